What follows belongs to an exercise in optimizing a design on an open flow for small area, a short achievable clock period and few clock cycles per item; a production flow would make more cautious choices. RTL that was checked went through simulation tests only; none was proved equivalent to the original. Runs are listed by start time; runs that overlapped did not see each other's results, and the first one shown may already differ from the original design. Not every run is shown, and edits may drop behaviour that the tests do not exercise. Function not checked in runs 2 to 8, 11, 15, 19, 24 and 25: the RTL went through the layout flow alone. Power and IR drop assume default switching activity.

## config.mk

```make
export PLATFORM = sky130hd
export DESIGN_NAME = sad_disparity_core
export DESIGN_NICKNAME = sad_disparity_core
export VERILOG_FILES = /design/flow/design.v
export SDC_FILE = /design/flow/constraint.sdc
export NUM_CORES = 4
export LEC_CHECK = 0
export CAP_MARGIN = 20
export CORE_MARGIN = 2
export CORE_UTILIZATION = 40
export SLEW_MARGIN = 20
```

## constraint.sdc

```tcl
create_clock -name core_clock -period 30.0 [get_ports {clk}]
set_input_delay 6.0000 -clock core_clock [delete_from_list [all_inputs] [get_ports {clk}]]
set_output_delay 6.0000 -clock core_clock [all_outputs]
set_load 0.01 [all_outputs]
```

## design.v

```verilog
`timescale 1ns/1ps
`default_nettype none
module sad_disparity_core #(
    parameter int CAMERA_HSIZE   = 100,
    parameter int CAMERA_VSIZE   = 100,
    parameter int PIXEL_WIDTH    = 8,
    parameter int MAX_DISP       = 16,
    parameter int WIN_SIZE       = 5,
    parameter int BUF_ADDR_WIDTH = 32,
    parameter int DISP_WIDTH     = 4,
    localparam int COST_WIDTH    = PIXEL_WIDTH + $clog2(WIN_SIZE) + 1
) (
    input  logic                      clk,
    input  logic                      rst_n,
    input  logic                      frame_start,
    output logic [BUF_ADDR_WIDTH-1:0] buf_raddr,
    output logic                      buf_rready,
    input  logic                      buf_rvalid,
    input  logic [PIXEL_WIDTH-1:0]    buf_rdata_l,
    input  logic [PIXEL_WIDTH-1:0]    buf_rdata_r,
    output logic [DISP_WIDTH-1:0]     disp_out,
    output logic                      disp_valid,
    input  logic                      disp_ready,
    output logic                      sad_done
);
    localparam int NUM_PIX = CAMERA_HSIZE * CAMERA_VSIZE;
    localparam int XW      = $clog2(CAMERA_HSIZE);
    localparam logic [BUF_ADDR_WIDTH-1:0] LAST_ADDR = BUF_ADDR_WIDTH'(NUM_PIX - 1);
    localparam logic [XW-1:0]             LAST_X    = XW'(CAMERA_HSIZE - 1);
    typedef enum logic [1:0] {
        IDLE  = 2'd0,
        READ  = 2'd1,
        FLUSH = 2'd2,
        DONE  = 2'd3
    } state_t;
    state_t state, state_nxt;
    logic [XW-1:0]          x;
    logic                   stall;
    logic                   beat;
    logic                   last_beat;
    logic [PIXEL_WIDTH-1:0] r_hist [MAX_DISP-1];
    logic [PIXEL_WIDTH-1:0] ad_line [MAX_DISP][WIN_SIZE];
    logic [COST_WIDTH-1:0]  sad [MAX_DISP];
    logic                   s1_valid;
    logic                   s1_last;
    logic [XW-1:0]          s1_x;
    logic                   disp_last;
    logic [PIXEL_WIDTH-1:0] ad [MAX_DISP];
    logic [COST_WIDTH-1:0]  sad_nxt [MAX_DISP];
    logic [DISP_WIDTH-1:0]  best_d;
    logic [COST_WIDTH-1:0]  best_s;
    logic                   found;
    assign stall      = disp_valid & ~disp_ready;
    assign buf_rready = (state == READ) & ~stall;
    assign beat       = buf_rvalid & buf_rready;
    assign last_beat  = beat & (buf_raddr == LAST_ADDR);
    assign sad_done   = (state == DONE);
    always_ff @(posedge clk or negedge rst_n) begin
        if (!rst_n) begin
            state <= IDLE;
        end else begin
            state <= state_nxt;
        end
    end
    always_comb begin
        state_nxt = state;
        case (state)
            IDLE:    if (frame_start) state_nxt = READ;
            READ:    if (last_beat) state_nxt = FLUSH;
            FLUSH:   if (disp_valid && disp_ready && disp_last) state_nxt = DONE;
            DONE:    state_nxt = IDLE;
            default: state_nxt = IDLE;
        endcase
    end
    always_comb begin
        logic [PIXEL_WIDTH-1:0] rtap;
        logic [PIXEL_WIDTH-1:0] old_ad;
        logic [COST_WIDTH-1:0]  base;
        for (int d = 0; d < MAX_DISP; d++) begin
            ad[d]      = '0;
            sad_nxt[d] = '0;
        end
        for (int d = 0; d < MAX_DISP; d++) begin
            if (d == 0) begin
                rtap = buf_rdata_r;
            end else begin
                rtap = (x == '0) ? '0 : r_hist[(d > 0) ? d - 1 : 0];
            end
            ad[d]      = (buf_rdata_l >= rtap) ? (buf_rdata_l - rtap) : (rtap - buf_rdata_l);
            old_ad     = (x == '0) ? '0 : ad_line[d][WIN_SIZE-1];
            base       = (x == '0) ? '0 : sad[d];
            sad_nxt[d] = base + COST_WIDTH'(ad[d]) - COST_WIDTH'(old_ad);
        end
    end
    always_comb begin
        best_d = '0;
        best_s = '0;
        found  = 1'b0;
        for (int d = 0; d < MAX_DISP; d++) begin
            if ((int'(s1_x) >= d + WIN_SIZE - 1) && (!found || (sad[d] < best_s))) begin
                found  = 1'b1;
                best_s = sad[d];
                best_d = DISP_WIDTH'(d);
            end
        end
    end
    always_ff @(posedge clk or negedge rst_n) begin
        if (!rst_n) begin
            buf_raddr  <= '0;
            x          <= '0;
            s1_valid   <= 1'b0;
            s1_last    <= 1'b0;
            s1_x       <= '0;
            disp_out   <= '0;
            disp_valid <= 1'b0;
            disp_last  <= 1'b0;
            for (int i = 0; i < MAX_DISP - 1; i++) r_hist[i] <= '0;
            for (int d = 0; d < MAX_DISP; d++) begin
                sad[d] <= '0;
                for (int k = 0; k < WIN_SIZE; k++) ad_line[d][k] <= '0;
            end
        end else begin
            if (state == IDLE && frame_start) begin
                buf_raddr <= '0;
                x         <= '0;
            end else if (beat) begin
                if (buf_raddr != LAST_ADDR) buf_raddr <= buf_raddr + 1'b1;
                x <= (x == LAST_X) ? '0 : x + 1'b1;
            end
            if (!stall) begin
                s1_valid <= beat;
                s1_last  <= last_beat;
                if (beat) begin
                    s1_x      <= x;
                    r_hist[0] <= buf_rdata_r;
                    for (int i = 1; i < MAX_DISP - 1; i++) begin
                        r_hist[i] <= (x == '0) ? '0 : r_hist[i-1];
                    end
                    for (int d = 0; d < MAX_DISP; d++) begin
                        sad[d]        <= sad_nxt[d];
                        ad_line[d][0] <= ad[d];
                        for (int k = 1; k < WIN_SIZE; k++) begin
                            ad_line[d][k] <= (x == '0) ? '0 : ad_line[d][k-1];
                        end
                    end
                end
                disp_valid <= s1_valid;
                disp_last  <= s1_last;
                if (s1_valid) begin
                    disp_out  <= best_d;
                end
            end
        end
    end
endmodule
`default_nettype wire
```

## run.sh

```bash
#!/bin/bash
# synth_recipe.tcl (not shown) runs the flow's synth.tcl, then flattens the netlist and writes it again
# the make line also repeats each setting of config.mk as NAME=value (left out here)
make -C /OpenROAD-flow-scripts/flow DESIGN_CONFIG=/design/flow/config.mk WORK_HOME=/design/flow/orfs CLKGATE_MAP_FILE= SYNTH_SCRIPT=/design/flow/synth_recipe.tcl finish
```

==> reports/qor.txt, run 1 <==
Library cells used by synthesis: 97
IO Port Bufs: 59
Vias per Instance: 5.37
Final clock skew: 0.0270 ns
Pwr dens: 110 nW/um^2
Filler cells: 14900
DR WL/cell: 19.1 microns
Critical path arrival: 29.26 ns
Yosys top cell area share: 39.6%
Adder-cell share of the synthesized area: 16.8%
Synth Cell Area: 63700 sq um
Mux cell area share after synthesis: 3.85%
Clock insertion delay at the later pin of the skew report: 0.73 ns
# DRC: 0
Vias in the first global route: 46700
Crit Path Max Fanout: 14
Vias post-DR: 47700
Required @ worst endpoint: 30.65 ns
Main combinational cell family by area after synthesis: compound AO/OA/AOI/OAI gates
Largest net degree at the start of global routing: 220
GRT Residual Overflow: 0
Fin crit share: 95.4%
H-tree levels: 3
Minimum clock period: 28.61 ns
Total Routing Usage GR: 20.6%
MaxCap Viol Count: 0
Area growth, synth to finish: 13.1%
Share of layout cells above drive strength 1: 10.4%
CTS clk-pin slew, worst paths: 0.06 ns
Warnings, synthesis: 6
CP dominant cell by count: ha_1
Post-synthesis register bit count: 1008
Worst path slowest cell: a2111o_1
Register area: 25200 sq um
Hold_buf cts: 0
Slew headroom: 29.6%
Post-Syn Instances: 6637
CP max stage delay: 0.44 ns
Most common cell after layout, fill and taps aside: nand2_1
Syn_area_per_cell: 9.60 sq um
Starting Density: 40.2%
Clock tree buffer depth: 3
Setup_tns: 0 ns
Actual slew at the worst max-slew pin: 1.06 ns
Max Freq: 35.0 MHz
Crit Path Class: reg -> reg
Total routed wirelength: 169000 microns
Post-synthesis sequential area ratio: 39.6%
Commonest non-fill, non-tap cells in the layout: nand2_1 (1266), dfrtp_1 (1008), ha_1 (592)
Num CTS Buffers: 112
Leakage: 0.0346 uW
Drt first pass iters: 5
Dominant cell type by area after synthesis: dfrtp_1
Simple-gate area share of the yosys netlist: 12.7%
Die width: 403 microns
Worst Hold Class: reg -> reg
CTS tree: done
Post-layout power: 7900 uW
Root Driver: clkbuf_16
Final Hold Viols: 0
GP Congestion: 0.908
Initial antenna violation count: 4
Post-DP HPWL: 118000 microns
Pins Over Slew Limit: 0
DRT iter0 DRCs: 3204
Ports: 60
# clock sinks: 1008
Site Rows: 146
Worst setup EP type: flip-flop
First-pass GRT wire length: 268000 microns
Top_reg_cell synth: dfrtp_1
Chip Height: 403 microns
Final setup fails: 0
Post-synthesis compound-gate area fraction: 18.7%
Multi-input logic area: 36400 sq um
Ys async rst share: 100%
Final ANT Viol Nets: 0
Status: no timing/DRC/antenna violations
Peak supply drop: 63.2 uV
XOR/XNOR Fraction of Synth Area: 3.75%
Worst setup SP type: flip-flop
Area of the die: 163000 sq um
Nets@finish: 7482
CORE AREA: 158000 sq um
EDFF count, synth: 0
Largest cells by area after synthesis: dfrtp_1 (40%), ha_1 (12%), nand2_1 (7.5%)
-- per-stage QoR --
stage / hold slack, ns / instance area, sq um / worst slack (ns) / std cells / utilization (%)
after floorplan: 0.444 / 63700 / 0.00764 / 6637 / -
after global placement: 0.459 / 66900 / -0.332 / 8598 / 42.2
after detailed placement: 0.462 / 66900 / -1.22 / 8598 / 42.2
after CTS: 0.476 / 70800 / 0.0336 / 8807 / 44.7
after global routing: 0.490 / 72100 / -0.350 / 8870 / 45.5
final: 0.473 / 72100 / 1.39 / 8871 / 45.5
-- power by group --
group	leakage [uW]	total [uW]	internal [uW]	switching (uW)
clock network	0.00187	1420	823	594
registers	0.0135	2240	1820	419
logic	0.0193	4240	1850	2400
total	0.0346	7900	4490	3410
-- Yosys cell counts (17+ instances only) --
library cell,number
o21ai_0,446
or2_2,17
dfrtp_1,1008
fa_1,160
a22o_1,512
nand2b_1,41
o21bai_1,91
xor2_1,98
nor3_1,35
a21o_1,118
nor2b_1,55
a211oi_1,22
nand4_1,41
buf_1,28
o211ai_1,20
nor2_1,178
a21oi_1,319
xnor2_1,175
inv_1,470
mux2_2,106
nand3_1,31
and2_1,127
clkbuf_1,277
and3_1,22
ha_1,597
nand2_1,1273
mux2i_1,117
-- worst max-delay path, delay by kind of cell (launching register included) --
kind	cells	cell delay [ns]
buffers and inverters	32	3.89
flip-flops	1	0.41
AO/OA/AOI/OAI	68	12.88
AND/OR/NAND/NOR	36	5.09
multiplexers	8	2.45
adder cells (fa/ha/maj)	15	3.80
-- layer usage --
metal	GRT usage [%]	vias up	wire length (microns)	share of wire (%)
li1	-	23100	-	-
met1	31.4	23600	84800	50
met2	31.1	804	73700	44
met3	2.34	218	6670	3.9
met4	5.17	0	4020	2.4
met5	0	-	0	0
-- path summary, 6_finish.rpt --
check,from,to,slack (ns),cells after the start
min reg2reg,ad_line[20][1],ad_line[20][1],0.47,2
max,s1_x[6],disp_out[0],1.39,159
min,ad_line[20][1],ad_line[20][1],0.47,2
max reg2reg,s1_x[6],disp_out[0],1.39,159
max in group asynchronous,rst_n,ad_line[2][1],21.38,5
min in group asynchronous,rst_n,ad_line[77][7],5.31,1
-- kinds of logic (layout without fill, tap and decap cells) --
| logic type | Yosys count | after routing |
|---|---|---|
| and+or+nand+nor | 1870 | 1872 |
| xor gates and xnor gates | 273 | 273 |
| DFF | 1008 | 1008 |
| AOI/OAI and AO/OA | 1713 | 1715 |
| other | 0 | 1 |
| buffers and inverters | 788 | 945 |
| adders and majority gates | 758 | 758 |
| muxes | 227 | 227 |
-- cell type report --
| type | count | share of cell area (%) |
|---|---|---|
| Clock inverter | 54 | 0.732 |
| Sequential cell | 1008 | 35.0 |
| Clock buffer | 154 | 4.53 |
| Antenna cell | 1 | 0.00347 |
| Multi-Input combinational cell | 4845 | 50.5 |
| Inverter | 471 | 2.45 |
| Timing Repair Buffer | 266 | 3.21 |
| Tap cell | 2072 | 3.60 |
-- repair_timing --
action,in CTS,in global routing
pin swaps,0,68
setup buffers,0,52
endpoints found under the setup margin,4,4
resized for setup,23,182
cloned,1,10
-- registers in the layout, summed over array words and instances (netlist names), 2 cells and up --
name,flops
ad_line,640
buf_raddr,32
disp_out,4
r_hist,120
s1_x,7
sad,192
state,2
x,7
Testbench counts, summed over its fixed seeds: cycles 120,048, pixels 120,000.
==> inputs of run 2 (changes only) <==
==> design.v (replaced) <==
`timescale 1ns/1ps
`default_nettype none
module sad_disparity_core #(
    parameter int CAMERA_HSIZE   = 100,
    parameter int CAMERA_VSIZE   = 100,
    parameter int PIXEL_WIDTH    = 8,
    parameter int MAX_DISP       = 16,
    parameter int WIN_SIZE       = 5,
    parameter int BUF_ADDR_WIDTH = 32,
    parameter int DISP_WIDTH     = 4,
    localparam int COST_WIDTH    = PIXEL_WIDTH + $clog2(WIN_SIZE) + 1
) (
    input  logic                      clk,
    input  logic                      rst_n,
    input  logic                      frame_start,
    output logic [BUF_ADDR_WIDTH-1:0] buf_raddr,
    output logic                      buf_rready,
    input  logic                      buf_rvalid,
    input  logic [PIXEL_WIDTH-1:0]    buf_rdata_l,
    input  logic [PIXEL_WIDTH-1:0]    buf_rdata_r,
    output logic [DISP_WIDTH-1:0]     disp_out,
    output logic                      disp_valid,
    input  logic                      disp_ready,
    output logic                      sad_done
);
    localparam int PW      = PIXEL_WIDTH;
    localparam int NUM_PIX = CAMERA_HSIZE * CAMERA_VSIZE;
    localparam int AW      = $clog2(NUM_PIX);
    localparam int XW      = $clog2(CAMERA_HSIZE);
    localparam int SW      = $clog2(WIN_SIZE * ((1 << PW) - 1) + 1);   
    localparam int NRH     = MAX_DISP + WIN_SIZE - 1;                   
    localparam int NLH     = WIN_SIZE;                                  
    localparam int CAP     = 6;                                         
    localparam int FD      = CAP - 1;                                   
    localparam int FPW     = $clog2(FD);
    localparam int FLW     = $clog2(NRH + 3) + 1;                       
    logic [FLW-1:0]   fl_cnt;
    logic             flush;
    logic             running;
    logic             reading;
    logic             rr;
    logic [AW-1:0]    addr;
    logic             addr_last;
    logic             beat;
    logic [2:0]       cnt;
    logic             iv;
    logic             pop;
    logic             done_q;
    assign flush      = ~fl_cnt[FLW-1];
    assign buf_rready = rr;
    assign buf_raddr  = BUF_ADDR_WIDTH'(addr);
    assign addr_last  = (addr == AW'(NUM_PIX - 1));
    assign beat       = buf_rvalid & rr;
    assign pop        = disp_valid & disp_ready;
    assign sad_done   = done_q;
    logic reading_nxt;
    always_comb begin
        if (reading) reading_nxt = ~(beat & addr_last);
        else         reading_nxt = ~running & frame_start;
    end
    always_ff @(posedge clk or negedge rst_n) begin
        if (!rst_n) begin
            fl_cnt  <= '0;
            running <= 1'b0;
            reading <= 1'b0;
            rr      <= 1'b0;
            addr    <= '0;
            cnt     <= '0;
            iv      <= 1'b0;
            done_q  <= 1'b0;
        end else begin
            if (flush) fl_cnt <= fl_cnt + 1'b1;
            reading <= reading_nxt;
            rr      <= reading_nxt & ~flush & ({1'b0, cnt} + iv <= 4'(CAP - 2));
            if (beat) addr <= addr_last ? '0 : addr + 1'b1;
            iv      <= beat;
            cnt     <= cnt + iv - pop;
            done_q  <= running & ~reading & ~iv & (cnt == 3'd1) & pop;
            if (done_q)                        running <= 1'b0;
            else if (~running & frame_start)   running <= 1'b1;
        end
    end
    logic [PW-1:0] il, ir;
    always_ff @(posedge clk) begin
        il <= flush ? '0 : buf_rdata_l;
        ir <= flush ? '0 : buf_rdata_r;
    end
    logic [PW-1:0] lh [1:NLH];
    logic [PW-1:0] rh [1:NRH];
    logic [SW-1:0] s  [MAX_DISP];
    logic [SW-1:0] s_nxt [MAX_DISP];
    logic          sv;
    logic [XW-1:0] scol;
    logic          hist_en;
    assign hist_en = iv | flush;
    always_comb begin
        logic [PW:0]   t1, t2;
        logic [PW-1:0] m1, m2;
        logic [PW-1:0] b;
        logic          c1, c2;
        for (int d = 0; d < MAX_DISP; d++) begin
            b  = (d == 0) ? ir : rh[(d == 0) ? 1 : d];
            t1 = {1'b0, il} - {1'b0, b};
            t2 = {1'b0, lh[NLH]} - {1'b0, rh[d + WIN_SIZE]};
            m1 = t1[PW-1:0] ^ {PW{t1[PW]}};
            m2 = t2[PW-1:0] ^ {PW{~t2[PW]}};
            c1 = t1[PW];
            c2 = ~t2[PW];
            s_nxt[d] = s[d] + SW'(m1) + {{(SW-PW){1'b1}}, m2} + SW'(c1) + SW'(c2);
        end
    end
    always_ff @(posedge clk) begin
        if (hist_en) begin
            lh[1] <= il;
            rh[1] <= ir;
            for (int j = 2; j <= NLH; j++) lh[j] <= lh[j-1];
            for (int j = 2; j <= NRH; j++) rh[j] <= rh[j-1];
        end
    end
    always_ff @(posedge clk or negedge rst_n) begin
        if (!rst_n) begin
            for (int d = 0; d < MAX_DISP; d++) s[d] <= '0;
            sv   <= 1'b0;
            scol <= XW'(CAMERA_HSIZE - 1);
        end else begin
            sv <= iv;
            if (iv) begin
                for (int d = 0; d < MAX_DISP; d++) s[d] <= s_nxt[d];
                scol <= (scol == XW'(CAMERA_HSIZE - 1)) ? '0 : scol + 1'b1;
            end
        end
    end
    logic [MAX_DISP-1:0] vd;       
    always_comb begin
        for (int d = 0; d < MAX_DISP; d++) vd[d] = (int'(scol) >= d + WIN_SIZE - 1);
    end
    logic [SW-1:0] w1v [8];
    logic          w1i [8];
    logic [SW-1:0] w2v [4];
    logic [1:0]    w2i [4];
    always_comb begin
        logic sel;
        for (int k = 0; k < 8; k++) begin
            sel    = vd[2*k+1] & (s[2*k+1] < s[2*k]);
            w1v[k] = sel ? s[2*k+1] : s[2*k];
            w1i[k] = sel;
        end
        for (int j = 0; j < 4; j++) begin
            sel    = vd[4*j+2] & (w1v[2*j+1] < w1v[2*j]);
            w2v[j] = sel ? w1v[2*j+1] : w1v[2*j];
            w2i[j] = sel ? {1'b1, w1i[2*j+1]} : {1'b0, w1i[2*j]};
        end
    end
    logic [SW-1:0] av [4];
    logic [1:0]    ai [4];
    logic          a_v4, a_v8, a_v12;
    logic          a_vld;
    always_ff @(posedge clk) begin
        for (int j = 0; j < 4; j++) begin
            av[j] <= w2v[j];
            ai[j] <= w2i[j];
        end
        a_v4  <= vd[4];
        a_v8  <= vd[8];
        a_v12 <= vd[12];
    end
    always_ff @(posedge clk or negedge rst_n) begin
        if (!rst_n) a_vld <= 1'b0;
        else        a_vld <= sv;
    end
    logic [DISP_WIDTH-1:0] pd;
    logic [SW-1:0]         pc;
    always_comb begin
        logic          s3a, s3b, s4;
        logic [SW-1:0] v3a, v3b;
        logic [2:0]    i3a, i3b;
        s3a = a_v4  & (av[1] < av[0]);
        s3b = a_v12 & (av[3] < av[2]);
        v3a = s3a ? av[1] : av[0];
        v3b = s3b ? av[3] : av[2];
        i3a = s3a ? {1'b1, ai[1]} : {1'b0, ai[0]};
        i3b = s3b ? {1'b1, ai[3]} : {1'b0, ai[2]};
        s4  = a_v8 & (v3b < v3a);
        pd  = DISP_WIDTH'(s4 ? {1'b1, i3b} : {1'b0, i3a});
        pc  = s4 ? v3b : v3a;
    end
    localparam int OW = DISP_WIDTH;
    logic [OW-1:0] pword;
    assign pword = pd;
    logic [OW-1:0]  fifo [FD];
    logic [FPW-1:0] wp, rp;
    logic [FPW:0]   fcnt;
    logic           f_empty;
    logic [OW-1:0]  oword;
    logic           load;
    assign load    = ~disp_valid | disp_ready;
    assign f_empty = (fcnt == '0);
    always_ff @(posedge clk) begin
        if (a_vld) fifo[wp] <= pword;
    end
    always_ff @(posedge clk or negedge rst_n) begin
        if (!rst_n) begin
            wp         <= '0;
            rp         <= '0;
            fcnt       <= '0;
            disp_valid <= 1'b0;
        end else begin
            logic push, take;
            push = a_vld & ~(load & f_empty);
            take = load & ~f_empty;
            if (push) wp <= (wp == FPW'(FD - 1)) ? '0 : wp + 1'b1;
            if (take) rp <= (rp == FPW'(FD - 1)) ? '0 : rp + 1'b1;
            fcnt <= fcnt + push - take;
            if (load) disp_valid <= ~f_empty | a_vld;
        end
    end
    always_ff @(posedge clk) begin
        if (load) oword <= f_empty ? pword : fifo[rp];
    end
    assign disp_out  = oword;
endmodule
`default_nettype wire
==> run 2 against run 1 <==
Compared with the run above: final cell count down 24%; setup slack better by 21 ns; critical path depth down 158; first-iteration DRC count down 32%; via count down 26%; highest routed layer unchanged; critical path type is now reg -> out; die area down 25%; still clean.
==> reports/qor.txt, run 2 <==
H-tree levels: 3 (unchanged)
Top_reg_cell synth: edfxtp_1 (was dfrtp_1)
Post-CTS Setup Repair Bufs: 0 (unchanged)
# DRC: 0 (unchanged)
Worst path top cell family by delay: buffers and inverters (was compound AO/OA/AOI/OAI gates)
Worst path bufs/invs: 1 (was 32)
CP max stage delay: 0.58 ns (was 0.44 ns)
Chip Height: 348 microns (was 403 microns)
DR WL/cell: 18.9 microns (was 19.1 microns)
Final setup fails: 0 (unchanged)
CTS tree: done (unchanged)
Post-Syn Instances: 5095 (was 6637)
MaxCap Viol Count: 0 (unchanged)
Max Freq: 130 MHz (was 35.0 MHz)
Total Routing Usage GR: 20.9% (was 20.6%)
Slew headroom: 23.5% (was 29.6%)
Num CTS Buffers: 68 (was 112)
First-pass GRT wire length: 197000 microns (was 268000 microns)
Final ANT Viol Nets: 0 (unchanged)
Commonest non-fill, non-tap cells in the layout: inv_1 (784), ha_1 (575), xnor2_1 (347) (was nand2_1 (1266), dfrtp_1 (1008), ha_1 (592))
CORE AREA: 118000 sq um (was 158000 sq um)
Syn_area_per_cell: 9.30 sq um (was 9.60 sq um)
GRT Residual Overflow: 0 (unchanged)
Area of the die: 121000 sq um (was 163000 sq um)
Crit path cell chain: clkdlybuf4s50_1
IO Port Bufs: 41 (was 59)
Drt first pass iters: 6 (was 5)
Root Driver: clkbuf_16 (unchanged)
Largest net degree at the start of global routing: 152 (was 220)
Register area: 13800 sq um (was 25200 sq um)
Minimum clock period: 7.69 ns (was 28.61 ns)
Initial antenna violation count: 2 (was 4)
Post-DP HPWL: 98500 microns (was 118000 microns)
Library cells used by synthesis: 92 (was 97)
Site Rows: 126 (was 146)
# clock sinks: 519 (was 1008)
Largest cells by area after synthesis: ha_1 (15%), edfxtp_1 (14%), dfrtp_1 (12%) (was dfrtp_1 (40%), ha_1 (12%), nand2_1 (7.5%))
Clock insertion delay at the later pin of the skew report: 0.66 ns (was 0.73 ns)
Area growth, synth to finish: 9.20% (was 13.1%)
Fin crit share: 25.6% (was 95.4%)
Crit Path Class: reg -> out (was reg -> reg)
DRT iter0 DRCs: 2164 (was 3204)
Vias in the first global route: 34100 (was 46700)
Ports: 60 (unchanged)
Most flop-heavy register: s (was ad_line)
Status: no timing/DRC/antenna violations (unchanged)
Yosys top cell area share: 15.2% (was 39.6%)
Ys async rst share: 43.2% (was 100%)
Hold_buf cts: 0 (unchanged)
Count leader, synth: inv_1 (was nand2_1)
Antenna diode count: 0 (was 1)
Vias post-DR: 35400 (was 47700)
Worst path slowest cell: clkdlybuf4s50_1 (was a2111o_1)
Share of layout cells above drive strength 1: 4.44% (was 10.4%)
RSZ-0062 raised after global routing: no
Total routed wirelength: 127000 microns (was 169000 microns)
Filler cells: 11300 (was 14900)
Worst setup SP type: flip-flop (unchanged)
GP Congestion: 0.930 (was 0.908)
Required @ worst endpoint: 24.00 ns (was 30.65 ns)
Worst setup EP type: output pin (was flip-flop)
Dominant cell type by area after synthesis: ha_1 (was dfrtp_1)
Clock tree buffer depth: 3 (unchanged)
Post-synthesis sequential area ratio: 29.0% (was 39.6%)
Die width: 348 microns (was 403 microns)
Warnings, synthesis: 11 (was 6)
Biggest regs: s x176, rh x160, av x44 (was ad_line x640, sad x192, r_hist x120)
Nets@finish: 5911 (was 7482)
Pins Over Slew Limit: 0 (unchanged)
Most common cell after layout, fill and taps aside: inv_1 (was nand2_1)
Post-synthesis register bit count: 519 (was 1008)
Worst Hold Class: reg -> reg (unchanged)
Critical path arrival: 1.69 ns (was 29.26 ns)
Crit Path Max Fanout: 7 (was 14)
EDFF count, synth: 224 (was 0)
Multi-input logic area: 30100 sq um (was 36400 sq um)
Synth Cell Area: 47400 sq um (was 63700 sq um)
Final Hold Viols: 0 (unchanged)
Starting Density: 40.2% (about the same)
Commonest cells post-synth: inv_1 (786), ha_1 (575), xnor2_1 (347) (was nand2_1 (1273), dfrtp_1 (1008), ha_1 (597))
Max reg flops: 176 (was 640)
Actual slew at the worst max-slew pin: 1.15 ns (was 1.06 ns)
Vias per Instance: 5.27 (was 5.37)
Post_cts resized: 0 (was 23)
CTS clk-pin slew, worst paths: 0.06 ns (about the same)
Final clock skew: 0.0324 ns (was 0.0270 ns)
Setup_tns: 0 ns (unchanged)
[run 2: cell count changes in the layout (fill, tap and decap cells not counted), moves of 106 or more]
cell      delta
buf_4      -153
dfrtp_1    -790
nor2_1     +108
inv_1      +318
a21oi_1    -106
nand2_1   -1006
edfxtp_1   +224
a22o_1     -504
xnor2_1    +172
[run 2: path summary, 6_finish.rpt]
kind                          from      endpoint  slack, ns  cells past startpoint
max                        addr[4]  buf_raddr[4]      22.31                      1
min reg2reg                     sv         a_vld       0.35                      0
max in group asynchronous    rst_n     s[13][10]      22.85                      3
min                             sv         a_vld       0.35                      0
min in group asynchronous    rst_n       s[1][9]       5.31                      1
max reg2reg                  il[1]      s[6][10]      23.61                     23
[run 2: through the flow]
step	setup WS, ns	hold slack [ns]	std cells	cell area [sq um]	util, %
finish	22.31	0.347	6718	51800	44.0
global route	22.24	0.358	6718	51800	44.0
CTS	22.26	0.347	6718	51800	43.9
detailed placement	21.80	0.335	6592	49500	42.0
global placement	21.79	0.334	6592	49500	42.0
floorplan	22.50	0.331	5112	47500	-
[run 2: cells by family (layout without fill, tap and decap cells)]
kind of cell | after synthesis | count (layout) | share of synthesized area, %
AOI/OAI and AO/OA | 1142 | 1142 | 16.1
xor gates and xnor gates | 438 | 438 | 8.09
adders and majority gates | 764 | 764 | 23.2
buffers and inverters | 921 | 991 | 7.61
DFF | 519 | 519 | 29.0
muxes | 172 | 172 | 3.84
other | 1 | 18 | 0.00791
and+or+nand+nor | 1138 | 1138 | 12.2
[run 2: layout make-up]
cell class | instances | area share (%)
clock buffer | 92 | 3.76
clock inverter | 34 | 0.648
inverter | 791 | 5.75
multi-input combinational | 3672 | 58.2
sequential | 519 | 26.6
tap | 1536 | 3.71
timing repair buffer | 74 | 1.33
[run 2: layer usage]
| layer | wire [microns] | vias to the layer above | global-route usage, % |
|---|---|---|---|
| li1 | - | 17600 | - |
| met1 | 61500 | 16900 | 30.0 |
| met2 | 56900 | 675 | 33.2 |
| met3 | 4940 | 175 | 2.44 |
| met4 | 3430 | 0 | 5.84 |
| met5 | 0 | - | 0 |
Power of run 2 is not shown: the default activity estimate is doubtful for this run.
==> inputs of run 3 (changes only) <==
--- a/design.v
+++ b/design.v
@@ -95,17 +95,39 @@
     assign hist_en = iv | flush;
     always_comb begin
-        logic [PW:0]   t1, t2;
-        logic [PW-1:0] m1, m2;
-        logic [PW-1:0] b;
-        logic          c1, c2;
+        logic [PW-1:0] b, e;
+        logic [PW:0]   cy1, cy2;
+        logic [PW-1:0] t1, t2, m1, m2;
+        logic          s1, s2;
+        logic [SW-1:0] y, z, sm, cr;
+        logic [SW:0]   cf;
+        logic          p, q;
         for (int d = 0; d < MAX_DISP; d++) begin
-            b  = (d == 0) ? ir : rh[(d == 0) ? 1 : d];
-            t1 = {1'b0, il} - {1'b0, b};
-            t2 = {1'b0, lh[NLH]} - {1'b0, rh[d + WIN_SIZE]};
-            m1 = t1[PW-1:0] ^ {PW{t1[PW]}};
-            m2 = t2[PW-1:0] ^ {PW{~t2[PW]}};
-            c1 = t1[PW];
-            c2 = ~t2[PW];
-            s_nxt[d] = s[d] + SW'(m1) + {{(SW-PW){1'b1}}, m2} + SW'(c1) + SW'(c2);
+            b = (d == 0) ? ir : rh[(d == 0) ? 1 : d];
+            e = rh[d + WIN_SIZE];
+            cy1[0] = 1'b1;
+            cy2[0] = 1'b1;
+            for (int i = 0; i < PW; i++) begin
+                t1[i]    = b[i] ^ ~il[i] ^ cy1[i];
+                cy1[i+1] = (b[i] & ~il[i]) | (b[i] & cy1[i]) | (~il[i] & cy1[i]);
+                t2[i]    = e[i] ^ ~lh[NLH][i] ^ cy2[i];
+                cy2[i+1] = (e[i] & ~lh[NLH][i]) | (e[i] & cy2[i]) | (~lh[NLH][i] & cy2[i]);
+            end
+            s1 = (b < il);
+            s2 = (e < lh[NLH]);
+            m1 = t1 ^ {PW{s1}};
+            m2 = t2 ^ {PW{~s2}};
+            y  = SW'(m1);
+            z  = {{(SW-PW){1'b1}}, m2};
+            for (int i = 0; i < SW; i++) begin
+                sm[i] = s[d][i] ^ y[i] ^ z[i];
+                cr[i] = (s[d][i] & y[i]) | (s[d][i] & z[i]) | (y[i] & z[i]);
+            end
+            cf[0] = ~s2;
+            for (int i = 0; i < SW; i++) begin
+                p = sm[i];
+                q = (i == 0) ? s1 : cr[(i == 0) ? 0 : i-1];
+                s_nxt[d][i] = p ^ q ^ cf[i];
+                cf[i+1]     = (p & q) | (p & cf[i]) | (q & cf[i]);
+            end
         end
     end
==> run 3 against run 2 <==
Compared with the run above: still clean on timing, DRC and antenna; clock skew shrank 0.00071 ns; fmax shrank 6.9%; flip-flop and latch count is the same; first-iteration DRC count shrank 24%; routed wire length shrank 17%; count of clock-buffer cells in the layout shrank 17; via count shrank 30%; die area shrank 14%; register-to-register slack lost 1.9 ns; critical path type is now reg -> reg.
==> reports/qor.txt, run 3 <==
Status: no timing/DRC/antenna violations (unchanged)
Most common cell after layout, fill and taps aside: fa_1 (was inv_1)
EDFF count, synth: 224 (unchanged)
Fin crit share: 27.5% (was 25.6%)
Post-Syn Instances: 3405 (was 5095)
RSZ-0062 raised after global routing: no (unchanged)
CORE AREA: 101000 sq um (was 118000 sq um)
# DRC: 0 (unchanged)
Worst path top cell family by delay: adder cells (was buffers and inverters)
Post-synthesis register bit count: 519 (unchanged)
Post_cts resized: 0 (unchanged)
Total routed wirelength: 105000 microns (was 127000 microns)
Met3 Resource Use GR: 5.55% (was 2.44%)
Max Freq: 121 MHz (was 130 MHz)
Worst path slowest cell: a211oi_2 (was clkdlybuf4s50_1)
Worst setup SP type: flip-flop (unchanged)
Syn_area_per_cell: 12.0 sq um (was 9.30 sq um)
Most flop-heavy register: s (unchanged)
Starting Density: 40.2% (about the same)
Ports: 60 (unchanged)
CP dominant cell by count: fa_1
Worst path bufs/invs: 5 (was 1)
H-tree levels: 2 (was 3)
Crit Path Max Fanout: 17 (was 7)
Biggest regs: s x176, rh x160, av x44 (unchanged)
Clock insertion delay at the later pin of the skew report: 0.65 ns (was 0.66 ns)
Required @ worst endpoint: 30.51 ns (was 24.00 ns)
CP max stage delay: 0.77 ns (was 0.58 ns)
Die width: 323 microns (was 348 microns)
Root Driver: clkbuf_16 (unchanged)
Area of the die: 104000 sq um (was 121000 sq um)
Gr busiest metal: met2 (unchanged)
IO Port Bufs: 41 (unchanged)
Largest cells by area after synthesis: fa_1 (24%), edfxtp_1 (17%), dfrtp_1 (14%) (was ha_1 (15%), edfxtp_1 (14%), dfrtp_1 (12%))
Fin cells: 4867 (was 6718)
Count leader, synth: fa_1 (was inv_1)
Slew headroom: 27.0% (was 23.5%)
DRT iter0 DRCs: 1651 (was 2164)
Critical path arrival: 8.77 ns (was 1.69 ns)
Site Rows: 117 (was 126)
Pins Over Slew Limit: 0 (unchanged)
Reg2reg path depth: 27 (was 23)
Vias post-DR: 24800 (was 35400)
Post-CTS Setup Repair Bufs: 0 (unchanged)
Worst Hold Class: reg -> reg (unchanged)
Max reg flops: 176 (unchanged)
Vias in the first global route: 25300 (was 34100)
Commonest non-fill, non-tap cells in the layout: fa_1 (482), ha_1 (393), inv_1 (363) (was inv_1 (784), ha_1 (575), xnor2_1 (347))
Total Routing Usage GR: 20.7% (was 20.9%)
Num CTS Buffers: 60 (was 68)
Commonest cells post-synth: fa_1 (482), ha_1 (393), inv_1 (372) (was inv_1 (786), ha_1 (575), xnor2_1 (347))
Final Hold Viols: 0 (unchanged)
Yosys top cell area share: 23.7% (was 15.2%)
Crit Path Class: reg -> reg (was reg -> out)
Final clock skew: 0.0317 ns (was 0.0324 ns)
Dominant cell type by area after synthesis: fa_1 (was ha_1)
Top_reg_cell synth: edfxtp_1 (unchanged)
Final ANT Viol Nets: 0 (unchanged)
Post-synthesis sequential area ratio: 33.8% (was 29.0%)
Met2 usage: 31.0% (was 33.2%)
Placed cells: 4754 (was 6592)
MaxCap Viol Count: 0 (unchanged)
Nets@finish: 4344 (was 5911)
CTS tree: done (unchanged)
Largest net degree at the start of global routing: 122 (was 152)
Chip Height: 323 microns (was 348 microns)
Warnings, synthesis: 11 (unchanged)
Ys async rst share: 43.2% (unchanged)
First-pass GRT wire length: 160000 microns (was 197000 microns)
Actual slew at the worst max-slew pin: 1.09 ns (was 1.15 ns)
Area growth, synth to finish: 10.1% (was 9.20%)
Post-DP HPWL: 79700 microns (was 98500 microns)
DR WL/cell: 21.7 microns (was 18.9 microns)
Worst setup EP type: flip-flop (was output pin)
Hold path depth: 0 (unchanged)
Synth Cell Area: 40800 sq um (was 47400 sq um)
Stages on worst setup path: 27 (was 1)
Minimum clock period: 8.25 ns (was 7.69 ns)
GP Congestion: 0.926 (was 0.930)
Global routing usage on met1: 29.8% (was 30.0%)
GRT Residual Overflow: 0 (unchanged)
Drt first pass iters: 5 (was 6)
CTS clk-pin slew, worst paths: 0.06 ns (about the same)
Setup_tns: 0 ns (unchanged)
Clock tree buffer depth: 3 (unchanged)
Hold_buf cts: 0 (unchanged)
Initial antenna violation count: 1 (was 2)
Share of layout cells above drive strength 1: 7.98% (was 4.44%)
Library cells used by synthesis: 79 (was 92)
Final setup fails: 0 (unchanged)
Vias per Instance: 5.10 (was 5.27)
# clock sinks: 519 (unchanged)
[run 3: per-layer routing]
| metal | vias to the layer above | share of wire (%) |
|---|---|---|
| met3 | 144 | 7.7 |
| li1 | 11500 | - |
| met4 | 0 | 2.4 |
| met1 | 12500 | 47 |
| met2 | 685 | 43 |
| met5 | - | 0 |
[run 3: cell families (layout without fill, tap and decap cells)]
group,Yosys count,in the layout,synth area share [%]
AOI/OAI and AO/OA,513,513,7.76
xor gates and xnor gates,344,344,7.39
adders and majority gates,875,875,35.7
buffers and inverters,496,572,4.93
DFF,519,519,33.8
muxes,169,169,4.47
other,1,19,0.00920
and+or+nand+nor,488,488,5.93
[run 3: cell type report]
| class | instances | area (sq um) |
|---|---|---|
| Timing Repair Buffer | 85 | 758 |
| Inverter | 375 | 1410 |
| Tap cell | 1368 | 1710 |
| Clock inverter | 37 | 385 |
| Clock buffer | 75 | 1680 |
| Multi-Input combinational cell | 2407 | 25200 |
| Sequential cell | 519 | 13800 |
| Antenna cell | 1 | 2.50 |
| Fill cell | 9223 | 56600 |
[run 3: worst reg2reg max path: cells and delay by family, from the launching register on]
family / cells / cell delay, ns
fa+ha+maj: 12 / 4.28
compound gates: 5 / 1.38
buf+inv: 5 / 1.37
xor+xnor: 3 / 0.54
flops: 1 / 0.32
simple gates: 2 / 0.21
[run 3: final timing paths]
check | from | endpoint | slack [ns]
worst min register to register | sv | a_vld | 0.35
max in group asynchronous | rst_n | s[12][4] | 23.26
worst min-delay path | sv | a_vld | 0.35
min in group asynchronous | rst_n | s[2][10] | 5.46
worst max register to register | lh[5][2] | s[11][10] | 21.75
worst max-delay path | lh[5][2] | s[11][10] | 21.75
[run 3: per-stage QoR]
stage	setup slack, ns	hold slack (ns)	util (%)	cell area (sq um)
3_5_place_dp	21.83	0.337	42.2	42800
4_1_cts	21.79	0.351	44.2	44900
3_3_place_gp	21.91	0.338	42.2	42800
2_1_floorplan	22.52	0.331	-	40800
5_1_grt	21.36	0.360	44.2	44900
6_report	21.75	0.350	44.2	44900
Power of run 3 is not shown: the default activity estimate is doubtful for this run.
==> inputs of run 4 (changes only) <==
==> design.v (replaced) <==
`timescale 1ns/1ps
`default_nettype none
module sad_disparity_core #(
    parameter int CAMERA_HSIZE   = 100,
    parameter int CAMERA_VSIZE   = 100,
    parameter int PIXEL_WIDTH    = 8,
    parameter int MAX_DISP       = 16,
    parameter int WIN_SIZE       = 5,
    parameter int BUF_ADDR_WIDTH = 32,
    parameter int DISP_WIDTH     = 4,
    localparam int COST_WIDTH    = PIXEL_WIDTH + $clog2(WIN_SIZE) + 1
) (
    input  logic                      clk,
    input  logic                      rst_n,
    input  logic                      frame_start,
    output logic [BUF_ADDR_WIDTH-1:0] buf_raddr,
    output logic                      buf_rready,
    input  logic                      buf_rvalid,
    input  logic [PIXEL_WIDTH-1:0]    buf_rdata_l,
    input  logic [PIXEL_WIDTH-1:0]    buf_rdata_r,
    output logic [DISP_WIDTH-1:0]     disp_out,
    output logic                      disp_valid,
    input  logic                      disp_ready,
    output logic                      sad_done
);
    localparam int PW      = PIXEL_WIDTH;
    localparam int NUM_PIX = CAMERA_HSIZE * CAMERA_VSIZE;
    localparam int AW      = $clog2(NUM_PIX);
    localparam int XW      = $clog2(CAMERA_HSIZE);
    localparam int SW      = $clog2(WIN_SIZE * ((1 << PW) - 1) + 1);   
    localparam int NRH     = MAX_DISP + WIN_SIZE;                       
    localparam int NLH     = WIN_SIZE + 1;                              
    localparam int CAP     = 6;                                         
    localparam int FD      = CAP - 1;                                   
    localparam int FPW     = $clog2(FD);
    localparam int FLN     = NRH + 1;                                   
    localparam int FLW     = $clog2(FLN + 1);
    logic [FLW-1:0]   fl_cnt;
    logic             flush;
    logic             running;
    logic             reading;
    logic             rr;
    logic [AW-1:0]    addr;
    logic [AW-1:0]    addr_inc;
    logic             addr_last;
    logic [2:0]       cnt;
    logic             iv;
    logic             done_q;
    assign flush      = (fl_cnt != FLW'(FLN));
    assign buf_rready = rr;
    assign buf_raddr  = BUF_ADDR_WIDTH'(addr);
    assign addr_last  = (addr == AW'(NUM_PIX - 1));
    assign addr_inc   = addr_last ? '0 : addr + 1'b1;
    assign sad_done   = done_q;
    logic [2:0] cnt_a, cnt_b;
    logic       cred_a, cred_b;      
    logic       rr_nb, rr_b;         
    logic       done_b;
    assign cnt_a  = cnt + iv;
    assign cnt_b  = cnt + iv - disp_valid;
    assign cred_a = (cnt_a <= 3'(CAP - 2));
    assign cred_b = (cnt_b <= 3'(CAP - 2));
    assign done_b = running & ~reading & ~iv & disp_valid & (cnt == 3'd1);
    always_comb begin
        logic cred;
        cred = disp_ready ? cred_b : cred_a;
        if (reading) begin
            rr_nb = cred & ~flush;
            rr_b  = cred & ~flush & ~addr_last;
        end else begin
            rr_nb = cred & ~flush & ~running & frame_start;
            rr_b  = rr_nb;
        end
    end
    always_ff @(posedge clk or negedge rst_n) begin
        if (!rst_n) begin
            fl_cnt  <= '0;
            running <= 1'b0;
            reading <= 1'b0;
            rr      <= 1'b0;
            addr    <= '0;
            cnt     <= '0;
            iv      <= 1'b0;
            done_q  <= 1'b0;
        end else begin
            if (flush) fl_cnt <= fl_cnt + 1'b1;
            if (buf_rvalid & rr) begin
                rr      <= rr_b;
                reading <= ~addr_last;
                addr    <= addr_inc;
                iv      <= 1'b1;
            end else begin
                rr      <= rr_nb;
                reading <= reading | (~running & frame_start);
                iv      <= 1'b0;
            end
            cnt     <= disp_ready ? cnt_b : cnt_a;
            done_q  <= disp_ready & done_b;
            if (done_q)                        running <= 1'b0;
            else if (~running & frame_start)   running <= 1'b1;
        end
    end
    logic [PW-1:0] iln, ir;
    always_ff @(posedge clk) begin
        iln <= flush ? '1 : ~buf_rdata_l;
        ir  <= flush ? '0 : buf_rdata_r;
    end
    logic [PW-1:0] lhn [NLH];
    logic [PW-1:0] rh  [NRH];
    logic          hist_en;
    assign hist_en = iv | flush;
    always_ff @(posedge clk) begin
        if (hist_en) begin
            lhn[0] <= iln;
            rh[0]  <= ir;
            for (int j = 1; j < NLH; j++) lhn[j] <= lhn[j-1];
            for (int j = 1; j < NRH; j++) rh[j]  <= rh[j-1];
        end
    end
    logic [MAX_DISP-1:0] sg1, sg2;
    always_ff @(posedge clk) begin
        for (int d = 0; d < MAX_DISP; d++) begin
            sg1[d] <= (((d == 0) ? ir : rh[(d == 0) ? 0 : d - 1]) < ~iln);
            sg2[d] <= (rh[d + WIN_SIZE - 1] < ~lhn[WIN_SIZE - 1]);
        end
    end
    logic          pend;              
    logic [SW-1:0] s  [MAX_DISP];
    logic [SW-1:0] s_nxt [MAX_DISP];
    logic          sv;
    logic [XW-1:0] scol;
    always_comb begin
        logic [PW-1:0] b, e, an, cn;
        logic [PW:0]   cy1, cy2;
        logic [PW-1:0] t1, t2, m1, m2;
        logic          s1, s2;
        logic [SW-1:0] y, z, sm, cr, q;
        logic [SW:0]   cf;
        an = lhn[0];
        cn = lhn[WIN_SIZE];
        for (int d = 0; d < MAX_DISP; d++) begin
            b  = rh[d];
            e  = rh[d + WIN_SIZE];
            s1 = sg1[d];
            s2 = sg2[d];
            cy1[0] = 1'b1;
            cy2[0] = 1'b1;
            for (int i = 0; i < PW; i++) begin
                t1[i]    = b[i] ^ an[i] ^ cy1[i];
                cy1[i+1] = (b[i] & an[i]) | (b[i] & cy1[i]) | (an[i] & cy1[i]);
                t2[i]    = e[i] ^ cn[i] ^ cy2[i];
                cy2[i+1] = (e[i] & cn[i]) | (e[i] & cy2[i]) | (cn[i] & cy2[i]);
            end
            m1 = t1 ^ {PW{s1}};
            m2 = t2 ^ {PW{~s2}};
            y  = SW'(m1);
            z  = {{(SW-PW){1'b1}}, m2};
            for (int i = 0; i < SW; i++) begin
                sm[i] = s[d][i] ^ y[i] ^ z[i];
                cr[i] = (s[d][i] & y[i]) | (s[d][i] & z[i]) | (y[i] & z[i]);
            end
            q = {cr[SW-2:0], s1};
            cf[0] = ~s2;
            for (int i = 0; i < SW; i++) begin
                s_nxt[d][i] = sm[i] ^ q[i] ^ cf[i];
                cf[i+1]     = (sm[i] & q[i]) | (sm[i] & cf[i]) | (q[i] & cf[i]);
            end
        end
    end
    always_ff @(posedge clk or negedge rst_n) begin
        if (!rst_n) begin
            for (int d = 0; d < MAX_DISP; d++) s[d] <= '0;
            pend <= 1'b0;
            sv   <= 1'b0;
            scol <= XW'(CAMERA_HSIZE - 1);
        end else begin
            pend <= iv;
            sv   <= pend;
            if (pend) begin
                for (int d = 0; d < MAX_DISP; d++) s[d] <= s_nxt[d];
                scol <= (scol == XW'(CAMERA_HSIZE - 1)) ? '0 : scol + 1'b1;
            end
        end
    end
    logic [MAX_DISP-1:0] vd;       
    always_comb begin
        for (int d = 0; d < MAX_DISP; d++) vd[d] = (int'(scol) >= d + WIN_SIZE - 1);
    end
    logic [SW-1:0] w1v [8];
    logic          w1i [8];
    logic [SW-1:0] w2v [4];
    logic [1:0]    w2i [4];
    logic [SW-1:0] w3v [2];
    logic [2:0]    w3i [2];
    always_comb begin
        logic sel;
        for (int k = 0; k < 8; k++) begin
            sel    = vd[2*k+1] & (s[2*k+1] < s[2*k]);
            w1v[k] = sel ? s[2*k+1] : s[2*k];
            w1i[k] = sel;
        end
        for (int j = 0; j < 4; j++) begin
            sel    = vd[4*j+2] & (w1v[2*j+1] < w1v[2*j]);
            w2v[j] = sel ? w1v[2*j+1] : w1v[2*j];
            w2i[j] = sel ? {1'b1, w1i[2*j+1]} : {1'b0, w1i[2*j]};
        end
        for (int i = 0; i < 2; i++) begin
            sel    = vd[8*i+4] & (w2v[2*i+1] < w2v[2*i]);
            w3v[i] = sel ? w2v[2*i+1] : w2v[2*i];
            w3i[i] = sel ? {1'b1, w2i[2*i+1]} : {1'b0, w2i[2*i]};
        end
    end
    logic [SW-1:0] av [2];
    logic [2:0]    ai [2];
    logic          a_v8;
    logic          a_vld;
    always_ff @(posedge clk) begin
        for (int i = 0; i < 2; i++) begin
            av[i] <= w3v[i];
            ai[i] <= w3i[i];
        end
        a_v8 <= vd[8];
    end
    always_ff @(posedge clk or negedge rst_n) begin
        if (!rst_n) a_vld <= 1'b0;
        else        a_vld <= sv;
    end
    logic [DISP_WIDTH-1:0] pd;
    logic [SW-1:0]         pc;
    always_comb begin
        logic s4;
        s4 = a_v8 & (av[1] < av[0]);
        pd = DISP_WIDTH'(s4 ? {1'b1, ai[1]} : {1'b0, ai[0]});
        pc = s4 ? av[1] : av[0];
    end
    localparam int OW = DISP_WIDTH;
    logic [OW-1:0] pword;
    assign pword = pd;
    logic [OW-1:0]  fifo [FD];
    logic [FPW-1:0] wp, rp;
    logic [FPW:0]   fcnt;
    logic           f_empty;
    logic [OW-1:0]  oword;
    assign f_empty = (fcnt == '0);
    always_ff @(posedge clk) begin
        if (a_vld) fifo[wp] <= pword;
    end
    function automatic logic [FPW-1:0] ptr_inc(input logic [FPW-1:0] p, input logic en);
        if (!en)                      ptr_inc = p;
        else if (p == FPW'(FD - 1))   ptr_inc = '0;
        else                          ptr_inc = p + 1'b1;
    endfunction
    logic [FPW-1:0] rp_0, rp_1, wp_0, wp_1;
    logic [FPW:0]   fcnt_0, fcnt_1;
    logic           dv_0, dv_1;
    logic [OW-1:0]  ow_0, ow_1;
    always_comb begin
        logic load0, take0, push0, take1, push1;
        logic [OW-1:0] head;
        head  = f_empty ? pword : fifo[rp];
        take1 = ~f_empty;
        push1 = a_vld & ~f_empty;
        load0 = ~disp_valid;
        take0 = load0 & ~f_empty;
        push0 = a_vld & ~(load0 & f_empty);
        rp_1   = ptr_inc(rp, take1);
        rp_0   = ptr_inc(rp, take0);
        wp_1   = ptr_inc(wp, push1);
        wp_0   = ptr_inc(wp, push0);
        fcnt_1 = fcnt + (FPW+1)'(push1) - (FPW+1)'(take1);
        fcnt_0 = fcnt + (FPW+1)'(push0) - (FPW+1)'(take0);
        dv_1   = ~f_empty | a_vld;
        dv_0   = disp_valid | ~f_empty | a_vld;
        ow_1   = head;
        ow_0   = disp_valid ? oword : head;
    end
    always_ff @(posedge clk or negedge rst_n) begin
        if (!rst_n) begin
            wp         <= '0;
            rp         <= '0;
            fcnt       <= '0;
            disp_valid <= 1'b0;
        end else begin
            wp         <= disp_ready ? wp_1   : wp_0;
            rp         <= disp_ready ? rp_1   : rp_0;
            fcnt       <= disp_ready ? fcnt_1 : fcnt_0;
            disp_valid <= disp_ready ? dv_1   : dv_0;
        end
    end
    always_ff @(posedge clk) begin
        oword <= disp_ready ? ow_1 : ow_0;
    end
    assign disp_out  = oword;
endmodule
`default_nettype wire
==> run 4 against run 3 <==
Compared with the run above: die area is 5.1% higher; global-route usage down 0.36 points; flip-flop and latch count rose by 22; critical path type is now reg -> out.
==> reports/qor.txt, run 4 <==
RSZ-0062 raised after global routing: no (unchanged)
Worst Hold Class: reg -> reg (unchanged)
Yosys top cell area share: 22.5% (was 23.7%)
Synth Cell Area: 42800 sq um (was 40800 sq um)
Count leader, synth: inv_1 (was fa_1)
Root Driver: clkbuf_16 (unchanged)
Final Hold Viols: 0 (unchanged)
GRT Residual Overflow: 0 (unchanged)
EDFF count, synth: 240 (was 224)
Post-Syn Instances: 3683 (was 3405)
Biggest regs: s x176, rh x168, lhn x48 (was s x176, rh x160, av x44)
Max Freq: 130 MHz (was 121 MHz)
Total Routing Usage GR: 20.4% (was 20.7%)
Worst path top cell family by delay: buffers and inverters (was adder cells)
Max reg flops: 176 (unchanged)
Worst setup SP type: flip-flop (unchanged)
Vias per Instance: 5.07 (was 5.10)
Most common cell after layout, fill and taps aside: inv_1 (was fa_1)
Required @ worst endpoint: 24.00 ns (was 30.51 ns)
Slew headroom: 25.9% (was 27.0%)
Actual slew at the worst max-slew pin: 1.11 ns (was 1.09 ns)
DRT iter0 DRCs: 2059 (was 1651)
Clock tree buffer depth: 3 (unchanged)
Starting Density: 40.2% (about the same)
Syn_area_per_cell: 11.6 sq um (was 12.0 sq um)
Commonest non-fill, non-tap cells in the layout: inv_1 (496), fa_1 (482), ha_1 (427) (was fa_1 (482), ha_1 (393), inv_1 (363))
Fin crit share: 25.6% (was 27.5%)
Total routed wirelength: 110000 microns (was 105000 microns)
Pins Over Slew Limit: 0 (unchanged)
Vias in the first global route: 27000 (was 25300)
Post_cts resized: 0 (unchanged)
Site Rows: 120 (was 117)
Share of layout cells above drive strength 1: 5.19% (was 7.98%)
Worst path bufs/invs: 1 (was 5)
# DRC: 0 (unchanged)
CORE AREA: 107000 sq um (was 101000 sq um)
Crit path cell chain: clkdlybuf4s50_1
Chip Height: 331 microns (was 323 microns)
Nets@finish: 4637 (was 4344)
GP Congestion: 0.870 (was 0.926)
Ports: 60 (unchanged)
Num CTS Buffers: 68 (was 60)
Status: no timing/DRC/antenna violations (unchanged)
First-pass GRT wire length: 169000 microns (was 160000 microns)
Dominant cell type by area after synthesis: fa_1 (unchanged)
Worst path slowest cell: clkdlybuf4s50_1 (was a211oi_2)
IO Port Bufs: 41 (unchanged)
Area of the die: 110000 sq um (was 104000 sq um)
Die width: 331 microns (was 323 microns)
Area growth, synth to finish: 9.69% (was 10.1%)
Drt first pass iters: 5 (unchanged)
Post-CTS Setup Repair Bufs: 0 (unchanged)
Final ANT Viol Nets: 0 (unchanged)
DR WL/cell: 21.4 microns (was 21.7 microns)
Vias post-DR: 26200 (was 24800)
H-tree levels: 3 (was 2)
Setup_tns: 0 ns (unchanged)
MaxCap Viol Count: 0 (unchanged)
Initial antenna violation count: 1 (unchanged)
Commonest cells post-synth: inv_1 (503), fa_1 (482), ha_1 (427) (was fa_1 (482), ha_1 (393), inv_1 (372))
Crit Path Max Fanout: 6 (was 17)
Crit Path Class: reg -> out (was reg -> reg)
Post-synthesis register bit count: 541 (was 519)
CTS clk-pin slew, worst paths: 0.06 ns (about the same)
Most flop-heavy register: s (unchanged)
Largest cells by area after synthesis: fa_1 (23%), edfxtp_1 (17%), dfrtp_1 (13%) (was fa_1 (24%), edfxtp_1 (17%), dfrtp_1 (14%))
Warnings, synthesis: 13 (was 11)
CP max stage delay: 0.58 ns (was 0.77 ns)
Final clock skew: 0.0359 ns (was 0.0317 ns)
Worst setup EP type: output pin (was flip-flop)
Critical path arrival: 1.68 ns (was 8.77 ns)
Largest net degree at the start of global routing: 140 (was 122)
# clock sinks: 541 (was 519)
Minimum clock period: 7.68 ns (was 8.25 ns)
CTS tree: done (unchanged)
Antenna diode count: 0 (was 1)
Post-DP HPWL: 85400 microns (was 79700 microns)
Post-synthesis sequential area ratio: 33.5% (was 33.8%)
Final setup fails: 0 (unchanged)
Hold_buf cts: 0 (unchanged)
Ys async rst share: 41.4% (was 43.2%)
Clock insertion delay at the later pin of the skew report: 0.64 ns (was 0.65 ns)
Library cells used by synthesis: 77 (was 79)
Top_reg_cell synth: edfxtp_1 (unchanged)
## run 4: changes by cell type after synthesis, moves of 18 or more
cell	before	now
nand2_1	174	96
mux2_2	61	23
buf_2	27	9
clkbuf_1	47	91
a21oi_1	168	220
o21ai_0	153	88
xor2_1	114	156
o21a_1	38	170
nor2b_1	51	11
ha_1	393	427
inv_1	372	503
nor2_1	105	193
## run 4: cell families (layout without fill, tap and decap cells)
kind of cell	count (synthesis)	in the layout	synth area share, %
buffers and inverters	634	694	5.79
other	1	18	0.00875
adders and majority gates	909	909	35.0
DFF	541	541	33.5
and+or+nand+nor	446	446	4.87
xor gates and xnor gates	376	376	7.69
AOI/OAI and AO/OA	628	628	9.45
muxes	148	148	3.67
## run 4: layout make-up
| cell class | count | area [sq um] |
|---|---|---|
| well taps | 1403 | 1760 |
| clock inverters | 23 | 230 |
| fillers | 9906 | 59600 |
| multi-input cells | 2525 | 26100 |
| inverters | 504 | 1890 |
| flip-flops and latches | 541 | 14400 |
| clock buffers | 100 | 2030 |
| repair buffers | 67 | 647 |
## run 4: path summary, 6_finish.rpt
kind                              end  cells past startpoint  slack, ns        from
max reg2reg                  ai[1][0]                     25      22.62     scol[1]
max in group asynchronous    s[14][8]                      2      23.25       rst_n
min in group asynchronous     addr[2]                      1       5.35       rst_n
min                             a_vld                      0       0.36          sv
max                        disp_valid                      1      22.32  disp_valid
min reg2reg                     a_vld                      0       0.36          sv
## run 4: stage by stage
stage	std cells	utilization [%]	cell area [sq um]	hold WS (ns)	setup slack, ns
after floorplan	3700	-	42900	0.331	23.03
after global placement	5038	41.9	44700	0.334	22.12
after detailed placement	5038	41.9	44700	0.348	22.08
after CTS	5161	44.0	46900	0.362	22.24
after global routing	5163	44.1	47000	0.375	22.15
final	5163	44.1	47000	0.356	22.32
## run 4: worst register-to-register path, cell delays in order, from the launching register on
cell,delay (ns)
dfstp_2,0.67
ha_1,0.24
a21o_1,0.18
a31oi_1,0.14
or3_1,0.39
a21oi_1,0.38
buf_4,0.28
mux2i_1,0.30
inv_1,0.10
ha_1,0.31
and4_1,0.19
and3_1,0.22
and3_1,0.36
a211oi_1,0.71
buf_4,0.28
a22oi_1,0.10
o311ai_1,0.14
ha_1,0.32
a21o_1,0.18
a21o_1,0.18
a21o_1,0.17
a21oi_1,0.16
o21ai_0,0.12
a211oi_1,0.30
a31oi_2,0.45
mux2_2,0.43
## run 4: layer usage
layer  vias up  share of wire [%]  track usage [%]
met5         -                  0                0
met4         0                3.2             7.07
met3       157                5.8             4.04
met2       656                 45             31.4
met1     13100                 46             28.7
li1      12300                  -                -
Power of run 4 is not shown: default switching activity piles up to over one toggle a cycle in this logic, so the estimate is an artifact.
==> inputs of run 5 (changes only) <==
==> flow/run.sh (new file) <==
#!/bin/bash
# The standard layout (standard.sh, all ORFS steps unchanged) with one difference:
# the buffers that global placement puts on every input and output port are
# sky130_fd_sc_hd__buf_4 instead of the delay cell buffer_ports picks by default.
# make's full output goes to standard.log; each ORFS step keeps its own log under orfs/logs.
set -euo pipefail
export BUFFER_PORTS_ARGS="-buffer_cell sky130_fd_sc_hd__buf_4"
bash standard.sh > standard.log 2>&1
==> standard.sh (new file) <==
#!/bin/bash
# synth_recipe.tcl (not shown) runs the flow's synth.tcl, then flattens the netlist and writes it again
# the make line also repeats each setting of config.mk as NAME=value (left out here)
make -C /OpenROAD-flow-scripts/flow DESIGN_CONFIG=/design/flow/config.mk WORK_HOME=/design/flow/orfs CLKGATE_MAP_FILE= SYNTH_SCRIPT=/design/flow/synth_recipe.tcl "${@:-finish}"
removed: run.sh
==> run 5 against run 4 <==
Compared with the run above: routed wire length up 0.40%; first-iteration DRC count up 4.9%; synthesized area unchanged; worst hold slack worse by 0.0096 ns; core utilization about the same; non-clock buffer count down 1; setup slack better by 0.38 ns; largest cell class unchanged; highest routed layer unchanged.
==> reports/qor.txt, run 5 <==
Status: no timing/DRC/antenna violations (unchanged)
Share of layout cells above drive strength 1: 6.30% (was 5.19%)
Register area: 14400 sq um (about the same)
Most flop-heavy register: s (unchanged)
IO Port Bufs: 41 (unchanged)
Mux cell area share after synthesis: 3.67% (unchanged)
Area of the die: 110000 sq um (unchanged)
Die width: 331 microns (unchanged)
Post_cts resized: 0 (unchanged)
Final clock skew: 0.0357 ns (was 0.0359 ns)
Drt first pass iters: 5 (unchanged)
MaxCap Viol Count: 0 (unchanged)
Critical path arrival: 7.79 ns (was 1.68 ns)
CORE AREA: 107000 sq um (unchanged)
Adder-cell share of the synthesized area: 35.0% (unchanged)
CTS clk-pin slew, worst paths: 0.06 ns (about the same)
RSZ-0062 raised after global routing: no (unchanged)
First-pass GRT wire length: 172000 microns (was 169000 microns)
Total routed wirelength: 111000 microns (was 110000 microns)
Count leader, synth: inv_1 (unchanged)
Vias per Instance: 5.05 (was 5.07)
Commonest cells post-synth: inv_1 (503), fa_1 (482), ha_1 (427) (unchanged)
Nets@finish: 4637 (unchanged)
Area after DPL: 44600 sq um (was 44700 sq um)
Hold slack: 0.347 ns (was 0.356 ns)
Final Hold Viols: 0 (unchanged)
Num CTS Buffers: 69 (was 68)
Crit Path Class: reg -> reg (was reg -> out)
Synth Cell Area: 42800 sq um (unchanged)
H-tree levels: 3 (unchanged)
Clock tree buffer depth: 3 (unchanged)
Commonest non-fill, non-tap cells in the layout: inv_1 (496), fa_1 (482), ha_1 (427) (unchanged)
Post-DP HPWL: 85400 microns (about the same)
Simple-gate area share of the yosys netlist: 4.87% (unchanged)
Filler cells: 9863 (was 9906)
Total Routing Usage GR: 20.5% (was 20.4%)
Vias post-DR: 26100 (was 26200)
Max reg flops: 176 (unchanged)
Top_reg_cell synth: edfxtp_1 (unchanged)
Setup_tns: 0 ns (unchanged)
Post-synthesis compound-gate area fraction: 9.45% (unchanged)
Post-Syn Instances: 3683 (unchanged)
Worst setup EP type: flip-flop (was output pin)
Starting Density: 40.2% (unchanged)
Hold_buf cts: 0 (unchanged)
Multi-input logic area: 26100 sq um (unchanged)
Library cells used by synthesis: 77 (unchanged)
CTS tree: done (unchanged)
XOR/XNOR Fraction of Synth Area: 7.69% (unchanged)
Root Driver: clkbuf_16 (unchanged)
Clock insertion delay at the later pin of the skew report: 0.64 ns (about the same)
Ports: 60 (unchanged)
Largest cells by area after synthesis: fa_1 (23%), edfxtp_1 (17%), dfrtp_1 (13%) (unchanged)
Minimum clock period: 7.30 ns (was 7.68 ns)
EDFF count, synth: 240 (unchanged)
Max Freq: 137 MHz (was 130 MHz)
Worst Hold Class: reg -> reg (unchanged)
GP Congestion: 0.865 (was 0.870)
Vias in the first global route: 27200 (was 27000)
Dominant cell type by area after synthesis: fa_1 (unchanged)
Ys async rst share: 41.4% (unchanged)
Final Instance Area: 47000 sq um (about the same)
# DRC: 0 (unchanged)
Post-synthesis sequential area ratio: 33.5% (unchanged)
Post-synthesis register bit count: 541 (unchanged)
Area growth, synth to finish: 9.76% (was 9.69%)
Chip Height: 331 microns (unchanged)
Slew headroom: 22.1% (was 25.9%)
Worst setup SP type: flip-flop (unchanged)
Actual slew at the worst max-slew pin: 1.17 ns (was 1.11 ns)
Final ANT Viol Nets: 0 (unchanged)
Post-CTS Setup Repair Bufs: 0 (unchanged)
Final setup fails: 0 (unchanged)
Required @ worst endpoint: 30.49 ns (was 24.00 ns)
Yosys top cell area share: 22.5% (unchanged)
Main combinational cell family by area after synthesis: adder cells (unchanged)
Crit Path Max Fanout: 14 (was 6)
Syn_area_per_cell: 11.6 sq um (unchanged)
Initial antenna violation count: 0 (was 1)
Biggest regs: s x176, rh x168, lhn x48 (unchanged)
DR WL/cell: 21.4 microns (about the same)
DRT iter0 DRCs: 2159 (was 2059)
# clock sinks: 541 (unchanged)
GRT Residual Overflow: 0 (unchanged)
Warnings, synthesis: 13 (unchanged)
Site Rows: 120 (unchanged)
Fin crit share: 24.3% (was 25.6%)
Most common cell after layout, fill and taps aside: inv_1 (unchanged)
Pins Over Slew Limit: 0 (unchanged)
Largest net degree at the start of global routing: 152 (was 140)
## run 5: worst paths after layout
path,from,end,slack (ns),cells after the start
setup reg to reg,s[8][2],ai[1][0],22.70,25
setup / recovery,s[8][2],ai[1][0],22.70,25
hold reg to reg,sv,a_vld,0.35,0
min in group asynchronous,rst_n,addr[7],5.33,1
max in group asynchronous,rst_n,s[13][10],23.17,2
hold / removal,sv,a_vld,0.35,0
## run 5: kinds of logic (layout without fill, tap and decap cells)
family | after synthesis | count (layout)
xor+xnor | 376 | 376
flops | 541 | 541
mux | 148 | 148
other cells | 1 | 19
fa+ha+maj | 909 | 909
compound gates | 628 | 628
simple gates | 446 | 446
buf+inv | 634 | 697
## run 5: critical path: stages (launching register included)
cell,delay [ns]
dfrtp_1,0.37
inv_1,0.12
ha_1,0.26
a21o_1,0.16
a31oi_1,0.16
o21ai_1,0.18
a2111oi_4,0.55
buf_4,0.33
mux2i_1,0.49
ha_1,0.34
and4_1,0.19
and3_1,0.21
and3_1,0.36
a211oi_1,0.72
buf_4,0.27
a22oi_1,0.09
o311ai_1,0.15
ha_1,0.32
a21o_1,0.19
a21o_1,0.18
a21o_1,0.17
a21oi_1,0.15
o21ai_0,0.11
a211oi_1,0.27
a31oi_2,0.42
mux2_2,0.41
## run 5: cell type report
cell class | count | share of cell area, %
Clock inverter | 34 | 0.971
Sequential cell | 541 | 30.6
Antenna cell | 1 | 0.00532
Multi-Input combinational cell | 2525 | 55.4
Timing Repair Buffer | 66 | 1.12
Tap cell | 1403 | 3.73
Clock buffer | 93 | 4.15
Inverter | 504 | 4.02
## run 5: metal layers
metal | GRT usage (%) | part of all wire, % | vias up
met3 | 3.51 | 5.4 | 160
met2 | 31.7 | 45 | 658
met1 | 29.6 | 47 | 13000
met5 | 0 | 0 | -
met4 | 6.15 | 2.8 | 0
li1 | - | - | 12300
## run 5: stage by stage
step	util [%]	worst slack, ns	std cells
finish	44.1	22.70	5167
detailed placement	41.8	22.55	5039
global placement	41.8	22.54	5038
floorplan	-	23.03	3700
CTS	44.1	22.70	5166
global route	44.1	22.13	5166
Power of run 5 is left out for the same reason.
==> inputs of run 6 (changes only) <==
--- a/design.v
+++ b/design.v
@@ -191,6 +191,4 @@
     logic [SW-1:0] w2v [4];
     logic [1:0]    w2i [4];
-    logic [SW-1:0] w3v [2];
-    logic [2:0]    w3i [2];
     always_comb begin
         logic sel;
@@ -205,20 +203,17 @@
             w2i[j] = sel ? {1'b1, w1i[2*j+1]} : {1'b0, w1i[2*j]};
         end
-        for (int i = 0; i < 2; i++) begin
-            sel    = vd[8*i+4] & (w2v[2*i+1] < w2v[2*i]);
-            w3v[i] = sel ? w2v[2*i+1] : w2v[2*i];
-            w3i[i] = sel ? {1'b1, w2i[2*i+1]} : {1'b0, w2i[2*i]};
-        end
-    end
-    logic [SW-1:0] av [2];
-    logic [2:0]    ai [2];
-    logic          a_v8;
+    end
+    logic [SW-1:0] av [4];
+    logic [1:0]    ai [4];
+    logic          a_v4, a_v8, a_v12;
     logic          a_vld;
     always_ff @(posedge clk) begin
-        for (int i = 0; i < 2; i++) begin
-            av[i] <= w3v[i];
-            ai[i] <= w3i[i];
-        end
-        a_v8 <= vd[8];
+        for (int j = 0; j < 4; j++) begin
+            av[j] <= w2v[j];
+            ai[j] <= w2i[j];
+        end
+        a_v4  <= vd[4];
+        a_v8  <= vd[8];
+        a_v12 <= vd[12];
     end
     always_ff @(posedge clk or negedge rst_n) begin
@@ -229,8 +224,16 @@
     logic [SW-1:0]         pc;
     always_comb begin
-        logic s4;
-        s4 = a_v8 & (av[1] < av[0]);
-        pd = DISP_WIDTH'(s4 ? {1'b1, ai[1]} : {1'b0, ai[0]});
-        pc = s4 ? av[1] : av[0];
+        logic          s3a, s3b, s4;
+        logic [SW-1:0] v3a, v3b;
+        logic [2:0]    i3a, i3b;
+        s3a = a_v4  & (av[1] < av[0]);
+        s3b = a_v12 & (av[3] < av[2]);
+        v3a = s3a ? av[1] : av[0];
+        v3b = s3b ? av[3] : av[2];
+        i3a = s3a ? {1'b1, ai[1]} : {1'b0, ai[0]};
+        i3b = s3b ? {1'b1, ai[3]} : {1'b0, ai[2]};
+        s4  = a_v8 & (v3b < v3a);
+        pd  = DISP_WIDTH'(s4 ? {1'b1, i3b} : {1'b0, i3a});
+        pc  = s4 ? v3b : v3a;
     end
     localparam int OW = DISP_WIDTH;
==> run 6 against run 5 <==
Compared with the run above: clock skew fell by 0.0048 ns; core utilization increased by 0.17 points; count of clock-buffer cells in the layout increased by 1; via count is 1.6% higher; critical path type is now in -> async; critical endpoint is now s[10][10].
==> reports/qor.txt, run 6 <==
Final setup fails: 0 (unchanged)
Commonest cells post-synth: inv_1 (520), fa_1 (482), ha_1 (427) (was inv_1 (503), fa_1 (482), ha_1 (427))
CORE AREA: 107000 sq um (about the same)
Worst setup SP type: input port (was flip-flop)
Worst setup EP type: async pin (was flip-flop)
Clock insertion delay at the later pin of the skew report: 0.63 ns (was 0.64 ns)
RR Startpoint: lhn[5][0] (was s[8][2])
Final Hold Viols: 0 (unchanged)
MaxCap Viol Count: 0 (unchanged)
Ports: 60 (unchanged)
Required @ worst endpoint: 30.70 ns (was 30.49 ns)
Status: no timing/DRC/antenna violations (unchanged)
Area growth, synth to finish: 9.38% (was 9.76%)
GP Congestion: 0.883 (was 0.865)
Setup ws final: 22.42 ns (was 22.70 ns)
Post-synthesis register bit count: 567 (was 541)
Antenna diode count: 0 (was 1)
Root Driver: clkbuf_16 (unchanged)
IO Port Bufs: 41 (unchanged)
Dominant cell type by area after synthesis: fa_1 (unchanged)
Drt first pass iters: 8 (was 5)
Most common cell after layout, fill and taps aside: inv_1 (unchanged)
EDFF count, synth: 240 (unchanged)
Yosys top cell area share: 22.2% (was 22.5%)
# clock sinks: 567 (was 541)
Ys async rst share: 39.5% (was 41.4%)
First-pass GRT wire length: 169000 microns (was 172000 microns)
Post-DP HPWL: 85300 microns (was 85400 microns)
Minimum clock period: 7.58 ns (was 7.30 ns)
Hold endpoint: a_vld (unchanged)
CTS clk-pin slew, worst paths: 0.05 ns (was 0.06 ns)
Die width: 334 microns (was 331 microns)
Top_reg_cell synth: edfxtp_1 (unchanged)
Count leader, synth: inv_1 (unchanged)
Final ANT Viol Nets: 0 (unchanged)
H-tree levels: 3 (unchanged)
Slew headroom: 17.1% (was 22.1%)
Setup_tns: 0 ns (unchanged)
Hold_buf cts: 0 (unchanged)
Crit Path Class: in -> async (was reg -> reg)
Synth Cell Area: 43500 sq um (was 42800 sq um)
RSZ-0062 raised after global routing: no (unchanged)
Share of layout cells above drive strength 1: 6.34% (was 6.30%)
Final clock skew: 0.0309 ns (was 0.0357 ns)
Pins Over Slew Limit: 0 (unchanged)
Largest cells by area after synthesis: fa_1 (22%), edfxtp_1 (17%), dfrtp_1 (13%) (was fa_1 (23%), edfxtp_1 (17%), dfrtp_1 (13%))
Biggest regs: s x176, rh x168, lhn x48 (unchanged)
Area of the die: 111000 sq um (was 110000 sq um)
Hold_sp: sv (unchanged)
Syn_area_per_cell: 11.6 sq um (about the same)
CTS tree: done (unchanged)
Vias in the first global route: 27000 (was 27200)
Dpl ws: 21.62 ns (was 22.55 ns)
Reg2reg path depth: 20 (was 25)
Library cells used by synthesis: 73 (was 77)
DRT iter0 DRCs: 2037 (was 2159)
Crit Path Max Fanout: 113 (was 14)
# DRC: 0 (unchanged)
Clock tree buffer depth: 3 (unchanged)
Fin crit share: 25.3% (was 24.3%)
Worst Hold Class: reg -> reg (unchanged)
Initial antenna violation count: 0 (unchanged)
Total routed wirelength: 110000 microns (was 111000 microns)
Num CTS Buffers: 69 (unchanged)
Chip Height: 334 microns (was 331 microns)
FF-to-FF End: s[4][10] (was ai[1][0])
Commonest non-fill, non-tap cells in the layout: inv_1 (514), fa_1 (482), ha_1 (427) (was inv_1 (496), fa_1 (482), ha_1 (427))
Max Freq: 132 MHz (was 137 MHz)
Post-synthesis sequential area ratio: 34.2% (was 33.5%)
Largest net degree at the start of global routing: 177 (was 152)
DR WL/cell: 21.0 microns (was 21.4 microns)
Post_cts resized: 0 (unchanged)
Starting Density: 40.5% (was 40.2%)
Max reg flops: 176 (unchanged)
Site Rows: 120 (unchanged)
R2R setup slack: 23.15 ns (was 22.70 ns)
Most flop-heavy register: s (unchanged)
Hold path depth: 0 (unchanged)
Vias per Instance: 5.06 (was 5.05)
Post-Syn Instances: 3756 (was 3683)
Vias post-DR: 26500 (was 26100)
Total Routing Usage GR: 20.1% (was 20.5%)
Warnings, synthesis: 11 (was 13)
Nets@finish: 4723 (was 4637)
Post-CTS Setup Repair Bufs: 0 (unchanged)
Critical path arrival: 8.28 ns (was 7.79 ns)
Actual slew at the worst max-slew pin: 1.24 ns (was 1.17 ns)
GRT Residual Overflow: 0 (unchanged)
[run 6: cell count changes after synthesis, sizes merged, moves of 15 or more]
| cell | previous run | this run |
|---|---|---|
| dfxtp | 77 | 103 |
| a211oi | 18 | 50 |
| nor2 | 193 | 163 |
| mux2 | 33 | 18 |
| inv | 504 | 520 |
| nand2 | 96 | 171 |
| nand2b | 45 | 13 |
| o21ai | 95 | 119 |
[run 6: final cells by class]
cell class                      count  area [sq um]
Clock buffer                       94          1950
Inverter                          520          1950
Sequential cell                   567         14900
Tap cell                         1403          1760
Clock inverter                     30           274
Timing Repair Buffer               83           647
Multi-Input combinational cell   2552         26100
Fill cell                        9889         59800
[run 6: how the worst max path moves through the flow]
stage	start	cells past startpoint	to	slack (ns)
2_1_floorplan	buf_rvalid	6	addr[11]	23.06
3_3_place_gp	rst_n	3	s[10][2]	21.64
3_5_place_dp	rst_n	3	s[10][0]	21.62
4_1_cts	rst_n	3	s[15][0]	22.29
5_1_grt	rst_n	3	s[10][4]	22.01
6_report	rst_n	3	s[10][10]	22.42
[run 6: through the flow]
step / utilization (%) / instances / hold slack, ns / area (sq um)
5_1_grt: 44.3 / 5249 / 0.360 / 47500
2_1_floorplan: - / 3773 / 0.331 / 43500
3_5_place_dp: 42.2 / 5124 / 0.337 / 45300
6_report: 44.3 / 5249 / 0.355 / 47500
3_3_place_gp: 42.2 / 5124 / 0.336 / 45300
4_1_cts: 44.3 / 5248 / 0.359 / 47500
[run 6: layer usage]
| metal | GRT usage (%) | up-vias | share of wire [%] |
|---|---|---|---|
| met5 | 0 | - | 0 |
| met4 | 5.39 | 0 | 2.4 |
| met3 | 3.17 | 160 | 5.2 |
| met2 | 31.0 | 588 | 45 |
| met1 | 29.4 | 13200 | 48 |
| li1 | - | 12600 | - |
[run 6: cell families after synthesis]
kind of cell | after synthesis | synth area share [%]
XOR/XNOR | 368 | 7.42
AO/OA/AOI/OAI | 642 | 9.50
other | 1 | 0.00863
buffers and inverters | 654 | 5.98
AND/OR/NAND/NOR | 479 | 5.04
multiplexers | 136 | 3.31
flip-flops | 567 | 34.2
adder cells (fa/ha/maj) | 909 | 34.5
[run 6: worst max-delay path: stages]
cell,delay [ns]
buf_8,0.61
buf_4,0.86
buf_4,0.63
Power of run 6 is left out for the same reason.
==> inputs of run 7 (changes only) <==
--- a/config.mk
+++ b/config.mk
@@ -9,3 +9,5 @@
 export CORE_MARGIN = 2
 export CORE_UTILIZATION = 40
+export CTS_CLUSTER_DIAMETER = 70
+export CTS_CLUSTER_SIZE = 24
 export SLEW_MARGIN = 20
==> run 7 against run 6 <==
Compared with the run above: cell area is 0.88% lower; worst hold slack better by 0.0046 ns; still clean on timing, DRC and antenna; fmax is 0.11% higher; final cell count shrank 0.69%; critical path depth is the same; sequential share of layout area rose by 0.28 points; core utilization is 0.39 points lower; synthesized cell count stayed put.
==> reports/qor.txt, run 7 <==
Post-synthesis register bit count: 567 (unchanged)
Multi-input logic area: 26100 sq um (unchanged)
# DRC: 0 (unchanged)
Post-CTS Setup Repair Bufs: 0 (unchanged)
Max Freq: 132 MHz (about the same)
Final setup fails: 0 (unchanged)
Critical path arrival: 8.27 ns (was 8.28 ns)
Vias per Instance: 5.06 (about the same)
Syn_area_per_cell: 11.6 sq um (unchanged)
Required @ worst endpoint: 30.70 ns (about the same)
Site Rows: 120 (unchanged)
Final ANT Viol Nets: 0 (unchanged)
Worst path bufs/invs: 3 (unchanged)
Clock insertion delay at the later pin of the skew report: 0.64 ns (was 0.63 ns)
Commonest non-fill, non-tap cells in the layout: inv_1 (514), fa_1 (482), ha_1 (427) (unchanged)
Reg2reg path depth: 19 (was 20)
Setup_tns: 0 ns (unchanged)
Root Driver: clkbuf_16 (unchanged)
R2R setup slack: 23.12 ns (was 23.15 ns)
CP dominant cell by count: buf_4 (unchanged)
Max reg flops: 176 (unchanged)
Post-Syn Instances: 3756 (unchanged)
Pins Over Slew Limit: 0 (unchanged)
Minimum clock period: 7.57 ns (was 7.58 ns)
Crit Path Class: in -> async (unchanged)
GP Congestion: 0.883 (unchanged)
Share of layout cells above drive strength 1: 5.96% (was 6.34%)
Total Routing Usage GR: 19.9% (was 20.1%)
Initial antenna violation count: 0 (unchanged)
Filler cells: 9934 (was 9889)
Largest cells by area after synthesis: fa_1 (22%), edfxtp_1 (17%), dfrtp_1 (13%) (unchanged)
Hold path depth: 0 (unchanged)
Num CTS Buffers: 47 (was 69)
Worst setup path start: rst_n (unchanged)
Antenna diode count: 0 (unchanged)
Final clock skew: 0.0465 ns (was 0.0309 ns)
GRT Residual Overflow: 0 (unchanged)
Total routed wirelength: 109000 microns (was 110000 microns)
Drt first pass iters: 5 (was 8)
Top_reg_cell synth: edfxtp_1 (unchanged)
CP max stage delay: 0.85 ns (was 0.86 ns)
RR Startpoint: lhn[5][0] (unchanged)
# clock sinks: 567 (unchanged)
Fin crit share: 25.2% (was 25.3%)
Stages on worst setup path: 3 (unchanged)
IO Port Bufs: 41 (unchanged)
Dominant cell type by area after synthesis: fa_1 (unchanged)
Worst setup SP type: input port (unchanged)
H-tree levels: 2 (was 3)
Ys async rst share: 39.5% (unchanged)
Yosys top cell area share: 22.2% (unchanged)
Slew headroom: 17.0% (was 17.1%)
Starting Density: 40.5% (unchanged)
Hold_buf cts: 0 (unchanged)
Vias post-DR: 26400 (was 26500)
CTS tree: done (unchanged)
Ports: 60 (unchanged)
Library cells used by synthesis: 73 (unchanged)
DRT iter0 DRCs: 1989 (was 2037)
Synth Cell Area: 43500 sq um (unchanged)
Count leader, synth: inv_1 (unchanged)
Crit path cell chain: buf_8 > buf_4 > buf_4 (unchanged)
EDFF count, synth: 240 (unchanged)
Worst setup EP type: async pin (unchanged)
CTS clk-pin slew, worst paths: 0.07 ns (was 0.05 ns)
Most flop-heavy register: s (unchanged)
Worst path slowest cell: buf_4 (unchanged)
Dpl ws: 21.62 ns (unchanged)
Area of the die: 111000 sq um (unchanged)
Largest net degree at the start of global routing: 177 (unchanged)
Warnings, synthesis: 11 (unchanged)
RSZ-0062 raised after global routing: no (unchanged)
Status: no timing/DRC/antenna violations (unchanged)
Most common cell after layout, fill and taps aside: inv_1 (unchanged)
Worst path top cell family by delay: buffers and inverters (unchanged)
Post-DP HPWL: 85300 microns (unchanged)
Crit Path Max Fanout: 113 (unchanged)
First-pass GRT wire length: 168000 microns (was 169000 microns)
Worst Hold Class: reg -> reg (unchanged)
CORE AREA: 107000 sq um (unchanged)
Area growth, synth to finish: 8.42% (was 9.38%)
Post_cts resized: 0 (unchanged)
Actual slew at the worst max-slew pin: 1.25 ns (was 1.24 ns)
Biggest regs: s x176, rh x168, lhn x48 (unchanged)
Die width: 334 microns (unchanged)
End of the critical path: s[12][3] (was s[10][10])
Chip Height: 334 microns (unchanged)
Nets@finish: 4701 (was 4723)
DR WL/cell: 20.9 microns (was 21.0 microns)
Clock tree buffer depth: 3 (unchanged)
Commonest cells post-synth: inv_1 (520), fa_1 (482), ha_1 (427) (unchanged)
Register area: 14900 sq um (unchanged)
Final Hold Viols: 0 (unchanged)
Vias in the first global route: 26800 (was 27000)
Post-synthesis sequential area ratio: 34.2% (unchanged)
Setup ws final: 22.43 ns (was 22.42 ns)
MaxCap Viol Count: 0 (unchanged)
FF-to-FF End: s[12][10] (was s[4][10])
## run 7: changes by cell type in the layout (fill, tap and decap cells not counted)
| cell | previous run | this run |
|---|---|---|
| inv_16 | 1 | 5 |
| inv_4 | 1 | 0 |
| inv_8 | 0 | 6 |
| inv_6 | 2 | 5 |
| clkbuf_16 | 72 | 50 |
| clkinv_8 | 2 | 5 |
| clkbuf_8 | 7 | 0 |
| inv_12 | 0 | 4 |
| clkinv_16 | 0 | 2 |
| clkinv_4 | 0 | 1 |
| clkinv_2 | 11 | 1 |
| clkbuf_1 | 15 | 1 |
| clkinv_1 | 9 | 4 |
## run 7: per-stage QoR
stage / hold slack (ns) / cell area [sq um] / utilization [%] / cells
3_3_place_gp: 0.336 / 45300 / 42.2 / 5124
5_1_grt: 0.373 / 47100 / 43.9 / 5213
4_1_cts: 0.363 / 47100 / 43.9 / 5212
2_1_floorplan: 0.331 / 43500 / - / 3773
3_5_place_dp: 0.337 / 45300 / 42.2 / 5124
6_report: 0.360 / 47100 / 43.9 / 5213
## run 7: cell type report
type	count	area share, %
Clock buffer	51	2.66
Inverter	520	4.14
Multi-Input combinational cell	2552	55.3
Sequential cell	567	31.6
Timing Repair Buffer	83	1.37
Tap cell	1403	3.73
Clock inverter	37	1.18
## run 7: worst register-to-register path: cells and delay by family, from the launching register on
kind / cells / cell delay (ns)
xor gates and xnor gates: 3 / 0.68
adders and majority gates: 12 / 4.60
buffers and inverters: 3 / 0.99
DFF: 1 / 0.37
and+or+nand+nor: 1 / 0.08
## run 7: metal layers
layer	part of all wire, %	track usage [%]	vias up
met2	45	30.8	580
met5	0	0	-
met3	5.1	2.87	144
met1	48	29.3	13100
met4	2.4	5.05	0
li1	-	-	12500
## run 7: worst min path at each step
| stage | end | startpoint |
|---|---|---|
| 2_1_floorplan | a_vld | sv |
| 3_3_place_gp | a_vld | sv |
| 3_5_place_dp | a_vld | sv |
| 4_1_cts | a_vld | sv |
| 5_1_grt | a_vld | sv |
| 6_report | a_vld | sv |
## run 7: cell families (layout without fill, tap and decap cells)
logic type | after synthesis | in the layout | synth area share (%)
AO/OA/AOI/OAI | 642 | 642 | 9.50
XOR/XNOR | 368 | 368 | 7.42
adder cells (fa/ha/maj) | 909 | 909 | 34.5
buffers and inverters | 654 | 691 | 5.98
flip-flops | 567 | 567 | 34.2
multiplexers | 136 | 136 | 3.31
other | 1 | 18 | 0.00863
AND/OR/NAND/NOR | 479 | 479 | 5.04
Power of run 7 is left out for the same reason.
==> inputs of run 8 (changes only) <==
--- a/design.v
+++ b/design.v
@@ -121,6 +121,6 @@
     always_ff @(posedge clk) begin
         for (int d = 0; d < MAX_DISP; d++) begin
-            sg1[d] <= (((d == 0) ? ir : rh[(d == 0) ? 0 : d - 1]) < ~iln);
-            sg2[d] <= (rh[d + WIN_SIZE - 1] < ~lhn[WIN_SIZE - 1]);
+            sg1[d] <= ~(~iln < ((d == 0) ? ir : rh[(d == 0) ? 0 : d - 1]));
+            sg2[d] <= ~(~lhn[WIN_SIZE - 1] < rh[d + WIN_SIZE - 1]);
         end
     end
@@ -144,6 +144,6 @@
             s1 = sg1[d];
             s2 = sg2[d];
-            cy1[0] = 1'b1;
-            cy2[0] = 1'b1;
+            cy1[0] = 1'b0;
+            cy2[0] = 1'b0;
             for (int i = 0; i < PW; i++) begin
                 t1[i]    = b[i] ^ an[i] ^ cy1[i];
@@ -160,6 +160,6 @@
                 cr[i] = (s[d][i] & y[i]) | (s[d][i] & z[i]) | (y[i] & z[i]);
             end
-            q = {cr[SW-2:0], s1};
-            cf[0] = ~s2;
+            q = {cr[SW-2:0], ~s1};
+            cf[0] = s2;
             for (int i = 0; i < SW; i++) begin
                 s_nxt[d][i] = sm[i] ^ q[i] ^ cf[i];
==> run 8 against run 7 <==
Compared with the run above: worst hold slack got worse by 0.0052 ns; register-to-register slack better by 0.23 ns; cell area increased by 0.13%; clock skew grew 0.014 ns; fmax up 3.6%; sequential share of layout area barely moved; final cell count increased by 1.9%; still clean; synthesized cell count up 2.7%; setup slack improved by 0.27 ns; critical endpoint is now buf_raddr[7]; flip-flop and latch count is the same.
==> reports/qor.txt, run 8 <==
Status: no timing/DRC/antenna violations (unchanged)
FF-to-FF End: s[14][10] (was s[12][10])
Crit Path Max Fanout: 8 (was 113)
CTS clk-pin slew, worst paths: 0.08 ns (was 0.07 ns)
Antenna diode count: 0 (unchanged)
Root Driver: clkbuf_16 (unchanged)
Area of the die: 111000 sq um (about the same)
Max Freq: 137 MHz (was 132 MHz)
DR WL/cell: 20.7 microns (was 20.9 microns)
Top_reg_cell synth: edfxtp_1 (unchanged)
Hold_buf cts: 0 (unchanged)
CP max stage delay: 0.46 ns (was 0.85 ns)
Reg2reg path depth: 20 (was 19)
Most flop-heavy register: s (unchanged)
Final ANT Viol Nets: 0 (unchanged)
Vias in the first global route: 27200 (was 26800)
Warnings, synthesis: 11 (unchanged)
Final setup fails: 0 (unchanged)
Clock insertion delay at the later pin of the skew report: 0.70 ns (was 0.64 ns)
R2R setup slack: 23.35 ns (was 23.12 ns)
Worst setup path start: addr[7] (was rst_n)
Starting Density: 40.4% (was 40.5%)
Area growth, synth to finish: 8.78% (was 8.42%)
Initial antenna violation count: 1 (was 0)
Synth Cell Area: 43400 sq um (was 43500 sq um)
Worst path top cell family by delay: flip-flops (was buffers and inverters)
IO Port Bufs: 41 (unchanged)
Chip Height: 333 microns (was 334 microns)
Worst setup EP type: output pin (was async pin)
Total Routing Usage GR: 20.3% (was 19.9%)
Post-CTS Setup Repair Bufs: 0 (unchanged)
Post_cts resized: 0 (unchanged)
Worst path bufs/invs: 1 (was 3)
Worst Hold Class: reg -> reg (unchanged)
GRT Residual Overflow: 0 (unchanged)
Clock tree buffer depth: 3 (unchanged)
Commonest cells post-synth: inv_1 (551), fa_1 (482), ha_1 (427) (was inv_1 (520), fa_1 (482), ha_1 (427))
Final Instance Area: 47200 sq um (was 47100 sq um)
Ports: 60 (unchanged)
H-tree levels: 2 (unchanged)
Pins Over Slew Limit: 0 (unchanged)
Most common cell after layout, fill and taps aside: inv_1 (unchanged)
Post-Syn Instances: 3857 (was 3756)
Post-synthesis sequential area ratio: 34.3% (was 34.2%)
Share of layout cells above drive strength 1: 5.22% (was 5.96%)
Setup_tns: 0 ns (unchanged)
Count leader, synth: inv_1 (unchanged)
Yosys top cell area share: 22.3% (was 22.2%)
Syn_area_per_cell: 11.2 sq um (was 11.6 sq um)
RSZ-0062 raised after global routing: no (unchanged)
Minimum clock period: 7.31 ns (was 7.57 ns)
Biggest regs: s x176, rh x168, lhn x48 (unchanged)
Crit Path Class: reg -> out (was in -> async)
Area after DPL: 45100 sq um (was 45300 sq um)
MaxCap Viol Count: 0 (unchanged)
DRT iter0 DRCs: 1830 (was 1989)
Commonest non-fill, non-tap cells in the layout: inv_1 (546), fa_1 (482), ha_1 (427) (was inv_1 (514), fa_1 (482), ha_1 (427))
Die width: 333 microns (was 334 microns)
Dominant cell type by area after synthesis: fa_1 (unchanged)
Max reg flops: 176 (unchanged)
Final Hold Viols: 0 (unchanged)
EDFF count, synth: 240 (unchanged)
Largest cells by area after synthesis: fa_1 (22%), edfxtp_1 (17%), dfrtp_1 (13%) (unchanged)
Library cells used by synthesis: 81 (was 73)
Fin crit share: 24.4% (was 25.2%)
CORE AREA: 107000 sq um (unchanged)
Post-synthesis register bit count: 567 (unchanged)
Hold endpoint: a_vld (unchanged)
First-pass GRT wire length: 170000 microns (was 168000 microns)
Hold_sp: sv (unchanged)
Nets@finish: 4796 (was 4701)
Crit path cell chain: buf_4 (was buf_8 > buf_4 > buf_4)
CTS tree: done (unchanged)
Vias per Instance: 5.02 (was 5.06)
GP Congestion: 0.881 (was 0.883)
Drt first pass iters: 5 (unchanged)
RR Startpoint: lhn[0][0] (was lhn[5][0])
Total routed wirelength: 110000 microns (was 109000 microns)
Vias post-DR: 26700 (was 26400)
Hold path depth: 0 (unchanged)
Critical path arrival: 1.31 ns (was 8.27 ns)
Worst path slowest cell: dfrtp_1 (was buf_4)
Finished Core Util: 43.9% (about the same)
Ys async rst share: 39.5% (unchanged)
# DRC: 0 (unchanged)
Slew headroom: 28.5% (was 17.0%)
Largest net degree at the start of global routing: 157 (was 177)
Actual slew at the worst max-slew pin: 1.06 ns (was 1.25 ns)
# clock sinks: 567 (unchanged)
Required @ worst endpoint: 24.00 ns (was 30.70 ns)
Num CTS Buffers: 51 (was 47)
Post-DP HPWL: 85000 microns (was 85300 microns)
Site Rows: 120 (unchanged)
Final clock skew: 0.0600 ns (was 0.0465 ns)
Hold slack: 0.355 ns (was 0.360 ns)
Worst setup SP type: flip-flop (was input port)
run 8: cell count changes after synthesis, moves of 12 or more:
cell,previous run,this run
a211oi_1,47,11
a21boi_0,3,34
a21o_1,25,37
a21oi_1,220,303
inv_1,520,551
mux2_2,18,3
mux2i_1,113,101
nand2_1,171,106
nand2b_1,13,49
nor2_1,163,289
nor2b_1,20,47
o21a_1,160,40
o21ai_0,116,143
run 8: worst max path at each step:
stage | cells past startpoint | endpoint
global placement | 2 | pend
detailed placement | 2 | pend
finish | 1 | buf_raddr[7]
floorplan | 7 | rr
global route | 1 | buf_raddr[7]
CTS | 1 | buf_raddr[7]
run 8: layout make-up:
cell class,count,area (sq um)
fill,9939,60200
tap,1403,1760
clock buffer,51,1280
inverter,551,2070
multi-input combinational,2627,25900
sequential,567,14900
timing repair buffer,68,531
clock inverter,45,743
run 8: stage by stage:
step                std cells  worst slack, ns
floorplan                3874            22.97
global placement         5216            22.16
detailed placement       5216            22.13
CTS                      5312            22.65
global route             5312            22.64
finish                   5312            22.69
run 8: per-layer routing:
metal	part of all wire (%)	global-route usage [%]	up-vias
li1	-	-	12700
met1	47	29.2	13300
met2	46	32.3	566
met3	5.1	2.91	138
met4	2.5	5.32	0
met5	0	0	-
run 8: logic make-up (layout without fill, tap and decap cells):
family          count (synthesis)  after routing  synth area share [%]
other cells                     1             18               0.00865
xor+xnor                      370            370                  7.47
mux                           109            109                  2.65
compound gates                630            630                  8.50
simple gates                  591            591                  6.35
fa+ha+maj                     909            909                  34.6
flops                         567            567                  34.3
buf+inv                       680            715                  6.14
run 8: worst reg2reg max path: stages (launching register included):
cell      delay (ns)
edfxtp_1        0.38
buf_4           0.41
ha_1            0.24
inv_1           0.05
fa_1            0.37
fa_1            0.40
fa_1            0.40
fa_1            0.39
fa_1            0.40
fa_1            0.51
xor2_1          0.52
fa_1            0.56
fa_1            0.46
fa_1            0.39
inv_1           0.08
fa_1            0.16
inv_1           0.05
fa_1            0.37
xor2_1          0.14
nand2_1         0.09
xnor2_1         0.16
Power of run 8 is left out for the same reason.
==> inputs of run 9 (changes only) <==
--- a/design.v
+++ b/design.v
@@ -79,5 +79,4 @@
             reading <= 1'b0;
             rr      <= 1'b0;
-            addr    <= '0;
             cnt     <= '0;
             iv      <= 1'b0;
@@ -88,5 +87,4 @@
                 rr      <= rr_b;
                 reading <= ~addr_last;
-                addr    <= addr_inc;
                 iv      <= 1'b1;
             end else begin
@@ -101,4 +99,8 @@
         end
     end
+    always_ff @(posedge clk) begin
+        if (flush)                addr <= '0;
+        else if (buf_rvalid & rr) addr <= addr_inc;
+    end
     logic [PW-1:0] iln, ir;
     always_ff @(posedge clk) begin
@@ -168,7 +170,12 @@
         end
     end
+    always_ff @(posedge clk) begin
+        for (int d = 0; d < MAX_DISP; d++) begin
+            if (flush)     s[d] <= '0;
+            else if (pend) s[d] <= s_nxt[d];
+        end
+    end
     always_ff @(posedge clk or negedge rst_n) begin
         if (!rst_n) begin
-            for (int d = 0; d < MAX_DISP; d++) s[d] <= '0;
             pend <= 1'b0;
             sv   <= 1'b0;
@@ -177,8 +184,5 @@
             pend <= iv;
             sv   <= pend;
-            if (pend) begin
-                for (int d = 0; d < MAX_DISP; d++) s[d] <= s_nxt[d];
-                scol <= (scol == XW'(CAMERA_HSIZE - 1)) ? '0 : scol + 1'b1;
-            end
+            if (pend) scol <= (scol == XW'(CAMERA_HSIZE - 1)) ? '0 : scol + 1'b1;
         end
     end
==> run 9 against run 8 <==
Compared with the run above: still clean on timing, DRC and antenna; global-route usage fell by 0.49 points; setup slack hardly changed; register-to-register slack got worse by 0.22 ns; routed wire length is 1.8% lower; sequential share of layout area shrank 1.5 points; final cell count about the same; core utilization decreased by 0.50 points; fmax hardly changed; first-iteration DRC count up 10%; worst hold slack hardly changed; via count fell by 0.17%; cell area shrank 1.7%.
==> reports/qor.txt, run 9 <==
Final Hold Viols: 0 (unchanged)
Final setup fails: 0 (unchanged)
Library cells used by synthesis: 79 (was 81)
H-tree levels: 2 (unchanged)
Top_reg_cell synth: dfxtp_1 (was edfxtp_1)
RSZ-0062 raised after global routing: no (unchanged)
Total routed wirelength: 108000 microns (was 110000 microns)
Worst path bufs/invs: 1 (unchanged)
Area of the die: 110000 sq um (was 111000 sq um)
DR WL/cell: 20.3 microns (was 20.7 microns)
Crit path cell chain: buf_4 (unchanged)
Status: no timing/DRC/antenna violations (unchanged)
Commonest cells post-synth: inv_1 (543), fa_1 (482), ha_1 (427) (was inv_1 (551), fa_1 (482), ha_1 (427))
Max reg flops: 176 (unchanged)
Share of layout cells above drive strength 1: 5.39% (was 5.22%)
Met3 Resource Use GR: 3.30% (was 2.91%)
Yosys top cell area share: 22.5% (was 22.3%)
Most common cell after layout, fill and taps aside: inv_1 (unchanged)
Worst path slowest cell: dfxtp_1 (was dfrtp_1)
Post-synthesis sequential area ratio: 32.5% (was 34.3%)
Post-CTS Setup Repair Bufs: 0 (unchanged)
Vias post-DR: 26600 (was 26700)
CTS clk-pin slew, worst paths: 0.07 ns (was 0.08 ns)
Post-synthesis register bit count: 567 (unchanged)
Slew headroom: 26.8% (was 28.5%)
Global routing usage on met1: 28.8% (was 29.2%)
GRT Residual Overflow: 0 (unchanged)
Worst path top cell family by delay: flip-flops (unchanged)
Setup_tns: 0 ns (unchanged)
First-pass GRT wire length: 166000 microns (was 170000 microns)
Critical path arrival: 1.31 ns (about the same)
Max Freq: 137 MHz (about the same)
Crit Path Class: reg -> out (unchanged)
Finished Core Util: 43.4% (was 43.9%)
MaxCap Viol Count: 0 (unchanged)
Multi-input logic area: 26300 sq um (was 25900 sq um)
Vias per Instance: 5.01 (was 5.02)
GP Congestion: 0.887 (was 0.881)
# clock sinks: 567 (unchanged)
Syn_area_per_cell: 11.1 sq um (was 11.2 sq um)
Required @ worst endpoint: 24.00 ns (about the same)
Num CTS Buffers: 50 (was 51)
Count leader, synth: inv_1 (unchanged)
Worst setup EP type: output pin (unchanged)
DRT iter0 DRCs: 2013 (was 1830)
Site Rows: 120 (unchanged)
Biggest regs: s x176, rh x168, lhn x48 (unchanged)
Gr busiest metal: met2 (unchanged)
Ys async rst share: 6.00% (was 39.5%)
Worst setup SP type: flip-flop (unchanged)
Commonest non-fill, non-tap cells in the layout: inv_1 (540), fa_1 (482), ha_1 (427) (was inv_1 (546), fa_1 (482), ha_1 (427))
Largest cells by area after synthesis: fa_1 (23%), edfxtp_1 (17%), dfxtp_1 (14%) (was fa_1 (22%), edfxtp_1 (17%), dfrtp_1 (13%))
# DRC: 0 (unchanged)
Nets@finish: 4800 (was 4796)
Actual slew at the worst max-slew pin: 1.10 ns (was 1.06 ns)
Largest net degree at the start of global routing: 180 (was 157)
IO Port Bufs: 41 (unchanged)
Met2 usage: 30.6% (was 32.3%)
Minimum clock period: 7.31 ns (about the same)
Vias in the first global route: 26600 (was 27200)
Final clock skew: 0.0239 ns (was 0.0600 ns)
Filler cells: 9983 (was 9939)
Clock insertion delay at the later pin of the skew report: 0.64 ns (was 0.70 ns)
Die width: 331 microns (was 333 microns)
Area growth, synth to finish: 8.15% (was 8.78%)
Starting Density: 40.2% (was 40.4%)
Root Driver: clkbuf_16 (unchanged)
CP max stage delay: 0.49 ns (was 0.46 ns)
Post_cts resized: 0 (unchanged)
Total Routing Usage GR: 19.9% (was 20.3%)
Hold_buf cts: 0 (unchanged)
Antenna diode count: 0 (unchanged)
Synth Cell Area: 42900 sq um (was 43400 sq um)
Dominant cell type by area after synthesis: fa_1 (unchanged)
Crit Path Max Fanout: 8 (unchanged)
Post-Syn Instances: 3879 (was 3857)
CORE AREA: 107000 sq um (about the same)
Warnings, synthesis: 11 (unchanged)
EDFF count, synth: 240 (unchanged)
Pins Over Slew Limit: 0 (unchanged)
Initial antenna violation count: 0 (was 1)
Ports: 60 (unchanged)
Clock tree buffer depth: 3 (unchanged)
Fin crit share: 24.4% (about the same)
Post-DP HPWL: 84000 microns (was 85000 microns)
Final ANT Viol Nets: 0 (unchanged)
Most flop-heavy register: s (unchanged)
Chip Height: 331 microns (was 333 microns)
CTS tree: done (unchanged)
Drt first pass iters: 7 (was 5)
Register area: 13900 sq um (was 14900 sq um)
Worst Hold Class: reg -> reg (unchanged)
==> run 9: metrics by stage <==
step                cell area [sq um]  setup WS (ns)  instances  hold slack (ns)
detailed placement              44600          22.63       5221            0.341
global route                    46400          22.62       5315            0.371
global placement                44600          22.60       5221            0.335
finish                          46400          22.69       5315            0.355
CTS                             46400          22.65       5315            0.358
floorplan                       42900          23.10       3896            0.331
==> run 9: layer usage <==
layer | vias to the layer above | wire length, microns
met5 | - | 0
met4 | 0 | 2810
met3 | 124 | 6300
met2 | 598 | 48200
met1 | 13100 | 50800
li1 | 12800 | -
==> run 9: logic make-up after synthesis <==
group	share of synthesized area [%]
buffers and inverters	6.30
other	0.00875
adders and majority gates	35.0
AOI/OAI and AO/OA	8.80
xor gates and xnor gates	7.68
DFF	32.5
muxes	3.13
and+or+nand+nor	6.65
==> run 9: worst paths after layout <==
path | startpoint | to | slack (ns) | cells after the start
max | addr[5] | buf_raddr[5] | 22.69 | 1
min | sv | a_vld | 0.35 | 0
max reg2reg | lhn[5][0] | s[6][10] | 23.13 | 20
min reg2reg | sv | a_vld | 0.35 | 0
max in group asynchronous | rst_n | pend | 24.33 | 1
min in group asynchronous | rst_n | fcnt[3] | 5.30 | 1
==> run 9: layout make-up <==
| cell class | instances | area share (%) |
|---|---|---|
| Tap cell | 1403 | 3.79 |
| Sequential cell | 567 | 30.0 |
| Clock inverter | 30 | 0.747 |
| Multi-Input combinational cell | 2637 | 56.8 |
| Clock buffer | 64 | 3.06 |
| Timing Repair Buffer | 70 | 1.16 |
| Inverter | 544 | 4.40 |
==> run 9: worst register-to-register path: stages, from the launching register on <==
cell and delay, ns:
edfxtp_1 1.08, ha_1 0.29, inv_1 0.05, fa_1 0.38, fa_1 0.39, fa_1 0.39
fa_1 0.45, xnor2_1 0.37, fa_1 0.52, fa_1 0.48, fa_1 0.44, fa_1 0.41
fa_1 0.38, inv_1 0.08, fa_1 0.16, inv_1 0.05, fa_1 0.37, xor2_1 0.13
nand2_1 0.07, xnor2_1 0.17, nor2_1 0.05
Testbench counts for the RTL of run 9, summed over its fixed seeds: cycles 120,164, pixels 120,000.
Power of run 9 is left out for the same reason.
==> inputs of run 10 (changes only) <==
--- a/config.mk
+++ b/config.mk
@@ -6,4 +6,5 @@
 export NUM_CORES = 4
 export LEC_CHECK = 0
+export ABC_AREA = 1
 export CAP_MARGIN = 20
 export CORE_MARGIN = 2
==> run 10 against run 9 <==
Compared with the run above: critical endpoint is now buf_raddr[9]; critical path type unchanged; via count increased by 14%; critical path depth did not move; final cell count up 13%; worst hold slack better by 0.0016 ns; sequential share of layout area decreased by 0.64 points; core utilization increased by 0.082 points; first-iteration DRC count rose by 18%; highest routed layer unchanged; non-clock buffer count fell by 4; setup slack improved by 0.029 ns; clock skew rose by 0.020 ns.
==> reports/qor.txt, run 10 <==
Status: no timing/DRC/antenna violations (unchanged)
RSZ-0062 raised after global routing: no (unchanged)
Pins Over Slew Limit: 0 (unchanged)
CTS tree: done (unchanged)
Starting Density: 40.3% (was 40.2%)
Final ANT Viol Nets: 0 (unchanged)
Drt first pass iters: 5 (was 7)
Chip Height: 335 microns (was 331 microns)
Commonest cells post-synth: nand2_1 (865), inv_1 (774), fa_1 (482) (was inv_1 (543), fa_1 (482), ha_1 (427))
Yosys top cell area share: 22.0% (was 22.5%)
Crit Path Class: reg -> out (unchanged)
Max Freq: 137 MHz (about the same)
GP Congestion: 0.896 (was 0.887)
Post-CTS Setup Repair Bufs: 0 (unchanged)
Actual slew at the worst max-slew pin: 1.03 ns (was 1.10 ns)
Post-synthesis register bit count: 567 (unchanged)
Filler cells: 10300 (was 9983)
Root Driver: clkbuf_16 (unchanged)
Most flop-heavy register: s (unchanged)
Post_cts resized: 0 (unchanged)
Worst setup SP type: flip-flop (unchanged)
Hold endpoint: a_vld (unchanged)
Final setup fails: 0 (unchanged)
Reg2reg path depth: 22 (was 20)
Required @ worst endpoint: 24.00 ns (about the same)
Ports: 60 (unchanged)
CORE AREA: 109000 sq um (was 107000 sq um)
Largest net degree at the start of global routing: 146 (was 180)
First-pass GRT wire length: 181000 microns (was 166000 microns)
Post-synthesis sequential area ratio: 31.7% (was 32.5%)
Syn_area_per_cell: 9.56 sq um (was 11.1 sq um)
Initial antenna violation count: 0 (unchanged)
EDFF count, synth: 240 (unchanged)
Site Rows: 121 (was 120)
Worst path top cell family by delay: flip-flops (unchanged)
Antenna diode count: 0 (unchanged)
Minimum clock period: 7.28 ns (was 7.31 ns)
R2R setup slack: 23.21 ns (was 23.13 ns)
Total Routing Usage GR: 21.1% (was 19.9%)
Critical path arrival: 1.28 ns (was 1.31 ns)
GRT Residual Overflow: 0 (unchanged)
DR WL/cell: 19.2 microns (was 20.3 microns)
Slew headroom: 31.1% (was 26.8%)
Area of the die: 112000 sq um (was 110000 sq um)
H-tree levels: 2 (unchanged)
Post-Syn Instances: 4591 (was 3879)
Commonest non-fill, non-tap cells in the layout: nand2_1 (864), inv_1 (774), fa_1 (482) (was inv_1 (540), fa_1 (482), ha_1 (427))
# clock sinks: 567 (unchanged)
Die width: 335 microns (was 331 microns)
Vias in the first global route: 30200 (was 26600)
Area growth, synth to finish: 7.98% (was 8.15%)
Warnings, synthesis: 11 (unchanged)
Crit Path Max Fanout: 6 (was 8)
MaxCap Viol Count: 0 (unchanged)
Biggest regs: s x176, rh x168, lhn x48 (unchanged)
Finished Core Util: 43.5% (was 43.4%)
Setup_tns: 0 ns (unchanged)
Hold_sp: sv (unchanged)
Hold path depth: 0 (unchanged)
DRT iter0 DRCs: 2385 (was 2013)
Largest cells by area after synthesis: fa_1 (22%), edfxtp_1 (16%), dfxtp_1 (13%) (was fa_1 (23%), edfxtp_1 (17%), dfxtp_1 (14%))
CP max stage delay: 0.46 ns (was 0.49 ns)
Total routed wirelength: 116000 microns (was 108000 microns)
Hold slack: 0.356 ns (was 0.355 ns)
Worst Hold Class: reg -> reg (unchanged)
Synth Cell Area: 43900 sq um (was 42900 sq um)
Vias per Instance: 5.02 (was 5.01)
Vias post-DR: 30200 (was 26600)
Worst path slowest cell: dfxtp_1 (unchanged)
Num CTS Buffers: 50 (unchanged)
Dominant cell type by area after synthesis: fa_1 (unchanged)
FF-to-FF End: s[11][10] (was s[6][10])
Nets@finish: 5502 (was 4800)
Fin crit share: 24.3% (was 24.4%)
Max reg flops: 176 (unchanged)
Library cells used by synthesis: 55 (was 79)
Final clock skew: 0.0443 ns (was 0.0239 ns)
IO Port Bufs: 41 (unchanged)
Share of layout cells above drive strength 1: 4.27% (was 5.39%)
Clock tree buffer depth: 3 (unchanged)
Most common cell after layout, fill and taps aside: nand2_1 (was inv_1)
# DRC: 0 (unchanged)
Hold_buf cts: 0 (unchanged)
Worst path bufs/invs: 1 (unchanged)
Count leader, synth: nand2_1 (was inv_1)
Clock insertion delay at the later pin of the skew report: 0.68 ns (was 0.64 ns)
Post-DP HPWL: 90100 microns (was 84000 microns)
CTS clk-pin slew, worst paths: 0.08 ns (was 0.07 ns)
Crit path cell chain: buf_4 (unchanged)
Final Hold Viols: 0 (unchanged)
RR Startpoint: lhn[0][0] (was lhn[5][0])
Worst setup EP type: output pin (unchanged)
Top_reg_cell synth: dfxtp_1 (unchanged)
Ys async rst share: 6.00% (unchanged)
-- run 10: cell types whose count changed after synthesis, moves of 31 or more --
cell / delta
nand2_1: +761
inv_1: +231
o21ai_0: +188
nor2_1: -164
a211oi_1: -128
mux2i_1: -100
nand3_1: +83
a21oi_1: +72
o21a_1: -57
nor2b_1: -52
nand2b_1: -39
a21boi_0: -31
-- run 10: stage by stage --
stage / instances / area, sq um / setup WS (ns)
after global placement: 5934 / 45500 / 22.49
after floorplan: 4608 / 43900 / 22.84
after detailed placement: 5934 / 45500 / 22.50
final: 6028 / 47400 / 22.72
after CTS: 6028 / 47400 / 22.66
after global routing: 6028 / 47400 / 22.64
-- run 10: routing by layer --
metal | global-route usage (%) | part of all wire, % | up-vias
met2 | 33.3 | 45 | 772
met4 | 5.83 | 2.9 | 0
li1 | - | - | 14500
met5 | 0 | 0 | -
met3 | 3.70 | 6.1 | 177
met1 | 29.9 | 46 | 14800
-- run 10: cell type report --
class | count | area, sq um | area share [%]
multi-input combinational | 3104 | 26400 | 55.7
sequential | 567 | 13900 | 29.4
inverter | 783 | 2960 | 6.24
tap | 1414 | 1770 | 3.73
clock buffer | 57 | 1360 | 2.87
timing repair buffer | 66 | 508 | 1.07
clock inverter | 37 | 480 | 1.01
-- run 10: logic make-up (layout without fill, tap and decap cells) --
group                    count (synthesis)  after routing  share of synthesized area, %
AND/OR/NAND/NOR                       1236           1236                          11.5
buffers and inverters                  937            943                          8.31
adder cells (fa/ha/maj)                909            909                          34.2
AO/OA/AOI/OAI                          597            597                          7.41
flip-flops                             567            567                          31.7
XOR/XNOR                               338            338                          6.75
multiplexers                             6              6                         0.143
other                                    1             18                       0.00855
-- run 10: worst max path at each step --
stage               startpoint      endpoint  slack [ns]  cells past startpoint
CTS                 disp_valid    disp_valid       22.66                      1
global placement    buf_rvalid      addr[10]       22.49                      6
detailed placement  buf_rvalid      addr[10]       22.50                      6
finish                 addr[9]  buf_raddr[9]       22.72                      1
floorplan           buf_rvalid      addr[10]       22.84                      6
global route        disp_valid    disp_valid       22.64                      1
Power of run 10 is left out for the same reason.
==> inputs of run 11 (changes only) <==
--- a/design.v
+++ b/design.v
@@ -41,7 +41,9 @@
     logic             reading;
     logic             rr;
-    logic [AW-1:0]    addr;
+    logic [AW-1:0]    addr;          
+    logic [AW-1:0]    acnt;          
     logic [AW-1:0]    addr_inc;
     logic             addr_last;
+    logic             dv;            
     logic [2:0]       cnt;
     logic             iv;
@@ -50,6 +52,6 @@
     assign buf_rready = rr;
     assign buf_raddr  = BUF_ADDR_WIDTH'(addr);
-    assign addr_last  = (addr == AW'(NUM_PIX - 1));
-    assign addr_inc   = addr_last ? '0 : addr + 1'b1;
+    assign addr_last  = (acnt == AW'(NUM_PIX - 1));
+    assign addr_inc   = addr_last ? '0 : acnt + 1'b1;
     assign sad_done   = done_q;
     logic [2:0] cnt_a, cnt_b;
@@ -58,8 +60,8 @@
     logic       done_b;
     assign cnt_a  = cnt + iv;
-    assign cnt_b  = cnt + iv - disp_valid;
+    assign cnt_b  = cnt + iv - dv;
     assign cred_a = (cnt_a <= 3'(CAP - 2));
     assign cred_b = (cnt_b <= 3'(CAP - 2));
-    assign done_b = running & ~reading & ~iv & disp_valid & (cnt == 3'd1);
+    assign done_b = running & ~reading & ~iv & dv & (cnt == 3'd1);
     always_comb begin
         logic cred;
@@ -99,4 +101,8 @@
         end
     end
+    always_ff @(posedge clk or negedge rst_n) begin
+        if (!rst_n)               acnt <= '0;
+        else if (buf_rvalid & rr) acnt <= addr_inc;
+    end
     always_ff @(posedge clk) begin
         if (flush)                addr <= '0;
@@ -249,4 +255,6 @@
     logic           f_empty;
     logic [OW-1:0]  oword;
+    logic           dvn;             
+    assign dv      = ~dvn;
     assign f_empty = (fcnt == '0);
     always_ff @(posedge clk) begin
@@ -268,5 +276,5 @@
         take1 = ~f_empty;
         push1 = a_vld & ~f_empty;
-        load0 = ~disp_valid;
+        load0 = ~dv;
         take0 = load0 & ~f_empty;
         push0 = a_vld & ~(load0 & f_empty);
@@ -278,7 +286,7 @@
         fcnt_0 = fcnt + (FPW+1)'(push0) - (FPW+1)'(take0);
         dv_1   = ~f_empty | a_vld;
-        dv_0   = disp_valid | ~f_empty | a_vld;
+        dv_0   = dv | ~f_empty | a_vld;
         ow_1   = head;
-        ow_0   = disp_valid ? oword : head;
+        ow_0   = dv ? oword : head;
     end
     always_ff @(posedge clk or negedge rst_n) begin
@@ -288,4 +296,5 @@
             fcnt       <= '0;
             disp_valid <= 1'b0;
+            dvn        <= 1'b1;
         end else begin
             wp         <= disp_ready ? wp_1   : wp_0;
@@ -293,4 +302,5 @@
             fcnt       <= disp_ready ? fcnt_1 : fcnt_0;
             disp_valid <= disp_ready ? dv_1   : dv_0;
+            dvn        <= disp_ready ? ~dv_1  : ~dv_0;
         end
     end
--- a/config.mk
+++ b/config.mk
@@ -6,5 +6,4 @@
 export NUM_CORES = 4
 export LEC_CHECK = 0
-export ABC_AREA = 1
 export CAP_MARGIN = 20
 export CORE_MARGIN = 2
==> run 11 against run 10 <==
Compared with the run above: still clean; fmax grew 1.3%; count of clock-buffer cells in the layout shrank 3; via count down 10%; first-iteration DRC count decreased by 12%; flip-flop and latch count increased by 15; cell area fell by 0.82%; register-to-register slack lost 0.16 ns.
==> reports/qor.txt, run 11 <==
Status: no timing/DRC/antenna violations (unchanged)
Post-Syn Instances: 3958 (was 4591)
DRT iter0 DRCs: 2093 (was 2385)
Max reg flops: 176 (unchanged)
Crit path cell chain: buf_4 (unchanged)
Nets@finish: 4866 (was 5502)
# DRC: 0 (unchanged)
Count leader, synth: inv_1 (was nand2_1)
Clock insertion delay at the later pin of the skew report: 0.67 ns (was 0.68 ns)
RSZ-0062 raised after global routing: no (unchanged)
Vias post-DR: 27100 (was 30200)
Crit Path Max Fanout: 2 (was 6)
Post-CTS Setup Repair Bufs: 0 (unchanged)
Minimum clock period: 7.18 ns (was 7.28 ns)
Actual slew at the worst max-slew pin: 1.07 ns (was 1.03 ns)
Final setup fails: 0 (unchanged)
Final Hold Viols: 0 (unchanged)
CORE AREA: 108000 sq um (was 109000 sq um)
# clock sinks: 582 (was 567)
Worst path slowest cell: dfrtp_1 (was dfxtp_1)
Post-DP HPWL: 84800 microns (was 90100 microns)
Worst path top cell family by delay: flip-flops (unchanged)
Biggest regs: s x176, rh x168, lhn x48 (unchanged)
EDFF count, synth: 240 (unchanged)
Warnings, synthesis: 11 (unchanged)
Library cells used by synthesis: 78 (was 55)
Worst setup SP type: flip-flop (unchanged)
Required @ worst endpoint: 24.00 ns (about the same)
Final ANT Viol Nets: 0 (unchanged)
Crit Path Class: reg -> out (unchanged)
Worst setup EP type: output pin (unchanged)
Largest cells by area after synthesis: fa_1 (22%), edfxtp_1 (17%), dfxtp_1 (13%) (was fa_1 (22%), edfxtp_1 (16%), dfxtp_1 (13%))
Vias in the first global route: 27400 (was 30200)
Area growth, synth to finish: 7.98% (about the same)
Starting Density: 40.5% (was 40.3%)
GRT Residual Overflow: 0 (unchanged)
Site Rows: 120 (was 121)
Num CTS Buffers: 51 (was 50)
Ys async rst share: 8.42% (was 6.00%)
DR WL/cell: 20.5 microns (was 19.2 microns)
Yosys top cell area share: 22.2% (was 22.0%)
Max Freq: 139 MHz (was 137 MHz)
CTS clk-pin slew, worst paths: 0.08 ns (about the same)
Setup_tns: 0 ns (unchanged)
GP Congestion: 0.889 (was 0.896)
Syn_area_per_cell: 11.0 sq um (was 9.56 sq um)
IO Port Bufs: 41 (unchanged)
Filler cells: 10100 (was 10300)
Commonest cells post-synth: inv_1 (550), fa_1 (482), ha_1 (427) (was nand2_1 (865), inv_1 (774), fa_1 (482))
Reg2reg path depth: 20 (was 22)
CP max stage delay: 0.39 ns (was 0.46 ns)
H-tree levels: 2 (unchanged)
Fin crit share: 23.9% (was 24.3%)
Post_cts resized: 0 (unchanged)
Hold path depth: 0 (unchanged)
Ports: 60 (unchanged)
Pins Over Slew Limit: 0 (unchanged)
Clock tree buffer depth: 3 (unchanged)
Hold_buf cts: 0 (unchanged)
CTS tree: done (unchanged)
Largest net degree at the start of global routing: 191 (was 146)
Post-synthesis sequential area ratio: 32.9% (was 31.7%)
Drt first pass iters: 8 (was 5)
Worst Hold Class: reg -> reg (unchanged)
Stages on worst setup path: 1 (unchanged)
First-pass GRT wire length: 169000 microns (was 181000 microns)
Root Driver: clkbuf_16 (unchanged)
Most flop-heavy register: s (unchanged)
Critical path arrival: 1.18 ns (was 1.28 ns)
Chip Height: 334 microns (was 335 microns)
Placed cells: 5286 (was 5934)
Total Routing Usage GR: 20.1% (was 21.1%)
Area of the die: 111000 sq um (was 112000 sq um)
Most common cell after layout, fill and taps aside: inv_1 (was nand2_1)
Finished Core Util: 43.7% (was 43.5%)
Final clock skew: 0.0340 ns (was 0.0443 ns)
Synth Cell Area: 43500 sq um (was 43900 sq um)
Die width: 334 microns (was 335 microns)
Top_reg_cell synth: dfxtp_1 (unchanged)
MaxCap Viol Count: 0 (unchanged)
Initial antenna violation count: 0 (unchanged)
Total routed wirelength: 110000 microns (was 116000 microns)
Worst path bufs/invs: 1 (unchanged)
Antenna diode count: 0 (unchanged)
Commonest non-fill, non-tap cells in the layout: inv_1 (544), fa_1 (482), ha_1 (427) (was nand2_1 (864), inv_1 (774), fa_1 (482))
Slew headroom: 28.7% (was 31.1%)
Fin cells: 5382 (was 6028)
Dominant cell type by area after synthesis: fa_1 (unchanged)
Share of layout cells above drive strength 1: 5.18% (was 4.27%)
Vias per Instance: 5.04 (was 5.02)
Post-synthesis register bit count: 582 (was 567)
==> run 11: layout make-up <==
| type | instances | area [sq um] | share of cell area [%] |
|---|---|---|---|
| tap | 1403 | 1760 | 3.74 |
| clock inverter | 42 | 527 | 1.12 |
| timing repair buffer | 62 | 490 | 1.04 |
| multi-input combinational | 2687 | 26500 | 56.5 |
| clock buffer | 54 | 1310 | 2.79 |
| inverter | 552 | 2070 | 4.41 |
| sequential | 582 | 14300 | 30.5 |
==> run 11: per-stage QoR <==
step / cell area, sq um / setup WS (ns) / hold WS, ns
6_report: 47000 / 22.82 / 0.373
5_1_grt: 47000 / 22.67 / 0.379
4_1_cts: 47000 / 22.77 / 0.382
3_5_place_dp: 45200 / 22.19 / 0.341
3_3_place_gp: 45200 / 22.17 / 0.333
2_1_floorplan: 43600 / 23.12 / 0.331
==> run 11: routing by layer <==
layer  vias up  wire (microns)  track usage [%]  share of wire [%]
li1      13000               -                -                  -
met1     13400           51700             28.9                 47
met2       659           49600             31.6                 45
met3       132            6290             2.88                5.7
met4         0            2830             5.50                2.6
met5         -               0                0                  0
==> run 11: worst paths after layout <==
path                                 from         end  slack, ns
worst max register to register  lhn[5][0]    s[9][10]      23.05
max in group asynchronous           rst_n        pend      24.13
worst min-delay path                   sv       a_vld       0.37
worst min register to register         sv       a_vld       0.37
min in group asynchronous           rst_n     acnt[0]       5.37
worst max-delay path                   rr  buf_rready      22.82
==> run 11: cells by family after synthesis <==
kind of cell,count (synthesis),share of synthesized area [%]
xor gates and xnor gates,378,7.61
buffers and inverters,706,6.33
muxes,123,3.01
DFF,582,32.9
other,1,0.00862
and+or+nand+nor,647,6.71
adders and majority gates,909,34.5
AOI/OAI and AO/OA,612,9.01
==> run 11: worst reg2reg max path: stages, from the launching register on <==
cell and delay (ns):
edfxtp_1 1.05, ha_1 0.30, inv_1 0.06, fa_1 0.38, fa_1 0.39, fa_1 0.40
fa_1 0.40, fa_1 0.39, fa_1 0.45, xnor2_1 0.48, fa_1 0.54, fa_1 0.46
fa_1 0.39, inv_1 0.08, fa_1 0.17, inv_1 0.05, fa_1 0.37, xor2_1 0.14
nand2_1 0.08, xor2_1 0.18, nor2_1 0.05
Power of run 11 is left out for the same reason.
==> inputs of run 12 (changes only) <==
==> design.v: back to that of run 9 <==
--- a/config.mk
+++ b/config.mk
@@ -8,5 +8,5 @@
 export CAP_MARGIN = 20
 export CORE_MARGIN = 2
-export CORE_UTILIZATION = 40
+export CORE_UTILIZATION = 60
 export CTS_CLUSTER_DIAMETER = 70
 export CTS_CLUSTER_SIZE = 24
==> run 12 against run 11 <==
Compared with the run above: final cell count decreased by 9.9%; worst hold slack got worse by 0.017 ns; count of clock-buffer cells in the layout decreased by 6; via count increased by 2.0%; critical path depth unchanged; core utilization increased by 21 points; synthesized cell count decreased by 2.0%; non-clock buffer count increased by 7; register-to-register slack got worse by 0.14 ns; setup slack got worse by 0.082 ns; critical path type unchanged; highest routed layer is now met5.
==> reports/qor.txt, run 12 <==
CTS tree: done (unchanged)
Yosys top cell area share: 22.5% (was 22.2%)
Final Hold Viols: 0 (unchanged)
Top_reg_cell synth: dfxtp_1 (unchanged)
Met3 Resource Use GR: 6.38% (was 2.88%)
Most common cell after layout, fill and taps aside: inv_1 (unchanged)
Root Driver: clkbuf_16 (unchanged)
Final setup fails: 0 (unchanged)
Syn_area_per_cell: 11.1 sq um (was 11.0 sq um)
Ys async rst share: 6.00% (was 8.42%)
Dominant cell type by area after synthesis: fa_1 (unchanged)
DRT iter0 DRCs: 2306 (was 2093)
Die width: 271 microns (was 334 microns)
Antenna diode count: 0 (unchanged)
Chip Height: 271 microns (was 334 microns)
Crit path cell chain: buf_4 (unchanged)
Post-synthesis sequential area ratio: 32.5% (was 32.9%)
Count leader, synth: inv_1 (unchanged)
Finished Core Util: 64.3% (was 43.7%)
Max Freq: 138 MHz (was 139 MHz)
DR WL/cell: 23.4 microns (was 20.5 microns)
Post-DP HPWL: 88500 microns (was 84800 microns)
GP Congestion: 0.975 (was 0.889)
Global routing usage on met1: 46.9% (was 28.9%)
Hold slack: 0.356 ns (was 0.373 ns)
Library cells used by synthesis: 79 (was 78)
MaxCap Viol Count: 0 (unchanged)
Commonest cells post-synth: inv_1 (543), fa_1 (482), ha_1 (427) (was inv_1 (550), fa_1 (482), ha_1 (427))
Warnings, synthesis: 11 (unchanged)
EDFF count, synth: 240 (unchanged)
Share of layout cells above drive strength 1: 5.13% (was 5.18%)
R2R setup slack: 22.91 ns (was 23.05 ns)
Crit Path Class: reg -> out (unchanged)
Setup_tns: 0 ns (unchanged)
Clock insertion delay at the later pin of the skew report: 0.65 ns (was 0.67 ns)
Site Rows: 98 (was 120)
Num CTS Buffers: 45 (was 51)
Synth Cell Area: 42900 sq um (was 43500 sq um)
Largest cells by area after synthesis: fa_1 (23%), edfxtp_1 (17%), dfxtp_1 (14%) (was fa_1 (22%), edfxtp_1 (17%), dfxtp_1 (13%))
# DRC: 0 (unchanged)
Post_cts resized: 0 (unchanged)
Clock tree buffer depth: 3 (unchanged)
Worst path top cell family by delay: flip-flops (unchanged)
CP max stage delay: 0.47 ns (was 0.39 ns)
Worst path bufs/invs: 1 (unchanged)
Ports: 60 (unchanged)
Post-Syn Instances: 3879 (was 3958)
Required @ worst endpoint: 24.00 ns (about the same)
Critical path arrival: 1.27 ns (was 1.18 ns)
Vias per Instance: 5.71 (was 5.04)
Vias in the first global route: 28400 (was 27400)
Biggest regs: s x176, rh x168, lhn x48 (unchanged)
Starting Density: 60.3% (was 40.5%)
Area growth, synth to finish: 6.59% (was 7.98%)
Final Instance Area: 45700 sq um (was 47000 sq um)
Area after DPL: 44000 sq um (was 45200 sq um)
Largest net degree at the start of global routing: 244 (was 191)
Crit Path Max Fanout: 8 (was 2)
GRT Residual Overflow: 0 (unchanged)
Most flop-heavy register: s (unchanged)
Fin crit share: 24.2% (was 23.9%)
Gr busiest metal: met1 (was met2)
# clock sinks: 567 (was 582)
Pins Over Slew Limit: 0 (unchanged)
IO Port Bufs: 41 (unchanged)
Actual slew at the worst max-slew pin: 1.12 ns (was 1.07 ns)
Minimum clock period: 7.27 ns (was 7.18 ns)
Met2 usage: 46.7% (was 31.6%)
Vias post-DR: 27700 (was 27100)
Post-CTS Setup Repair Bufs: 0 (unchanged)
RSZ-0062 raised after global routing: no (unchanged)
CORE AREA: 71100 sq um (was 108000 sq um)
CTS clk-pin slew, worst paths: 0.09 ns (was 0.08 ns)
Commonest non-fill, non-tap cells in the layout: inv_1 (538), fa_1 (482), ha_1 (427) (was inv_1 (544), fa_1 (482), ha_1 (427))
Hold_buf cts: 0 (unchanged)
Nets@finish: 4794 (was 4866)
Slew headroom: 25.5% (was 28.7%)
Worst setup SP type: flip-flop (unchanged)
Filler cells: 5698 (was 10100)
Worst setup EP type: output pin (unchanged)
Drt first pass iters: 5 (was 8)
First-pass GRT wire length: 173000 microns (was 169000 microns)
Worst Hold Class: reg -> reg (unchanged)
Total routed wirelength: 113000 microns (was 110000 microns)
Post-synthesis register bit count: 567 (was 582)
Final ANT Viol Nets: 0 (unchanged)
Worst path slowest cell: dfxtp_1 (was dfrtp_1)
Max reg flops: 176 (unchanged)
Area of the die: 73600 sq um (was 111000 sq um)
H-tree levels: 2 (unchanged)
Final clock skew: 0.0501 ns (was 0.0340 ns)
Status: no timing/DRC/antenna violations (unchanged)
Total Routing Usage GR: 31.5% (was 20.1%)
Initial antenna violation count: 1 (was 0)
-- run 12: changes by cell type after synthesis, moves of 7 or more --
cell      previous run  this run
inv_1              550       543
nor2_1             350       340
nand4_1             14        22
a21oi_1            178       156
xnor2_1            215       208
clkbuf_1           115       103
dfrtp_1             44        30
o21a_1              50        58
buf_1                6        13
o21ai_1             16         1
-- run 12: path summary, 6_finish.rpt --
kind                       startpoint      endpoint  cells after the start
hold / removal                     sv         a_vld                      0
setup / recovery              addr[5]  buf_raddr[5]                      1
setup reg to reg            lhn[5][0]      s[1][10]                     20
max in group asynchronous       rst_n          pend                      1
hold reg to reg                    sv         a_vld                      0
min in group asynchronous       rst_n          pend                      1
-- run 12: routing by layer --
layer  up-vias  routed length (microns)
met2       865                    48700
met1     13900                    52100
met4         2                     3680
met5         -                        8
met3       180                     8950
li1      12800                        -
-- run 12: kinds of logic (layout without fill, tap and decap cells) --
| group | Yosys count | after routing | share of synthesized area (%) |
|---|---|---|---|
| xor gates and xnor gates | 376 | 376 | 7.68 |
| AOI/OAI and AO/OA | 578 | 578 | 8.80 |
| and+or+nand+nor | 630 | 630 | 6.65 |
| adders and majority gates | 909 | 909 | 35.0 |
| muxes | 126 | 126 | 3.13 |
| other | 1 | 18 | 0.00875 |
| DFF | 567 | 567 | 32.5 |
| buffers and inverters | 692 | 697 | 6.30 |
-- run 12: per-stage QoR --
step,setup WS [ns],instances
floorplan,23.10,3896
global placement,22.65,4767
detailed placement,22.68,4767
CTS,22.70,4851
global route,22.57,4851
finish,22.73,4851
-- run 12: final cells by class --
cell class / instances / area, sq um / area share (%)
clock buffers: 48 / 1160 / 2.53
well taps: 950 / 1190 / 2.60
multi-input cells: 2637 / 26300 / 57.6
clock inverters: 36 / 510 / 1.12
repair buffers: 69 / 547 / 1.20
flip-flops and latches: 567 / 13900 / 30.5
inverters: 544 / 2040 / 4.47
Testbench counts for the RTL of run 12, summed over its fixed seeds: cycles 120,164, pixels 120,000.
Power of run 12 is left out for the same reason.
==> inputs of run 13 (changes only) <==
--- a/design.v
+++ b/design.v
@@ -120,9 +120,15 @@
         end
     end
+    function automatic logic carry_out(input logic [PW-1:0] x, input logic [PW-1:0] y);
+        logic c;
+        c = 1'b0;
+        for (int i = 0; i < PW; i++) c = (x[i] & y[i]) | (x[i] & c) | (y[i] & c);
+        carry_out = c;
+    endfunction
     logic [MAX_DISP-1:0] sg1, sg2;
     always_ff @(posedge clk) begin
         for (int d = 0; d < MAX_DISP; d++) begin
-            sg1[d] <= ~(~iln < ((d == 0) ? ir : rh[(d == 0) ? 0 : d - 1]));
-            sg2[d] <= ~(~lhn[WIN_SIZE - 1] < rh[d + WIN_SIZE - 1]);
+            sg1[d] <= ~carry_out((d == 0) ? ir : rh[(d == 0) ? 0 : d - 1], iln);
+            sg2[d] <= ~carry_out(rh[d + WIN_SIZE - 1], lhn[WIN_SIZE - 1]);
         end
     end
@@ -191,4 +197,10 @@
         for (int d = 0; d < MAX_DISP; d++) vd[d] = (int'(scol) >= d + WIN_SIZE - 1);
     end
+    function automatic logic less(input logic [SW-1:0] a, input logic [SW-1:0] b);
+        logic c;
+        c = 1'b0;
+        for (int i = 0; i < SW; i++) c = (~a[i] & b[i]) | (~a[i] & c) | (b[i] & c);
+        less = c;
+    endfunction
     logic [SW-1:0] w1v [8];
     logic          w1i [8];
@@ -198,10 +210,10 @@
         logic sel;
         for (int k = 0; k < 8; k++) begin
-            sel    = vd[2*k+1] & (s[2*k+1] < s[2*k]);
+            sel    = vd[2*k+1] & less(s[2*k+1], s[2*k]);
             w1v[k] = sel ? s[2*k+1] : s[2*k];
             w1i[k] = sel;
         end
         for (int j = 0; j < 4; j++) begin
-            sel    = vd[4*j+2] & (w1v[2*j+1] < w1v[2*j]);
+            sel    = vd[4*j+2] & less(w1v[2*j+1], w1v[2*j]);
             w2v[j] = sel ? w1v[2*j+1] : w1v[2*j];
             w2i[j] = sel ? {1'b1, w1i[2*j+1]} : {1'b0, w1i[2*j]};
@@ -231,11 +243,11 @@
         logic [SW-1:0] v3a, v3b;
         logic [2:0]    i3a, i3b;
-        s3a = a_v4  & (av[1] < av[0]);
-        s3b = a_v12 & (av[3] < av[2]);
+        s3a = a_v4  & less(av[1], av[0]);
+        s3b = a_v12 & less(av[3], av[2]);
         v3a = s3a ? av[1] : av[0];
         v3b = s3b ? av[3] : av[2];
         i3a = s3a ? {1'b1, ai[1]} : {1'b0, ai[0]};
         i3b = s3b ? {1'b1, ai[3]} : {1'b0, ai[2]};
-        s4  = a_v8 & (v3b < v3a);
+        s4  = a_v8 & less(v3b, v3a);
         pd  = DISP_WIDTH'(s4 ? {1'b1, i3b} : {1'b0, i3a});
         pc  = s4 ? v3b : v3a;
--- a/config.mk
+++ b/config.mk
@@ -8,5 +8,5 @@
 export CAP_MARGIN = 20
 export CORE_MARGIN = 2
-export CORE_UTILIZATION = 60
+export CORE_UTILIZATION = 40
 export CTS_CLUSTER_DIAMETER = 70
 export CTS_CLUSTER_SIZE = 24
==> run 13 against run 12 <==
Compared with the run above: still clean on timing, DRC and antenna; flip-flop and latch count is the same; fmax decreased by 0.11%; global-route usage fell by 11 points; setup slack got worse by 0.0081 ns; critical path type unchanged; largest cell class unchanged.
==> reports/qor.txt, run 13 <==
Status: no timing/DRC/antenna violations (unchanged)
Synth Cell Area: 40000 sq um (was 42900 sq um)
Site Rows: 115 (was 98)
Initial antenna violation count: 1 (unchanged)
Worst path slowest cell: dfrtp_1 (was dfxtp_1)
Simple-gate area share of the yosys netlist: 6.84% (was 6.65%)
Clock insertion delay at the later pin of the skew report: 0.65 ns (about the same)
Worst path bufs/invs: 1 (unchanged)
Crit Path Max Fanout: 6 (was 8)
RSZ-0062 raised after global routing: no (unchanged)
Worst setup SP type: flip-flop (unchanged)
Ports: 60 (unchanged)
End of the critical path: disp_valid (was buf_raddr[5])
Warnings, synthesis: 11 (unchanged)
Top_reg_cell synth: dfxtp_1 (unchanged)
Worst path top cell family by delay: flip-flops (unchanged)
Max reg flops: 176 (unchanged)
Hold_buf cts: 0 (unchanged)
Post-DP HPWL: 80000 microns (was 88500 microns)
Antenna diode count: 0 (unchanged)
Final ANT Viol Nets: 0 (unchanged)
Area of the die: 102000 sq um (was 73600 sq um)
Yosys top cell area share: 24.1% (was 22.5%)
Largest cells by area after synthesis: fa_1 (24%), edfxtp_1 (18%), dfxtp_1 (15%) (was fa_1 (23%), edfxtp_1 (17%), dfxtp_1 (14%))
R2R setup slack: 22.86 ns (was 22.91 ns)
Commonest cells post-synth: fa_1 (482), inv_1 (342), dfxtp_1 (293) (was inv_1 (543), fa_1 (482), ha_1 (427))
XOR/XNOR Fraction of Synth Area: 8.24% (was 7.68%)
Post_cts resized: 0 (unchanged)
CTS tree: done (unchanged)
CTS clk-pin slew, worst paths: 0.08 ns (was 0.09 ns)
Filler cells: 9187 (was 5698)
Num CTS Buffers: 49 (was 45)
Vias per Instance: 5.22 (was 5.71)
FF-to-FF End: s[13][10] (was s[1][10])
EDFF count, synth: 240 (unchanged)
Final clock skew: 0.0282 ns (was 0.0501 ns)
# clock sinks: 567 (unchanged)
Largest net degree at the start of global routing: 89 (was 244)
Fin crit share: 24.2% (about the same)
Minimum clock period: 7.27 ns (about the same)
Root Driver: clkbuf_16 (unchanged)
Library cells used by synthesis: 99 (was 79)
DR WL/cell: 21.7 microns (was 23.4 microns)
Crit Path Class: reg -> out (unchanged)
Drt first pass iters: 6 (was 5)
H-tree levels: 2 (unchanged)
Post-synthesis register bit count: 567 (unchanged)
Stages on worst setup path: 1 (unchanged)
Worst setup EP type: output pin (unchanged)
Commonest non-fill, non-tap cells in the layout: fa_1 (482), inv_1 (342), dfxtp_1 (293) (was inv_1 (538), fa_1 (482), ha_1 (427))
Share of layout cells above drive strength 1: 6.95% (was 5.13%)
Area growth, synth to finish: 7.95% (was 6.59%)
Mux cell area share after synthesis: 6.98% (was 3.13%)
Main combinational cell family by area after synthesis: adder cells (unchanged)
Adder-cell share of the synthesized area: 29.5% (was 35.0%)
Biggest regs: s x176, rh x168, lhn x48 (unchanged)
Total routed wirelength: 104000 microns (was 113000 microns)
Most flop-heavy register: s (unchanged)
Starting Density: 40.5% (was 60.3%)
Post-CTS Setup Repair Bufs: 0 (unchanged)
Worst Hold Class: reg -> reg (unchanged)
Nets@finish: 4028 (was 4794)
Slew headroom: 25.7% (was 25.5%)
Critical path arrival: 1.27 ns (about the same)
Die width: 320 microns (was 271 microns)
Actual slew at the worst max-slew pin: 1.11 ns (was 1.12 ns)
Final Instance Area: 43200 sq um (was 45700 sq um)
Max Freq: 137 MHz (was 138 MHz)
Setup_tns: 0 ns (unchanged)
Required @ worst endpoint: 24.00 ns (about the same)
Pins Over Slew Limit: 0 (unchanged)
Syn_area_per_cell: 11.4 sq um (was 11.1 sq um)
Vias post-DR: 25100 (was 27700)
Post-synthesis compound-gate area fraction: 8.39% (was 8.80%)
IO Port Bufs: 41 (unchanged)
# DRC: 0 (unchanged)
RR Startpoint: lhn[5][0] (unchanged)
Total Routing Usage GR: 20.6% (was 31.5%)
CORE AREA: 98700 sq um (was 71100 sq um)
Final setup fails: 0 (unchanged)
Ys async rst share: 6.00% (unchanged)
Chip Height: 320 microns (was 271 microns)
Post-Syn Instances: 3506 (was 3879)
Hold slack: 0.356 ns (about the same)
Dominant cell type by area after synthesis: fa_1 (unchanged)
Area after DPL: 41400 sq um (was 44000 sq um)
CP max stage delay: 0.46 ns (was 0.47 ns)
MaxCap Viol Count: 0 (unchanged)
Reg2reg path depth: 18 (was 20)
First-pass GRT wire length: 159000 microns (was 173000 microns)
Worst setup path start: disp_valid (was addr[5])
Most common cell after layout, fill and taps aside: fa_1 (was inv_1)
Final Hold Viols: 0 (unchanged)
GRT Residual Overflow: 0 (unchanged)
Crit path cell chain: buf_4 (unchanged)
Clock tree buffer depth: 3 (unchanged)
Count leader, synth: fa_1 (was inv_1)
GP Congestion: 0.884 (was 0.975)
Vias in the first global route: 25000 (was 28400)
DRT iter0 DRCs: 1984 (was 2306)
Post-synthesis sequential area ratio: 34.8% (was 32.5%)
-- run 13: cell types whose count changed after synthesis, sizes merged, moves of 40 or more --
cell     change
o21a        -55
mux2i      +118
ha         -374
a2bb2oi     +40
maj3       +148
nor2        -64
a211oi     -108
inv        -199
-- run 13: logic make-up after synthesis --
| kind of cell | Yosys count |
|---|---|
| AO/OA/AOI/OAI | 498 |
| XOR/XNOR | 376 |
| adder cells (fa/ha/maj) | 683 |
| buffers and inverters | 519 |
| flip-flops | 567 |
| multiplexers | 268 |
| other | 1 |
| AND/OR/NAND/NOR | 594 |
-- run 13: worst min path at each step --
| stage | start | end | slack (ns) | cells after the start |
|---|---|---|---|---|
| after floorplan | sv | a_vld | 0.33 | 0 |
| final | sv | a_vld | 0.36 | 0 |
| after CTS | sv | a_vld | 0.36 | 0 |
| after detailed placement | sv | a_vld | 0.34 | 0 |
| after global placement | sv | a_vld | 0.34 | 0 |
| after global routing | sv | a_vld | 0.37 | 0 |
-- run 13: layer usage --
layer / GRT usage [%] / vias up / share of wire, %
met5: 0 / - / 0.012
li1: - / 11700 / -
met2: 31.3 / 668 / 44
met3: 3.50 / 152 / 5.9
met1: 29.7 / 12500 / 47
met4: 7.00 / 2 / 3.2
-- run 13: metrics by stage --
stage	util, %	setup WS [ns]	std cells
2_1_floorplan	-	23.02	3523
4_1_cts	43.7	22.66	4797
6_report	43.7	22.73	4799
3_3_place_gp	42.0	22.77	4706
3_5_place_dp	42.0	22.76	4706
5_1_grt	43.7	22.57	4799
-- run 13: layout make-up --
| type | count | area (sq um) | area share, % |
|---|---|---|---|
| clock inverters | 33 | 347 | 0.803 |
| well taps | 1287 | 1610 | 3.73 |
| repair buffers | 72 | 568 | 1.32 |
| flip-flops and latches | 567 | 13900 | 32.3 |
| multi-input cells | 2437 | 24100 | 55.7 |
| clock buffers | 58 | 1350 | 3.12 |
| inverters | 345 | 1290 | 3.00 |
Testbench counts for the RTL of run 13, summed over its fixed seeds: cycles 120,164, pixels 120,000.
Power of run 13 is left out for the same reason.
==> inputs of run 14 (changes only) <==
--- a/config.mk
+++ b/config.mk
@@ -8,5 +8,5 @@
 export CAP_MARGIN = 20
 export CORE_MARGIN = 2
-export CORE_UTILIZATION = 40
+export CORE_UTILIZATION = 60
 export CTS_CLUSTER_DIAMETER = 70
 export CTS_CLUSTER_SIZE = 24
==> run 14 against run 13 <==
Compared with the run above: sequential share of layout area up 0.50 points; critical path depth unchanged; via count up 3.4%; critical path type unchanged; setup slack better by 0.021 ns; count of clock-buffer cells in the layout down 8.
==> reports/qor.txt, run 14 <==
CTS clk-pin slew, worst paths: 0.09 ns (was 0.08 ns)
Post-synthesis compound-gate area fraction: 8.39% (unchanged)
Count leader, synth: fa_1 (unchanged)
Minimum clock period: 7.25 ns (was 7.27 ns)
Syn_area_per_cell: 11.4 sq um (unchanged)
Ports: 60 (unchanged)
Slew headroom: 25.5% (was 25.7%)
Vias post-DR: 25900 (was 25100)
Commonest cells post-synth: fa_1 (482), inv_1 (342), dfxtp_1 (293) (unchanged)
Total Routing Usage GR: 31.5% (was 20.6%)
Critical path arrival: 1.25 ns (was 1.27 ns)
Final ANT Viol Nets: 0 (unchanged)
Finished Core Util: 64.5% (was 43.7%)
Total routed wirelength: 106000 microns (was 104000 microns)
Root Driver: clkbuf_16 (unchanged)
CTS tree: done (unchanged)
Clock tree buffer depth: 3 (unchanged)
Post-DP HPWL: 82500 microns (was 80000 microns)
Mux cell area share after synthesis: 6.98% (unchanged)
CORE AREA: 65900 sq um (was 98700 sq um)
Most flop-heavy register: s (unchanged)
Placed cells: 4283 (was 4706)
IO Port Bufs: 41 (unchanged)
Post-CTS Setup Repair Bufs: 0 (unchanged)
Vias per Instance: 5.93 (was 5.22)
GRT Residual Overflow: 0 (unchanged)
GP Congestion: 0.954 (was 0.884)
Drt first pass iters: 5 (was 6)
# clock sinks: 567 (unchanged)
Adder-cell share of the synthesized area: 29.5% (unchanged)
Post-synthesis register bit count: 567 (unchanged)
Commonest non-fill, non-tap cells in the layout: fa_1 (482), inv_1 (340), dfxtp_1 (293) (was fa_1 (482), inv_1 (342), dfxtp_1 (293))
Starting Density: 60.7% (was 40.5%)
Worst setup SP type: flip-flop (unchanged)
Area of the die: 68700 sq um (was 102000 sq um)
Hold_buf cts: 0 (unchanged)
Status: no timing/DRC/antenna violations (unchanged)
Antenna diode count: 0 (unchanged)
Yosys top cell area share: 24.1% (unchanged)
Largest cells by area after synthesis: fa_1 (24%), edfxtp_1 (18%), dfxtp_1 (15%) (unchanged)
Post_cts resized: 0 (unchanged)
DRT iter0 DRCs: 2571 (was 1984)
RSZ-0062 raised after global routing: no (unchanged)
Setup_tns: 0 ns (unchanged)
Largest net degree at the start of global routing: 182 (was 89)
Required @ worst endpoint: 24.00 ns (about the same)
EDFF count, synth: 240 (unchanged)
Site Rows: 94 (was 115)
Chip Height: 262 microns (was 320 microns)
Max Freq: 138 MHz (was 137 MHz)
Crit path cell chain: buf_4 (unchanged)
Worst path slowest cell: dfrtp_1 (unchanged)
Crit Path Class: reg -> out (unchanged)
Max reg flops: 176 (unchanged)
Dominant cell type by area after synthesis: fa_1 (unchanged)
H-tree levels: 2 (unchanged)
Top_reg_cell synth: dfxtp_1 (unchanged)
Fin cells: 4367 (was 4799)
Ys async rst share: 6.00% (unchanged)
DR WL/cell: 24.3 microns (was 21.7 microns)
Nets@finish: 4023 (was 4028)
Library cells used by synthesis: 99 (unchanged)
Die width: 262 microns (was 320 microns)
Register area: 13900 sq um (unchanged)
# DRC: 0 (unchanged)
Final Hold Viols: 0 (unchanged)
MaxCap Viol Count: 0 (unchanged)
Initial antenna violation count: 0 (was 1)
Fin crit share: 24.2% (about the same)
First-pass GRT wire length: 161000 microns (was 159000 microns)
Clock insertion delay at the later pin of the skew report: 0.63 ns (was 0.65 ns)
Most common cell after layout, fill and taps aside: fa_1 (unchanged)
Area growth, synth to finish: 6.32% (was 7.95%)
Worst setup EP type: output pin (unchanged)
Final setup fails: 0 (unchanged)
Worst path top cell family by delay: flip-flops (unchanged)
XOR/XNOR Fraction of Synth Area: 8.24% (unchanged)
Vias in the first global route: 25900 (was 25000)
Share of layout cells above drive strength 1: 6.71% (was 6.95%)
Num CTS Buffers: 44 (was 49)
Actual slew at the worst max-slew pin: 1.12 ns (was 1.11 ns)
Filler cells: 5190 (was 9187)
Final clock skew: 0.0452 ns (was 0.0282 ns)
CP max stage delay: 0.48 ns (was 0.46 ns)
Post-Syn Instances: 3506 (unchanged)
Biggest regs: s x176, rh x168, lhn x48 (unchanged)
Pins Over Slew Limit: 0 (unchanged)
Synth Cell Area: 40000 sq um (unchanged)
Warnings, synthesis: 11 (unchanged)
Post-synthesis sequential area ratio: 34.8% (unchanged)
Main combinational cell family by area after synthesis: adder cells (unchanged)
Worst Hold Class: reg -> reg (unchanged)
Crit Path Max Fanout: 6 (unchanged)
Simple-gate area share of the yosys netlist: 6.84% (unchanged)
Multi-input logic area: 24100 sq um (unchanged)
Worst path bufs/invs: 1 (unchanged)
run 14: cell counts after synthesis:
Identical to the previous run, type by type.
run 14: cells by family (layout without fill, tap and decap cells):
kind of cell               Yosys count  count (layout)
muxes                              268             268
and+or+nand+nor                    594             594
buffers and inverters              519             499
adders and majority gates          683             683
xor gates and xnor gates           376             376
other                                1              18
AOI/OAI and AO/OA                  498             498
DFF                                567             567
run 14: final timing paths:
| check | start | endpoint | slack (ns) | depth (start not counted) |
|---|---|---|---|---|
| max | disp_valid | disp_valid | 22.75 | 1 |
| min | sv | a_vld | 0.35 | 0 |
| max reg2reg | lhn[5][0] | s[12][10] | 22.84 | 18 |
| min reg2reg | sv | a_vld | 0.35 | 0 |
| max in group asynchronous | rst_n | scol[5] | 24.31 | 1 |
| min in group asynchronous | rst_n | cnt[2] | 5.33 | 1 |
run 14: per-stage QoR:
step	instance area (sq um)	setup WS, ns	hold slack [ns]
CTS	42500	22.72	0.355
global placement	40900	22.68	0.342
finish	42500	22.75	0.352
floorplan	40000	23.02	0.331
global route	42500	22.57	0.369
detailed placement	40900	22.67	0.336
run 14: routing by layer:
metal | up-vias | share of wire (%) | GRT usage, %
met4 | 0 | 2.8 | 8.90
li1 | 11700 | - | -
met3 | 149 | 8.7 | 7.09
met2 | 902 | 43 | 46.1
met5 | - | 0 | 0
met1 | 13200 | 45 | 47.3
run 14: layout make-up:
cell class	count	share of cell area (%)
Multi-Input combinational cell	2437	56.6
Sequential cell	567	32.8
Inverter	345	3.05
Clock buffer	50	2.69
Tap cell	864	2.54
Timing Repair Buffer	72	1.35
Clock inverter	32	0.986
Power of run 14 is left out for the same reason.
==> inputs of run 15 (changes only) <==
--- a/design.v
+++ b/design.v
@@ -207,4 +207,6 @@
     logic [SW-1:0] w2v [4];
     logic [1:0]    w2i [4];
+    logic [SW-1:0] w3v [2];
+    logic [2:0]    w3i [2];
     always_comb begin
         logic sel;
@@ -219,17 +221,20 @@
             w2i[j] = sel ? {1'b1, w1i[2*j+1]} : {1'b0, w1i[2*j]};
         end
+        for (int i = 0; i < 2; i++) begin
+            sel    = vd[8*i+4] & less(w2v[2*i+1], w2v[2*i]);
+            w3v[i] = sel ? w2v[2*i+1] : w2v[2*i];
+            w3i[i] = sel ? {1'b1, w2i[2*i+1]} : {1'b0, w2i[2*i]};
+        end
     end
-    logic [SW-1:0] av [4];
-    logic [1:0]    ai [4];
-    logic          a_v4, a_v8, a_v12;
+    logic [SW-1:0] av [2];
+    logic [2:0]    ai [2];
+    logic          a_v8;
     logic          a_vld;
     always_ff @(posedge clk) begin
-        for (int j = 0; j < 4; j++) begin
-            av[j] <= w2v[j];
-            ai[j] <= w2i[j];
+        for (int i = 0; i < 2; i++) begin
+            av[i] <= w3v[i];
+            ai[i] <= w3i[i];
         end
-        a_v4  <= vd[4];
-        a_v8  <= vd[8];
-        a_v12 <= vd[12];
+        a_v8 <= vd[8];
     end
     always_ff @(posedge clk or negedge rst_n) begin
@@ -240,16 +245,8 @@
     logic [SW-1:0]         pc;
     always_comb begin
-        logic          s3a, s3b, s4;
-        logic [SW-1:0] v3a, v3b;
-        logic [2:0]    i3a, i3b;
-        s3a = a_v4  & less(av[1], av[0]);
-        s3b = a_v12 & less(av[3], av[2]);
-        v3a = s3a ? av[1] : av[0];
-        v3b = s3b ? av[3] : av[2];
-        i3a = s3a ? {1'b1, ai[1]} : {1'b0, ai[0]};
-        i3b = s3b ? {1'b1, ai[3]} : {1'b0, ai[2]};
-        s4  = a_v8 & less(v3b, v3a);
-        pd  = DISP_WIDTH'(s4 ? {1'b1, i3b} : {1'b0, i3a});
-        pc  = s4 ? v3b : v3a;
+        logic s4;
+        s4 = a_v8 & less(av[1], av[0]);
+        pd = DISP_WIDTH'(s4 ? {1'b1, ai[1]} : {1'b0, ai[0]});
+        pc = s4 ? av[1] : av[0];
     end
     localparam int OW = DISP_WIDTH;
==> run 15 against run 14 <==
Compared with the run above: still clean; clock skew is 0.0034 ns higher; first-iteration DRC count is 6.6% lower; die area is 0.93% lower; largest cell class unchanged; highest routed layer unchanged.
==> reports/qor.txt, run 15 <==
DR WL/cell: 23.7 microns (was 24.3 microns)
Hold_buf cts: 0 (unchanged)
Setup ws final: 22.64 ns (was 22.75 ns)
Commonest non-fill, non-tap cells in the layout: fa_1 (482), inv_1 (340), nor2_1 (310) (was fa_1 (482), inv_1 (340), dfxtp_1 (293))
Dpl ws: 22.63 ns (was 22.67 ns)
Total Routing Usage GR: 31.3% (was 31.5%)
Final Hold Viols: 0 (unchanged)
RR Startpoint: lhn[5][0] (unchanged)
CTS tree: done (unchanged)
Commonest cells post-synth: fa_1 (482), inv_1 (346), nor2_1 (310) (was fa_1 (482), inv_1 (342), dfxtp_1 (293))
Final ANT Viol Nets: 0 (unchanged)
FF-to-FF End: s[13][10] (was s[12][10])
Largest cells by area after synthesis: fa_1 (24%), edfxtp_1 (18%), dfxtp_1 (13%) (was fa_1 (24%), edfxtp_1 (18%), dfxtp_1 (15%))
Reg2reg path depth: 18 (unchanged)
Top_reg_cell synth: dfxtp_1 (unchanged)
Worst setup EP type: flip-flop (was output pin)
Clock insertion delay at the later pin of the skew report: 0.64 ns (was 0.63 ns)
Drt first pass iters: 5 (unchanged)
Max reg flops: 176 (unchanged)
DRT iter0 DRCs: 2401 (was 2571)
Antenna diode count: 0 (unchanged)
Hold endpoint: a_vld (unchanged)
Area growth, synth to finish: 6.40% (was 6.32%)
Initial antenna violation count: 0 (unchanged)
Final clock skew: 0.0486 ns (was 0.0452 ns)
Most flop-heavy register: s (unchanged)
Nets@finish: 4044 (was 4023)
Dominant cell type by area after synthesis: fa_1 (unchanged)
Chip Height: 261 microns (was 262 microns)
Worst Hold Class: reg -> reg (unchanged)
Post_cts resized: 0 (unchanged)
Vias per Instance: 5.86 (was 5.93)
Root Driver: clkbuf_16 (unchanged)
# DRC: 0 (unchanged)
Count leader, synth: fa_1 (unchanged)
H-tree levels: 2 (unchanged)
Post-Syn Instances: 3526 (was 3506)
GRT Residual Overflow: 0 (unchanged)
Ys async rst share: 6.28% (was 6.00%)
Minimum clock period: 7.36 ns (was 7.25 ns)
Max Freq: 136 MHz (was 138 MHz)
Worst setup SP type: flip-flop (unchanged)
Biggest regs: s x176, rh x168, lhn x48 (unchanged)
IO Port Bufs: 41 (unchanged)
Required @ worst endpoint: 30.45 ns (was 24.00 ns)
Post-CTS Setup Repair Bufs: 0 (unchanged)
Slew headroom: 19.1% (was 25.5%)
CTS clk-pin slew, worst paths: 0.09 ns (about the same)
Crit Path Class: reg -> reg (was reg -> out)
Final setup fails: 0 (unchanged)
Library cells used by synthesis: 92 (was 99)
Vias in the first global route: 25700 (was 25900)
Largest net degree at the start of global routing: 180 (was 182)
Die width: 261 microns (was 262 microns)
Actual slew at the worst max-slew pin: 1.21 ns (was 1.12 ns)
Synth Cell Area: 39600 sq um (was 40000 sq um)
Vias post-DR: 25700 (was 25900)
Filler cells: 5173 (was 5190)
Num CTS Buffers: 45 (was 44)
Site Rows: 94 (unchanged)
Pins Over Slew Limit: 0 (unchanged)
First-pass GRT wire length: 159000 microns (was 161000 microns)
Syn_area_per_cell: 11.2 sq um (was 11.4 sq um)
Most common cell after layout, fill and taps aside: fa_1 (unchanged)
Warnings, synthesis: 13 (was 11)
Status: no timing/DRC/antenna violations (unchanged)
Finished Core Util: 64.3% (was 64.5%)
Post-DP HPWL: 80900 microns (was 82500 microns)
Setup_tns: 0 ns (unchanged)
CORE AREA: 65500 sq um (was 65900 sq um)
Area of the die: 68100 sq um (was 68700 sq um)
Yosys top cell area share: 24.4% (was 24.1%)
GP Congestion: 0.964 (was 0.954)
EDFF count, synth: 240 (unchanged)
MaxCap Viol Count: 0 (unchanged)
Post-synthesis register bit count: 541 (was 567)
Starting Density: 60.4% (was 60.7%)
R2R setup slack: 22.64 ns (was 22.84 ns)
Share of layout cells above drive strength 1: 6.78% (was 6.71%)
Clock tree buffer depth: 3 (unchanged)
Critical path arrival: 7.81 ns (was 1.25 ns)
# clock sinks: 541 (was 567)
Hold path depth: 0 (unchanged)
RSZ-0062 raised after global routing: no (unchanged)
Post-synthesis sequential area ratio: 33.9% (was 34.8%)
Hold_sp: sv (unchanged)
Total routed wirelength: 104000 microns (was 106000 microns)
Crit Path Max Fanout: 16 (was 6)
Fin crit share: 24.5% (was 24.2%)
Ports: 60 (unchanged)
## run 15: area by class of cell
class / instances / area (sq um) / share of cell area [%]
timing repair buffer: 71 / 566 / 1.34
multi-input combinational: 2482 / 24200 / 57.4
tap: 864 / 1080 / 2.57
sequential: 541 / 13400 / 31.8
clock buffer: 49 / 1170 / 2.78
clock inverter: 34 / 418 / 0.992
inverter: 347 / 1300 / 3.09
## run 15: how the worst max path moves through the flow
| stage | cells past startpoint | startpoint | slack, ns | to |
|---|---|---|---|---|
| floorplan | 7 | buf_rvalid | 22.97 | addr[11] |
| global placement | 8 | buf_rvalid | 22.64 | addr[13] |
| detailed placement | 8 | buf_rvalid | 22.63 | addr[11] |
| finish | 18 | lhn[5][0] | 22.64 | s[13][10] |
| CTS | 1 | addr[2] | 22.67 | buf_raddr[2] |
| global route | 18 | lhn[5][0] | 22.41 | s[13][10] |
## run 15: logic make-up after synthesis
| group | count (synthesis) | synth area share [%] |
|---|---|---|
| AOI/OAI and AO/OA | 470 | 8.05 |
| xor gates and xnor gates | 376 | 8.32 |
| other | 1 | 0.00947 |
| adders and majority gates | 695 | 30.1 |
| and+or+nand+nor | 663 | 7.53 |
| DFF | 541 | 33.9 |
| muxes | 260 | 6.87 |
| buffers and inverters | 520 | 5.25 |
## run 15: critical path, cell delays in order, from the launching register on
cell,delay (ns)
edfxtp_1,1.16
ha_1,0.34
fa_1,0.45
xnor2_1,0.20
fa_1,0.46
fa_1,0.42
fa_1,0.46
fa_1,0.48
fa_1,0.52
fa_1,0.48
fa_1,0.52
fa_1,0.48
fa_1,0.41
inv_1,0.08
fa_1,0.18
xor2_1,0.18
nand2_1,0.09
xor2_1,0.19
nor2_1,0.06
## run 15: per-stage QoR
| step | cells | instance area (sq um) | hold slack [ns] |
|---|---|---|---|
| CTS | 4387 | 42100 | 0.369 |
| detailed placement | 4304 | 40500 | 0.349 |
| global route | 4388 | 42100 | 0.380 |
| finish | 4388 | 42100 | 0.355 |
| global placement | 4304 | 40500 | 0.334 |
| floorplan | 3543 | 39700 | 0.331 |
## run 15: metal layers
layer | track usage [%] | up-vias | wire length (microns)
li1 | - | 11700 | -
met1 | 48.2 | 13000 | 48500
met2 | 46.1 | 845 | 45400
met3 | 6.05 | 131 | 7990
met4 | 6.95 | 0 | 2190
met5 | 0 | - | 0
Power of run 15 is left out for the same reason.
==> inputs of run 16 (changes only) <==
--- a/design.v
+++ b/design.v
@@ -207,6 +207,4 @@
     logic [SW-1:0] w2v [4];
     logic [1:0]    w2i [4];
-    logic [SW-1:0] w3v [2];
-    logic [2:0]    w3i [2];
     always_comb begin
         logic sel;
@@ -221,20 +219,17 @@
             w2i[j] = sel ? {1'b1, w1i[2*j+1]} : {1'b0, w1i[2*j]};
         end
-        for (int i = 0; i < 2; i++) begin
-            sel    = vd[8*i+4] & less(w2v[2*i+1], w2v[2*i]);
-            w3v[i] = sel ? w2v[2*i+1] : w2v[2*i];
-            w3i[i] = sel ? {1'b1, w2i[2*i+1]} : {1'b0, w2i[2*i]};
-        end
     end
-    logic [SW-1:0] av [2];
-    logic [2:0]    ai [2];
-    logic          a_v8;
+    logic [SW-1:0] av [4];
+    logic [1:0]    ai [4];
+    logic          a_v4, a_v8, a_v12;
     logic          a_vld;
     always_ff @(posedge clk) begin
-        for (int i = 0; i < 2; i++) begin
-            av[i] <= w3v[i];
-            ai[i] <= w3i[i];
+        for (int j = 0; j < 4; j++) begin
+            av[j] <= w2v[j];
+            ai[j] <= w2i[j];
         end
-        a_v8 <= vd[8];
+        a_v4  <= vd[4];
+        a_v8  <= vd[8];
+        a_v12 <= vd[12];
     end
     always_ff @(posedge clk or negedge rst_n) begin
@@ -245,8 +240,16 @@
     logic [SW-1:0]         pc;
     always_comb begin
-        logic s4;
-        s4 = a_v8 & less(av[1], av[0]);
-        pd = DISP_WIDTH'(s4 ? {1'b1, ai[1]} : {1'b0, ai[0]});
-        pc = s4 ? av[1] : av[0];
+        logic          s3a, s3b, s4;
+        logic [SW-1:0] v3a, v3b;
+        logic [2:0]    i3a, i3b;
+        s3a = a_v4  & less(av[1], av[0]);
+        s3b = a_v12 & less(av[3], av[2]);
+        v3a = s3a ? av[1] : av[0];
+        v3b = s3b ? av[3] : av[2];
+        i3a = s3a ? {1'b1, ai[1]} : {1'b0, ai[0]};
+        i3b = s3b ? {1'b1, ai[3]} : {1'b0, ai[2]};
+        s4  = a_v8 & less(v3b, v3a);
+        pd  = DISP_WIDTH'(s4 ? {1'b1, i3b} : {1'b0, i3a});
+        pc  = s4 ? v3b : v3a;
     end
     localparam int OW = DISP_WIDTH;
--- a/config.mk
+++ b/config.mk
@@ -8,6 +8,6 @@
 export CAP_MARGIN = 20
 export CORE_MARGIN = 2
-export CORE_UTILIZATION = 60
+export CORE_UTILIZATION = 40
 export CTS_CLUSTER_DIAMETER = 70
 export CTS_CLUSTER_SIZE = 24
-export SLEW_MARGIN = 20
+export SLEW_MARGIN = 60
==> run 16 against run 15 <==
Compared with the run above: setup slack improved by 0.068 ns; flip-flop and latch count rose by 26; cell area rose by 3.9%; register-to-register slack improved by 0.59 ns; final cell count rose by 10%; synthesized area rose by 0.96%; core utilization fell by 20 points; critical path depth fell by 17; via count fell by 1.4%; critical path type is now reg -> out; largest cell class unchanged; synthesized cell count fell by 0.57%; die area rose by 51%; global-route usage fell by 11 points.
==> reports/qor.txt, run 16 <==
Vias per Instance: 5.25 (was 5.86)
Actual slew at the worst max-slew pin: 0.620 ns (was 1.21 ns)
Yosys top cell area share: 24.1% (was 24.4%)
Ports: 60 (unchanged)
Post-Syn Instances: 3506 (was 3526)
Max reg flops: 176 (unchanged)
Post-synthesis sequential area ratio: 34.8% (was 33.9%)
Area growth, synth to finish: 9.48% (was 6.40%)
Final Instance Area: 43800 sq um (was 42100 sq um)
Post-DP HPWL: 81800 microns (was 80900 microns)
Post-CTS Setup Repair Bufs: 0 (unchanged)
Die width: 320 microns (was 261 microns)
IO Port Bufs: 41 (unchanged)
Top_reg_cell synth: dfxtp_1 (unchanged)
H-tree levels: 2 (unchanged)
Most flop-heavy register: s (unchanged)
Hold endpoint: a_vld (unchanged)
Adder-cell share of the synthesized area: 29.5% (was 30.1%)
Worst setup EP type: output pin (was flip-flop)
Final setup fails: 0 (unchanged)
Total routed wirelength: 105000 microns (was 104000 microns)
Starting Density: 40.5% (was 60.4%)
Mux cell area share after synthesis: 6.98% (was 6.87%)
R2R setup slack: 23.23 ns (was 22.64 ns)
Synth Cell Area: 40000 sq um (was 39600 sq um)
Vias post-DR: 25300 (was 25700)
CTS clk-pin slew, worst paths: 0.09 ns (about the same)
Worst Hold Class: reg -> reg (unchanged)
Worst path slowest cell: dfrtp_1 (was edfxtp_1)
RR Startpoint: lhn[0][0] (was lhn[5][0])
EDFF count, synth: 240 (unchanged)
Filler cells: 9115 (was 5173)
Warnings, synthesis: 11 (was 13)
FF-to-FF End: s[13][10] (unchanged)
Final Hold Viols: 0 (unchanged)
Minimum clock period: 7.29 ns (was 7.36 ns)
Area after DPL: 41900 sq um (was 40500 sq um)
Drt first pass iters: 5 (unchanged)
Post_cts resized: 0 (unchanged)
Critical path arrival: 1.29 ns (was 7.81 ns)
Root Driver: clkbuf_16 (unchanged)
Crit Path Max Fanout: 6 (was 16)
RSZ-0062 raised after global routing: no (unchanged)
Initial antenna violation count: 1 (was 0)
CP max stage delay: 0.46 ns (was 1.16 ns)
Slew headroom: 58.6% (was 19.1%)
Final ANT Viol Nets: 0 (unchanged)
Commonest cells post-synth: fa_1 (482), inv_1 (342), dfxtp_1 (293) (was fa_1 (482), inv_1 (346), nor2_1 (310))
Worst path top cell family by delay: flip-flops (was adder cells)
First-pass GRT wire length: 161000 microns (was 159000 microns)
Site Rows: 115 (was 94)
DR WL/cell: 21.7 microns (was 23.7 microns)
Post-synthesis compound-gate area fraction: 8.39% (was 8.05%)
Crit path cell chain: buf_4 (was ha_1 > fa_1 > xnor2_1 > fa_1 > fa_1 > fa_1 > fa_1 > fa_1 > fa_1 > fa_1 > fa_1 > fa_1 > inv_1 > fa_1 > xor2_1 > nand2_1 > xor2_1 > nor2_1)
Crit Path Class: reg -> out (was reg -> reg)
# DRC: 0 (unchanged)
Antenna diode count: 0 (unchanged)
Ys async rst share: 6.00% (was 6.28%)
Fin crit share: 24.3% (was 24.5%)
GRT Residual Overflow: 0 (unchanged)
Vias in the first global route: 25300 (was 25700)
Library cells used by synthesis: 99 (was 92)
Chip Height: 320 microns (was 261 microns)
Worst setup SP type: flip-flop (unchanged)
Total Routing Usage GR: 20.7% (was 31.3%)
Main combinational cell family by area after synthesis: adder cells (unchanged)
Area of the die: 102000 sq um (was 68100 sq um)
Syn_area_per_cell: 11.4 sq um (was 11.2 sq um)
Worst path bufs/invs: 1 (unchanged)
Pins Over Slew Limit: 0 (unchanged)
Max Freq: 137 MHz (was 136 MHz)
GP Congestion: 0.884 (was 0.964)
CORE AREA: 98700 sq um (was 65500 sq um)
Largest net degree at the start of global routing: 68 (was 180)
Share of layout cells above drive strength 1: 8.82% (was 6.78%)
Final clock skew: 0.0611 ns (was 0.0486 ns)
DRT iter0 DRCs: 2095 (was 2401)
Num CTS Buffers: 48 (was 45)
Post-synthesis register bit count: 567 (was 541)
Reg2reg path depth: 19 (was 18)
Hold_sp: sv (unchanged)
Simple-gate area share of the yosys netlist: 6.84% (was 7.53%)
Setup_tns: 0 ns (unchanged)
# clock sinks: 567 (was 541)
Biggest regs: s x176, rh x168, lhn x48 (unchanged)
Clock insertion delay at the later pin of the skew report: 0.67 ns (was 0.64 ns)
XOR/XNOR Fraction of Synth Area: 8.24% (was 8.32%)
CTS tree: done (unchanged)
Hold path depth: 0 (unchanged)
Count leader, synth: fa_1 (unchanged)
Dominant cell type by area after synthesis: fa_1 (unchanged)
MaxCap Viol Count: 0 (unchanged)
Required @ worst endpoint: 24.00 ns (was 30.45 ns)
Clock tree buffer depth: 3 (unchanged)
Status: no timing/DRC/antenna violations (unchanged)
Nets@finish: 4057 (was 4044)
Largest cells by area after synthesis: fa_1 (24%), edfxtp_1 (18%), dfxtp_1 (15%) (was fa_1 (24%), edfxtp_1 (18%), dfxtp_1 (13%))
Hold_buf cts: 0 (unchanged)
Commonest non-fill, non-tap cells in the layout: fa_1 (482), inv_1 (342), dfxtp_1 (279) (was fa_1 (482), inv_1 (340), nor2_1 (310))
Most common cell after layout, fill and taps aside: fa_1 (unchanged)
[run 16: final cells by class]
class	count	area, sq um	area share, %
Clock buffer	52	1250	2.85
Clock inverter	36	484	1.11
Inverter	345	1290	2.96
Multi-Input combinational cell	2437	24200	55.3
Sequential cell	567	14000	31.9
Tap cell	1287	1610	3.68
Timing Repair Buffer	102	985	2.25
[run 16: worst max path at each step]
stage / endpoint / depth (start not counted) / from
after floorplan: addr[0] / 6 / buf_rvalid
after global placement: addr[12] / 8 / buf_rvalid
after detailed placement: wp[1] / 5 / disp_ready
after CTS: disp_valid / 1 / disp_valid
after global routing: disp_valid / 1 / disp_valid
final: disp_valid / 1 / disp_valid
[run 16: routing by layer]
metal	wire (microns)	track usage (%)	part of all wire [%]
met1	49000	30.5	47
met2	47000	32.1	45
met3	5990	2.60	5.7
met4	2880	5.86	2.7
met5	0	0	0
[run 16: kinds of logic (layout without fill, tap and decap cells)]
logic type / after synthesis / in the layout
AOI/OAI and AO/OA: 498 / 498
xor gates and xnor gates: 376 / 376
adders and majority gates: 683 / 683
buffers and inverters: 519 / 535
DFF: 567 / 567
muxes: 268 / 268
other: 1 / 18
and+or+nand+nor: 594 / 594
[run 16: per-stage QoR]
stage	util (%)	std cells	hold slack [ns]	worst slack, ns
2_1_floorplan	-	3523	0.331	23.02
5_1_grt	44.3	4826	0.375	22.61
3_5_place_dp	42.5	4736	0.340	22.77
3_3_place_gp	42.0	4706	0.336	22.77
6_report	44.3	4826	0.361	22.71
4_1_cts	44.2	4824	0.361	22.63
Testbench counts for the RTL of run 16, summed over its fixed seeds: cycles 120,164, pixels 120,000.
Power of run 16 is left out for the same reason.
==> inputs of run 17 (changes only) <==
--- a/config.mk
+++ b/config.mk
@@ -11,3 +11,3 @@
 export CTS_CLUSTER_DIAMETER = 70
 export CTS_CLUSTER_SIZE = 24
-export SLEW_MARGIN = 60
+export SLEW_MARGIN = 80
==> run 17 against run 16 <==
Compared with the run above: final cell count rose by 3.5%; via count rose by 2.6%; routed wire length rose by 2.3%; cell area rose by 8.8%; critical endpoint unchanged; highest routed layer unchanged.
==> reports/qor.txt, run 17 <==
Status: no timing/DRC/antenna violations (unchanged)
Library cells used by synthesis: 99 (unchanged)
Largest cells by area after synthesis: fa_1 (24%), edfxtp_1 (18%), dfxtp_1 (15%) (unchanged)
Vias in the first global route: 26400 (was 25300)
DR WL/cell: 21.5 microns (was 21.7 microns)
Root Driver: clkbuf_16 (unchanged)
Hold_buf cts: 0 (unchanged)
Chip Height: 320 microns (unchanged)
Total routed wirelength: 107000 microns (was 105000 microns)
CTS tree: done (unchanged)
Die width: 320 microns (unchanged)
Final clock skew: 0.0218 ns (was 0.0611 ns)
Post-synthesis register bit count: 567 (unchanged)
Warnings, synthesis: 11 (unchanged)
Reg2reg path depth: 17 (was 19)
Area growth, synth to finish: 19.1% (was 9.48%)
CP max stage delay: 0.48 ns (was 0.46 ns)
Biggest regs: s x176, rh x168, lhn x48 (unchanged)
Post-synthesis sequential area ratio: 34.8% (unchanged)
H-tree levels: 2 (unchanged)
Antenna diode count: 0 (unchanged)
Setup_tns: 0 ns (unchanged)
Initial antenna violation count: 0 (was 1)
Most flop-heavy register: s (unchanged)
Met2 usage: 32.6% (was 32.1%)
Met3 Resource Use GR: 3.42% (was 2.60%)
Max Freq: 137 MHz (about the same)
Ports: 60 (unchanged)
Count leader, synth: fa_1 (unchanged)
Vias per Instance: 5.20 (was 5.25)
Synth Cell Area: 40000 sq um (unchanged)
Critical path arrival: 1.29 ns (about the same)
GRT Residual Overflow: 0 (unchanged)
Hold_sp: sv (unchanged)
Worst setup EP type: output pin (unchanged)
Stages on worst setup path: 1 (unchanged)
Final ANT Viol Nets: 0 (unchanged)
First-pass GRT wire length: 165000 microns (was 161000 microns)
Final Hold Viols: 0 (unchanged)
Crit path cell chain: buf_4 (unchanged)
Num CTS Buffers: 49 (was 48)
Worst path bufs/invs: 1 (unchanged)
Setup ws final: 22.71 ns (about the same)
Max reg flops: 176 (unchanged)
Worst Hold Class: reg -> reg (unchanged)
R2R setup slack: 23.21 ns (was 23.23 ns)
Worst setup SP type: flip-flop (unchanged)
Dpl ws: 22.77 ns (about the same)
Post-CTS Setup Repair Bufs: 0 (unchanged)
Crit Path Max Fanout: 6 (unchanged)
Required @ worst endpoint: 24.00 ns (about the same)
Post_cts resized: 0 (unchanged)
Post-Syn Instances: 3506 (unchanged)
Hold path depth: 0 (unchanged)
Starting Density: 40.5% (unchanged)
Commonest non-fill, non-tap cells in the layout: fa_1 (482), inv_1 (332), nor2_1 (274) (was fa_1 (482), inv_1 (342), dfxtp_1 (279))
Finished Core Util: 48.2% (was 44.3%)
Dominant cell type by area after synthesis: fa_1 (unchanged)
CORE AREA: 98700 sq um (unchanged)
Clock insertion delay at the later pin of the skew report: 0.64 ns (was 0.67 ns)
Final setup fails: 0 (unchanged)
Clock tree buffer depth: 3 (unchanged)
Most common cell after layout, fill and taps aside: fa_1 (unchanged)
Nets@finish: 4228 (was 4057)
Global routing usage on met1: 30.3% (was 30.5%)
RR Startpoint: lhn[5][0] (was lhn[0][0])
Area of the die: 102000 sq um (unchanged)
Worst path top cell family by delay: flip-flops (unchanged)
GP Congestion: 0.884 (unchanged)
Ys async rst share: 6.00% (unchanged)
Vias post-DR: 26000 (was 25300)
Final Instance Area: 47600 sq um (was 43800 sq um)
Total Routing Usage GR: 21.2% (was 20.7%)
Fin crit share: 24.3% (about the same)
Worst path slowest cell: dfrtp_1 (unchanged)
EDFF count, synth: 240 (unchanged)
Filler cells: 8672 (was 9115)
CTS clk-pin slew, worst paths: 0.08 ns (was 0.09 ns)
Worst setup path start: disp_valid (unchanged)
Crit Path Class: reg -> out (unchanged)
# clock sinks: 567 (unchanged)
Post-DP HPWL: 86800 microns (was 81800 microns)
IO Port Bufs: 41 (unchanged)
Drt first pass iters: 7 (was 5)
Gr busiest metal: met2 (unchanged)
Syn_area_per_cell: 11.4 sq um (unchanged)
Commonest cells post-synth: fa_1 (482), inv_1 (342), dfxtp_1 (293) (unchanged)
# DRC: 0 (unchanged)
DRT iter0 DRCs: 2003 (was 2095)
Area after DPL: 45200 sq um (was 41900 sq um)
Yosys top cell area share: 24.1% (unchanged)
Share of layout cells above drive strength 1: 21.3% (was 8.82%)
Site Rows: 115 (unchanged)
MaxCap Viol Count: 0 (unchanged)
Pins Over Slew Limit: 0 (unchanged)
Minimum clock period: 7.29 ns (about the same)
Largest net degree at the start of global routing: 34 (was 68)
Top_reg_cell synth: dfxtp_1 (unchanged)
RSZ-0062 raised after global routing: no (unchanged)
==> run 17: cell types whose count changed in the layout (fill, tap and decap cells not counted), moves of 31 or more <==
cell,change
dfxtp_4,+32
buf_2,+65
dfxtp_2,+70
xnor2_1,-77
buf_4,-34
mux2i_1,-38
xor2_1,-31
xnor2_2,+73
dfxtp_1,-102
==> run 17: per-stage QoR <==
stage	cells	hold slack, ns
after global placement	4706	0.336
after CTS	4981	0.359
final	4997	0.359
after global routing	4997	0.375
after floorplan	3523	0.331
after detailed placement	4892	0.340
==> run 17: area by class of cell <==
cell class	count	area, sq um	share of cell area [%]
multi-input combinational	2437	26100	54.8
sequential	567	14200	29.8
timing repair buffer	272	2720	5.72
tap	1287	1610	3.38
inverter	345	1290	2.72
clock buffer	52	1240	2.60
clock inverter	37	504	1.06
==> run 17: kinds of logic after synthesis <==
family	Yosys count	share of synthesized area, %
mux	268	6.98
buf+inv	519	5.17
flops	567	34.8
other cells	1	0.00938
xor+xnor	376	8.24
compound gates	498	8.39
fa+ha+maj	683	29.5
simple gates	594	6.84
==> run 17: per-layer routing <==
metal	vias up	routed length (microns)
li1	12100	-
met1	13100	49600
met2	622	48200
met3	173	5630
met4	0	3880
met5	-	0
==> run 17: worst register-to-register path, stage by stage, from the launching register on <==
cell	delay (ns)
edfxtp_1	0.44
clkdlybuf4s18_2	0.30
buf_2	0.19
ha_1	0.22
fa_1	0.45
xnor2_1	0.23
fa_1	0.47
fa_1	0.41
fa_1	0.46
fa_1	0.46
fa_1	0.47
fa_1	0.47
fa_1	0.46
fa_1	0.52
fa_1	0.43
inv_1	0.08
fa_1	0.41
a211oi_1	0.23
==> run 17: worst paths after layout <==
path,end
setup / recovery,disp_valid
hold / removal,a_vld
setup reg to reg,s[10][9]
hold reg to reg,a_vld
max in group asynchronous,scol[5]
min in group asynchronous,rr
Power of run 17 is left out for the same reason.
==> inputs of run 18 (changes only) <==
==> flow/run.sh (replaced) <==
#!/bin/bash
# The standard layout (standard.sh, all ORFS steps unchanged) with one difference:
# the buffers that global placement puts on every input and output port are
# sky130_fd_sc_hd__buf_2 instead of the delay cell buffer_ports picks by default.
# make's full output goes to standard.log; each ORFS step keeps its own log under orfs/logs.
set -euo pipefail
export BUFFER_PORTS_ARGS="-buffer_cell sky130_fd_sc_hd__buf_2"
bash standard.sh > standard.log 2>&1
--- a/config.mk
+++ b/config.mk
@@ -8,6 +8,6 @@
 export CAP_MARGIN = 20
 export CORE_MARGIN = 2
-export CORE_UTILIZATION = 40
+export CORE_UTILIZATION = 60
 export CTS_CLUSTER_DIAMETER = 70
 export CTS_CLUSTER_SIZE = 24
-export SLEW_MARGIN = 80
+export SLEW_MARGIN = 20
==> run 18 against run 17 <==
Compared with the run above: still clean on timing, DRC and antenna; first-iteration DRC count rose by 22%; via count fell by 0.78%; count of clock-buffer cells in the layout fell by 3.
==> reports/qor.txt, run 18 <==
Status: no timing/DRC/antenna violations (unchanged)
Final setup fails: 0 (unchanged)
Final Hold Viols: 0 (unchanged)
Most common cell after layout, fill and taps aside: fa_1 (unchanged)
Finished Core Util: 64.4% (was 48.2%)
Final clock skew: 0.0542 ns (was 0.0218 ns)
Worst path bufs/invs: 1 (unchanged)
Largest net degree at the start of global routing: 94 (was 34)
Library cells used by synthesis: 99 (unchanged)
Placed cells: 4283 (was 4892)
Root Driver: clkbuf_16 (unchanged)
Die width: 262 microns (was 320 microns)
Pins Over Slew Limit: 0 (unchanged)
Actual slew at the worst max-slew pin: 1.08 ns
Met1 wire length: 48800 microns (was 49600 microns)
DRT iter0 DRCs: 2443 (was 2003)
Warnings, synthesis: 11 (unchanged)
Max reg flops: 176 (unchanged)
Post-DP HPWL: 82500 microns (was 86800 microns)
Setup_tns: 0 ns (unchanged)
Dpl ws: 22.66 ns (was 22.77 ns)
Yosys top cell area share: 24.1% (unchanged)
Top_reg_cell synth: dfxtp_1 (unchanged)
Dominant cell type by area after synthesis: fa_1 (unchanged)
Reg2reg path depth: 18 (was 17)
Max Freq: 138 MHz (was 137 MHz)
Commonest non-fill, non-tap cells in the layout: fa_1 (482), inv_1 (339), dfxtp_1 (293) (was fa_1 (482), inv_1 (332), nor2_1 (274))
Required @ worst endpoint: 24.00 ns (about the same)
Area of the die: 68700 sq um (was 102000 sq um)
Hold_buf cts: 0 (unchanged)
RR Startpoint: lhn[5][0] (unchanged)
Crit Path Max Fanout: 7 (was 6)
Crit Path Class: reg -> out (unchanged)
Met3 WL: 8940 microns (was 5630 microns)
Ports: 60 (unchanged)
CTS clk-pin slew, worst paths: 0.09 ns (was 0.08 ns)
# DRC: 0 (unchanged)
Crit path cell chain: buf_2 (was buf_4)
Register area: 13900 sq um (was 14200 sq um)
Post-CTS Setup Repair Bufs: 0 (unchanged)
Ys async rst share: 6.00% (unchanged)
Setup ws final: 22.75 ns (was 22.71 ns)
Total Routing Usage GR: 31.5% (was 21.2%)
IO Port Bufs: 41 (unchanged)
Worst path slowest cell: dfxtp_1 (was dfrtp_1)
Initial antenna violation count: 0 (unchanged)
Largest cells by area after synthesis: fa_1 (24%), edfxtp_1 (18%), dfxtp_1 (15%) (unchanged)
Fin cells: 4363 (was 4997)
Nets@finish: 4021 (was 4228)
Fin crit share: 24.2% (was 24.3%)
Synth Cell Area: 40000 sq um (unchanged)
Filler cells: 5211 (was 8672)
Starting Density: 60.7% (was 40.5%)
Final ANT Viol Nets: 0 (unchanged)
GP Congestion: 0.936 (was 0.884)
Vias in the first global route: 25800 (was 26400)
Most flop-heavy register: s (unchanged)
Slew headroom: 27.9%
End of the critical path: buf_raddr[9] (was disp_valid)
Biggest regs: s x176, rh x168, lhn x48 (unchanged)
Clock tree buffer depth: 3 (unchanged)
Vias post-DR: 25800 (was 26000)
R2R setup slack: 22.90 ns (was 23.21 ns)
Post-synthesis register bit count: 567 (unchanged)
Post_cts resized: 0 (unchanged)
Total routed wirelength: 106000 microns (was 107000 microns)
Max Used Layer: met4 (unchanged)
DR WL/cell: 24.2 microns (was 21.5 microns)
Clock insertion delay at the later pin of the skew report: 0.63 ns (was 0.64 ns)
Post-Syn Instances: 3506 (unchanged)
EDFF count, synth: 240 (unchanged)
# clock sinks: 567 (unchanged)
Critical path arrival: 1.25 ns (was 1.29 ns)
Worst setup SP type: flip-flop (unchanged)
Vias per Instance: 5.91 (was 5.20)
GRT Residual Overflow: 0 (unchanged)
Site Rows: 94 (was 115)
First-pass GRT wire length: 161000 microns (was 165000 microns)
CORE AREA: 65900 sq um (was 98700 sq um)
Share of layout cells above drive strength 1: 6.66% (was 21.3%)
Worst Hold Class: reg -> reg (unchanged)
CP max stage delay: 0.46 ns (was 0.48 ns)
Hold path depth: 0 (unchanged)
Commonest cells post-synth: fa_1 (482), inv_1 (342), dfxtp_1 (293) (unchanged)
Met2 WL post-DR: 45800 microns (was 48200 microns)
Post-synthesis sequential area ratio: 34.8% (unchanged)
Chip Height: 262 microns (was 320 microns)
Worst setup EP type: output pin (unchanged)
Area growth, synth to finish: 6.09% (was 19.1%)
Minimum clock period: 7.25 ns (was 7.29 ns)
Multi-input logic area: 24100 sq um (was 26100 sq um)
Num CTS Buffers: 42 (was 49)
Stages on worst setup path: 1 (unchanged)
Worst setup path start: addr[9] (was disp_valid)
CTS tree: done (unchanged)
Syn_area_per_cell: 11.4 sq um (unchanged)
Worst path top cell family by delay: flip-flops (unchanged)
Antenna diode count: 0 (unchanged)
FF-to-FF End: s[10][10] (was s[10][9])
MaxCap Viol Count: 0 (unchanged)
Drt first pass iters: 5 (was 7)
H-tree levels: 2 (unchanged)
RSZ-0062 raised after global routing: no (unchanged)
Count leader, synth: fa_1 (unchanged)
-- run 18: cell counts after synthesis --
No cell type changed its count.
-- run 18: worst min-delay path by stage --
| stage | start | endpoint | slack (ns) |
|---|---|---|---|
| final | sv | a_vld | 0.35 |
| after global routing | sv | a_vld | 0.36 |
| after CTS | sv | a_vld | 0.36 |
| after detailed placement | sv | a_vld | 0.33 |
| after global placement | sv | a_vld | 0.33 |
| after floorplan | sv | a_vld | 0.33 |
-- run 18: layout make-up --
cell class,count,share of cell area [%]
multi-input cells,2437,56.7
flip-flops and latches,567,32.9
inverters,345,3.05
clock buffers,49,2.64
well taps,864,2.55
repair buffers,72,1.11
clock inverters,29,1.08
-- run 18: layer usage --
layer	vias up	track usage, %
met5	-	0
met4	0	7.39
met3	127	7.20
met2	879	46.0
met1	13100	48.0
li1	11700	-
-- run 18: cell families after synthesis --
kind of cell             synth area share [%]
flip-flops                               34.8
buffers and inverters                    5.17
other                                 0.00938
adder cells (fa/ha/maj)                  29.5
XOR/XNOR                                 8.24
AND/OR/NAND/NOR                          6.84
AO/OA/AOI/OAI                            8.39
multiplexers                             6.98
-- run 18: metrics by stage --
stage,instance area [sq um],hold WS [ns]
final,42400,0.354
after global routing,42400,0.358
after CTS,42400,0.356
after detailed placement,40800,0.335
after global placement,40800,0.334
after floorplan,40000,0.331
Power of run 18 is left out for the same reason.
==> inputs of run 19 (changes only) <==
--- a/design.v
+++ b/design.v
@@ -112,4 +112,11 @@
     logic          hist_en;
     assign hist_en = iv | flush;
+    logic [PW-1:0] lt0, lt5;
+    always_ff @(posedge clk) begin
+        if (hist_en) begin
+            lt0 <= ~iln;
+            lt5 <= ~lhn[WIN_SIZE-1];
+        end
+    end
     always_ff @(posedge clk) begin
         if (hist_en) begin
@@ -145,7 +152,7 @@
         logic [SW-1:0] y, z, sm, cr, q;
         logic [SW:0]   cf;
-        an = lhn[0];
-        cn = lhn[WIN_SIZE];
         for (int d = 0; d < MAX_DISP; d++) begin
+            an = (d < MAX_DISP / 2) ? lhn[0]        : ~lt0;
+            cn = (d < MAX_DISP / 2) ? lhn[WIN_SIZE] : ~lt5;
             b  = rh[d];
             e  = rh[d + WIN_SIZE];
@@ -207,4 +214,6 @@
     logic [SW-1:0] w2v [4];
     logic [1:0]    w2i [4];
+    logic [SW-1:0] w3v [2];
+    logic [2:0]    w3i [2];
     always_comb begin
         logic sel;
@@ -219,17 +228,20 @@
             w2i[j] = sel ? {1'b1, w1i[2*j+1]} : {1'b0, w1i[2*j]};
         end
+        for (int i = 0; i < 2; i++) begin
+            sel    = vd[8*i+4] & less(w2v[2*i+1], w2v[2*i]);
+            w3v[i] = sel ? w2v[2*i+1] : w2v[2*i];
+            w3i[i] = sel ? {1'b1, w2i[2*i+1]} : {1'b0, w2i[2*i]};
+        end
     end
-    logic [SW-1:0] av [4];
-    logic [1:0]    ai [4];
-    logic          a_v4, a_v8, a_v12;
+    logic [SW-1:0] av [2];
+    logic [2:0]    ai [2];
+    logic          a_v8;
     logic          a_vld;
     always_ff @(posedge clk) begin
-        for (int j = 0; j < 4; j++) begin
-            av[j] <= w2v[j];
-            ai[j] <= w2i[j];
+        for (int i = 0; i < 2; i++) begin
+            av[i] <= w3v[i];
+            ai[i] <= w3i[i];
         end
-        a_v4  <= vd[4];
-        a_v8  <= vd[8];
-        a_v12 <= vd[12];
+        a_v8 <= vd[8];
     end
     always_ff @(posedge clk or negedge rst_n) begin
@@ -240,16 +252,8 @@
     logic [SW-1:0]         pc;
     always_comb begin
-        logic          s3a, s3b, s4;
-        logic [SW-1:0] v3a, v3b;
-        logic [2:0]    i3a, i3b;
-        s3a = a_v4  & less(av[1], av[0]);
-        s3b = a_v12 & less(av[3], av[2]);
-        v3a = s3a ? av[1] : av[0];
-        v3b = s3b ? av[3] : av[2];
-        i3a = s3a ? {1'b1, ai[1]} : {1'b0, ai[0]};
-        i3b = s3b ? {1'b1, ai[3]} : {1'b0, ai[2]};
-        s4  = a_v8 & less(v3b, v3a);
-        pd  = DISP_WIDTH'(s4 ? {1'b1, i3b} : {1'b0, i3a});
-        pc  = s4 ? v3b : v3a;
+        logic s4;
+        s4 = a_v8 & less(av[1], av[0]);
+        pd = DISP_WIDTH'(s4 ? {1'b1, ai[1]} : {1'b0, ai[0]});
+        pc = s4 ? av[1] : av[0];
     end
     localparam int OW = DISP_WIDTH;
==> run 19 against run 18 <==
Compared with the run above: worst hold slack better by 0.0031 ns; first-iteration DRC count rose by 11%; setup slack improved by 0.026 ns; synthesized cell count up 4.9%; synthesized area rose by 1.2%; fmax is 0.36% higher; non-clock buffer count down 13; flip-flop and latch count shrank 10; sequential share of layout area fell by 0.32 points; routed wire length increased by 5.3%; count of clock-buffer cells in the layout stayed put; via count grew 6.5%; critical path type unchanged.
==> reports/qor.txt, run 19 <==
Status: no timing/DRC/antenna violations (unchanged)
RR Startpoint: lt5[0] (was lhn[5][0])
Worst path bufs/invs: 1 (unchanged)
DR WL/cell: 24.7 microns (was 24.2 microns)
Worst setup SP type: flip-flop (unchanged)
Syn_area_per_cell: 11.0 sq um (was 11.4 sq um)
Final clock skew: 0.0471 ns (was 0.0542 ns)
Root Driver: clkbuf_16 (unchanged)
MaxCap Viol Count: 0 (unchanged)
Reg2reg path depth: 20 (was 18)
CTS tree: done (unchanged)
Chip Height: 264 microns (was 262 microns)
Hold path depth: 0 (unchanged)
Minimum clock period: 7.22 ns (was 7.25 ns)
First-pass GRT wire length: 170000 microns (was 161000 microns)
Nets@finish: 4165 (was 4021)
Largest net degree at the start of global routing: 184 (was 94)
Post-synthesis sequential area ratio: 34.3% (was 34.8%)
RSZ-0062 raised after global routing: no (unchanged)
Worst path top cell family by delay: flip-flops (unchanged)
GP Congestion: 0.960 (was 0.936)
# DRC: 0 (unchanged)
Die width: 264 microns (was 262 microns)
Critical path arrival: 1.22 ns (was 1.25 ns)
Vias in the first global route: 27300 (was 25800)
DRT iter0 DRCs: 2721 (was 2443)
Commonest non-fill, non-tap cells in the layout: fa_1 (482), inv_1 (352), nor2_1 (271) (was fa_1 (482), inv_1 (339), dfxtp_1 (293))
Area growth, synth to finish: 5.52% (was 6.09%)
Max Freq: 138 MHz (about the same)
Most flop-heavy register: s (unchanged)
EDFF count, synth: 256 (was 240)
R2R setup slack: 23.06 ns (was 22.90 ns)
Top_reg_cell synth: dfxtp_1 (unchanged)
Total routed wirelength: 111000 microns (was 106000 microns)
Total Routing Usage GR: 32.5% (was 31.5%)
Crit Path Class: reg -> out (unchanged)
Initial antenna violation count: 2 (was 0)
Site Rows: 95 (was 94)
Clock insertion delay at the later pin of the skew report: 0.63 ns (about the same)
Library cells used by synthesis: 97 (was 99)
Vias per Instance: 6.08 (was 5.91)
Worst setup EP type: output pin (unchanged)
Hold_buf cts: 0 (unchanged)
Post-synthesis register bit count: 557 (was 567)
Biggest regs: s x176, rh x168, lhn x48 (unchanged)
# clock sinks: 557 (was 567)
Fin crit share: 24.1% (was 24.2%)
Post-DP HPWL: 86300 microns (was 82500 microns)
Worst Hold Class: reg -> reg (unchanged)
Share of layout cells above drive strength 1: 5.68% (was 6.66%)
Hold endpoint: a_vld (unchanged)
Worst path slowest cell: dfrtp_1 (was dfxtp_1)
Final setup fails: 0 (unchanged)
Crit path cell chain: buf_2 (unchanged)
Max reg flops: 176 (unchanged)
Commonest cells post-synth: fa_1 (482), inv_1 (352), nor2_1 (271) (was fa_1 (482), inv_1 (342), dfxtp_1 (293))
Vias post-DR: 27500 (was 25800)
Clock tree buffer depth: 3 (unchanged)
CP max stage delay: 0.46 ns (about the same)
CTS clk-pin slew, worst paths: 0.09 ns (about the same)
Post-CTS Setup Repair Bufs: 0 (unchanged)
Actual slew at the worst max-slew pin: 1.19 ns (was 1.08 ns)
Post_cts resized: 0 (unchanged)
Final Hold Viols: 0 (unchanged)
Required @ worst endpoint: 24.00 ns (about the same)
CORE AREA: 66900 sq um (was 65900 sq um)
Hold_sp: sv (unchanged)
Antenna diode count: 0 (unchanged)
H-tree levels: 2 (unchanged)
Area of the die: 69500 sq um (was 68700 sq um)
Drt first pass iters: 6 (was 5)
Setup_tns: 0 ns (unchanged)
Slew headroom: 20.7% (was 27.9%)
Crit Path Max Fanout: 6 (was 7)
Pins Over Slew Limit: 0 (unchanged)
Count leader, synth: fa_1 (unchanged)
Ys async rst share: 6.10% (was 6.00%)
Ports: 60 (unchanged)
GRT Residual Overflow: 0 (unchanged)
FF-to-FF End: s[12][10] (was s[10][10])
IO Port Bufs: 41 (unchanged)
Dominant cell type by area after synthesis: fa_1 (unchanged)
Final ANT Viol Nets: 0 (unchanged)
Synth Cell Area: 40500 sq um (was 40000 sq um)
Largest cells by area after synthesis: fa_1 (24%), edfxtp_1 (19%), dfxtp_1 (13%) (was fa_1 (24%), edfxtp_1 (18%), dfxtp_1 (15%))
Worst setup path start: disp_valid (was addr[9])
Yosys top cell area share: 23.8% (was 24.1%)
Most common cell after layout, fill and taps aside: fa_1 (unchanged)
Num CTS Buffers: 41 (was 42)
Post-Syn Instances: 3678 (was 3506)
Starting Density: 60.5% (was 60.7%)
Warnings, synthesis: 13 (was 11)
-- run 19: cell count changes in the layout (fill, tap and decap cells not counted), moves of 26 or more --
cell     delta
a21oi_1    +66
nand2_1    +43
maj3_1     -38
o21ai_0    +37
mux2i_1    -31
nand3_1    +31
nor3_1     +27
dfxtp_1    -26
-- run 19: metal layers --
metal / global-route usage, % / routed length [microns] / up-vias
met5: 0 / 12 / -
li1: - / - / 12300
met1: 49.7 / 50200 / 13800
met4: 7.78 / 2530 / 2
met2: 46.5 / 47500 / 1175
met3: 8.17 / 11200 / 144
-- run 19: worst max path at each step --
stage            endpoint  slack, ns  cells past startpoint
2_1_floorplan     addr[5]      23.06                      6
3_5_place_dp     addr[12]      22.60                      8
5_1_grt        disp_valid      22.67                      1
3_3_place_gp     addr[13]      22.64                      6
4_1_cts        disp_valid      22.72                      1
6_report       disp_valid      22.78                      1
-- run 19: cell families after synthesis --
logic type,Yosys count,synth area share (%)
muxes,234,6.04
DFF,557,34.3
xor gates and xnor gates,373,8.07
other,1,0.00927
buffers and inverters,542,5.35
adders and majority gates,643,28.2
AOI/OAI and AO/OA,635,10.2
and+or+nand+nor,693,7.88
-- run 19: final cells by class --
type	instances	area, sq um
repair buffers	59	398
clock inverters	27	363
well taps	873	1090
inverters	354	1330
fillers	5311	24200
multi-input cells	2596	24500
clock buffers	49	1110
flip-flops and latches	557	13900
-- run 19: through the flow --
step | setup WS [ns] | std cells | hold slack (ns) | util [%] | instance area, sq um
after floorplan | 23.06 | 3695 | 0.331 | - | 40500
after global placement | 22.64 | 4438 | 0.338 | 61.5 | 41200
after detailed placement | 22.60 | 4438 | 0.336 | 61.6 | 41200
after CTS | 22.72 | 4514 | 0.357 | 63.8 | 42700
after global routing | 22.67 | 4515 | 0.379 | 63.8 | 42700
final | 22.78 | 4515 | 0.357 | 63.8 | 42700
Power of run 19 is left out for the same reason.
==> inputs of run 20 (changes only) <==
==> design.v: back to that of run 13 <==
--- a/config.mk
+++ b/config.mk
@@ -9,5 +9,4 @@
 export CORE_MARGIN = 2
 export CORE_UTILIZATION = 60
-export CTS_CLUSTER_DIAMETER = 70
-export CTS_CLUSTER_SIZE = 24
+export CTS_BUF_LIST = sky130_fd_sc_hd__clkbuf_8
 export SLEW_MARGIN = 20
==> run 20 against run 19 <==
Compared with the run above: still clean; first-iteration DRC count shrank 11%; via count shrank 4.7%; flip-flop and latch count grew 10; sequential share of layout area shrank 0.11 points; synthesized cell count shrank 4.7%; critical path depth is the same; die area shrank 1.2%; core utilization grew 1.4 points; cell area grew 0.63%.
==> reports/qor.txt, run 20 <==
Vias in the first global route: 26500 (was 27300)
Drt first pass iters: 6 (unchanged)
Library cells used by synthesis: 99 (was 97)
RR Startpoint: lhn[5][0] (was lt5[0])
Final clock skew: 0.0486 ns (was 0.0471 ns)
Vias post-DR: 26200 (was 27500)
# clock sinks: 567 (was 557)
Largest net degree at the start of global routing: 94 (was 184)
Worst path slowest cell: dfrtp_1 (unchanged)
Crit Path Class: reg -> out (unchanged)
Max Freq: 136 MHz (was 138 MHz)
Final Hold Viols: 0 (unchanged)
Worst path top cell family by delay: flip-flops (unchanged)
R2R setup slack: 22.92 ns (was 23.06 ns)
Worst Hold Class: reg -> reg (unchanged)
Required @ worst endpoint: 24.00 ns (about the same)
Post_cts resized: 0 (unchanged)
Area growth, synth to finish: 7.50% (was 5.52%)
Clock tree buffer depth: 3 (unchanged)
Ports: 60 (unchanged)
Actual slew at the worst max-slew pin: 1.08 ns (was 1.19 ns)
Clock insertion delay at the later pin of the skew report: 0.74 ns (was 0.63 ns)
Vias per Instance: 5.86 (was 6.08)
Chip Height: 262 microns (was 264 microns)
CTS clk-pin slew, worst paths: 0.06 ns (was 0.09 ns)
Total routed wirelength: 107000 microns (was 111000 microns)
# DRC: 0 (unchanged)
Pins Over Slew Limit: 0 (unchanged)
Crit path cell chain: buf_2 (unchanged)
Site Rows: 94 (was 95)
Synth Cell Area: 40000 sq um (was 40500 sq um)
Post-synthesis register bit count: 567 (was 557)
EDFF count, synth: 240 (was 256)
Hold path depth: 0 (unchanged)
Status: no timing/DRC/antenna violations (unchanged)
Fin crit share: 24.5% (was 24.1%)
H-tree levels: 3 (was 2)
MaxCap Viol Count: 0 (unchanged)
DRT iter0 DRCs: 2425 (was 2721)
First-pass GRT wire length: 163000 microns (was 170000 microns)
GP Congestion: 0.936 (was 0.960)
Post-synthesis sequential area ratio: 34.8% (was 34.3%)
DR WL/cell: 24.0 microns (was 24.7 microns)
CP max stage delay: 0.45 ns (was 0.46 ns)
Starting Density: 60.7% (was 60.5%)
FF-to-FF End: s[10][10] (was s[12][10])
Hold_buf cts: 0 (unchanged)
Worst setup EP type: output pin (unchanged)
Count leader, synth: fa_1 (unchanged)
Crit Path Max Fanout: 6 (unchanged)
Root Driver: clkbuf_8 (was clkbuf_16)
RSZ-0062 raised after global routing: no (unchanged)
Warnings, synthesis: 11 (was 13)
Ys async rst share: 6.00% (was 6.10%)
Share of layout cells above drive strength 1: 8.72% (was 5.68%)
Final setup fails: 0 (unchanged)
Worst setup SP type: flip-flop (unchanged)
Biggest regs: s x176, rh x168, lhn x48 (unchanged)
Reg2reg path depth: 18 (was 20)
Setup_tns: 0 ns (unchanged)
Top_reg_cell synth: dfxtp_1 (unchanged)
Worst path bufs/invs: 1 (unchanged)
Post-Syn Instances: 3506 (was 3678)
Area of the die: 68700 sq um (was 69500 sq um)
Dominant cell type by area after synthesis: fa_1 (unchanged)
Final ANT Viol Nets: 0 (unchanged)
CTS tree: done (unchanged)
CORE AREA: 65900 sq um (was 66900 sq um)
Hold_sp: sv (unchanged)
Initial antenna violation count: 1 (was 2)
Minimum clock period: 7.36 ns (was 7.22 ns)
Die width: 262 microns (was 264 microns)
Hold endpoint: a_vld (unchanged)
Most common cell after layout, fill and taps aside: fa_1 (unchanged)
Most flop-heavy register: s (unchanged)
Total Routing Usage GR: 32.0% (was 32.5%)
Yosys top cell area share: 24.1% (was 23.8%)
Slew headroom: 28.0% (was 20.7%)
Max reg flops: 176 (unchanged)
Post-DP HPWL: 82500 microns (was 86300 microns)
Nets@finish: 4077 (was 4165)
Num CTS Buffers: 98 (was 41)
GRT Residual Overflow: 0 (unchanged)
Critical path arrival: 1.36 ns (was 1.22 ns)
IO Port Bufs: 41 (unchanged)
Commonest non-fill, non-tap cells in the layout: fa_1 (482), inv_1 (360), dfxtp_1 (293) (was fa_1 (482), inv_1 (352), nor2_1 (271))
Syn_area_per_cell: 11.4 sq um (was 11.0 sq um)
Post-CTS Setup Repair Bufs: 0 (unchanged)
Commonest cells post-synth: fa_1 (482), inv_1 (342), dfxtp_1 (293) (was fa_1 (482), inv_1 (352), nor2_1 (271))
Largest cells by area after synthesis: fa_1 (24%), edfxtp_1 (18%), dfxtp_1 (15%) (was fa_1 (24%), edfxtp_1 (19%), dfxtp_1 (13%))
Filler cells: 5218 (was 5311)
==> run 20: changes by cell type in the layout (fill, tap and decap cells not counted), sizes merged, moves of 26 or more <==
cell	change
a21oi	-62
nand3	-31
nand2	-43
dfxtp	+26
maj3	+40
mux2i	+30
clkbuf	+71
nor3	-26
o21ai	-42
==> run 20: final cells by class <==
type                       count  area (sq um)  area share [%]
antenna                        1          2.50         0.00582
clock inverter                61           488            1.14
clock buffer                 120          1650            3.84
sequential                   567         13900            32.4
tap                          864          1080            2.52
timing repair buffer          72           469            1.09
inverter                     345          1290            3.01
multi-input combinational   2437         24100            56.0
==> run 20: how the worst max path moves through the flow <==
stage | start | to | slack [ns] | cells past startpoint
floorplan | buf_rvalid | addr[0] | 23.02 | 6
global placement | disp_ready | wp[1] | 22.70 | 5
detailed placement | disp_ready | wp[1] | 22.66 | 5
CTS | disp_valid | disp_valid | 22.59 | 1
global route | addr[5] | buf_raddr[5] | 22.56 | 1
finish | disp_valid | disp_valid | 22.65 | 1
==> run 20: layer usage <==
layer / share of wire, % / track usage [%]
met4: 2.9 / 9.98
met2: 43 / 45.7
met5: 0 / 0
met3: 8.8 / 8.34
met1: 46 / 47.8
==> run 20: logic make-up after synthesis <==
group / count (synthesis) / synth area share [%]
AOI/OAI and AO/OA: 498 / 8.39
xor gates and xnor gates: 376 / 8.24
adders and majority gates: 683 / 29.5
buffers and inverters: 519 / 5.17
DFF: 567 / 34.8
muxes: 268 / 6.98
other: 1 / 0.00938
and+or+nand+nor: 594 / 6.84
==> run 20: per-stage QoR <==
step / setup WS (ns) / hold slack (ns) / util, % / instances / cell area (sq um)
6_report: 22.65 / 0.353 / 65.3 / 4467 / 43000
5_1_grt: 22.56 / 0.358 / 65.3 / 4467 / 43000
4_1_cts: 22.59 / 0.355 / 65.2 / 4464 / 42900
3_5_place_dp: 22.66 / 0.335 / 61.9 / 4283 / 40800
3_3_place_gp: 22.70 / 0.334 / 61.9 / 4283 / 40800
2_1_floorplan: 23.02 / 0.331 / - / 3523 / 40000
Testbench counts for the RTL of run 20, summed over its fixed seeds: cycles 120,164, pixels 120,000.
Power of run 20 is left out for the same reason.
==> inputs of run 21 (changes only) <==
--- a/design.v
+++ b/design.v
@@ -46,4 +46,5 @@
     logic [2:0]       cnt;
     logic             iv;
+    logic             dv;            
     logic             done_q;
     assign flush      = (fl_cnt != FLW'(FLN));
@@ -58,8 +59,8 @@
     logic       done_b;
     assign cnt_a  = cnt + iv;
-    assign cnt_b  = cnt + iv - disp_valid;
+    assign cnt_b  = cnt + iv - dv;
     assign cred_a = (cnt_a <= 3'(CAP - 2));
     assign cred_b = (cnt_b <= 3'(CAP - 2));
-    assign done_b = running & ~reading & ~iv & disp_valid & (cnt == 3'd1);
+    assign done_b = running & ~reading & ~iv & dv & (cnt == 3'd1);
     always_comb begin
         logic cred;
@@ -112,4 +113,11 @@
     logic          hist_en;
     assign hist_en = iv | flush;
+    logic [PW-1:0] lt0, lt5;
+    always_ff @(posedge clk) begin
+        if (hist_en) begin
+            lt0 <= ~iln;
+            lt5 <= ~lhn[WIN_SIZE-1];
+        end
+    end
     always_ff @(posedge clk) begin
         if (hist_en) begin
@@ -145,7 +153,7 @@
         logic [SW-1:0] y, z, sm, cr, q;
         logic [SW:0]   cf;
-        an = lhn[0];
-        cn = lhn[WIN_SIZE];
         for (int d = 0; d < MAX_DISP; d++) begin
+            an = (d < MAX_DISP / 2) ? lhn[0]        : ~lt0;
+            cn = (d < MAX_DISP / 2) ? lhn[WIN_SIZE] : ~lt5;
             b  = rh[d];
             e  = rh[d + WIN_SIZE];
@@ -207,4 +215,6 @@
     logic [SW-1:0] w2v [4];
     logic [1:0]    w2i [4];
+    logic [SW-1:0] w3v [2];
+    logic [2:0]    w3i [2];
     always_comb begin
         logic sel;
@@ -219,17 +229,20 @@
             w2i[j] = sel ? {1'b1, w1i[2*j+1]} : {1'b0, w1i[2*j]};
         end
+        for (int i = 0; i < 2; i++) begin
+            sel    = vd[8*i+4] & less(w2v[2*i+1], w2v[2*i]);
+            w3v[i] = sel ? w2v[2*i+1] : w2v[2*i];
+            w3i[i] = sel ? {1'b1, w2i[2*i+1]} : {1'b0, w2i[2*i]};
+        end
     end
-    logic [SW-1:0] av [4];
-    logic [1:0]    ai [4];
-    logic          a_v4, a_v8, a_v12;
+    logic [SW-1:0] av [2];
+    logic [2:0]    ai [2];
+    logic          a_v8;
     logic          a_vld;
     always_ff @(posedge clk) begin
-        for (int j = 0; j < 4; j++) begin
-            av[j] <= w2v[j];
-            ai[j] <= w2i[j];
+        for (int i = 0; i < 2; i++) begin
+            av[i] <= w3v[i];
+            ai[i] <= w3i[i];
         end
-        a_v4  <= vd[4];
-        a_v8  <= vd[8];
-        a_v12 <= vd[12];
+        a_v8 <= vd[8];
     end
     always_ff @(posedge clk or negedge rst_n) begin
@@ -240,16 +253,8 @@
     logic [SW-1:0]         pc;
     always_comb begin
-        logic          s3a, s3b, s4;
-        logic [SW-1:0] v3a, v3b;
-        logic [2:0]    i3a, i3b;
-        s3a = a_v4  & less(av[1], av[0]);
-        s3b = a_v12 & less(av[3], av[2]);
-        v3a = s3a ? av[1] : av[0];
-        v3b = s3b ? av[3] : av[2];
-        i3a = s3a ? {1'b1, ai[1]} : {1'b0, ai[0]};
-        i3b = s3b ? {1'b1, ai[3]} : {1'b0, ai[2]};
-        s4  = a_v8 & less(v3b, v3a);
-        pd  = DISP_WIDTH'(s4 ? {1'b1, i3b} : {1'b0, i3a});
-        pc  = s4 ? v3b : v3a;
+        logic s4;
+        s4 = a_v8 & less(av[1], av[0]);
+        pd = DISP_WIDTH'(s4 ? {1'b1, ai[1]} : {1'b0, ai[0]});
+        pc = s4 ? av[1] : av[0];
     end
     localparam int OW = DISP_WIDTH;
@@ -261,4 +266,6 @@
     logic           f_empty;
     logic [OW-1:0]  oword;
+    logic           dvn;             
+    assign dv      = ~dvn;
     assign f_empty = (fcnt == '0);
     always_ff @(posedge clk) begin
@@ -280,5 +287,5 @@
         take1 = ~f_empty;
         push1 = a_vld & ~f_empty;
-        load0 = ~disp_valid;
+        load0 = ~dv;
         take0 = load0 & ~f_empty;
         push0 = a_vld & ~(load0 & f_empty);
@@ -290,7 +297,7 @@
         fcnt_0 = fcnt + (FPW+1)'(push0) - (FPW+1)'(take0);
         dv_1   = ~f_empty | a_vld;
-        dv_0   = disp_valid | ~f_empty | a_vld;
+        dv_0   = dv | ~f_empty | a_vld;
         ow_1   = head;
-        ow_0   = disp_valid ? oword : head;
+        ow_0   = dv ? oword : head;
     end
     always_ff @(posedge clk or negedge rst_n) begin
@@ -300,4 +307,5 @@
             fcnt       <= '0;
             disp_valid <= 1'b0;
+            dvn        <= 1'b1;
         end else begin
             wp         <= disp_ready ? wp_1   : wp_0;
@@ -305,4 +313,5 @@
             fcnt       <= disp_ready ? fcnt_1 : fcnt_0;
             disp_valid <= disp_ready ? dv_1   : dv_0;
+            dvn        <= disp_ready ? ~dv_1  : ~dv_0;
         end
     end
--- a/config.mk
+++ b/config.mk
@@ -9,4 +9,5 @@
 export CORE_MARGIN = 2
 export CORE_UTILIZATION = 60
-export CTS_BUF_LIST = sky130_fd_sc_hd__clkbuf_8
+export CTS_CLUSTER_DIAMETER = 70
+export CTS_CLUSTER_SIZE = 24
 export SLEW_MARGIN = 20
==> run 21 against run 20 <==
Compared with the run above: still clean; setup slack improved by 0.13 ns; critical path depth did not move; register-to-register slack improved by 0.15 ns; core utilization fell by 1.3 points; first-iteration DRC count rose by 14%; final cell count fell by 1.2%; via count rose by 2.0%; worst hold slack barely moved; clock skew fell by 0.021 ns; sequential share of layout area rose by 0.57 points; cell area fell by 1.8%; synthesized cell count rose by 2.1%.
==> reports/qor.txt, run 21 <==
Status: no timing/DRC/antenna violations (unchanged)
Hold endpoint: a_vld (unchanged)
Area of the die: 68900 sq um (was 68700 sq um)
Total Routing Usage GR: 31.5% (was 32.0%)
Most common cell after layout, fill and taps aside: fa_1 (unchanged)
Crit Path Class: reg -> out (unchanged)
Library cells used by synthesis: 95 (was 99)
Commonest cells post-synth: fa_1 (482), inv_1 (358), nor2_1 (271) (was fa_1 (482), inv_1 (342), dfxtp_1 (293))
Final clock skew: 0.0273 ns (was 0.0486 ns)
H-tree levels: 2 (was 3)
GP Congestion: 0.980 (was 0.936)
Ports: 60 (unchanged)
Max Freq: 138 MHz (was 136 MHz)
Num CTS Buffers: 41 (was 98)
Slew headroom: 23.7% (was 28.0%)
Nets@finish: 4077 (unchanged)
Worst setup SP type: flip-flop (unchanged)
Worst setup EP type: output pin (unchanged)
Share of layout cells above drive strength 1: 5.92% (was 8.72%)
Post-CTS Setup Repair Bufs: 0 (unchanged)
Hold_buf cts: 0 (unchanged)
Vias post-DR: 26700 (was 26200)
Most flop-heavy register: s (unchanged)
Yosys top cell area share: 24.1% (about the same)
Required @ worst endpoint: 24.00 ns (about the same)
EDFF count, synth: 256 (was 240)
Hold path depth: 0 (unchanged)
Final setup fails: 0 (unchanged)
Final Hold Viols: 0 (unchanged)
DRT iter0 DRCs: 2758 (was 2425)
# clock sinks: 558 (was 567)
Setup_tns: 0 ns (unchanged)
Post_cts resized: 0 (unchanged)
Crit path cell chain: buf_2 (unchanged)
Multi-input logic area: 24100 sq um (about the same)
First-pass GRT wire length: 164000 microns (was 163000 microns)
Die width: 262 microns (about the same)
Vias per Instance: 6.05 (was 5.86)
CP max stage delay: 0.46 ns (was 0.45 ns)
Worst path bufs/invs: 1 (unchanged)
Count leader, synth: fa_1 (unchanged)
Worst path top cell family by delay: flip-flops (unchanged)
Crit Path Max Fanout: 7 (was 6)
IO Port Bufs: 41 (unchanged)
Ys async rst share: 6.27% (was 6.00%)
CTS clk-pin slew, worst paths: 0.09 ns (was 0.06 ns)
Site Rows: 94 (unchanged)
Largest cells by area after synthesis: fa_1 (24%), edfxtp_1 (19%), dfxtp_1 (13%) (was fa_1 (24%), edfxtp_1 (18%), dfxtp_1 (15%))
Top_reg_cell synth: dfxtp_1 (unchanged)
DR WL/cell: 24.4 microns (was 24.0 microns)
Warnings, synthesis: 13 (was 11)
Initial antenna violation count: 0 (was 1)
Antenna diode count: 0 (was 1)
Post-Syn Instances: 3579 (was 3506)
Dominant cell type by area after synthesis: fa_1 (unchanged)
Hold_sp: sv (unchanged)
Chip Height: 262 microns (about the same)
Clock insertion delay at the later pin of the skew report: 0.60 ns (was 0.74 ns)
Worst path slowest cell: dfxtp_1 (was dfrtp_1)
Filler cells: 5199 (was 5218)
Post-synthesis register bit count: 558 (was 567)
Synth Cell Area: 40100 sq um (was 40000 sq um)
RSZ-0062 raised after global routing: no (unchanged)
# DRC: 0 (unchanged)
Drt first pass iters: 6 (unchanged)
CORE AREA: 66000 sq um (was 65900 sq um)
Biggest regs: s x176, rh x168, lhn x48 (unchanged)
RR Startpoint: lt5[0] (was lhn[5][0])
Clock tree buffer depth: 3 (unchanged)
Largest net degree at the start of global routing: 174 (was 94)
Area growth, synth to finish: 5.26% (was 7.50%)
Root Driver: clkbuf_16 (was clkbuf_8)
MaxCap Viol Count: 0 (unchanged)
Register area: 13900 sq um (about the same)
Final ANT Viol Nets: 0 (unchanged)
GRT Residual Overflow: 0 (unchanged)
Max reg flops: 176 (unchanged)
Vias in the first global route: 26300 (was 26500)
Post-synthesis sequential area ratio: 34.7% (was 34.8%)
FF-to-FF End: s[13][10] (was s[10][10])
Starting Density: 60.8% (was 60.7%)
Fin crit share: 24.1% (was 24.5%)
Reg2reg path depth: 20 (was 18)
Critical path arrival: 1.23 ns (was 1.36 ns)
Syn_area_per_cell: 11.2 sq um (was 11.4 sq um)
Worst Hold Class: reg -> reg (unchanged)
Pins Over Slew Limit: 0 (unchanged)
R2R setup slack: 23.07 ns (was 22.92 ns)
Total routed wirelength: 108000 microns (was 107000 microns)
Minimum clock period: 7.23 ns (was 7.36 ns)
Actual slew at the worst max-slew pin: 1.14 ns (was 1.08 ns)
CTS tree: done (unchanged)
Commonest non-fill, non-tap cells in the layout: fa_1 (482), inv_1 (358), nor2_1 (271) (was fa_1 (482), inv_1 (360), dfxtp_1 (293))
Post-DP HPWL: 83700 microns (was 82500 microns)
==> run 21: cell count changes in the layout (fill, tap and decap cells not counted), moves of 12 or more <==
cell | before | now
a21oi_1 | 134 | 189
edfxtp_1 | 240 | 256
nand2_1 | 118 | 167
buf_4 | 28 | 16
mux2i_1 | 223 | 209
dfxtp_1 | 293 | 266
o21ai_0 | 90 | 103
clkbuf_16 | 0 | 43
clkbuf_8 | 120 | 0
nand3_1 | 28 | 41
clkinv_2 | 20 | 0
a31oi_1 | 29 | 11
nor3_1 | 11 | 25
maj3_1 | 143 | 110
==> run 21: cell type report <==
class,instances,share of cell area (%)
Multi-Input combinational cell,2502,57.2
Timing Repair Buffer,58,0.818
Inverter,360,3.20
Clock buffer,47,2.59
Clock inverter,25,0.694
Tap cell,864,2.56
Sequential cell,558,33.0
==> run 21: how the worst max path moves through the flow <==
stage / startpoint / to / slack, ns / cells past startpoint
floorplan: buf_rvalid / addr[7] / 23.12 / 6
global placement: buf_rvalid / addr[9] / 22.70 / 6
detailed placement: disp_ready / wp[1] / 22.65 / 4
CTS: addr[5] / buf_raddr[5] / 22.73 / 1
global route: addr[5] / buf_raddr[5] / 22.72 / 1
finish: addr[5] / buf_raddr[5] / 22.77 / 1
==> run 21: cell families after synthesis <==
logic type	count (synthesis)	share of synthesized area [%]
AND/OR/NAND/NOR	660	7.62
adder cells (fa/ha/maj)	649	28.6
flip-flops	558	34.7
AO/OA/AOI/OAI	545	8.89
buffers and inverters	536	5.36
XOR/XNOR	375	8.19
multiplexers	255	6.63
other	1	0.00935
==> run 21: routing by layer <==
| layer | GRT usage, % | share of wire, % | vias up |
|---|---|---|---|
| met5 | 0 | 0 | - |
| met4 | 6.04 | 1.7 | 0 |
| met3 | 7.63 | 9.9 | 120 |
| met2 | 45.3 | 43 | 1062 |
| met1 | 48.7 | 46 | 13600 |
| li1 | - | - | 11900 |
==> run 21: through the flow <==
step | instance area, sq um | util (%) | hold WS (ns) | cells | setup slack [ns]
after floorplan | 40200 | - | 0.331 | 3596 | 23.12
after global placement | 40800 | 61.8 | 0.333 | 4342 | 22.70
after detailed placement | 40800 | 61.8 | 0.335 | 4342 | 22.65
after CTS | 42200 | 63.9 | 0.354 | 4414 | 22.73
after global routing | 42200 | 64.0 | 0.381 | 4414 | 22.72
final | 42200 | 64.0 | 0.353 | 4414 | 22.77
Testbench counts for the RTL of run 21, summed over its fixed seeds: cycles 120,164, pixels 120,000.
Power of run 21 is left out for the same reason.
==> inputs of run 22 (changes only) <==
==> flow/run.sh (replaced) <==
#!/bin/bash
# The standard layout (standard.sh, all ORFS steps unchanged) with two differences:
#  - the buffers that global placement puts on every input and output port are
#    sky130_fd_sc_hd__buf_2 instead of the delay cell buffer_ports picks by default;
#  - clock tree synthesis runs without dummy loads (same clustering as config.mk asks for).
# make's full output goes to standard.log; each ORFS step keeps its own log under orfs/logs.
set -euo pipefail
export BUFFER_PORTS_ARGS="-buffer_cell sky130_fd_sc_hd__buf_2"
export CTS_ARGS="-sink_clustering_enable -repair_clock_nets -sink_clustering_size 24 -sink_clustering_max_diameter 70 -dont_use_dummy_load"
bash standard.sh > standard.log 2>&1
==> run 22 against run 21 <==
Compared with the run above: first-iteration DRC count decreased by 1.5%; worst hold slack worse by 0.0029 ns; clock skew grew 0.017 ns; non-clock buffer count unchanged; sequential share of layout area increased by 0.28 points; still clean on timing, DRC and antenna.
==> reports/qor.txt, run 22 <==
Status: no timing/DRC/antenna violations (unchanged)
Post-DP HPWL: 83700 microns (unchanged)
Site Rows: 94 (unchanged)
Post_cts resized: 0 (unchanged)
Worst Hold Class: reg -> reg (unchanged)
Worst path slowest cell: dfxtp_1 (unchanged)
Max reg flops: 176 (unchanged)
Total Routing Usage GR: 31.4% (was 31.5%)
Chip Height: 262 microns (unchanged)
IO Port Bufs: 41 (unchanged)
Worst path bufs/invs: 1 (unchanged)
Commonest non-fill, non-tap cells in the layout: fa_1 (482), inv_1 (358), nor2_1 (271) (unchanged)
Ports: 60 (unchanged)
Largest cells by area after synthesis: fa_1 (24%), edfxtp_1 (19%), dfxtp_1 (13%) (unchanged)
Share of layout cells above drive strength 1: 5.20% (was 5.92%)
Ys async rst share: 6.27% (unchanged)
Area of the die: 68900 sq um (unchanged)
Final Hold Viols: 0 (unchanged)
GRT Residual Overflow: 0 (unchanged)
# clock sinks: 558 (unchanged)
Post-Syn Instances: 3579 (unchanged)
Max Freq: 138 MHz (about the same)
Nets@finish: 4077 (unchanged)
Clock tree buffer depth: 3 (unchanged)
Vias in the first global route: 26200 (was 26300)
Count leader, synth: fa_1 (unchanged)
Fin crit share: 24.1% (about the same)
Area growth, synth to finish: 4.37% (was 5.26%)
Num CTS Buffers: 41 (unchanged)
Post-synthesis sequential area ratio: 34.7% (unchanged)
Clock insertion delay at the later pin of the skew report: 0.60 ns (about the same)
Largest net degree at the start of global routing: 174 (unchanged)
Starting Density: 60.8% (unchanged)
RSZ-0062 raised after global routing: no (unchanged)
Commonest cells post-synth: fa_1 (482), inv_1 (358), nor2_1 (271) (unchanged)
Warnings, synthesis: 13 (unchanged)
Most flop-heavy register: s (unchanged)
Pins Over Slew Limit: 0 (unchanged)
Worst setup EP type: output pin (unchanged)
Biggest regs: s x176, rh x168, lhn x48 (unchanged)
Actual slew at the worst max-slew pin: 1.14 ns (about the same)
Crit path cell chain: buf_2 (unchanged)
Dominant cell type by area after synthesis: fa_1 (unchanged)
Antenna diode count: 0 (unchanged)
Setup_tns: 0 ns (unchanged)
Minimum clock period: 7.22 ns (was 7.23 ns)
Most common cell after layout, fill and taps aside: fa_1 (unchanged)
Crit Path Max Fanout: 7 (unchanged)
Required @ worst endpoint: 24.00 ns (about the same)
Initial antenna violation count: 0 (unchanged)
H-tree levels: 2 (unchanged)
CTS tree: done (unchanged)
# DRC: 0 (unchanged)
Post-synthesis register bit count: 558 (unchanged)
Slew headroom: 23.9% (was 23.7%)
Vias per Instance: 6.05 (about the same)
Worst setup SP type: flip-flop (unchanged)
Yosys top cell area share: 24.1% (unchanged)
EDFF count, synth: 256 (unchanged)
CP max stage delay: 0.45 ns (was 0.46 ns)
DR WL/cell: 24.4 microns (about the same)
DRT iter0 DRCs: 2716 (was 2758)
Crit Path Class: reg -> out (unchanged)
Vias post-DR: 26500 (was 26700)
Hold_buf cts: 0 (unchanged)
GP Congestion: 0.980 (unchanged)
Synth Cell Area: 40100 sq um (unchanged)
MaxCap Viol Count: 0 (unchanged)
First-pass GRT wire length: 164000 microns (about the same)
CORE AREA: 66000 sq um (unchanged)
Root Driver: clkbuf_16 (unchanged)
Total routed wirelength: 107000 microns (was 108000 microns)
CTS clk-pin slew, worst paths: 0.08 ns (was 0.09 ns)
Die width: 262 microns (unchanged)
Critical path arrival: 1.22 ns (was 1.23 ns)
Worst path top cell family by delay: flip-flops (unchanged)
Final ANT Viol Nets: 0 (unchanged)
Post-CTS Setup Repair Bufs: 0 (unchanged)
Library cells used by synthesis: 95 (unchanged)
Final setup fails: 0 (unchanged)
Syn_area_per_cell: 11.2 sq um (unchanged)
Drt first pass iters: 6 (unchanged)
Top_reg_cell synth: dfxtp_1 (unchanged)
Final clock skew: 0.0446 ns (was 0.0273 ns)
run 22: cell counts after synthesis:
No cell type changed its count.
run 22: through the flow:
| stage | worst slack [ns] | utilization, % | hold slack (ns) | area [sq um] | std cells |
|---|---|---|---|---|---|
| after floorplan | 23.12 | - | 0.331 | 40200 | 3596 |
| after global placement | 22.70 | 61.8 | 0.333 | 40800 | 4342 |
| after detailed placement | 22.65 | 61.8 | 0.335 | 40800 | 4342 |
| after CTS | 22.74 | 63.4 | 0.351 | 41800 | 4383 |
| after global routing | 22.72 | 63.4 | 0.378 | 41800 | 4383 |
| final | 22.78 | 63.4 | 0.350 | 41800 | 4383 |
run 22: routing by layer:
metal	track usage, %	vias to the layer above	routed length, microns
li1	-	11900	-
met1	48.5	13500	49400
met2	45.2	1036	45500
met3	7.74	117	10400
met4	5.86	0	1820
met5	0	-	0
run 22: worst paths after layout:
path,slack [ns],cells past startpoint,from,end
worst max-delay path,22.78,1,addr[5],buf_raddr[5]
worst min-delay path,0.35,0,sv,a_vld
worst max register to register,23.07,20,lt5[0],s[13][10]
worst min register to register,0.35,0,sv,a_vld
max in group asynchronous,23.93,1,rst_n,pend
min in group asynchronous,5.50,1,rst_n,fl_cnt[4]
run 22: area by class of cell:
cell class                 instances  area, sq um
clock buffer                      41         1030
fill                            5237        24100
inverter                         360         1350
multi-input combinational       2502        24100
sequential                       558        13900
tap                              864         1080
timing repair buffer              58          345
run 22: cells by family after synthesis:
kind of cell	Yosys count	share of synthesized area, %
AO/OA/AOI/OAI	545	8.89
adder cells (fa/ha/maj)	649	28.6
buffers and inverters	536	5.36
multiplexers	255	6.63
XOR/XNOR	375	8.19
flip-flops	558	34.7
AND/OR/NAND/NOR	660	7.62
other	1	0.00935
run 22: worst register-to-register path, delay by kind of cell, from the launching register on:
family	cells	cell delay [ns]
buffers and inverters	3	0.50
flip-flops	1	0.36
XOR/XNOR	3	0.55
AND/OR/NAND/NOR	2	0.14
adder cells (fa/ha/maj)	12	5.21
Power of run 22 is left out for the same reason.
==> inputs of run 23 (changes only) <==
==> flow/run.sh (replaced) <==
#!/bin/bash
# The standard layout (standard.sh, all ORFS steps unchanged) with two differences:
#  - the buffers that global placement puts on every input and output port are
#    sky130_fd_sc_hd__buf_2 instead of the delay cell buffer_ports picks by default;
#  - clock tree synthesis uses sky130_fd_sc_hd__clkbuf_8, sink clusters of at most 16
#    flip-flops within 60 um, and no dummy loads.
# make's full output goes to standard.log; each ORFS step keeps its own log under orfs/logs.
set -euo pipefail
export BUFFER_PORTS_ARGS="-buffer_cell sky130_fd_sc_hd__buf_2"
export CTS_ARGS="-sink_clustering_enable -repair_clock_nets -sink_clustering_size 16 -sink_clustering_max_diameter 60 -buf_list sky130_fd_sc_hd__clkbuf_8 -dont_use_dummy_load"
bash standard.sh > standard.log 2>&1
==> run 23 against run 22 <==
Compared with the run above: global-route usage grew 0.082 points; non-clock buffer count is the same; count of clock-buffer cells in the layout grew 12; clock skew grew 0.028 ns; synthesized area is the same; worst hold slack gained 0.0034 ns; register-to-register slack lost 0.05 ns; core utilization shrank 0.45 points; sequential share of layout area grew 0.24 points; first-iteration DRC count grew 4.7%; highest routed layer unchanged.
==> reports/qor.txt, run 23 <==
Post-synthesis sequential area ratio: 34.7% (unchanged)
Vias in the first global route: 26300 (was 26200)
Most common cell after layout, fill and taps aside: fa_1 (unchanged)
DRT iter0 DRCs: 2845 (was 2716)
Die width: 262 microns (unchanged)
Final clock skew: 0.0724 ns (was 0.0446 ns)
Top_reg_cell synth: dfxtp_1 (unchanged)
Final ANT Viol Nets: 0 (unchanged)
Setup_tns: 0 ns (unchanged)
# DRC: 0 (unchanged)
CTS clk-pin slew, worst paths: 0.08 ns (about the same)
CTS tree: done (unchanged)
Worst setup SP type: flip-flop (unchanged)
Count leader, synth: fa_1 (unchanged)
Num CTS Buffers: 53 (was 41)
Max reg flops: 176 (unchanged)
Clock insertion delay at the later pin of the skew report: 0.71 ns (was 0.60 ns)
GRT Residual Overflow: 0 (unchanged)
Largest cells by area after synthesis: fa_1 (24%), edfxtp_1 (19%), dfxtp_1 (13%) (unchanged)
Post_cts resized: 0 (unchanged)
Dominant cell type by area after synthesis: fa_1 (unchanged)
Total routed wirelength: 107000 microns (about the same)
Worst setup EP type: output pin (unchanged)
First-pass GRT wire length: 164000 microns (about the same)
Warnings, synthesis: 13 (unchanged)
Share of layout cells above drive strength 1: 5.52% (was 5.20%)
Post-Syn Instances: 3579 (unchanged)
Commonest cells post-synth: fa_1 (482), inv_1 (358), nor2_1 (271) (unchanged)
H-tree levels: 2 (unchanged)
Worst Hold Class: reg -> reg (unchanged)
Pins Over Slew Limit: 0 (unchanged)
Status: no timing/DRC/antenna violations (unchanged)
GP Congestion: 0.980 (unchanged)
Worst path top cell family by delay: flip-flops (unchanged)
Syn_area_per_cell: 11.2 sq um (unchanged)
Ports: 60 (unchanged)
Post-synthesis register bit count: 558 (unchanged)
Crit Path Class: reg -> out (unchanged)
# clock sinks: 558 (unchanged)
RR Startpoint: lt5[0] (unchanged)
Minimum clock period: 7.31 ns (was 7.22 ns)
Hold slack: 0.354 ns (was 0.350 ns)
Library cells used by synthesis: 95 (unchanged)
Post-DP HPWL: 83700 microns (unchanged)
Vias per Instance: 6.04 (was 6.05)
Biggest regs: s x176, rh x168, lhn x48 (unchanged)
Worst path bufs/invs: 1 (unchanged)
Area growth, synth to finish: 3.64% (was 4.37%)
DR WL/cell: 24.4 microns (about the same)
Ys async rst share: 6.27% (unchanged)
Largest net degree at the start of global routing: 174 (unchanged)
Initial antenna violation count: 1 (was 0)
Crit path cell chain: buf_2 (unchanged)
CORE AREA: 66000 sq um (unchanged)
Slew headroom: 23.7% (was 23.9%)
RSZ-0062 raised after global routing: no (unchanged)
Vias post-DR: 26500 (about the same)
Worst setup path start: addr[6] (was addr[5])
Max Freq: 137 MHz (was 138 MHz)
Actual slew at the worst max-slew pin: 1.14 ns (about the same)
Worst path slowest cell: dfxtp_1 (unchanged)
Root Driver: clkbuf_8 (was clkbuf_16)
CP max stage delay: 0.46 ns (was 0.45 ns)
Final setup fails: 0 (unchanged)
Total Routing Usage GR: 31.5% (was 31.4%)
Area of the die: 68900 sq um (unchanged)
Critical path arrival: 1.31 ns (was 1.22 ns)
Site Rows: 94 (unchanged)
Post-CTS Setup Repair Bufs: 0 (unchanged)
Drt first pass iters: 7 (was 6)
Synth Cell Area: 40100 sq um (unchanged)
Yosys top cell area share: 24.1% (unchanged)
Starting Density: 60.8% (unchanged)
Nets@finish: 4089 (was 4077)
EDFF count, synth: 256 (unchanged)
Chip Height: 262 microns (unchanged)
Commonest non-fill, non-tap cells in the layout: fa_1 (482), inv_1 (358), nor2_1 (271) (unchanged)
Crit Path Max Fanout: 7 (unchanged)
Clock tree buffer depth: 3 (unchanged)
Hold_buf cts: 0 (unchanged)
Final Hold Viols: 0 (unchanged)
Most flop-heavy register: s (unchanged)
Hold_sp: sv (unchanged)
Fin crit share: 24.4% (was 24.1%)
Required @ worst endpoint: 24.00 ns (about the same)
MaxCap Viol Count: 0 (unchanged)
IO Port Bufs: 41 (unchanged)
[run 23: per-layer routing]
layer / wire, microns / share of wire [%] / global-route usage (%)
met2: 45700 / 42 / 45.2
met5: 0 / 0 / 0
met3: 10800 / 10 / 7.96
met1: 49200 / 46 / 48.6
met4: 1810 / 1.7 / 5.86
[run 23: path summary, 6_finish.rpt]
| path | endpoint | slack, ns | depth (start not counted) |
|---|---|---|---|
| max | buf_raddr[6] | 22.69 | 1 |
| min | a_vld | 0.35 | 0 |
| max reg2reg | s[13][10] | 23.02 | 20 |
| min reg2reg | a_vld | 0.35 | 0 |
| max in group asynchronous | pend | 24.01 | 1 |
| min in group asynchronous | cnt[1] | 5.41 | 1 |
[run 23: through the flow]
| stage | utilization, % | cells | area, sq um | worst slack, ns |
|---|---|---|---|---|
| final | 63.0 | 4396 | 41500 | 22.69 |
| after global routing | 63.0 | 4396 | 41500 | 22.62 |
| after CTS | 63.0 | 4395 | 41500 | 22.64 |
| after detailed placement | 61.8 | 4342 | 40800 | 22.65 |
| after global placement | 61.8 | 4342 | 40800 | 22.70 |
| after floorplan | - | 3596 | 40200 | 23.12 |
[run 23: area by class of cell]
cell class / instances / area [sq um]
antenna: 1 / 2.50
clock buffer: 53 / 729
fill: 5271 / 24400
inverter: 360 / 1350
multi-input combinational: 2502 / 24100
sequential: 558 / 13900
tap: 864 / 1080
timing repair buffer: 58 / 345
[run 23: kinds of logic (layout without fill, tap and decap cells)]
family	after synthesis	after routing	share of synthesized area (%)
compound gates	545	545	8.89
simple gates	660	660	7.62
mux	255	255	6.63
flops	558	558	34.7
buf+inv	536	471	5.36
xor+xnor	375	375	8.19
other cells	1	19	0.00935
fa+ha+maj	649	649	28.6
Power of run 23 is left out for the same reason.
==> inputs of run 24 (changes only) <==
--- a/design.v
+++ b/design.v
@@ -43,5 +43,5 @@
     logic [AW-1:0]    addr;
     logic [AW-1:0]    addr_inc;
-    logic             addr_last;
+    logic             addr_last;     
     logic [2:0]       cnt;
     logic             iv;
@@ -51,5 +51,4 @@
     assign buf_rready = rr;
     assign buf_raddr  = BUF_ADDR_WIDTH'(addr);
-    assign addr_last  = (addr == AW'(NUM_PIX - 1));
     assign addr_inc   = addr_last ? '0 : addr + 1'b1;
     assign sad_done   = done_q;
@@ -101,6 +100,11 @@
     end
     always_ff @(posedge clk) begin
-        if (flush)                addr <= '0;
-        else if (buf_rvalid & rr) addr <= addr_inc;
+        if (flush) begin
+            addr      <= '0;
+            addr_last <= 1'b0;
+        end else if (buf_rvalid & rr) begin
+            addr      <= addr_inc;
+            addr_last <= (addr_inc == AW'(NUM_PIX - 1));
+        end
     end
     logic [PW-1:0] iln, ir;
==> flow/run.sh (replaced) <==
#!/bin/bash
# The standard layout (standard.sh, all ORFS steps unchanged) with two differences:
#  - the buffers that global placement puts on every input and output port are
#    sky130_fd_sc_hd__buf_2 instead of the delay cell buffer_ports picks by default;
#  - clock tree synthesis runs without dummy loads (same clustering as config.mk asks for).
# make's full output goes to standard.log; each ORFS step keeps its own log under orfs/logs.
set -euo pipefail
export BUFFER_PORTS_ARGS="-buffer_cell sky130_fd_sc_hd__buf_2"
export CTS_ARGS="-sink_clustering_enable -repair_clock_nets -sink_clustering_size 24 -sink_clustering_max_diameter 70 -dont_use_dummy_load"
bash standard.sh > standard.log 2>&1
==> run 24 against run 23 <==
Compared with the run above: still clean on timing, DRC and antenna; count of clock-buffer cells in the layout shrank 8; die area grew 1.0%; first-iteration DRC count shrank 7.3%; non-clock buffer count shrank 2; worst hold slack gained 0.013 ns; core utilization grew 0.13 points; cell area grew 1.8%; critical path type is now in -> reg; highest routed layer unchanged.
==> reports/qor.txt, run 24 <==
Dominant cell type by area after synthesis: fa_1 (unchanged)
Required @ worst endpoint: 30.50 ns (was 24.00 ns)
Critical path arrival: 7.88 ns (was 1.31 ns)
Nets@finish: 4122 (was 4089)
First-pass GRT wire length: 166000 microns (was 164000 microns)
Total routed wirelength: 109000 microns (was 107000 microns)
Library cells used by synthesis: 97 (was 95)
Most flop-heavy register: s (unchanged)
Area of the die: 69600 sq um (was 68900 sq um)
Clock insertion delay at the later pin of the skew report: 0.64 ns (was 0.71 ns)
CTS tree: done (unchanged)
Total Routing Usage GR: 31.6% (was 31.5%)
# DRC: 0 (unchanged)
Crit Path Max Fanout: 13 (was 7)
Commonest non-fill, non-tap cells in the layout: fa_1 (482), inv_1 (360), nor2_1 (270) (was fa_1 (482), inv_1 (358), nor2_1 (271))
Worst setup SP type: input port (was flip-flop)
Top_reg_cell synth: dfxtp_1 (unchanged)
Vias in the first global route: 26800 (was 26300)
Ports: 60 (unchanged)
Vias post-DR: 26800 (was 26500)
CORE AREA: 67000 sq um (was 66000 sq um)
Final clock skew: 0.0913 ns (was 0.0724 ns)
Num CTS Buffers: 45 (was 53)
Slew headroom: 23.4% (was 23.7%)
Yosys top cell area share: 23.8% (was 24.1%)
Area growth, synth to finish: 4.43% (was 3.64%)
Chip Height: 264 microns (was 262 microns)
Die width: 264 microns (was 262 microns)
Vias per Instance: 6.05 (was 6.04)
Largest cells by area after synthesis: fa_1 (24%), edfxtp_1 (19%), dfxtp_1 (13%) (unchanged)
Syn_area_per_cell: 11.1 sq um (was 11.2 sq um)
Minimum clock period: 7.38 ns (was 7.31 ns)
Largest net degree at the start of global routing: 196 (was 174)
Max reg flops: 176 (unchanged)
# clock sinks: 559 (was 558)
CTS clk-pin slew, worst paths: 0.07 ns (was 0.08 ns)
Status: no timing/DRC/antenna violations (unchanged)
Synth Cell Area: 40500 sq um (was 40100 sq um)
Count leader, synth: fa_1 (unchanged)
DR WL/cell: 24.5 microns (was 24.4 microns)
Fin crit share: 24.6% (was 24.4%)
Post-CTS Setup Repair Bufs: 0 (unchanged)
Initial antenna violation count: 0 (was 1)
Hold slack: 0.367 ns (was 0.354 ns)
Worst Hold Class: reg -> reg (unchanged)
Max Freq: 135 MHz (was 137 MHz)
Biggest regs: s x176, rh x168, lhn x48 (unchanged)
Actual slew at the worst max-slew pin: 1.15 ns (was 1.14 ns)
Commonest cells post-synth: fa_1 (482), inv_1 (360), nor2_1 (270) (was fa_1 (482), inv_1 (358), nor2_1 (271))
Worst setup EP type: flip-flop (was output pin)
H-tree levels: 2 (unchanged)
EDFF count, synth: 256 (unchanged)
Root Driver: clkbuf_16 (was clkbuf_8)
IO Port Bufs: 41 (unchanged)
Clock tree buffer depth: 3 (unchanged)
MaxCap Viol Count: 0 (unchanged)
Ys async rst share: 6.26% (was 6.27%)
Crit Path Class: in -> reg (was reg -> out)
Final setup fails: 0 (unchanged)
Post-synthesis register bit count: 559 (was 558)
Final Hold Viols: 0 (unchanged)
Post-Syn Instances: 3634 (was 3579)
Hold_buf cts: 0 (unchanged)
RSZ-0062 raised after global routing: no (unchanged)
Post-DP HPWL: 83800 microns (was 83700 microns)
Most common cell after layout, fill and taps aside: fa_1 (unchanged)
Share of layout cells above drive strength 1: 5.64% (was 5.52%)
Final ANT Viol Nets: 0 (unchanged)
DRT iter0 DRCs: 2638 (was 2845)
Starting Density: 60.4% (was 60.8%)
Drt first pass iters: 6 (was 7)
Antenna diode count: 0 (was 1)
Site Rows: 95 (was 94)
Warnings, synthesis: 13 (unchanged)
Post_cts resized: 0 (unchanged)
Post-synthesis sequential area ratio: 34.4% (was 34.7%)
GP Congestion: 0.991 (was 0.980)
Pins Over Slew Limit: 0 (unchanged)
GRT Residual Overflow: 0 (unchanged)
Filler cells: 5338 (was 5271)
Setup_tns: 0 ns (unchanged)
==> run 24: logic make-up after synthesis <==
| family | after synthesis | synth area share [%] |
|---|---|---|
| other | 1 | 0.00926 |
| flip-flops | 559 | 34.4 |
| multiplexers | 254 | 6.58 |
| adder cells (fa/ha/maj) | 639 | 28.0 |
| XOR/XNOR | 370 | 8.00 |
| AO/OA/AOI/OAI | 603 | 10.0 |
| buffers and inverters | 550 | 5.49 |
| AND/OR/NAND/NOR | 658 | 7.45 |
==> run 24: worst paths after layout <==
| check | startpoint | to | slack [ns] | cells past startpoint |
|---|---|---|---|---|
| min in group asynchronous | rst_n | scol[4] | 5.49 | 1 |
| worst max register to register | lt5[0] | s[11][10] | 23.04 | 20 |
| worst min register to register | sv | a_vld | 0.37 | 0 |
| max in group asynchronous | rst_n | pend | 23.93 | 1 |
| worst min-delay path | sv | a_vld | 0.37 | 0 |
| worst max-delay path | buf_rvalid | addr_last | 22.62 | 9 |
==> run 24: per-layer routing <==
layer	GRT usage [%]	part of all wire, %	routed length, microns	vias up
li1	-	-	-	12000
met1	48.4	46	49900	13700
met5	0	0	0	-
met3	6.90	8.7	9420	146
met4	6.14	1.9	2040	0
met2	46.8	44	47200	979
==> run 24: cell type report <==
cell class,instances,area (sq um),share of cell area (%)
flip-flops and latches,559,13900,33.0
repair buffers,56,343,0.810
well taps,873,1090,2.58
clock buffers,45,1130,2.66
inverters,362,1360,3.21
multi-input cells,2542,24400,57.8
==> run 24: stage by stage <==
step                std cells  cell area, sq um  setup slack (ns)  utilization (%)
floorplan                3651             40600             22.96                -
global placement         4392             41200             22.09             61.4
detailed placement       4392             41200             22.00             61.4
CTS                      4437             42300             22.60             63.1
global route             4437             42300             22.38             63.1
finish                   4437             42300             22.62             63.1
==> run 24: worst max-delay path, cell delays in order <==
cell,delay [ns]
buf_2,0.07
nand2_1,0.25
inv_1,0.41
nand2b_1,0.28
nor2_1,0.22
nand4b_1,0.11
nor4_1,0.23
nand4_1,0.14
a21oi_1,0.16
Power of run 24 is left out for the same reason.
==> inputs of run 25 (changes only) <==
--- a/config.mk
+++ b/config.mk
@@ -8,5 +8,5 @@
 export CAP_MARGIN = 20
 export CORE_MARGIN = 2
-export CORE_UTILIZATION = 60
+export CORE_UTILIZATION = 70
 export CTS_CLUSTER_DIAMETER = 70
 export CTS_CLUSTER_SIZE = 24
==> run 25 against run 24 <==
Compared with the run above: synthesized cell count unchanged; flip-flop and latch count unchanged; sequential share of layout area up 0.20 points; routed wire length down 3.3%.
==> reports/qor.txt, run 25 <==
Commonest non-fill, non-tap cells in the layout: fa_1 (482), inv_1 (360), nor2_1 (270) (unchanged)
Chip Height: 245 microns (was 264 microns)
Required @ worst endpoint: 30.49 ns (was 30.50 ns)
GP Congestion: 0.980 (was 0.991)
Post-Syn Instances: 3634 (unchanged)
Nets@finish: 4117 (was 4122)
Vias in the first global route: 27300 (was 26800)
Num CTS Buffers: 40 (was 45)
Final clock skew: 0.0603 ns (was 0.0913 ns)
Total routed wirelength: 105000 microns (was 109000 microns)
RSZ-0062 raised after global routing: no (unchanged)
Final setup fails: 0 (unchanged)
Top_reg_cell synth: dfxtp_1 (unchanged)
DRT iter0 DRCs: 2661 (was 2638)
H-tree levels: 2 (unchanged)
Share of layout cells above drive strength 1: 5.54% (was 5.64%)
Final Hold Viols: 0 (unchanged)
Yosys top cell area share: 23.8% (unchanged)
Synth Cell Area: 40500 sq um (unchanged)
Antenna diode count: 0 (unchanged)
Worst setup SP type: input port (unchanged)
Filler cells: 4049 (was 5338)
Ports: 60 (unchanged)
Warnings, synthesis: 13 (unchanged)
Commonest cells post-synth: fa_1 (482), inv_1 (360), nor2_1 (270) (unchanged)
GRT Residual Overflow: 0 (unchanged)
Max reg flops: 176 (unchanged)
Crit Path Max Fanout: 13 (unchanged)
Syn_area_per_cell: 11.1 sq um (unchanged)
Fin crit share: 24.6% (about the same)
Count leader, synth: fa_1 (unchanged)
Max Freq: 136 MHz (was 135 MHz)
Largest net degree at the start of global routing: 191 (was 196)
Starting Density: 70.5% (was 60.4%)
Library cells used by synthesis: 97 (unchanged)
Vias per Instance: 6.29 (was 6.05)
Slew headroom: 25.7% (was 23.4%)
Pins Over Slew Limit: 0 (unchanged)
Crit Path Class: in -> reg (unchanged)
Clock tree buffer depth: 3 (unchanged)
Final ANT Viol Nets: 0 (unchanged)
CTS tree: done (unchanged)
Minimum clock period: 7.38 ns (about the same)
Worst Hold Class: reg -> reg (unchanged)
Worst setup EP type: flip-flop (unchanged)
MaxCap Viol Count: 0 (unchanged)
Clock insertion delay at the later pin of the skew report: 0.61 ns (was 0.64 ns)
Hold slack: 0.354 ns (was 0.367 ns)
Area growth, synth to finish: 3.80% (was 4.43%)
Setup_tns: 0 ns (unchanged)
Biggest regs: s x176, rh x168, lhn x48 (unchanged)
Dominant cell type by area after synthesis: fa_1 (unchanged)
# clock sinks: 559 (unchanged)
IO Port Bufs: 41 (unchanged)
Total Routing Usage GR: 36.1% (was 31.6%)
Most common cell after layout, fill and taps aside: fa_1 (unchanged)
First-pass GRT wire length: 163000 microns (was 166000 microns)
Initial antenna violation count: 0 (unchanged)
Post-CTS Setup Repair Bufs: 0 (unchanged)
CORE AREA: 57500 sq um (was 67000 sq um)
Critical path arrival: 7.87 ns (was 7.88 ns)
Site Rows: 88 (was 95)
CTS clk-pin slew, worst paths: 0.08 ns (was 0.07 ns)
EDFF count, synth: 256 (unchanged)
Actual slew at the worst max-slew pin: 1.11 ns (was 1.15 ns)
Post-synthesis sequential area ratio: 34.4% (unchanged)
Largest cells by area after synthesis: fa_1 (24%), edfxtp_1 (19%), dfxtp_1 (13%) (unchanged)
# DRC: 0 (unchanged)
Finished Core Util: 73.1% (was 63.1%)
Vias post-DR: 27200 (was 26800)
Post_cts resized: 0 (unchanged)
Ys async rst share: 6.26% (unchanged)
Placed cells: 4283 (was 4392)
Post-synthesis register bit count: 559 (unchanged)
Die width: 245 microns (was 264 microns)
Drt first pass iters: 8 (was 6)
DR WL/cell: 24.3 microns (was 24.5 microns)
Post-DP HPWL: 81400 microns (was 83800 microns)
Root Driver: clkbuf_16 (unchanged)
Most flop-heavy register: s (unchanged)
Status: no timing/DRC/antenna violations (unchanged)
Fin cells: 4324 (was 4437)
Hold_buf cts: 0 (unchanged)
Area of the die: 59800 sq um (was 69600 sq um)
## run 25: routing by layer
| metal | routed length, microns | track usage (%) | part of all wire (%) | vias up |
|---|---|---|---|---|
| li1 | - | - | - | 12000 |
| met1 | 43800 | 52.9 | 42 | 13700 |
| met2 | 46300 | 53.5 | 44 | 1289 |
| met3 | 12500 | 11.1 | 12 | 170 |
| met4 | 2360 | 8.18 | 2.2 | 0 |
| met5 | 0 | 0 | 0 | - |
## run 25: final timing paths
kind                                  from         to  slack, ns  cells past startpoint
worst max-delay path            buf_rvalid  addr_last      22.62                      9
worst min-delay path                    sv      a_vld       0.35                      0
worst max register to register      lt5[0]  s[12][10]      23.10                     20
worst min register to register          sv      a_vld       0.35                      0
max in group asynchronous            rst_n       pend      23.95                      1
min in group asynchronous            rst_n    scol[4]       5.47                      1
## run 25: kinds of logic after synthesis
| family | after synthesis | share of synthesized area (%) |
|---|---|---|
| other cells | 1 | 0.00926 |
| flops | 559 | 34.4 |
| xor+xnor | 370 | 8.00 |
| buf+inv | 550 | 5.49 |
| compound gates | 603 | 10.0 |
| mux | 254 | 6.58 |
| fa+ha+maj | 639 | 28.0 |
| simple gates | 658 | 7.45 |
## run 25: worst max-delay path, stage by stage
cell and delay (ns):
buf_2 0.08, nand2_1 0.24, inv_1 0.40, nand2b_1 0.29, nor2_1 0.23, nand4b_1 0.12, nor4_1 0.24, nand4_1 0.13
a21oi_1 0.14
## run 25: through the flow
stage	area [sq um]	setup WS, ns
final	42000	22.62
after global routing	42000	22.47
after CTS	42000	22.66
after detailed placement	41000	22.07
after global placement	41000	22.16
after floorplan	40600	22.96
## run 25: final cells by class
type	count	area (sq um)	share of cell area [%]
multi-input cells	2542	24400	58.1
flip-flops and latches	559	13900	33.2
inverters	362	1360	3.23
clock buffers	40	1000	2.38
well taps	765	957	2.28
repair buffers	56	363	0.863
Power of run 25 is left out for the same reason.
==> inputs of run 26 (changes only) <==
--- a/design.v
+++ b/design.v
@@ -43,5 +43,5 @@
     logic [AW-1:0]    addr;
     logic [AW-1:0]    addr_inc;
-    logic             addr_last;     
+    logic             addr_last;
     logic [2:0]       cnt;
     logic             iv;
@@ -51,4 +51,5 @@
     assign buf_rready = rr;
     assign buf_raddr  = BUF_ADDR_WIDTH'(addr);
+    assign addr_last  = (addr == AW'(NUM_PIX - 1));
     assign addr_inc   = addr_last ? '0 : addr + 1'b1;
     assign sad_done   = done_q;
@@ -100,11 +101,6 @@
     end
     always_ff @(posedge clk) begin
-        if (flush) begin
-            addr      <= '0;
-            addr_last <= 1'b0;
-        end else if (buf_rvalid & rr) begin
-            addr      <= addr_inc;
-            addr_last <= (addr_inc == AW'(NUM_PIX - 1));
-        end
+        if (flush)                addr <= '0;
+        else if (buf_rvalid & rr) addr <= addr_inc;
     end
     logic [PW-1:0] iln, ir;
--- a/flow/run.sh
+++ b/flow/run.sh
@@ -3,5 +3,5 @@
 #  - the buffers that global placement puts on every input and output port are
 #    sky130_fd_sc_hd__buf_2 instead of the delay cell buffer_ports picks by default;
-#  - clock tree synthesis runs without dummy loads (same clustering as config.mk asks for).
+#  - clock tree synthesis runs without dummy loads (sink clusters of at most 24 flip-flops within 70 um).
 # make's full output goes to standard.log; each ORFS step keeps its own log under orfs/logs.
 set -euo pipefail
--- a/config.mk
+++ b/config.mk
@@ -9,5 +9,3 @@
 export CORE_MARGIN = 2
 export CORE_UTILIZATION = 70
-export CTS_CLUSTER_DIAMETER = 70
-export CTS_CLUSTER_SIZE = 24
 export SLEW_MARGIN = 20
==> run 26 against run 25 <==
Compared with the run above: highest routed layer unchanged; critical endpoint is now buf_raddr[5]; via count is 0.76% lower; fmax grew 2.0%; count of clock-buffer cells in the layout unchanged; non-clock buffer count grew 1; setup slack better by 0.15 ns; sequential share of layout area rose by 0.23 points; final cell count shrank 1.2%; synthesized cell count down 1.5%; routed wire length is 0.34% higher; critical path depth decreased by 8; first-iteration DRC count up 14%; clock skew is 0.0029 ns higher.
==> reports/qor.txt, run 26 <==
Status: no timing/DRC/antenna violations (unchanged)
Count leader, synth: fa_1 (unchanged)
Hold_buf cts: 0 (unchanged)
RR Startpoint: lt0[0] (was lt5[0])
Filler cells: 3856 (was 4049)
Largest net degree at the start of global routing: 200 (was 191)
CTS tree: done (unchanged)
Worst setup EP type: output pin (was flip-flop)
Required @ worst endpoint: 24.00 ns (was 30.49 ns)
Minimum clock period: 7.23 ns (was 7.38 ns)
Max Freq: 138 MHz (was 136 MHz)
Post-DP HPWL: 81700 microns (was 81400 microns)
Ys async rst share: 6.27% (was 6.26%)
Post-synthesis register bit count: 558 (was 559)
Drt first pass iters: 7 (was 8)
Mux cell area share after synthesis: 6.63% (was 6.58%)
Worst setup SP type: flip-flop (was input port)
Post-Syn Instances: 3579 (was 3634)
Worst Hold Class: reg -> reg (unchanged)
Commonest cells post-synth: fa_1 (482), inv_1 (358), nor2_1 (271) (was fa_1 (482), inv_1 (360), nor2_1 (270))
Total Routing Usage GR: 36.2% (was 36.1%)
Chip Height: 243 microns (was 245 microns)
Finished Core Util: 73.8% (was 73.1%)
Adder-cell share of the synthesized area: 28.6% (was 28.0%)
Crit path cell chain: buf_2 (was buf_2 > nand2_1 > inv_1 > nand2b_1 > nor2_1 > nand4b_1 > nor4_1 > nand4_1 > a21oi_1)
Worst path bufs/invs: 1 (was 2)
Biggest regs: s x176, rh x168, lhn x48 (unchanged)
Max reg flops: 176 (unchanged)
Final ANT Viol Nets: 0 (unchanged)
H-tree levels: 2 (unchanged)
EDFF count, synth: 256 (unchanged)
Total routed wirelength: 105000 microns (about the same)
Synth Cell Area: 40100 sq um (was 40500 sq um)
Ports: 60 (unchanged)
Share of layout cells above drive strength 1: 5.12% (was 5.54%)
Warnings, synthesis: 13 (unchanged)
Most common cell after layout, fill and taps aside: fa_1 (unchanged)
Worst path top cell family by delay: flip-flops (was simple AND/OR/NAND/NOR gates)
FF-to-FF End: s[11][10] (was s[12][10])
Top_reg_cell synth: dfxtp_1 (unchanged)
Simple-gate area share of the yosys netlist: 7.62% (was 7.45%)
Post-synthesis compound-gate area fraction: 8.89% (was 10.0%)
Antenna diode count: 0 (unchanged)
CORE AREA: 56500 sq um (was 57500 sq um)
Die width: 243 microns (was 245 microns)
R2R setup slack: 23.07 ns (was 23.10 ns)
Vias in the first global route: 27000 (was 27300)
CTS clk-pin slew, worst paths: 0.09 ns (was 0.08 ns)
Slew headroom: 27.4% (was 25.7%)
Hold slack: 0.362 ns (was 0.354 ns)
# DRC: 0 (unchanged)
Library cells used by synthesis: 95 (was 97)
Commonest non-fill, non-tap cells in the layout: fa_1 (482), inv_1 (358), nor2_1 (271) (was fa_1 (482), inv_1 (360), nor2_1 (270))
Post-synthesis sequential area ratio: 34.7% (was 34.4%)
Actual slew at the worst max-slew pin: 1.09 ns (was 1.11 ns)
GRT Residual Overflow: 0 (unchanged)
Dominant cell type by area after synthesis: fa_1 (unchanged)
Post-CTS Setup Repair Bufs: 0 (unchanged)
GP Congestion: 1.00 (was 0.980)
Hold path depth: 0 (unchanged)
Vias post-DR: 27000 (was 27200)
Area growth, synth to finish: 3.99% (was 3.80%)
Nets@finish: 4075 (was 4117)
Fin crit share: 24.1% (was 24.6%)
Hold endpoint: a_vld (unchanged)
Final setup fails: 0 (unchanged)
Final Hold Viols: 0 (unchanged)
Post_cts resized: 0 (unchanged)
Root Driver: clkbuf_16 (unchanged)
RSZ-0062 raised after global routing: no (unchanged)
Largest cells by area after synthesis: fa_1 (24%), edfxtp_1 (19%), dfxtp_1 (13%) (unchanged)
Area of the die: 59200 sq um (was 59800 sq um)
Clock tree buffer depth: 3 (unchanged)
CP max stage delay: 0.46 ns (was 0.40 ns)
Reg2reg path depth: 20 (unchanged)
Crit Path Class: reg -> out (was in -> reg)
Starting Density: 71.0% (was 70.5%)
Main combinational cell family by area after synthesis: adder cells (unchanged)
Worst path slowest cell: dfxtp_1 (was inv_1)
Final clock skew: 0.0632 ns (was 0.0603 ns)
Site Rows: 87 (was 88)
Hold_sp: sv (unchanged)
Initial antenna violation count: 0 (unchanged)
Crit Path Max Fanout: 7 (was 13)
Clock insertion delay at the later pin of the skew report: 0.60 ns (was 0.61 ns)
Pins Over Slew Limit: 0 (unchanged)
Most flop-heavy register: s (unchanged)
Critical path arrival: 1.23 ns (was 7.87 ns)
DRT iter0 DRCs: 3035 (was 2661)
Vias per Instance: 6.32 (was 6.29)
# clock sinks: 558 (was 559)
MaxCap Viol Count: 0 (unchanged)
XOR/XNOR Fraction of Synth Area: 8.19% (was 8.00%)
Syn_area_per_cell: 11.2 sq um (was 11.1 sq um)
IO Port Bufs: 41 (unchanged)
First-pass GRT wire length: 162000 microns (was 163000 microns)
Num CTS Buffers: 40 (unchanged)
Setup_tns: 0 ns (unchanged)
DR WL/cell: 24.7 microns (was 24.3 microns)
Yosys top cell area share: 24.1% (was 23.8%)
run 26: cell types whose count changed after synthesis, sizes merged, moves of 9 or more:
cell,delta
a21oi,-25
clkbuf,-10
maj3,+10
mux2,-9
mux2i,+10
nand2b,-14
o211ai,-13
o21ai,-10
run 26: worst max-delay path by stage:
stage	from	end	slack [ns]	cells past startpoint
after global routing	scol[1]	av[0][6]	22.66	19
after global placement	disp_ready	wp[1]	22.72	4
after detailed placement	disp_ready	wp[1]	22.69	4
after floorplan	buf_rvalid	addr[7]	23.12	6
final	addr[5]	buf_raddr[5]	22.77	1
after CTS	addr[5]	buf_raddr[5]	22.75	1
run 26: routing by layer:
layer,global-route usage [%],wire length (microns)
met1,54.1,44600
met2,52.1,45500
met3,11.4,12900
met4,8.57,2340
met5,0,0
run 26: cell type report:
class / count / area [sq um] / area share, %
inverter: 360 / 1350 / 3.24
tap: 756 / 946 / 2.27
multi-input combinational: 2502 / 24100 / 57.9
timing repair buffer: 57 / 354 / 0.849
clock buffer: 40 / 1000 / 2.40
sequential: 558 / 13900 / 33.4
run 26: cells by family (layout without fill, tap and decap cells):
family / Yosys count / in the layout
adders and majority gates: 649 / 649
and+or+nand+nor: 660 / 660
other: 1 / 18
buffers and inverters: 536 / 457
DFF: 558 / 558
AOI/OAI and AO/OA: 545 / 545
xor gates and xnor gates: 375 / 375
muxes: 255 / 255
run 26: metrics by stage:
step / cells / setup slack [ns] / cell area, sq um
finish: 4273 / 22.77 / 41700
global route: 4273 / 22.66 / 41700
CTS: 4273 / 22.75 / 41700
detailed placement: 4233 / 22.69 / 40700
global placement: 4233 / 22.72 / 40700
floorplan: 3596 / 23.12 / 40200
Testbench counts for the RTL of run 26, summed over its fixed seeds: cycles 120,164, pixels 120,000.
Power of run 26 is left out for the same reason.
==> inputs of run 27 (changes only) <==
==> flow/run.sh (replaced) <==
#!/bin/bash
# The standard layout (standard.sh, all ORFS steps unchanged) with two differences:
#  - the buffers that global placement puts on every input and output port are
#    sky130_fd_sc_hd__buf_2 instead of the delay cell buffer_ports picks by default;
#  - clock tree synthesis runs without dummy loads (sink clusters of at most 30 flip-flops within 60 um).
# make's full output goes to standard.log; each ORFS step keeps its own log under orfs/logs.
set -euo pipefail
export BUFFER_PORTS_ARGS="-buffer_cell sky130_fd_sc_hd__buf_2"
export CTS_ARGS="-sink_clustering_enable -repair_clock_nets -sink_clustering_size 30 -sink_clustering_max_diameter 60 -dont_use_dummy_load"
bash standard.sh > standard.log 2>&1
--- a/config.mk
+++ b/config.mk
@@ -8,4 +8,4 @@
 export CAP_MARGIN = 20
 export CORE_MARGIN = 2
-export CORE_UTILIZATION = 70
+export CORE_UTILIZATION = 60
 export SLEW_MARGIN = 20
==> run 27 against run 26 <==
Compared with the run above: fmax about the same; flip-flop and latch count is the same; register-to-register slack lost 0.04 ns; critical endpoint is now buf_raddr[6]; count of clock-buffer cells in the layout grew 9; critical path depth unchanged; critical path type unchanged; setup slack got worse by 0.0012 ns; worst hold slack lost 0.012 ns; cell area rose by 0.85%.
==> reports/qor.txt, run 27 <==
Starting Density: 60.8% (was 71.0%)
Final setup fails: 0 (unchanged)
Main combinational cell family by area after synthesis: adder cells (unchanged)
Crit Path Max Fanout: 7 (unchanged)
Worst setup SP type: flip-flop (unchanged)
GRT Residual Overflow: 0 (unchanged)
Ys async rst share: 6.27% (unchanged)
Filler cells: 5212 (was 3856)
Required @ worst endpoint: 24.00 ns (about the same)
FF-to-FF End: s[13][10] (was s[11][10])
RR Startpoint: lt0[0] (unchanged)
Worst path bufs/invs: 1 (unchanged)
Status: no timing/DRC/antenna violations (unchanged)
Placed cells: 4342 (was 4233)
Worst path slowest cell: dfxtp_1 (unchanged)
Hold_sp: sv (unchanged)
Adder-cell share of the synthesized area: 28.6% (unchanged)
Yosys top cell area share: 24.1% (unchanged)
Post_cts resized: 0 (unchanged)
Pins Over Slew Limit: 0 (unchanged)
Post-DP HPWL: 83700 microns (was 81700 microns)
Commonest non-fill, non-tap cells in the layout: fa_1 (482), inv_1 (358), nor2_1 (271) (unchanged)
Area after DPL: 40800 sq um (was 40700 sq um)
Count leader, synth: fa_1 (unchanged)
Hold path depth: 0 (unchanged)
Simple-gate area share of the yosys netlist: 7.62% (unchanged)
Most flop-heavy register: s (unchanged)
Max Freq: 138 MHz (about the same)
Most common cell after layout, fill and taps aside: fa_1 (unchanged)
Vias in the first global route: 26200 (was 27000)
Chip Height: 262 microns (was 243 microns)
Top_reg_cell synth: dfxtp_1 (unchanged)
IO Port Bufs: 41 (unchanged)
Share of layout cells above drive strength 1: 5.42% (was 5.12%)
Area growth, synth to finish: 4.87% (was 3.99%)
Fin crit share: 24.1% (about the same)
Setup_tns: 0 ns (unchanged)
Post-synthesis sequential area ratio: 34.7% (unchanged)
Hold endpoint: a_vld (unchanged)
Post-synthesis compound-gate area fraction: 8.89% (unchanged)
# clock sinks: 558 (unchanged)
Final Hold Viols: 0 (unchanged)
Worst path top cell family by delay: flip-flops (unchanged)
Root Driver: clkbuf_16 (unchanged)
Biggest regs: s x176, rh x168, lhn x48 (unchanged)
Library cells used by synthesis: 95 (unchanged)
First-pass GRT wire length: 164000 microns (was 162000 microns)
CP max stage delay: 0.45 ns (was 0.46 ns)
Synth Cell Area: 40100 sq um (unchanged)
Clock insertion delay at the later pin of the skew report: 0.62 ns (was 0.60 ns)
Num CTS Buffers: 49 (was 40)
Fin cells: 4391 (was 4273)
Hold_buf cts: 0 (unchanged)
Crit Path Class: reg -> out (unchanged)
H-tree levels: 2 (unchanged)
Reg2reg path depth: 20 (unchanged)
Total routed wirelength: 108000 microns (was 105000 microns)
Vias per Instance: 6.07 (was 6.32)
Slew headroom: 23.2% (was 27.4%)
Final ANT Viol Nets: 0 (unchanged)
Area of the die: 68900 sq um (was 59200 sq um)
Largest net degree at the start of global routing: 174 (was 200)
Initial antenna violation count: 0 (unchanged)
Commonest cells post-synth: fa_1 (482), inv_1 (358), nor2_1 (271) (unchanged)
CTS clk-pin slew, worst paths: 0.07 ns (was 0.09 ns)
Nets@finish: 4085 (was 4075)
Dominant cell type by area after synthesis: fa_1 (unchanged)
Warnings, synthesis: 13 (unchanged)
CTS tree: done (unchanged)
Crit path cell chain: buf_2 (unchanged)
Post-Syn Instances: 3579 (unchanged)
Post-CTS Setup Repair Bufs: 0 (unchanged)
Mux cell area share after synthesis: 6.63% (unchanged)
Final clock skew: 0.0596 ns (was 0.0632 ns)
# DRC: 0 (unchanged)
Clock tree buffer depth: 3 (unchanged)
Syn_area_per_cell: 11.2 sq um (unchanged)
Site Rows: 94 (was 87)
Die width: 262 microns (was 243 microns)
Final Instance Area: 42000 sq um (was 41700 sq um)
Largest cells by area after synthesis: fa_1 (24%), edfxtp_1 (19%), dfxtp_1 (13%) (unchanged)
Total Routing Usage GR: 31.5% (was 36.2%)
DR WL/cell: 24.5 microns (was 24.7 microns)
Critical path arrival: 1.23 ns (about the same)
CORE AREA: 66000 sq um (was 56500 sq um)
Worst setup EP type: output pin (unchanged)
Worst Hold Class: reg -> reg (unchanged)
Post-synthesis register bit count: 558 (unchanged)
R2R setup slack: 23.03 ns (was 23.07 ns)
Max reg flops: 176 (unchanged)
XOR/XNOR Fraction of Synth Area: 8.19% (unchanged)
DRT iter0 DRCs: 2883 (was 3035)
RSZ-0062 raised after global routing: no (unchanged)
Antenna diode count: 0 (unchanged)
GP Congestion: 0.980 (was 1.00)
Minimum clock period: 7.23 ns (about the same)
Ports: 60 (unchanged)
MaxCap Viol Count: 0 (unchanged)
Actual slew at the worst max-slew pin: 1.15 ns (was 1.09 ns)
Vias post-DR: 26600 (was 27000)
Drt first pass iters: 7 (unchanged)
EDFF count, synth: 256 (unchanged)
## run 27: cell count changes in the layout (fill, tap and decap cells not counted)
cell / previous run / this run
buf_6: 1 / 0
buf_12: 2 / 1
dfxtp_2: 0 / 1
dfxtp_1: 267 / 266
clkbuf_16: 40 / 49
buf_4: 13 / 16
## run 27: worst max-delay path by stage
stage              endpoint  startpoint  depth (start not counted)
5_1_grt        buf_raddr[6]     addr[6]                          1
6_report       buf_raddr[6]     addr[6]                          1
2_1_floorplan       addr[7]  buf_rvalid                          6
4_1_cts        buf_raddr[5]     addr[5]                          1
3_5_place_dp          wp[1]  disp_ready                          4
3_3_place_gp        addr[9]  buf_rvalid                          6
## run 27: layer usage
layer | track usage [%] | vias to the layer above | share of wire [%]
li1 | - | 11900 | -
met1 | 49.1 | 13600 | 46
met2 | 45.0 | 1043 | 42
met3 | 7.35 | 138 | 9.4
met4 | 6.07 | 0 | 1.8
met5 | 0 | - | 0
## run 27: final cells by class
cell class / instances / area, sq um / share of cell area [%]
flip-flops and latches: 558 / 13900 / 33.1
repair buffers: 58 / 345 / 0.821
well taps: 864 / 1080 / 2.57
clock buffers: 49 / 1230 / 2.92
multi-input cells: 2502 / 24100 / 57.4
inverters: 360 / 1350 / 3.21
## run 27: logic make-up (layout without fill, tap and decap cells)
logic type	count (synthesis)	in the layout
other	1	18
flip-flops	558	558
XOR/XNOR	375	375
AND/OR/NAND/NOR	660	660
adder cells (fa/ha/maj)	649	649
multiplexers	255	255
buffers and inverters	536	467
AO/OA/AOI/OAI	545	545
## run 27: stage by stage
stage          setup WS, ns  util (%)  hold slack, ns
6_report              22.77      63.7           0.350
4_1_cts               22.73      63.7           0.351
3_3_place_gp          22.70      61.8           0.333
5_1_grt               22.71      63.7           0.377
3_5_place_dp          22.65      61.8           0.335
2_1_floorplan         23.12         -           0.331
Power of run 27 is left out for the same reason.

## port drivers added, routing unchanged
In the flow no input, the clock included, has a driving cell. The finished layouts below were timed again as built, in two steps.
Step 1 (the two cells are an assumption about what drives the block):
set clk [get_ports {clk}]
set_driving_cell -lib_cell sky130_fd_sc_hd__clkbuf_16 $clk
set_driving_cell -lib_cell sky130_fd_sc_hd__buf_2 [delete_from_list [all_inputs] $clk]
Step 2 times the ports against the registers' clock, not the clock port: input delays grow and output delays shrink by t, the midpoint of the rising clock arrivals with the driver on.
Three values: ideal, step 1, step 2; two values: the first two.
run | t, ns | setup slack, ns | latest minus earliest clock arrival (ns)
run 1 | 0.798 | 1.392 / 1.392 / 1.392 | 0.029 / 0.029
run 2 | 0.708 | 22.312 / 22.244 / 21.797 | 0.035 / 0.034
run 3 | 0.703 | 21.746 / 21.746 / 21.746 | 0.036 / 0.036
run 4 | 0.690 | 22.321 / 22.254 / 22.086 | 0.037 / 0.037
run 5 | 0.692 | 22.705 / 22.673 / 22.499 | 0.037 / 0.038
run 6 | 0.686 | 22.419 / 22.440 / 21.754 | 0.031 / 0.031
run 7 | 0.694 | 22.427 / 22.450 / 21.757 | 0.057 / 0.057
run 8 | 0.740 | 22.692 / 22.620 / 22.246 | 0.066 / 0.067
run 9 | 0.701 | 22.693 / 22.626 / 22.626 | 0.031 / 0.032
run 10 | 0.720 | 22.722 / 22.655 / 22.469 | 0.044 / 0.044
run 11 | 0.716 | 22.815 / 22.749 / 22.196 | 0.034 / 0.034
run 12 | 0.693 | 22.734 / 22.666 / 22.640 | 0.052 / 0.051
run 13 | 0.698 | 22.726 / 22.664 / 22.756 | 0.029 / 0.029
run 14 | 0.677 | 22.746 / 22.679 / 22.662 | 0.046 / 0.047
run 15 | 0.688 | 22.641 / 22.641 / 22.611 | 0.051 / 0.051
run 16 | 0.704 | 22.709 / 22.647 / 22.778 | 0.062 / 0.062
run 17 | 0.695 | 22.713 / 22.649 / 22.864 | 0.024 / 0.024
run 18 | 0.670 | 22.750 / 22.682 / 22.665 | 0.054 / 0.054
run 19 | 0.669 | 22.776 / 22.708 / 22.576 | 0.047 / 0.047
run 20 | 0.768 | 22.645 / 22.588 / 22.651 | 0.061 / 0.061
run 21 | 0.654 | 22.771 / 22.704 / 22.634 | 0.029 / 0.028
run 22 | 0.646 | 22.776 / 22.709 / 22.627 | 0.047 / 0.046
run 23 | 0.742 | 22.688 / 22.622 / 22.627 | 0.085 / 0.085
run 24 | 0.657 | 22.617 / 22.660 / 22.003 | 0.091 / 0.091
run 25 | 0.654 | 22.623 / 22.659 / 22.015 | 0.070 / 0.070
run 26 | 0.633 | 22.768 / 22.703 / 22.685 | 0.064 / 0.064
run 27 | 0.653 | 22.767 / 22.701 / 22.655 | 0.062 / 0.063
After both steps setup and hold are still met in every run listed. The setup slack of run 7, which loses most, moves by +0.023 ns with the drivers and by -0.670 ns with both steps. The worst setup slack also covers recovery checks on asynchronous resets.
